This design comes from an exercise in tuning for small area and a short achievable clock period on the open sky130 flow, not from production work. At most, simulation tests tie the RTL to the original design; equivalence was not proved. Order is by start time. A run may have started before the one above it ended, and the first run may already hold edits. Some runs may be left out. An edit can pass the tests and still lose a function that they never use. Only the layout flow was run in runs 2, 3, 8, 9, 12 and 14; the RTL was not checked for function there.

===== design/flow/constraint.sdc =====
create_clock -name core_clock -period 5.5 [get_ports {HCLK}]
set_input_delay 1.1000 -clock core_clock [delete_from_list [all_inputs] [get_ports {HCLK}]]
set_output_delay 1.1000 -clock core_clock [all_outputs]
set_load 0.01 [all_outputs]

===== design/flow/config.mk =====
export PLATFORM = sky130hd
export DESIGN_NAME = ahb3lite_mem_slave
export DESIGN_NICKNAME = ahb3lite_mem_slave
export VERILOG_FILES = /design/flow/design.v
export SDC_FILE = /design/flow/constraint.sdc
export NUM_CORES = 4
export LEC_CHECK = 0
export CAP_MARGIN = 20
export CORE_MARGIN = 2
export CORE_UTILIZATION = 40
export SLEW_MARGIN = 20

===== design/flow/run.sh =====
#!/bin/bash
# synth_recipe.tcl (not shown) runs the flow's synth.tcl, then flattens the netlist and writes it again
# the make line also repeats each setting of config.mk as NAME=value (left out here)
make -C /OpenROAD-flow-scripts/flow DESIGN_CONFIG=/design/flow/config.mk WORK_HOME=/design/flow/orfs CLKGATE_MAP_FILE= SYNTH_SCRIPT=/design/flow/synth_recipe.tcl finish

===== design/flow/design.v =====
package ahb3lite_pkg;
    typedef enum logic [1:0] {
        IDLE   = 2'b00,
        BUSY   = 2'b01,
        NONSEQ = 2'b10,
        SEQ    = 2'b11
    } HTRANS_state;
    typedef enum logic [2:0] {
        S_IDLE,
        S_WAIT,
        S_DATA,
        S_ERR1,
        S_ERR2
    } slave_state_t;
    localparam logic HRESP_OKAY  = 1'b0;
    localparam logic HRESP_ERROR = 1'b1;
endpackage
module ahb3lite_sp_ram #(
    parameter int DEPTH = 64,
    parameter int AW    = $clog2(DEPTH)
) (
    input  logic          clk_i,
    input  logic          we_i,
    input  logic [AW-1:0] addr_i,
    input  logic [31:0]   wdata_i,
    output logic [31:0]   rdata_o
);
    logic [31:0] mem_q [DEPTH];
    always_ff @(posedge clk_i) begin
        if (we_i) begin
            mem_q[addr_i] <= wdata_i;
        end
    end
    assign rdata_o = mem_q[addr_i];
endmodule
import ahb3lite_pkg::*;
module ahb3lite_mem_slave #(
    parameter int          DEPTH       = 64,
    parameter logic [31:0] BASE_ADDR   = 32'h0000_0000,
    parameter int          WAIT_STATES = 0
) (
    input  logic        HCLK,
    input  logic        HRESET,
    input  logic        HSEL,
    input  logic [31:0] HADDR,
    input  logic [1:0]  HTRANS,
    input  logic        HWRITE,
    input  logic [31:0] HWDATA,
    input  logic        HREADY,
    output logic        HREADYOUT,
    output logic        HRESP,
    output logic [31:0] HRDATA,
    output logic [31:0] mem_WR_addr,
    output logic        mem_write_flag,
    output logic [31:0] HWDATA_toMem,
    output logic [15:0] wr_count
);
    localparam int         AW        = $clog2(DEPTH);
    localparam logic [3:0] WAIT_LAST = 4'(WAIT_STATES > 0 ? WAIT_STATES - 1 : 0);
    ahb3lite_pkg::slave_state_t state_q;
    ahb3lite_pkg::slave_state_t state_d;
    logic [3:0]   wait_cnt_q, wait_cnt_d;
    logic         write_q, write_d;
    logic [15:0]  wr_count_q, wr_count_d;
    logic [31:0]  haddr_q;
    logic [AW-1:0] idx_q;
    logic [31:0]  offset;
    logic         in_range;
    logic         accept;
    logic         commit;
    logic [31:0]  rdata;
    assign offset   = HADDR - BASE_ADDR;
    assign in_range = offset < 32'(DEPTH);
    assign accept   = HSEL && HREADY && HREADYOUT && (HTRANS == NONSEQ || HTRANS == SEQ);
    assign commit   = (state_q == S_DATA) && write_q;
    always_comb begin
        state_d    = state_q;
        wait_cnt_d = wait_cnt_q;
        write_d    = write_q;
        wr_count_d = commit ? wr_count_q + 16'd1 : wr_count_q;
        case (state_q)
            S_WAIT: begin
                if (wait_cnt_q == WAIT_LAST) begin
                    state_d    = S_DATA;
                    wait_cnt_d = 4'd0;
                end else begin
                    wait_cnt_d = wait_cnt_q + 4'd1;
                end
            end
            S_ERR1: state_d = S_ERR2;
            default: begin
                state_d = S_IDLE;
                if (accept) begin
                    write_d = HWRITE;
                    if (!in_range) begin
                        state_d = S_ERR1;
                    end else if (WAIT_STATES > 0) begin
                        state_d = S_WAIT;
                    end else begin
                        state_d = S_DATA;
                    end
                end
            end
        endcase
    end
    always_ff @(posedge HCLK or posedge HRESET) begin
        if (HRESET) begin
            state_q    <= S_IDLE;
            wait_cnt_q <= 4'd0;
            write_q    <= 1'b0;
            wr_count_q <= 16'd0;
        end else begin
            state_q    <= state_d;
            wait_cnt_q <= wait_cnt_d;
            write_q    <= write_d;
            wr_count_q <= wr_count_d;
        end
    end
    always_ff @(posedge HCLK) begin
        if (accept) begin
            haddr_q <= HADDR;
            idx_q   <= offset[AW-1:0];
        end
    end
    ahb3lite_sp_ram #(
        .DEPTH (DEPTH),
        .AW    (AW)
    ) u_ram (
        .clk_i   (HCLK),
        .we_i    (commit),
        .addr_i  (idx_q),
        .wdata_i (HWDATA),
        .rdata_o (rdata)
    );
    assign HREADYOUT      = !(state_q == S_WAIT || state_q == S_ERR1);
    assign HRESP          = (state_q == S_ERR1 || state_q == S_ERR2) ? HRESP_ERROR : HRESP_OKAY;
    assign HRDATA         = (state_q == S_DATA && !write_q) ? rdata : 32'h0;
    assign mem_write_flag = commit;
    assign mem_WR_addr    = commit ? haddr_q : 32'h0;
    assign HWDATA_toMem   = commit ? HWDATA : 32'h0;
    assign wr_count       = wr_count_q;
endmodule

==> flow_summary_export.csv, run 1 <==
group,metric,value,unit
status,status,"timing/DRC/antenna clean",
cells_and_area,final_core_util,0.471,
sta,layout_worst_path_cycle_share,0.969,
cells_and_area,drive_gt1_frac,0.308,
worst_setup_path,endpoint_kind,"primary output",
floorplanning,chipHeight,454,um
floorplanning,initial_utilization,0.402,
worst_setup_path,cp.arrival,4.23,ns
clock_tree,root_buffer,"clkbuf_16",
floorplanning,rows,165,
grt,first_global_vias,39500,
floorplanning,die_x,454,um
synth,synth-edff-count,2080,
sta,hold_viol,0,
worst_setup_path,r2r_setup_slack,1.27,ns
worst_setup_path,crit_required,4.40,ns
floorplanning,die-area,206000,um2
worst_setup_path,reg2reg_to,"u_ram.mem_q[37][30]",
job,max_cap_viol_count,0,
sta,min_period,5.33,ns
synth,netlist.area_leader.share,0.771,
synth,ys.warnings.count,2,
cells_and_area,final_cell_mix,"edfxtp_1, mux4_2, clkbuf_16",
sta,worst_pin_slew,1.04,ns
sta,relSlewSlack,0.305,
cells_and_area,fillCellCount,16400,
sta,max_freq,0.188,GHz
route,drtPass1Iterations,5,
cells_and_area,instances_no_fill,6779,
placed_design,place_hpwl,133000,um
synth,synth-async-reset-ratio,0.0114,
cells_and_area,multiInputGateArea,17400,um2
synth,syn_area,81000,um2
floorplanning,ios,186,
route,detail_route.vias_per_cell,5.79,
grt,grt-ovfl-total,0,
route,drcViolationCount,0,
grt,grt_max_degree,66,
route,wire_per_inst,33.7,um
worst_setup_path,crit_fanout,28,
grt,track_usage,0.221,
grt,grt_pass1_wl,315000,um
synth,synth.distinct_cells,54,
worst_setup_path,cp-start-kind,"flip-flop",
floorplanning,core_area,202000,um2
route,ant_nets,0,
synth,synth_cells,3440,
clock_tree,cts_hold_buffers,0,
clock_tree,htreeDepth,4,
synth,synth.avg_cell_area,23.6,um2
route,drt_iter0_drc,4916,
sta,maxSlewViolCount,0,
grt,antenna_found_initial,14,
sta,tns,0,ns
worst_setup_path,path_class,"flip-flop to primary output",
placed_design,io_buffers,184,
cells_and_area,final_common_cell,"edfxtp_1",
sta,rsz0062_at_grt,"no",
clock_tree,cts_buffers,207,
worst_setup_path,r2r-start,"state_q[0]",
synth,yosys.area.top_type,"edfxtp_1",
placed_design,dp_cells,6357,
clock_tree,clkTransAtPathRegs,0.06,ns
sta,setup_viol,0,
synth,synth_area_leaders,"edfxtp_1, mux4_2, mux2i_1",
worst_setup_path,endpoint,"HRDATA[23]",
cells_and_area,register_area,63200,um2
route,wl,228000,um
cells_and_area,nNetsFinal,3980,
clock_tree,clk_path_buf_depth,3,
sta,fin_skew,0.0457,ns
route,vias,39300,
worst_setup_path,reg2regPathDepth,5,
clock_tree,clkLatencyLatePin,0.85,ns
clock_tree,cts_tree,"done",
placed_design,routabilityCongestion,0.779,
synth,synth_seq_area_share,0.780,
synth,synth_flop_cell,"edfxtp_1",
clock_tree,cts.sinks,2110,
min_path,worst_hold_path_type,"flip-flop to flip-flop",
cells_and_area,area_delta_synth_final,17.1,%
synth,ys_seq_elements,2110,
logic make-up (layout without fill, tap and decap cells):
logic type / after synthesis / count (layout) / share of synthesized area
simple gates: 309 / 309 / 0.0184
buf+inv: 185 / 828 / 0.0122
other cells: 0 / 24 / 0
fa+ha+maj: 3 / 3 / 0.000463
compound gates: 114 / 114 / 0.00936
flops: 2110 / 2110 / 0.780
mux: 703 / 703 / 0.178
xor+xnor: 16 / 16 / 0.00173
per-stage QoR:
step | hold WS [ns] | cell area (um2) | setup slack, ns
after global routing | 0.511 | 94900 | 0.0194
after detailed placement | 0.464 | 88200 | 0.445
after global placement | 0.457 | 88200 | 0.443
after CTS | 0.493 | 94800 | 0.00109
final | 0.484 | 94900 | 0.172
after floorplan | 0.437 | 81000 | 2.06
registers in the layout, indices dropped and copies added, names as in the netlist, named ones only:
name	flops
haddr_q	32
wait_cnt_q	4
write_q	1
state_q	3
u_ram.mem_q	2048
wr_count_q	16
cell type report:
type / instances / share of cell area
sequential: 2110 / 0.666
clock buffer: 257 / 0.0580
tap: 2672 / 0.0352
multi-input combinational: 1145 / 0.184
clock inverter: 129 / 0.00993
antenna: 24 / 0.000633
timing repair buffer: 433 / 0.0464
inverter: 9 / 0.000448
repair_timing:
item                                   4_1_cts  5_1_grt
endpoints found under the hold margin        0        0
pin swaps                                    0        0
setup buffers                                5        6
setup endpoints to repair                   29        4
resized for setup                           10        3
cells in the mapped netlist (all sizes together) (3+ instances only):
| master | count |
|---|---|
| xor2 | 5 |
| nor3 | 13 |
| and2 | 67 |
| nand4 | 9 |
| mux4 | 589 |
| nor4 | 7 |
| a31oi | 17 |
| buf | 131 |
| a211oi | 5 |
| o22a | 5 |
| dfxtp | 6 |
| nand2 | 72 |
| nand3b | 4 |
| a21oi | 9 |
| edfxtp | 2080 |
| dfrtp | 24 |
| o22ai | 18 |
| nand3 | 19 |
| o211ai | 7 |
| mux2i | 95 |
| nor2 | 97 |
| mux2 | 19 |
| inv | 8 |
| nor2b | 7 |
| a21o | 3 |
| nand2b | 5 |
| o21ai | 22 |
| xnor2 | 11 |
| a22oi | 16 |
| ha | 3 |
| clkbuf | 45 |
routing by layer:
metal  GRT usage  part of all wire
met1       0.302              0.40
met2       0.364              0.49
met3      0.0442             0.075
met4      0.0600             0.026
met5           0          0.000031
worst max-delay path: stages, from the launching register on:
cell,delay [ns]
dfxtp_4,0.71
buf_12,0.28
buf_4,0.21
mux4_2,0.28
nor2b_1,0.14
a211oi_1,0.30
a311o_1,0.42
a31oi_1,0.27
buf_4,0.24
clkdlybuf4s50_1,0.47
worst min-delay path by stage:
stage                     end  slack (ns)  cells past startpoint           start
4_1_cts         wait_cnt_q[3]        0.49                      1   wait_cnt_q[3]
3_5_place_dp    wait_cnt_q[3]        0.46                      1   wait_cnt_q[3]
3_3_place_gp    wait_cnt_q[3]        0.46                      1   wait_cnt_q[3]
6_report       wr_count_q[15]        0.48                      1  wr_count_q[15]
2_1_floorplan   wait_cnt_q[3]        0.44                      1   wait_cnt_q[3]
5_1_grt        wr_count_q[15]        0.51                      1  wr_count_q[15]
Power of run 1 is not shown: the default activity estimate is doubtful for this run.
==> inputs of run 2 (changes only) <==
==> design/flow/design.v (replaced) <==
package ahb3lite_pkg;
    typedef enum logic [1:0] {
        IDLE   = 2'b00,
        BUSY   = 2'b01,
        NONSEQ = 2'b10,
        SEQ    = 2'b11
    } HTRANS_state;
    typedef enum logic [2:0] {
        S_IDLE,
        S_WAIT,
        S_DATA,
        S_ERR1,
        S_ERR2
    } slave_state_t;
    localparam logic HRESP_OKAY  = 1'b0;
    localparam logic HRESP_ERROR = 1'b1;
endpackage
module ahb3lite_mem_bit (
    input  logic clk_i,
    input  logic we_i,
    input  logic hold_i,    
    input  logic d_i,
    output logic next_o     
);
    logic q;
    assign next_o = (we_i & d_i) | (hold_i & q);
    always_ff @(posedge clk_i) begin
        q <= next_o;
    end
endmodule
module ahb3lite_aoi222 (
    input  logic [2:0] s_i,
    input  logic [2:0] d_i,
    output logic       y_no
);
    assign y_no = !(|(s_i & d_i));
endmodule
module ahb3lite_rd_bit (
    input  logic [63:0] sel_i,
    input  logic [63:0] bits_i,
    output logic        bit_o
);
    logic [21:0] grp_n;
    for (genvar g = 0; g < 21; g++) begin : g_aoi
        ahb3lite_aoi222 u_aoi (
            .s_i  (sel_i[3*g +: 3]),
            .d_i  (bits_i[3*g +: 3]),
            .y_no (grp_n[g])
        );
    end
    assign grp_n[21] = !(sel_i[63] & bits_i[63]);
    assign bit_o = !(&grp_n);
endmodule
module ahb3lite_sp_ram #(
    parameter int DEPTH = 64,
    parameter int AW    = $clog2(DEPTH)
) (
    input  logic          clk_i,
    input  logic          we_i,
    input  logic [AW-1:0] waddr_i,
    input  logic [31:0]   wdata_i,
    input  logic          re_i,
    input  logic [AW-1:0] raddr_i,
    output logic [31:0]   rdata_o    
);
    logic [63:0] wsel;
    logic [63:0] whold;
    logic [63:0] rsel;
    logic [63:0] next [32];    
    always_comb begin
        for (int w = 0; w < 64; w++) begin
            wsel[w]  = we_i && (waddr_i == 6'(w));
            whold[w] = !wsel[w];
            rsel[w]  = re_i && (raddr_i == 6'(w));
        end
    end
    for (genvar w = 0; w < 64; w++) begin : g_word
        for (genvar b = 0; b < 32; b++) begin : g_bit
            ahb3lite_mem_bit u_bit (
                .clk_i  (clk_i),
                .we_i   (wsel[w]),
                .hold_i (whold[w]),
                .d_i    (wdata_i[b]),
                .next_o (next[b][w])
            );
        end
    end
    for (genvar b = 0; b < 32; b++) begin : g_rd
        ahb3lite_rd_bit u_rd (
            .sel_i  (rsel),
            .bits_i (next[b]),
            .bit_o  (rdata_o[b])
        );
    end
endmodule
module ahb3lite_mem_slave (
    input  logic        HCLK,
    input  logic        HRESET,
    input  logic        HSEL,
    input  logic [31:0] HADDR,
    input  logic [1:0]  HTRANS,
    input  logic        HWRITE,
    input  logic [31:0] HWDATA,
    input  logic        HREADY,
    output logic        HREADYOUT,
    output logic        HRESP,
    output logic [31:0] HRDATA,
    output logic [31:0] mem_WR_addr,
    output logic        mem_write_flag,
    output logic [31:0] HWDATA_toMem,
    output logic [15:0] wr_count
);
    logic        ready_q;    
    logic        resp_q;     
    logic        wr_q;       
    logic [5:0]  waddr_q;    
    logic [31:0] rdata_q;    
    logic [15:0] wr_count_q;
    logic        accept;
    logic        in_range;
    logic        err_start;
    logic        wr_start;
    logic        rd_start;
    logic [31:0] rdata_d;
    assign in_range  = (HADDR[31:6] == 26'd0);
    assign accept    = HSEL && HREADY && ready_q && HTRANS[1];
    assign err_start = accept && !in_range;
    assign wr_start  = accept && in_range && HWRITE;
    assign rd_start  = accept && in_range && !HWRITE;
    always_ff @(posedge HCLK or posedge HRESET) begin
        if (HRESET) begin
            ready_q    <= 1'b1;
            resp_q     <= 1'b0;
            wr_q       <= 1'b0;
            waddr_q    <= 6'd0;
            rdata_q    <= 32'h0;
            wr_count_q <= 16'd0;
        end else begin
            ready_q    <= !err_start;
            resp_q     <= err_start || !ready_q;
            wr_q       <= wr_start;
            waddr_q    <= wr_start ? HADDR[5:0] : 6'd0;
            rdata_q    <= rdata_d;
            wr_count_q <= wr_count_q + {15'd0, wr_q};
        end
    end
    ahb3lite_sp_ram #(
        .DEPTH (64),
        .AW    (6)
    ) u_ram (
        .clk_i   (HCLK),
        .we_i    (wr_q),
        .waddr_i (waddr_q),
        .wdata_i (HWDATA),
        .re_i    (rd_start),
        .raddr_i (HADDR[5:0]),
        .rdata_o (rdata_d)
    );
    assign HREADYOUT      = ready_q;
    assign HRESP          = resp_q;
    assign HRDATA         = rdata_q;
    assign mem_write_flag = wr_q;
    assign mem_WR_addr    = {26'd0, waddr_q};
    assign HWDATA_toMem   = wr_q ? HWDATA : 32'h0;
    assign wr_count       = wr_count_q;
endmodule
--- a/design/flow/config.mk
+++ b/design/flow/config.mk
@@ -9,3 +9,4 @@
 export CORE_MARGIN = 2
 export CORE_UTILIZATION = 40
 export SLEW_MARGIN = 20
+export SYNTH_HIERARCHICAL = 1
==> flow_summary_export.csv, run 2 <==
group,metric,value,unit
status,status,"timing/DRC/antenna clean",
route,drcViolationCount,0,
cells_and_area,nNetsFinal,6262,
sta,rsz0062_at_grt,"no",
clock_tree,cts_resized,0,
floorplanning,ios,186,
floorplanning,core_area,176000,um2
cells_and_area,largestRegisters,"u_ram.g_word.g_bit.u_bit.q (2048), rdata_q (32), wr_count_q (16)",
clock_tree,post_cts_buffers,0,
clock_tree,cts_hold_buffers,0,
sta,tns,0,ns
synth,synth_flop_cell,"dfxtp_1",
synth,syn_area,71100,um2
cells_and_area,fillCellCount,15500,
route,drt_iter0_drc,10800,
synth,synth_cells,5523,
grt,track_usage,0.305,
sta,holdWs,0.453,ns
cells_and_area,fin_area,85400,um2
sta,min_period,4.72,ns
placed_design,dp_cells,8321,
cells_and_area,regMostFlops,"u_ram.g_word.g_bit.u_bit.q",
worst_setup_path,cp.arrival,5.44,ns
synth,synth.cells.most_frequent,"a22o_1, dfxtp_1, a222oi_1",
clock_tree,cts_buffers,206,
cells_and_area,area_delta_synth_final,20.2,%
route,detail_route.vias_per_cell,6.93,
placed_design,place_area,78300,um2
grt,grt-ovfl-total,0,
clock_tree,cts_tree,"done",
floorplanning,die-area,181000,um2
clock_tree,clkTransAtPathRegs,0.07,ns
synth,synth-async-reset-ratio,0.0271,
grt,first_global_vias,57200,
synth,synth_seq_area_share,0.597,
grt,grt_max_degree,66,
worst_setup_path,endpoint_kind,"flip-flop",
cells_and_area,drive_gt1_frac,0.136,
floorplanning,initial_utilization,0.403,
worst_setup_path,path_class,"flip-flop to flip-flop",
placed_design,place_hpwl,175000,um
worst_setup_path,crit_required,6.23,ns
sta,hold_viol,0,
placed_design,io_buffers,158,
sta,maxSlewViolCount,0,
synth,ys.warnings.count,10,
synth,netlist.area_leader.share,0.577,
sta,relSlewSlack,0.203,
clock_tree,root_buffer,"clkbuf_16",
sta,setup_viol,0,
clock_tree,clkLatencyLatePin,0.86,ns
sta,max_freq,0.212,GHz
cells_and_area,largest_reg_flops,2048,
synth,ys_seq_elements,2105,
sta,layout_worst_path_cycle_share,0.857,
sta,fin_skew,0.0426,ns
route,drtPass1Iterations,9,
job,max_cap_viol_count,0,
cells_and_area,final_cell_mix,"a22o_1, dfxtp_1, a222oi_1",
floorplanning,chipHeight,426,um
synth,synth.avg_cell_area,12.9,um2
synth,yosys.area.top_type,"dfxtp_1",
cells_and_area,multiInputGateArea,28700,um2
floorplanning,die_x,426,um
cells_and_area,register_area,42400,um2
sta,worst_pin_slew,1.19,ns
route,ant_nets,0,
route,wl,289000,um
min_path,worst_hold_path_type,"flip-flop to flip-flop",
synth,synth-edff-count,0,
grt,antenna_found_initial,15,
grt,grt_pass1_wl,414000,um
route,vias,60400,
clock_tree,clk_path_buf_depth,3,
worst_setup_path,cp-start-kind,"flip-flop",
clock_tree,htreeDepth,4,
clock_tree,cts.sinks,2105,
cells_and_area,instances_no_fill,8714,
route,wire_per_inst,33.2,um
synth,synth_area_leaders,"dfxtp_1, a22o_1, a222oi_1",
synth,synth.distinct_cells,44,
floorplanning,rows,154,
placed_design,routabilityCongestion,0.974,
worst_setup_path,crit_fanout,24,
[run 2: cell count changes in the layout (fill, tap and decap cells not counted), sizes merged, moves of 67 or more]
cell / before / now
clkinv: 108 / 41
dfxtp: 6 / 2048
mux2i: 95 / 0
edfxtp: 2080 / 0
a22o: 0 / 2048
mux4: 589 / 0
nand4: 9 / 135
buf: 282 / 372
a222oi: 0 / 672
[run 2: area by class of cell]
class / instances / share of cell area
multi-input cells: 3376 / 0.336
repair buffers: 498 / 0.0499
inverters: 2 / 0.000103
diodes: 10 / 0.000293
clock buffers: 320 / 0.0742
clock inverters: 63 / 0.00867
well taps: 2340 / 0.0343
flip-flops and latches: 2105 / 0.497
[run 2: worst paths after layout]
check | from | to | slack [ns] | depth (start not counted)
hold reg to reg | ready_q | resp_q | 0.45 | 1
setup / recovery | wr_q | rdata_q[15] | 0.78 | 8
hold / removal | ready_q | resp_q | 0.45 | 1
setup reg to reg | wr_q | rdata_q[15] | 0.78 | 8
max in group asynchronous | HRESET | rdata_q[28] | 3.82 | 3
min in group asynchronous | HRESET | wr_count_q[5] | 0.75 | 2
[run 2: routing by layer]
metal,GRT usage,share of wire,vias up
li1,-,-,25500
met1,0.413,0.41,30600
met2,0.448,0.43,3743
met3,0.0682,0.10,576
met4,0.167,0.057,8
met5,0,0.00019,-
[run 2: per-module statistics from Yosys, one instance, submodules excluded, excerpt]
| module | cells inside | area (um2) | flip-flops and latches | copies in the design |
|---|---|---|---|---|
| ahb3lite_aoi222 | 1 | 10.0 | 0 | 672 |
| ahb3lite_mem_bit | 2 | 28.8 | 1 | 2048 |
| ahb3lite_rd_bit | 9 | 51.3 | 0 | 32 |
| ahb3lite_mem_slave | 179 | 2270 | 57 | 1 |
[run 2: kinds of logic (layout without fill, tap and decap cells)]
| logic type | Yosys count | after routing | share of synthesized area |
|---|---|---|---|
| AO/OA/AOI/OAI | 2753 | 2753 | 0.350 |
| flip-flops | 2105 | 2105 | 0.597 |
| AND/OR/NAND/NOR | 581 | 581 | 0.0453 |
| buffers and inverters | 67 | 883 | 0.00523 |
| XOR/XNOR | 14 | 14 | 0.00173 |
| adder cells (fa/ha/maj) | 2 | 2 | 0.000352 |
| other | 1 | 36 | 0.0000528 |
[run 2: critical path, cell delays in order, from the launching register on]
cell,delay (ns)
dfrtp_1,0.37
buf_4,0.26
nor3b_2,0.75
nand2_1,0.95
a22o_1,0.50
a222oi_1,0.44
nand4_1,0.48
nor4_1,0.71
nand2_1,0.10
[run 2: metrics by stage]
step	utilization	worst slack, ns
global route	0.485	0.676
floorplan	-	1.27
detailed placement	0.444	0.557
global placement	0.444	0.559
finish	0.485	0.785
CTS	0.484	1.04
Power of run 2 is not shown: the default activity estimate is doubtful for this run.
==> inputs of run 3 (changes only) <==
--- a/design/flow/config.mk
+++ b/design/flow/config.mk
@@ -8,5 +8,6 @@
 export CAP_MARGIN = 20
 export CORE_MARGIN = 2
 export CORE_UTILIZATION = 40
+export SETUP_SLACK_MARGIN = 2.5
 export SLEW_MARGIN = 20
 export SYNTH_HIERARCHICAL = 1
==> flow_summary_export.csv, run 3 <==
group,metric,value,unit
status,status,"timing/DRC/antenna clean",
synth,synth.avg_cell_area,12.9,um2
grt,first_global_vias,59100,
clock_tree,clkTransAtPathRegs,0.07,ns
floorplanning,initial_utilization,0.403,
worst_setup_path,r2r_setup_slack,1.70,ns
route,wire_per_inst,34.8,um
cells_and_area,final_cell_mix,"a22o_1, dfxtp_1, a222oi_1",
synth,ys.warnings.count,10,
route,drcViolationCount,0,
worst_setup_path,path_class,"flip-flop to flip-flop",
worst_setup_path,cp-start-kind,"flip-flop",
worst_setup_path,cp.arrival,4.55,ns
sta,max_freq,0.263,GHz
sta,layout_worst_path_cycle_share,0.692,
route,drtPass1Iterations,10,
synth,netlist.area_leader.share,0.577,
worst_setup_path,crit_fanout,16,
synth,ys_seq_elements,2105,
worst_setup_path,crit_required,6.24,ns
synth,yosys.area.top_type,"dfxtp_1",
worst_setup_path,endpoint,"rdata_q[10]",
clock_tree,cts_hold_buffers,0,
route,ant_nets,0,
grt,grt-ovfl-total,0,
grt,antenna_found_initial,12,
grt,grt_max_degree,66,
synth,synth_area_leaders,"dfxtp_1, a22o_1, a222oi_1",
cells_and_area,largestRegisters,"u_ram.g_word.g_bit.u_bit.q (2048), rdata_q (32), wr_count_q (16)",
cells_and_area,instances_no_fill,8941,
min_path,worst_hold_path_type,"flip-flop to flip-flop",
synth,synth_cells,5523,
clock_tree,cts_tree,"done",
sta,worst_pin_slew,1.11,ns
sta,tns,0,ns
job,max_cap_viol_count,0,
placed_design,io_buffers,158,
placed_design,place_hpwl,170000,um
sta,relSlewSlack,0.260,
route,drt_iter0_drc,12000,
cells_and_area,largest_reg_flops,2048,
worst_setup_path,critPathMaxStageDelay,0.69,ns
synth,synth-async-reset-ratio,0.0271,
worst_setup_path,r2r-start,"waddr_q[1]",
floorplanning,chipHeight,426,um
synth,synth.cells.most_frequent,"a22o_1, dfxtp_1, a222oi_1",
sta,min_period,3.80,ns
floorplanning,rows,154,
synth,syn_area,71100,um2
cells_and_area,drive_gt1_frac,0.194,
cells_and_area,regMostFlops,"u_ram.g_word.g_bit.u_bit.q",
clock_tree,htreeDepth,4,
route,detail_route.vias_per_cell,7.03,
cells_and_area,nNetsFinal,6507,
grt,track_usage,0.326,
synth,synth_seq_area_share,0.597,
sta,hold_viol,0,
clock_tree,cts.sinks,2105,
clock_tree,clkLatencyLatePin,0.88,ns
floorplanning,core_area,176000,um2
synth,synth_flop_cell,"dfxtp_1",
route,vias,62800,
worst_setup_path,worstSetupStartpoint,"waddr_q[1]",
worst_setup_path,endpoint_kind,"flip-flop",
floorplanning,die_x,426,um
worst_setup_path,reg2reg_to,"rdata_q[10]",
synth,synth-edff-count,0,
floorplanning,ios,186,
sta,maxSlewViolCount,0,
sta,rsz0062_at_grt,"yes",
sta,setup_viol,0,
route,wl,312000,um
clock_tree,root_buffer,"clkbuf_16",
clock_tree,cts_buffers,210,
placed_design,dp_cells,8273,
cells_and_area,area_delta_synth_final,28.1,%
grt,grt_pass1_wl,438000,um
worst_setup_path,cp_cell_sequence,"buf_12, buf_12, nor4b_4, nand2_2, buf_4, buf_6, buf_16, a22o_1, a222oi_1, nand4_1, nor4_2, buf_4, nand2_2",
worst_setup_path,slowest_stage,"nand4_1",
cells_and_area,final_core_util,0.516,
worst_setup_path,reg2regPathDepth,13,
placed_design,routabilityCongestion,0.967,
clock_tree,clk_path_buf_depth,3,
floorplanning,die-area,181000,um2
synth,synth.distinct_cells,44,
sta,fin_skew,0.0482,ns
-- run 3: cell counts after synthesis --
Identical to the previous run, type by type.
-- run 3: cell families (layout without fill, tap and decap cells) --
group	count (synthesis)	in the layout	synth area share
xor gates and xnor gates	14	14	0.00173
DFF	2105	2105	0.597
AOI/OAI and AO/OA	2753	2753	0.350
and+or+nand+nor	581	584	0.0453
other	1	33	0.0000528
adders and majority gates	2	2	0.000352
buffers and inverters	67	1110	0.00523
-- run 3: per-stage QoR --
stage | setup slack, ns | instance area (um2) | hold WS (ns)
2_1_floorplan | 1.99 | 71600 | 0.438
6_report | 1.70 | 91100 | 0.457
4_1_cts | 1.87 | 90200 | 0.456
5_1_grt | 1.72 | 91100 | 0.476
3_5_place_dp | 0.494 | 78800 | 0.446
3_3_place_gp | 0.508 | 78800 | 0.443
-- run 3: final cells by class --
class,instances,area (um2)
antenna,7,17.5
clock buffer,304,6120
clock inverter,68,825
fill,14800,85200
inverter,2,8.76
multi-input combinational,3379,30000
sequential,2105,42500
tap,2340,2930
timing repair buffer,736,8710
-- run 3: timing repair --
| action | 4_1_cts | 5_1_grt |
|---|---|---|
| pin swaps | 175 | 104 |
| setup endpoints to repair | 454 | 68 |
| gates cloned | 43 | 5 |
| resized for setup | 610 | 106 |
| setup buffers | 193 | 48 |
| hold endpoints to repair | 0 | 0 |
-- run 3: modules after synthesis, one instance, submodules excluded, a selection --
module	area (um2)	cells	flip-flops and latches	times used
ahb3lite_aoi222	10.0	1	0	672
ahb3lite_mem_bit	28.8	2	1	2048
ahb3lite_mem_slave	2270	179	57	1
ahb3lite_rd_bit	51.3	9	0	32
-- run 3: routing by layer --
metal  track usage  vias to the layer above  wire [um]
li1              -                    26100          -
met1         0.432                    31600     124000
met2         0.475                     4396     133000
met3        0.0925                      718      36700
met4         0.183                       12      18000
met5             0                        -         87
-- run 3: critical path, delay by kind of cell (launching register included) --
| family | cells | cell delay, ns |
|---|---|---|
| AND/OR/NAND/NOR | 5 | 1.63 |
| buffers and inverters | 6 | 0.95 |
| AO/OA/AOI/OAI | 2 | 0.60 |
| flip-flops | 1 | 0.50 |
-- run 3: worst min-delay path by stage --
stage,start,slack (ns),cells past startpoint,to
floorplan,u_ram.g_word[12].g_bit[0].u_bit.q,0.44,1,u_ram.g_word[12].g_bit[0].u_bit.q
global placement,ready_q,0.44,1,resp_q
detailed placement,ready_q,0.45,1,resp_q
CTS,ready_q,0.46,1,resp_q
global route,u_ram.g_word[16].g_bit[20].u_bit.q,0.48,1,u_ram.g_word[16].g_bit[20].u_bit.q
finish,ready_q,0.46,1,resp_q
Power of run 3 is not shown: the default activity estimate is doubtful for this run.
==> inputs of run 4 (changes only) <==
--- a/design/flow/design.v
+++ b/design/flow/design.v
@@ -20,12 +20,10 @@
     input  logic we_i,
     input  logic hold_i,    
     input  logic d_i,
-    output logic next_o     
+    output logic q_o
 );
-    logic q;
-    assign next_o = (we_i & d_i) | (hold_i & q);
     always_ff @(posedge clk_i) begin
-        q <= next_o;
+        q_o <= (we_i & d_i) | (hold_i & q_o);
     end
 endmodule
 module ahb3lite_aoi222 (
@@ -51,27 +49,23 @@
     assign grp_n[21] = !(sel_i[63] & bits_i[63]);
     assign bit_o = !(&grp_n);
 endmodule
-module ahb3lite_sp_ram #(
-    parameter int DEPTH = 64,
-    parameter int AW    = $clog2(DEPTH)
-) (
-    input  logic          clk_i,
-    input  logic          we_i,
-    input  logic [AW-1:0] waddr_i,
-    input  logic [31:0]   wdata_i,
-    input  logic          re_i,
-    input  logic [AW-1:0] raddr_i,
-    output logic [31:0]   rdata_o    
+module ahb3lite_sp_ram (
+    input  logic        clk_i,
+    input  logic        we_i,
+    input  logic [5:0]  waddr_i,
+    input  logic [31:0] wdata_i,
+    input  logic [5:0]  raddr_i,
+    output logic [31:0] rdata_o
 );
     logic [63:0] wsel;
     logic [63:0] whold;
     logic [63:0] rsel;
-    logic [63:0] next [32];    
+    logic [63:0] bits [32];    
     always_comb begin
         for (int w = 0; w < 64; w++) begin
             wsel[w]  = we_i && (waddr_i == 6'(w));
             whold[w] = !wsel[w];
-            rsel[w]  = re_i && (raddr_i == 6'(w));
+            rsel[w]  = (raddr_i == 6'(w));
         end
     end
     for (genvar w = 0; w < 64; w++) begin : g_word
@@ -81,14 +75,14 @@
                 .we_i   (wsel[w]),
                 .hold_i (whold[w]),
                 .d_i    (wdata_i[b]),
-                .next_o (next[b][w])
+                .q_o    (bits[b][w])
             );
         end
     end
     for (genvar b = 0; b < 32; b++) begin : g_rd
         ahb3lite_rd_bit u_rd (
             .sel_i  (rsel),
-            .bits_i (next[b]),
+            .bits_i (bits[b]),
             .bit_o  (rdata_o[b])
         );
     end
@@ -121,12 +115,17 @@
     logic        err_start;
     logic        wr_start;
     logic        rd_start;
+    logic        bypass;
+    logic [31:0] rdata_arr;
     logic [31:0] rdata_d;
     assign in_range  = (HADDR[31:6] == 26'd0);
     assign accept    = HSEL && HREADY && ready_q && HTRANS[1];
     assign err_start = accept && !in_range;
     assign wr_start  = accept && in_range && HWRITE;
     assign rd_start  = accept && in_range && !HWRITE;
+    assign bypass    = wr_q && (waddr_q == HADDR[5:0]);
+    assign rdata_d   = ({32{rd_start && !bypass}} & rdata_arr)
+                     | ({32{rd_start && bypass}} & HWDATA);
     always_ff @(posedge HCLK or posedge HRESET) begin
         if (HRESET) begin
             ready_q    <= 1'b1;
@@ -144,17 +143,13 @@
             wr_count_q <= wr_count_q + {15'd0, wr_q};
         end
     end
-    ahb3lite_sp_ram #(
-        .DEPTH (64),
-        .AW    (6)
-    ) u_ram (
+    ahb3lite_sp_ram u_ram (
         .clk_i   (HCLK),
         .we_i    (wr_q),
         .waddr_i (waddr_q),
         .wdata_i (HWDATA),
-        .re_i    (rd_start),
         .raddr_i (HADDR[5:0]),
-        .rdata_o (rdata_d)
+        .rdata_o (rdata_arr)
     );
     assign HREADYOUT      = ready_q;
     assign HRESP          = resp_q;
--- a/design/flow/config.mk
+++ b/design/flow/config.mk
@@ -8,6 +8,8 @@
 export CAP_MARGIN = 20
 export CORE_MARGIN = 2
 export CORE_UTILIZATION = 40
+export CTS_BUF_LIST = sky130_fd_sc_hd__clkbuf_8 sky130_fd_sc_hd__clkbuf_16
+export CTS_CLUSTER_SIZE = 30
 export SETUP_SLACK_MARGIN = 2.5
 export SLEW_MARGIN = 20
 export SYNTH_HIERARCHICAL = 1
==> flow_summary_export.csv, run 4 <==
group,metric,value,unit
status,status,"timing/DRC/antenna clean",
min_path,worst_hold_path_type,"flip-flop to flip-flop",
worst_setup_path,reg2reg_to,"u_ram.g_word[32].g_bit[20].u_bit.q_o",
min_path,worstHoldStart,"ready_q",
cells_and_area,drive_gt1_frac,0.190,
sta,relSlewSlack,0.209,
clock_tree,htreeDepth,4,
cells_and_area,nNetsFinal,6566,
synth,yosys.area.top_type,"dfxtp_1",
sta,fin_skew,0.0512,ns
cells_and_area,final_cell_mix,"a22o_1, dfxtp_1, a222oi_1",
clock_tree,cts_tree,"done",
worst_setup_path,crit_fanout,32,
clock_tree,root_buffer,"clkbuf_16",
clock_tree,cts.sinks,2105,
worst_setup_path,cp_top_family,"simple AND/OR/NAND/NOR gates",
route,wire_per_inst,35.8,um
grt,antenna_found_initial,8,
sta,maxSlewViolCount,0,
synth,netlist.area_leader.share,0.571,
synth,synth_seq_area_share,0.591,
clock_tree,cts_hold_buffers,0,
min_path,holdPathEnd,"resp_q",
route,drt_iter0_drc,12300,
floorplanning,core_area,178000,um2
synth,synth_area_leaders,"dfxtp_1, a22o_1, a222oi_1",
synth,syn_area,71800,um2
grt,first_global_vias,60100,
sta,max_freq,0.300,GHz
cells_and_area,largest_reg_flops,2048,
synth,synth_flop_cell,"dfxtp_1",
sta,rsz0062_at_grt,"yes",
clock_tree,clk_path_buf_depth,3,
floorplanning,initial_utilization,0.403,
sta,min_period,3.33,ns
clock_tree,clkLatencyLatePin,0.87,ns
worst_setup_path,crit_required,6.24,ns
synth,synth.cells.most_frequent,"a22o_1, dfxtp_1, a222oi_1",
worst_setup_path,path_class,"flip-flop to flip-flop",
cells_and_area,area_delta_synth_final,24.9,%
placed_design,place_hpwl,178000,um
min_path,holdPathStages,1,
synth,synth.distinct_cells,44,
cells_and_area,largestRegisters,"u_ram.g_word.g_bit.u_bit.q_o (2048), rdata_q (32), wr_count_q (16)",
synth,synth.avg_cell_area,12.7,um2
grt,grt-ovfl-total,0,
sta,worst_pin_slew,1.18,ns
sta,layout_worst_path_cycle_share,0.606,
worst_setup_path,crit_path_frequent_cell,"buf_12",
route,wl,323000,um
floorplanning,ios,186,
worst_setup_path,cp.arrival,4.07,ns
placed_design,routabilityCongestion,0.990,
grt,grt_max_degree,66,
clock_tree,clkTransAtPathRegs,0.07,ns
floorplanning,die-area,183000,um2
synth,ys.warnings.count,10,
synth,synth-edff-count,0,
worst_setup_path,worstSetupStartpoint,"wr_q",
route,vias,64700,
clock_tree,cts_buffers,211,
synth,ys_seq_elements,2105,
job,max_cap_viol_count,0,
worst_setup_path,critPathBufInv,3,
placed_design,io_buffers,158,
worst_setup_path,endpoint_kind,"flip-flop",
worst_setup_path,reg2regPathDepth,6,
route,detail_route.vias_per_cell,7.16,
worst_setup_path,r2r-start,"wr_q",
route,drtPass1Iterations,10,
sta,setup_viol,0,
worst_setup_path,critPathMaxStageDelay,0.90,ns
sta,tns,0,ns
floorplanning,die_x,428,um
synth,synth_cells,5649,
worst_setup_path,slowest_stage,"nand2_2",
worst_setup_path,r2r_setup_slack,2.17,ns
grt,track_usage,0.331,
cells_and_area,fillCellCount,15500,
route,ant_nets,0,
synth,synth-async-reset-ratio,0.0271,
route,drcViolationCount,0,
worst_setup_path,cp-start-kind,"flip-flop",
sta,hold_viol,0,
worst_setup_path,cp_cell_sequence,"buf_12, buf_12, bufbuf_16, and3b_1, nand2_2, a22o_1",
floorplanning,rows,155,
cells_and_area,regMostFlops,"u_ram.g_word.g_bit.u_bit.q_o",
floorplanning,chipHeight,428,um
grt,grt_pass1_wl,446000,um
-- run 4: changes by cell type in the layout (fill, tap and decap cells not counted), sizes merged, moves of 8 or more --
| cell | before | now |
|---|---|---|
| inv | 7 | 61 |
| buf | 621 | 562 |
| clkinv | 51 | 43 |
| a21oi | 0 | 32 |
| bufbuf | 17 | 1 |
| clkdlybuf4s50 | 36 | 67 |
| nand3 | 40 | 72 |
| clkbuf | 311 | 287 |
| o21ai | 0 | 33 |
| dlygate4sd2 | 51 | 20 |
| nor2 | 132 | 163 |
-- run 4: cells by family (layout without fill, tap and decap cells) --
group / count (synthesis) / in the layout / synth area share
other: 1 / 34 / 0.0000522
and+or+nand+nor: 617 / 647 / 0.0471
DFF: 2105 / 2105 / 0.591
xor gates and xnor gates: 20 / 20 / 0.00244
buffers and inverters: 87 / 1057 / 0.00662
AOI/OAI and AO/OA: 2817 / 2817 / 0.353
adders and majority gates: 2 / 2 / 0.000348
-- run 4: modules after synthesis, one instance, submodules excluded --
module	flops+latches	cells inside	cell area (um2)	copies in the design
ahb3lite_aoi222	0	1	10.0	672
ahb3lite_mem_bit	1	2	28.8	2048
ahb3lite_mem_slave	57	303	3020	1
ahb3lite_rd_bit	0	9	51.3	32
ahb3lite_sp_ram	0	290	1510	1
-- run 4: layout make-up --
cell class,instances,area [um2],share of cell area
well taps,2355,2950,0.0328
diodes,8,20.0,0.000223
repair buffers,661,6610,0.0736
multi-input cells,3512,30500,0.340
flip-flops and latches,2105,42400,0.473
clock inverters,118,1000,0.0112
clock buffers,276,6200,0.0691
inverters,2,7.51,0.0000836
-- run 4: worst max-delay path by stage --
| stage | to | depth (start not counted) |
|---|---|---|
| 2_1_floorplan | rdata_q[10] | 9 |
| 4_1_cts | u_ram.g_word[32].g_bit[20].u_bit.q_o | 4 |
| 5_1_grt | u_ram.g_word[32].g_bit[12].u_bit.q_o | 6 |
| 3_5_place_dp | rdata_q[2] | 10 |
| 6_report | u_ram.g_word[32].g_bit[20].u_bit.q_o | 6 |
| 3_3_place_gp | rdata_q[2] | 10 |
-- run 4: metrics by stage --
step / std cells / instance area, um2 / hold WS, ns / worst slack (ns) / utilization
global route: 9029 / 89700 / 0.468 / 2.25 / 0.503
floorplan: 5674 / 72500 / 0.438 / 2.51 / -
finish: 9037 / 89700 / 0.458 / 2.17 / 0.503
global placement: 8410 / 79100 / 0.439 / 0.0571 / 0.443
detailed placement: 8410 / 79100 / 0.443 / 0.0172 / 0.443
CTS: 8888 / 87600 / 0.455 / 2.25 / 0.491
-- run 4: what timing repair did --
action                                  CTS  global route
cloned                                   24            22
pin swaps                                71           147
endpoints found under the setup margin  276           915
endpoints found under the hold margin     0             0
setup buffers                            60           117
resized for setup                       344           140
-- run 4: per-layer routing --
layer | part of all wire | global-route usage | vias to the layer above
li1 | - | - | 26400
met1 | 0.38 | 0.435 | 32600
met2 | 0.41 | 0.468 | 4828
met3 | 0.13 | 0.0964 | 886
met4 | 0.074 | 0.223 | 6
met5 | 0.00042 | 0 | -
Power of run 4 is not shown: the default activity estimate is doubtful for this run.
==> inputs of run 5 (changes only) <==
--- a/design/flow/config.mk
+++ b/design/flow/config.mk
@@ -8,8 +8,6 @@
 export CAP_MARGIN = 20
 export CORE_MARGIN = 2
 export CORE_UTILIZATION = 40
-export CTS_BUF_LIST = sky130_fd_sc_hd__clkbuf_8 sky130_fd_sc_hd__clkbuf_16
-export CTS_CLUSTER_SIZE = 30
 export SETUP_SLACK_MARGIN = 2.5
 export SLEW_MARGIN = 20
 export SYNTH_HIERARCHICAL = 1
==> flow_summary_export.csv, run 5 <==
group,metric,value,unit
status,status,"timing/DRC/antenna clean",
worst_setup_path,reg2regPathDepth,4,
synth,ys.warnings.count,10,
cells_and_area,nNetsFinal,6539,
clock_tree,clkLatencyLatePin,0.87,ns
route,detail_route.vias_per_cell,7.19,
route,vias,64700,
floorplanning,initial_utilization,0.403,
synth,yosys.area.top_type,"dfxtp_1",
grt,antenna_found_initial,10,
min_path,worst_hold_path_type,"flip-flop to flip-flop",
route,wire_per_inst,35.8,um
clock_tree,root_buffer,"clkbuf_16",
route,wl,323000,um
worst_setup_path,cp_top_family,"simple AND/OR/NAND/NOR gates",
synth,synth.avg_cell_area,12.7,um2
worst_setup_path,cp-start-kind,"flip-flop",
clock_tree,htreeDepth,4,
cells_and_area,final_cell_mix,"a22o_1, dfxtp_1, a222oi_1",
grt,grt_pass1_wl,446000,um
clock_tree,clk_path_buf_depth,3,
route,ant_nets,0,
cells_and_area,regMostFlops,"u_ram.g_word.g_bit.u_bit.q_o",
floorplanning,rows,155,
grt,track_usage,0.331,
sta,holdWs,0.458,ns
placed_design,place_ws,0.0172,ns
clock_tree,cts.sinks,2105,
route,drcViolationCount,0,
sta,layout_worst_path_cycle_share,0.612,
synth,synth.cells.most_frequent,"a22o_1, dfxtp_1, a222oi_1",
sta,setup_viol,0,
route,drt_iter0_drc,12700,
min_path,holdPathStages,1,
sta,relSlewSlack,0.158,
floorplanning,ios,186,
route,wl_met1,123000,um
worst_setup_path,critPathMaxStageDelay,0.96,ns
sta,rsz0062_at_grt,"yes",
clock_tree,cts_buffers,211,
synth,synth-async-reset-ratio,0.0271,
sta,min_period,3.37,ns
synth,netlist.area_leader.share,0.571,
synth,syn_area,71800,um2
job,max_cap_viol_count,0,
clock_tree,clkTransAtPathRegs,0.06,ns
synth,synth-edff-count,0,
route,drtPass1Iterations,9,
cells_and_area,largest_reg_flops,2048,
synth,synth_seq_area_share,0.591,
worst_setup_path,critPathBufInv,1,
synth,synth_area_leaders,"dfxtp_1, a22o_1, a222oi_1",
route,wl_met3,42100,um
floorplanning,die_x,428,um
placed_design,place_hpwl,178000,um
floorplanning,core_area,178000,um2
synth,synth_cells,5649,
grt,first_global_vias,60100,
cells_and_area,largestRegisters,"u_ram.g_word.g_bit.u_bit.q_o (2048), rdata_q (32), wr_count_q (16)",
placed_design,routabilityCongestion,0.990,
worst_setup_path,cp_cell_sequence,"buf_4, nor4_2, nand2_2, a22o_1",
sta,max_freq,0.297,GHz
placed_design,io_buffers,158,
floorplanning,chipHeight,428,um
worst_setup_path,endpoint_kind,"flip-flop",
worst_setup_path,cp.arrival,4.10,ns
synth,synth_flop_cell,"dfxtp_1",
route,maxUsedRoutingLayer,"met5",
worst_setup_path,slowest_stage,"nor4_2",
cells_and_area,area_delta_synth_final,24.3,%
sta,tns,0,ns
floorplanning,die-area,183000,um2
cells_and_area,drive_gt1_frac,0.187,
grt,grt-ovfl-total,0,
sta,fin_ws,2.13,ns
worst_setup_path,crit_required,6.23,ns
sta,hold_viol,0,
route,wl_met2,133000,um
sta,worst_pin_slew,1.26,ns
synth,ys_seq_elements,2105,
worst_setup_path,cp.depth,4,
sta,fin_skew,0.0538,ns
worst_setup_path,path_class,"flip-flop to flip-flop",
grt,grt_max_degree,66,
synth,synth.distinct_cells,44,
worst_setup_path,crit_fanout,32,
clock_tree,cts_tree,"done",
sta,maxSlewViolCount,0,
run 5: cell types whose count changed in the layout (fill, tap and decap cells not counted), sizes merged:
cell,previous run,this run
buf,562,537
nor2,163,167
inv,61,15
dlygate4sd2,20,19
diode,8,3
clkbuf,287,328
run 5: final cells by class:
cell class	instances	area [um2]
fillers	15500	89100
flip-flops and latches	2105	42400
multi-input cells	3516	30600
clock buffers	322	6370
repair buffers	630	6110
well taps	2355	2950
clock inverters	72	831
inverters	2	7.51
diodes	3	7.51
run 5: what timing repair did:
item	in CTS	in global routing
setup endpoints to repair	277	959
gates cloned	24	20
setup buffers	60	93
pin swaps	71	128
gates resized for setup	343	132
hold buffers	0	0
run 5: per-layer routing:
metal  global-route usage  vias up
li1                     -    26400
met5                    0        -
met3               0.0976      926
met1                0.435    32600
met4                0.227        6
met2                0.466     4838
run 5: Yosys stat by module (local to each module, per instance):
module              copies in the design  area [um2]
ahb3lite_aoi222                      672        10.0
ahb3lite_mem_bit                    2048        28.8
ahb3lite_mem_slave                     1        3020
ahb3lite_rd_bit                       32        51.3
ahb3lite_sp_ram                        1        1510
run 5: cell families (layout without fill, tap and decap cells):
group           after synthesis  count (layout)  share of synthesized area
simple gates                617             651                     0.0471
buf+inv                      87            1026                    0.00662
compound gates             2817            2817                      0.353
other cells                   1              29                  0.0000522
xor+xnor                     20              20                    0.00244
flops                      2105            2105                      0.591
fa+ha+maj                     2               2                   0.000348
run 5: per-stage QoR:
step / area [um2] / util / cells
6_report: 89300 / 0.500 / 9005
5_1_grt: 89300 / 0.500 / 9002
4_1_cts: 87600 / 0.491 / 8888
2_1_floorplan: 72500 / - / 5674
3_5_place_dp: 79100 / 0.443 / 8410
3_3_place_gp: 79100 / 0.443 / 8410
run 5: worst reg2reg max path, cell delays in order (launching register included):
cell     delay, ns
dfrtp_1       0.51
buf_4         0.28
nor4_2        0.97
nand2_2       0.95
a22o_1        0.54
run 5: path summary, 6_finish.rpt:
| path | startpoint | to | slack [ns] |
|---|---|---|---|
| worst max-delay path | waddr_q[0] | u_ram.g_word[32].g_bit[20].u_bit.q_o | 2.13 |
| worst min-delay path | ready_q | resp_q | 0.46 |
| worst max register to register | waddr_q[0] | u_ram.g_word[32].g_bit[20].u_bit.q_o | 2.13 |
| worst min register to register | ready_q | resp_q | 0.46 |
| max in group asynchronous | HRESET | rdata_q[31] | 4.01 |
| min in group asynchronous | HRESET | wr_count_q[15] | 0.79 |
Power of run 5 is not shown: the default activity estimate is doubtful for this run.
==> inputs of run 6 (changes only) <==
--- a/design/flow/design.v
+++ b/design/flow/design.v
@@ -51,8 +51,8 @@
 endmodule
 module ahb3lite_sp_ram (
     input  logic        clk_i,
-    input  logic        we_i,
-    input  logic [5:0]  waddr_i,
+    input  logic [7:0]  whi_i,     
+    input  logic [7:0]  wlo_i,     
     input  logic [31:0] wdata_i,
     input  logic [5:0]  raddr_i,
     output logic [31:0] rdata_o
@@ -63,7 +63,7 @@
     logic [63:0] bits [32];    
     always_comb begin
         for (int w = 0; w < 64; w++) begin
-            wsel[w]  = we_i && (waddr_i == 6'(w));
+            wsel[w]  = whi_i[w / 8] && wlo_i[w % 8];
             whold[w] = !wsel[w];
             rsel[w]  = (raddr_i == 6'(w));
         end
@@ -106,8 +106,10 @@
 );
     logic        ready_q;    
     logic        resp_q;     
-    logic        wr_q;       
+    logic        flag_q;     
     logic [5:0]  waddr_q;    
+    logic [7:0]  whi_q;      
+    logic [7:0]  wlo_q;      
     logic [31:0] rdata_q;    
     logic [15:0] wr_count_q;
     logic        accept;
@@ -115,6 +117,7 @@
     logic        err_start;
     logic        wr_start;
     logic        rd_start;
+    logic        writing;
     logic        bypass;
     logic [31:0] rdata_arr;
     logic [31:0] rdata_d;
@@ -123,30 +126,36 @@
     assign err_start = accept && !in_range;
     assign wr_start  = accept && in_range && HWRITE;
     assign rd_start  = accept && in_range && !HWRITE;
-    assign bypass    = wr_q && (waddr_q == HADDR[5:0]);
+    assign writing   = |whi_q;
+    assign bypass    = whi_q[HADDR[5:3]] && wlo_q[HADDR[2:0]];
     assign rdata_d   = ({32{rd_start && !bypass}} & rdata_arr)
                      | ({32{rd_start && bypass}} & HWDATA);
     always_ff @(posedge HCLK or posedge HRESET) begin
         if (HRESET) begin
             ready_q    <= 1'b1;
             resp_q     <= 1'b0;
-            wr_q       <= 1'b0;
+            flag_q     <= 1'b0;
             waddr_q    <= 6'd0;
+            whi_q      <= 8'd0;
             rdata_q    <= 32'h0;
             wr_count_q <= 16'd0;
         end else begin
             ready_q    <= !err_start;
             resp_q     <= err_start || !ready_q;
-            wr_q       <= wr_start;
+            flag_q     <= wr_start;
             waddr_q    <= wr_start ? HADDR[5:0] : 6'd0;
+            whi_q      <= wr_start ? (8'd1 << HADDR[5:3]) : 8'd0;
             rdata_q    <= rdata_d;
-            wr_count_q <= wr_count_q + {15'd0, wr_q};
+            wr_count_q <= wr_count_q + {15'd0, writing};
         end
+    end
+    always_ff @(posedge HCLK) begin
+        wlo_q <= 8'd1 << HADDR[2:0];
     end
     ahb3lite_sp_ram u_ram (
         .clk_i   (HCLK),
-        .we_i    (wr_q),
-        .waddr_i (waddr_q),
+        .whi_i   (whi_q),
+        .wlo_i   (wlo_q),
         .wdata_i (HWDATA),
         .raddr_i (HADDR[5:0]),
         .rdata_o (rdata_arr)
@@ -154,8 +163,8 @@
     assign HREADYOUT      = ready_q;
     assign HRESP          = resp_q;
     assign HRDATA         = rdata_q;
-    assign mem_write_flag = wr_q;
+    assign mem_write_flag = flag_q;
     assign mem_WR_addr    = {26'd0, waddr_q};
-    assign HWDATA_toMem   = wr_q ? HWDATA : 32'h0;
+    assign HWDATA_toMem   = flag_q ? HWDATA : 32'h0;
     assign wr_count       = wr_count_q;
 endmodule
==> flow_summary_export.csv, run 6 <==
group,metric,value,unit
synth,synth.avg_cell_area,12.7,um2
grt,antenna_found_initial,13,
min_path,worstHoldStart,"HADDR[1]",
cells_and_area,final_common_cell,"dfxtp_1",
sta,holdWs,0.454,ns
route,drcViolationCount,0,
placed_design,io_buffers,158,
worst_setup_path,reg2regPathDepth,3,
cells_and_area,multiInputGateArea,30000,um2
worst_setup_path,reg2reg_to,"u_ram.g_word[60].g_bit[7].u_bit.q_o",
synth,synth.cells.most_frequent,"dfxtp_1, a22o_1, a222oi_1",
clock_tree,clk_path_buf_depth,3,
worst_setup_path,cp-start-kind,"input pin",
floorplanning,die-area,184000,um2
sta,relSlewSlack,0.281,
worst_setup_path,cp.arrival,4.10,ns
grt,grt_max_degree,66,
synth,netlist.area_leader.share,0.571,
clock_tree,clkTransAtPathRegs,0.06,ns
floorplanning,chipHeight,428,um
sta,rsz0062_at_grt,"yes",
worst_setup_path,path_class,"input pin to flip-flop",
status,status,"timing/DRC/antenna clean",
floorplanning,core_area,179000,um2
synth,yosys.area.top_type,"dfxtp_1",
floorplanning,rows,155,
sta,worst_pin_slew,1.08,ns
worst_setup_path,critPathMaxStageDelay,0.64,ns
synth,syn_area,72100,um2
sta,hold_viol,0,
sta,fin_skew,0.0498,ns
min_path,holdPathEnd,"wlo_q[5]",
cells_and_area,register_area,42800,um2
cells_and_area,nNetsFinal,6585,
worst_setup_path,r2r_setup_slack,2.61,ns
floorplanning,initial_utilization,0.403,
synth,ys_seq_elements,2121,
floorplanning,die_x,428,um
job,max_cap_viol_count,0,
worst_setup_path,cp_cell_sequence,"buf_12, buf_12, buf_4, nand4bb_4, nor2_4, buf_4, a222oi_1, nand4_1, nor4_4, nand2_1, o31ai_1, a21oi_1",
cells_and_area,largestRegisters,"u_ram.g_word.g_bit.u_bit.q_o (2048), rdata_q (32), wr_count_q (16)",
cells_and_area,area_delta_synth_final,24.4,%
grt,first_global_vias,59600,
sta,tns,0,ns
route,wire_per_inst,34.7,um
min_path,holdPathStages,2,
worst_setup_path,slowest_stage,"nor4_4",
grt,track_usage,0.323,
synth,synth_flop_cell,"dfxtp_1",
synth,synth-async-reset-ratio,0.0306,
synth,synth_area_leaders,"dfxtp_1, a22o_1, a222oi_1",
grt,grt-ovfl-total,0,
synth,synth.distinct_cells,43,
sta,max_freq,0.296,GHz
clock_tree,cts_tree,"done",
floorplanning,ios,186,
route,drtPass1Iterations,10,
sta,setup_viol,0,
sta,min_period,3.38,ns
clock_tree,clkLatencyLatePin,0.87,ns
worst_setup_path,crit_fanout,11,
clock_tree,cts_hold_buffers,0,
worst_setup_path,crit_required,6.22,ns
clock_tree,htreeDepth,4,
route,ant_nets,0,
sta,maxSlewViolCount,0,
sta,layout_worst_path_cycle_share,0.614,
min_path,worst_hold_path_type,"input pin to flip-flop",
worst_setup_path,cp_top_family,"simple AND/OR/NAND/NOR gates",
synth,ys.warnings.count,10,
clock_tree,root_buffer,"clkbuf_16",
cells_and_area,final_cell_mix,"dfxtp_1, a22o_1, a222oi_1",
cells_and_area,largest_reg_flops,2048,
synth,synth.most_common_cell,"dfxtp_1",
synth,synth_seq_area_share,0.594,
synth,synth_cells,5656,
placed_design,routabilityCongestion,0.961,
cells_and_area,regMostFlops,"u_ram.g_word.g_bit.u_bit.q_o",
worst_setup_path,critPathBufInv,4,
grt,grt_pass1_wl,442000,um
route,vias,64300,
clock_tree,cts_buffers,209,
synth,synth-edff-count,0,
worst_setup_path,endpoint_kind,"flip-flop",
worst_setup_path,r2r-start,"wlo_q[4]",
route,wl,314000,um
route,drt_iter0_drc,12600,
cells_and_area,drive_gt1_frac,0.171,
cells_and_area,final_core_util,0.501,
placed_design,place_hpwl,180000,um
route,detail_route.vias_per_cell,7.10,
clock_tree,cts.sinks,2121,
cells_and_area,fillCellCount,15400,
## run 6: metal layers
metal | track usage | up-vias | wire length (um)
met5 | 0 | - | 63
met1 | 0.422 | 32300 | 120000
met2 | 0.467 | 4757 | 134000
met3 | 0.0966 | 776 | 39600
met4 | 0.197 | 10 | 20500
li1 | - | 26400 | -
## run 6: worst max-delay path by stage
stage / startpoint / to / slack, ns / cells after the start
after floorplan: HADDR[3] / rdata_q[6] / 2.51 / 9
after global placement: HADDR[0] / rdata_q[24] / 0.13 / 12
after detailed placement: HADDR[0] / rdata_q[24] / 0.14 / 12
after CTS: HADDR[2] / rdata_q[22] / 2.36 / 12
after global routing: HADDR[4] / rdata_q[4] / 2.26 / 13
final: HADDR[2] / rdata_q[23] / 2.12 / 12
## run 6: layout make-up
type	instances	area share
antenna	3	0.0000837
clock buffer	311	0.0693
clock inverter	78	0.00938
inverter	68	0.00287
multi-input combinational	3436	0.335
sequential	2121	0.477
tap	2355	0.0329
timing repair buffer	676	0.0731
## run 6: logic make-up after synthesis
logic type	share of synthesized area
flops	0.594
fa+ha+maj	0.000347
compound gates	0.352
xor+xnor	0.00170
simple gates	0.0397
buf+inv	0.0102
mux	0.00245
other cells	0.0000520
## run 6: Yosys stat by module, one instance, submodules excluded
module              times used  cells  cell area [um2]  flip-flops and latches
ahb3lite_mem_slave           1    361             3750                      73
ahb3lite_sp_ram              1    239             1010                       0
ahb3lite_rd_bit             32      9             51.3                       0
ahb3lite_mem_bit          2048      2             28.8                       1
ahb3lite_aoi222            672      1             10.0                       0
## run 6: what timing repair did
action | in CTS | in global routing
gates resized for setup | 359 | 100
cloned | 37 | 5
setup endpoints to repair | 103 | 52
pin swaps | 194 | 139
setup buffers | 156 | 48
## run 6: per-stage QoR
step / setup WS [ns] / std cells / instance area (um2)
4_1_cts: 2.36 / 8992 / 88900
3_3_place_gp: 0.132 / 8409 / 79000
5_1_grt: 2.26 / 9047 / 89700
6_report: 2.12 / 9048 / 89700
2_1_floorplan: 2.51 / 5681 / 72700
3_5_place_dp: 0.141 / 8410 / 79000
Power of run 6 is not shown: the default activity estimate is doubtful for this run.
==> inputs of run 7 (changes only) <==
==> design/flow/flow/run.sh (new file) <==
#!/bin/bash
# Own layout flow: the standard synthesis unchanged, then the standard
# layout with two changes:
#  - the resizer may change a cell's footprint when it repairs timing (the
#    platform default only resizes within the same footprint);
#  - clock tree synthesis clusters up to 20 flip-flops within 100 um per leaf
#    buffer and adds no dummy loads, which needs far fewer clock buffers.
# Each step's full output is in synth.log and layout.log here, and ORFS's own
# per-step logs are under orfs/logs/.
set -euo pipefail
bash standard.sh synth > synth.log 2>&1
bash standard.sh MATCH_CELL_FOOTPRINT=0 \
  "CTS_ARGS=-sink_clustering_enable -repair_clock_nets -dont_use_dummy_load -sink_clustering_size 20 -sink_clustering_max_diameter 100" \
  finish > layout.log 2>&1
==> design/flow/standard.sh (new file) <==
#!/bin/bash
# synth_recipe.tcl (not shown) runs the flow's synth.tcl, then flattens the netlist and writes it again
# the make line also repeats each setting of config.mk as NAME=value (left out here)
make -C /OpenROAD-flow-scripts/flow DESIGN_CONFIG=/design/flow/config.mk WORK_HOME=/design/flow/orfs CLKGATE_MAP_FILE= SYNTH_SCRIPT=/design/flow/synth_recipe.tcl "${@:-finish}"
removed: design/flow/run.sh
==> flow_summary_export.csv, run 7 <==
group,metric,value,unit
worst_setup_path,r2r-start,"wlo_q[4]",
worst_setup_path,endpoint_kind,"flip-flop",
grt,antenna_found_initial,12,
synth,synth-async-reset-ratio,0.0306,
grt,grt_most_used_layer,"met2",
floorplanning,die_x,428,um
clock_tree,cts_buffers,116,
synth,synth.avg_cell_area,12.7,um2
clock_tree,clkLatencyLatePin,0.81,ns
sta,holdWs,0.472,ns
synth,synth_cells,5656,
synth,ys_seq_elements,2121,
cells_and_area,regMostFlops,"u_ram.g_word.g_bit.u_bit.q_o",
placed_design,io_buffers,158,
grt,first_global_vias,58800,
synth,synth-edff-count,0,
clock_tree,root_buffer,"clkbuf_16",
clock_tree,cts.sinks,2121,
synth,synth.distinct_cells,43,
synth,synth_seq_area_share,0.594,
synth,yosys.area.top_type,"dfxtp_1",
worst_setup_path,r2r_setup_slack,2.67,ns
sta,fin_skew,0.0626,ns
min_path,holdPathStages,1,
sta,relSlewSlack,0.273,
clock_tree,cts_hold_buffers,0,
route,wl,307000,um
grt,grt_pass1_wl,436000,um
synth,synth.cells.most_frequent,"dfxtp_1, a22o_1, a222oi_1",
synth,synth_area_leaders,"dfxtp_1, a22o_1, a222oi_1",
grt,use_met3,0.0827,
grt,grtUsageMet1,0.430,
job,max_cap_viol_count,0,
route,drt_iter0_drc,12600,
worst_setup_path,crit_fanout,6,
sta,layout_worst_path_cycle_share,0.644,
min_path,worstHoldStart,"wr_count_q[15]",
clock_tree,clkTransAtPathRegs,0.09,ns
sta,setup_viol,0,
sta,rsz0062_at_grt,"yes",
grt,grt_use_met2,0.449,
worst_setup_path,cp.arrival,4.23,ns
route,wire_per_inst,34.9,um
cells_and_area,instances_no_fill,8808,
sta,min_period,3.54,ns
grt,track_usage,0.317,
placed_design,dp_cells,8462,
synth,synth.most_common_cell,"dfxtp_1",
sta,max_freq,0.282,GHz
floorplanning,die-area,184000,um2
placed_design,place_area,79400,um2
cells_and_area,fin_area,85900,um2
synth,netlist.area_leader.share,0.571,
floorplanning,chipHeight,428,um
route,vias,63100,
worst_setup_path,path_class,"input pin to flip-flop",
floorplanning,initial_utilization,0.403,
route,drtPass1Iterations,9,
cells_and_area,largestRegisters,"u_ram.g_word.g_bit.u_bit.q_o (2048), rdata_q (32), wr_count_q (16)",
cells_and_area,final_cell_mix,"dfxtp_1, a22o_1, a222oi_1",
clock_tree,htreeDepth,3,
min_path,holdPathEnd,"wr_count_q[15]",
worst_setup_path,reg2regPathDepth,5,
floorplanning,core_area,179000,um2
grt,grt-ovfl-total,0,
floorplanning,rows,155,
cells_and_area,nNetsFinal,6520,
cells_and_area,final_common_cell,"dfxtp_1",
cells_and_area,fillCellCount,15600,
worst_setup_path,crit_required,6.19,ns
synth,ys.warnings.count,10,
sta,hold_viol,0,
sta,worst_pin_slew,1.08,ns
cells_and_area,drive_gt1_frac,0.138,
status,status,"timing/DRC/antenna clean",
worst_setup_path,cp-start-kind,"input pin",
sta,tns,0,ns
min_path,worst_hold_path_type,"flip-flop to flip-flop",
floorplanning,ios,186,
synth,syn_area,72100,um2
route,ant_nets,0,
worst_setup_path,reg2reg_to,"u_ram.g_word[52].g_bit[25].u_bit.q_o",
clock_tree,clk_path_buf_depth,3,
synth,synth_flop_cell,"dfxtp_1",
route,detail_route.vias_per_cell,7.16,
cells_and_area,area_delta_synth_final,19.2,%
grt,grt_max_degree,67,
clock_tree,cts_tree,"done",
placed_design,place_hpwl,179000,um
sta,maxSlewViolCount,0,
placed_design,routabilityCongestion,0.970,
route,drcViolationCount,0,
cells_and_area,largest_reg_flops,2048,
==> run 7: cells by family (layout without fill, tap and decap cells) <==
family / after synthesis / after routing / synth area share
compound gates: 2817 / 2817 / 0.352
flops: 2121 / 2121 / 0.594
simple gates: 538 / 562 / 0.0397
buf+inv: 152 / 892 / 0.0102
xor+xnor: 14 / 14 / 0.00170
mux: 11 / 11 / 0.00245
fa+ha+maj: 2 / 2 / 0.000347
other cells: 1 / 34 / 0.0000520
==> run 7: how the worst max path moves through the flow <==
stage,start,end,cells past startpoint
2_1_floorplan,HADDR[1],rdata_q[6],9
3_3_place_gp,HADDR[1],rdata_q[2],13
3_5_place_dp,HADDR[1],rdata_q[10],12
4_1_cts,HADDR[3],rdata_q[28],13
5_1_grt,HADDR[3],rdata_q[20],14
6_report,HADDR[2],rdata_q[28],14
==> run 7: routing by layer <==
metal	up-vias	share of wire
met5	-	0.00019
met4	8	0.070
met3	748	0.12
met2	4501	0.41
met1	31800	0.40
li1	26100	-
==> run 7: critical path, cell delays in order <==
cell and delay [ns]:
buf_12 0.12, buf_12 0.14, nand4b_1 0.22, nor2_4 0.11
buf_12 0.14, buf_6 0.12, a222oi_1 0.58, nand4_1 0.53
buf_6 0.30, nor4_4 0.32, nand2_1 0.13, o31ai_1 0.09
a21oi_1 0.11, buf_4 0.17
==> run 7: per-module statistics from Yosys (local to each module, per instance) <==
module	copies in the design	area, um2
ahb3lite_aoi222	672	10.0
ahb3lite_mem_bit	2048	28.8
ahb3lite_mem_slave	1	3750
ahb3lite_rd_bit	32	51.3
ahb3lite_sp_ram	1	1010
==> run 7: area by class of cell <==
cell class | instances | area (um2) | area share
sequential | 2121 | 42800 | 0.498
multi-input combinational | 3432 | 29900 | 0.348
timing repair buffer | 708 | 7050 | 0.0822
tap | 2355 | 2950 | 0.0343
clock buffer | 116 | 2900 | 0.0338
inverter | 68 | 256 | 0.00299
antenna | 8 | 20.0 | 0.000233
==> run 7: metrics by stage <==
| step | setup slack, ns | utilization |
|---|---|---|
| 6_report | 1.96 | 0.480 |
| 5_1_grt | 2.10 | 0.480 |
| 4_1_cts | 2.22 | 0.477 |
| 3_5_place_dp | 0.112 | 0.444 |
| 3_3_place_gp | -0.189 | 0.444 |
| 2_1_floorplan | 2.50 | - |
==> run 7: what timing repair did <==
item,in CTS,in global routing
endpoints found under the setup margin,70,32
pin swaps,224,121
setup buffers,158,28
cloned,30,5
gates resized for setup,304,46
Power of run 7 is not shown: the default activity estimate is doubtful for this run.
==> inputs of run 8 (changes only) <==
--- a/design/flow/design.v
+++ b/design/flow/design.v
@@ -20,10 +20,12 @@
     input  logic we_i,
     input  logic hold_i,    
     input  logic d_i,
-    output logic q_o
+    output logic next_o     
 );
+    logic q;
+    assign next_o = (we_i & d_i) | (hold_i & q);
     always_ff @(posedge clk_i) begin
-        q_o <= (we_i & d_i) | (hold_i & q_o);
+        q <= next_o;
     end
 endmodule
 module ahb3lite_aoi222 (
@@ -55,7 +57,7 @@
     input  logic [7:0]  wlo_i,     
     input  logic [31:0] wdata_i,
     input  logic [5:0]  raddr_i,
-    output logic [31:0] rdata_o
+    output logic [31:0] rdata_o    
 );
     logic [63:0] wsel;
     logic [63:0] whold;
@@ -75,7 +77,7 @@
                 .we_i   (wsel[w]),
                 .hold_i (whold[w]),
                 .d_i    (wdata_i[b]),
-                .q_o    (bits[b][w])
+                .next_o (bits[b][w])
             );
         end
     end
@@ -110,6 +112,7 @@
     logic [5:0]  waddr_q;    
     logic [7:0]  whi_q;      
     logic [7:0]  wlo_q;      
+    logic        rd_q;       
     logic [31:0] rdata_q;    
     logic [15:0] wr_count_q;
     logic        accept;
@@ -118,18 +121,13 @@
     logic        wr_start;
     logic        rd_start;
     logic        writing;
-    logic        bypass;
     logic [31:0] rdata_arr;
-    logic [31:0] rdata_d;
     assign in_range  = (HADDR[31:6] == 26'd0);
     assign accept    = HSEL && HREADY && ready_q && HTRANS[1];
     assign err_start = accept && !in_range;
     assign wr_start  = accept && in_range && HWRITE;
     assign rd_start  = accept && in_range && !HWRITE;
     assign writing   = |whi_q;
-    assign bypass    = whi_q[HADDR[5:3]] && wlo_q[HADDR[2:0]];
-    assign rdata_d   = ({32{rd_start && !bypass}} & rdata_arr)
-                     | ({32{rd_start && bypass}} & HWDATA);
     always_ff @(posedge HCLK or posedge HRESET) begin
         if (HRESET) begin
             ready_q    <= 1'b1;
@@ -137,7 +135,7 @@
             flag_q     <= 1'b0;
             waddr_q    <= 6'd0;
             whi_q      <= 8'd0;
-            rdata_q    <= 32'h0;
+            rd_q       <= 1'b0;
             wr_count_q <= 16'd0;
         end else begin
             ready_q    <= !err_start;
@@ -145,12 +143,13 @@
             flag_q     <= wr_start;
             waddr_q    <= wr_start ? HADDR[5:0] : 6'd0;
             whi_q      <= wr_start ? (8'd1 << HADDR[5:3]) : 8'd0;
-            rdata_q    <= rdata_d;
+            rd_q       <= rd_start;
             wr_count_q <= wr_count_q + {15'd0, writing};
         end
     end
     always_ff @(posedge HCLK) begin
-        wlo_q <= 8'd1 << HADDR[2:0];
+        wlo_q   <= 8'd1 << HADDR[2:0];
+        rdata_q <= rdata_arr;
     end
     ahb3lite_sp_ram u_ram (
         .clk_i   (HCLK),
@@ -162,7 +161,7 @@
     );
     assign HREADYOUT      = ready_q;
     assign HRESP          = resp_q;
-    assign HRDATA         = rdata_q;
+    assign HRDATA         = rd_q ? rdata_q : 32'h0;
     assign mem_write_flag = flag_q;
     assign mem_WR_addr    = {26'd0, waddr_q};
     assign HWDATA_toMem   = flag_q ? HWDATA : 32'h0;
==> flow_summary_export.csv, run 8 <==
group,metric,value,unit
sta,hold_viol,0,
worst_setup_path,crit_fanout,5,
clock_tree,clkTransAtPathRegs,0.09,ns
synth,synth_flop_cell,"dfxtp_1",
floorplanning,die_x,426,um
sta,setup_viol,0,
floorplanning,ios,186,
floorplanning,core_area,176000,um2
cells_and_area,largest_reg_flops,2048,
route,wl,302000,um
synth,syn_area,71200,um2
cells_and_area,register_area,42700,um2
worst_setup_path,path_class,"flip-flop to flip-flop",
synth,ys_seq_elements,2122,
sta,relSlewSlack,0.222,
cells_and_area,area_delta_synth_final,19.8,%
cells_and_area,multiInputGateArea,29000,um2
route,ant_nets,0,
placed_design,routabilityCongestion,0.924,
route,detail_route.vias_per_cell,7.06,
worst_setup_path,worstSetupStartpoint,"whi_q[3]",
cells_and_area,fin_area,85300,um2
route,vias,61000,
cells_and_area,fillCellCount,15700,
cells_and_area,final_cell_mix,"dfxtp_1, a22o_1, a222oi_1",
cells_and_area,largestRegisters,"u_ram.g_word.g_bit.u_bit.q (2048), rdata_q (32), wr_count_q (16)",
worst_setup_path,crit_required,6.14,ns
worst_setup_path,cp-start-kind,"flip-flop",
synth,synth-edff-count,0,
grt,track_usage,0.314,
grt,first_global_vias,56800,
min_path,worstHoldStart,"ready_q",
sta,max_freq,0.285,GHz
cells_and_area,regMostFlops,"u_ram.g_word.g_bit.u_bit.q",
synth,synth_cells,5552,
min_path,worst_hold_path_type,"flip-flop to flip-flop",
placed_design,place_area,77900,um2
clock_tree,cts_hold_buffers,0,
synth,synth.cells.most_frequent,"dfxtp_1, a22o_1, a222oi_1",
floorplanning,rows,154,
synth,synth_area_leaders,"dfxtp_1, a22o_1, a222oi_1",
sta,min_period,3.51,ns
synth,synth-async-reset-ratio,0.0160,
cells_and_area,final_core_util,0.483,
route,wire_per_inst,34.9,um
status,status,"timing/DRC/antenna clean",
clock_tree,cts_buffers,116,
synth,synth.distinct_cells,37,
route,drtPass1Iterations,12,
worst_setup_path,endpoint_kind,"flip-flop",
cells_and_area,nNetsFinal,6378,
placed_design,place_hpwl,171000,um
clock_tree,cts.sinks,2122,
sta,tns,0,ns
placed_design,io_buffers,158,
clock_tree,clkLatencyLatePin,0.79,ns
floorplanning,chipHeight,426,um
worst_setup_path,r2r-start,"whi_q[3]",
grt,grt_max_degree,66,
synth,netlist.area_leader.share,0.587,
sta,rsz0062_at_grt,"yes",
synth,synth.avg_cell_area,12.8,um2
sta,fin_skew,0.0887,ns
floorplanning,initial_utilization,0.403,
grt,grt_pass1_wl,423000,um
synth,yosys.area.top_type,"dfxtp_1",
synth,ys.warnings.count,10,
clock_tree,cts_tree,"done",
clock_tree,root_buffer,"clkbuf_16",
clock_tree,htreeDepth,3,
synth,synth_seq_area_share,0.599,
sta,layout_worst_path_cycle_share,0.639,
sta,maxSlewViolCount,0,
route,drcViolationCount,0,
synth,synth.most_common_cell,"dfxtp_1",
sta,worst_pin_slew,1.16,ns
clock_tree,clk_path_buf_depth,3,
grt,antenna_found_initial,9,
route,drt_iter0_drc,12200,
floorplanning,die-area,181000,um2
cells_and_area,drive_gt1_frac,0.144,
grt,grt-ovfl-total,0,
worst_setup_path,cp.arrival,4.15,ns
job,max_cap_viol_count,0,
cells_and_area,final_common_cell,"dfxtp_1",
-- run 8: critical path, cell delays in order, from the launching register on --
cell        delay [ns]
dfrtp_4           0.59
buf_6             0.17
nand2_8           0.07
clkinvlp_4        0.16
buf_6             0.18
a22o_1            0.24
a222oi_1          0.79
nand4_1           0.51
nor4_2            0.32
buf_4             0.25
nand2_2           0.05
-- run 8: worst paths after layout --
path / to / slack [ns] / cells after the start
setup / recovery: rdata_q[25] / 1.99 / 10
hold / removal: resp_q / 0.47 / 1
setup reg to reg: rdata_q[25] / 1.99 / 10
hold reg to reg: resp_q / 0.47 / 1
max in group asynchronous: rd_q / 3.79 / 2
min in group asynchronous: flag_q / 0.86 / 2
-- run 8: cell type report --
type | count | share of cell area
antenna | 3 | 0.0000880
clock buffer | 116 | 0.0340
inverter | 67 | 0.00449
multi-input combinational | 3331 | 0.340
sequential | 2122 | 0.501
tap | 2340 | 0.0343
timing repair buffer | 667 | 0.0868
-- run 8: logic make-up after synthesis --
family | Yosys count | synth area share
AO/OA/AOI/OAI | 2753 | 0.350
XOR/XNOR | 14 | 0.00183
adder cells (fa/ha/maj) | 2 | 0.000352
buffers and inverters | 126 | 0.00805
flip-flops | 2122 | 0.599
other | 1 | 0.0000527
AND/OR/NAND/NOR | 534 | 0.0403
-- run 8: per-module statistics from Yosys (local to each module, per instance) --
module              cell area (um2)  cells inside  flops+latches  copies in the design
ahb3lite_mem_bit               28.8             2              1                  2048
ahb3lite_mem_slave             2850           257             74                     1
ahb3lite_sp_ram                1010           239              0                     1
ahb3lite_aoi222                10.0             1              0                   672
ahb3lite_rd_bit                51.3             9              0                    32
-- run 8: what timing repair did --
item	4_1_cts	5_1_grt
pin swaps	197	105
endpoints found under the setup margin	98	50
setup buffers	138	34
resized for setup	551	115
cloned	29	6
-- run 8: per-stage QoR --
| stage | std cells | worst slack [ns] | hold slack (ns) |
|---|---|---|---|
| after global routing | 8645 | 2.04 | 0.476 |
| after CTS | 8603 | 2.20 | 0.467 |
| final | 8646 | 1.99 | 0.468 |
| after global placement | 8320 | 0.551 | 0.438 |
| after floorplan | 5577 | 2.50 | 0.438 |
| after detailed placement | 8320 | 0.606 | 0.449 |
-- run 8: metal layers --
layer,wire length [um],GRT usage
met5,13,0
met2,127000,0.451
met3,37200,0.0936
met4,15900,0.156
met1,122000,0.428
Power of run 8 is not shown: the default activity estimate is doubtful for this run.
==> inputs of run 9 (changes only) <==
==> design/flow/run.sh (new file) <==
#!/bin/bash
# synth_recipe.tcl (not shown) runs the flow's synth.tcl, then flattens the netlist and writes it again
# the make line also repeats each setting of config.mk as NAME=value (left out here)
make -C /OpenROAD-flow-scripts/flow DESIGN_CONFIG=/design/flow/config.mk WORK_HOME=/design/flow/orfs CLKGATE_MAP_FILE= SYNTH_SCRIPT=/design/flow/synth_recipe.tcl finish
--- a/design/flow/config.mk
+++ b/design/flow/config.mk
@@ -8,6 +8,7 @@
 export CAP_MARGIN = 20
 export CORE_MARGIN = 2
 export CORE_UTILIZATION = 40
+export CTS_BUF_LIST = sky130_fd_sc_hd__clkbuf_8
 export SETUP_SLACK_MARGIN = 2.5
 export SLEW_MARGIN = 20
 export SYNTH_HIERARCHICAL = 1
removed: design/flow/flow/run.sh
removed: design/flow/standard.sh
==> flow_summary_export.csv, run 9 <==
group,metric,value,unit
floorplanning,initial_utilization,0.403,
cells_and_area,area_delta_synth_final,25.1,%
synth,netlist.area_leader.share,0.587,
worst_setup_path,worstSetupStartpoint,"whi_q[4]",
worst_setup_path,crit_required,6.44,ns
clock_tree,cts_hold_buffers,0,
grt,track_usage,0.316,
synth,synth_seq_area_share,0.599,
worst_setup_path,reg2regPathDepth,10,
worst_setup_path,cp-start-kind,"flip-flop",
cells_and_area,final_common_cell,"dfxtp_1",
cells_and_area,instances_no_fill,9138,
clock_tree,clkLatencyLatePin,1.10,ns
sta,maxSlewViolCount,0,
floorplanning,die_x,426,um
sta,relSlewSlack,0.208,
cells_and_area,fin_area,89000,um2
clock_tree,clk_path_buf_depth,4,
cells_and_area,regMostFlops,"u_ram.g_word.g_bit.u_bit.q",
synth,ys_seq_elements,2122,
job,max_cap_viol_count,0,
cells_and_area,drive_gt1_frac,0.203,
grt,first_global_vias,59100,
synth,synth.most_common_cell,"dfxtp_1",
placed_design,dp_cells,8320,
worst_setup_path,cp.arrival,4.35,ns
min_path,worst_hold_path_type,"input pin to flip-flop",
sta,tns,0,ns
placed_design,place_hpwl,171000,um
grt,grt_pass1_wl,427000,um
status,status,"timing/DRC/antenna clean",
worst_setup_path,path_class,"flip-flop to flip-flop",
route,ant_nets,0,
placed_design,routabilityCongestion,0.924,
placed_design,io_buffers,158,
placed_design,place_area,77900,um2
grt,grt_max_degree,66,
synth,synth.avg_cell_area,12.8,um2
synth,synth_cells,5552,
placed_design,place_ws,0.606,ns
clock_tree,cts.sinks,2122,
clock_tree,htreeDepth,5,
synth,synth.cells.most_frequent,"dfxtp_1, a22o_1, a222oi_1",
route,wire_per_inst,33.0,um
synth,ys.warnings.count,10,
synth,yosys.area.top_type,"dfxtp_1",
sta,fin_skew,0.0595,ns
floorplanning,rows,154,
sta,max_freq,0.293,GHz
route,drcViolationCount,0,
worst_setup_path,endpoint,"rdata_q[27]",
route,drt_iter0_drc,12200,
synth,synth_area_leaders,"dfxtp_1, a22o_1, a222oi_1",
sta,layout_worst_path_cycle_share,0.620,
worst_setup_path,critPathMaxStageDelay,0.71,ns
cells_and_area,final_cell_mix,"dfxtp_1, a22o_1, a222oi_1",
clock_tree,cts_tree,"done",
route,vias,62800,
route,drtPass1Iterations,11,
floorplanning,ios,186,
route,detail_route.vias_per_cell,6.87,
worst_setup_path,crit_fanout,7,
synth,syn_area,71200,um2
cells_and_area,largest_reg_flops,2048,
sta,hold_viol,0,
synth,synth.distinct_cells,37,
floorplanning,core_area,176000,um2
clock_tree,cts_buffers,358,
grt,antenna_found_initial,13,
cells_and_area,largestRegisters,"u_ram.g_word.g_bit.u_bit.q (2048), rdata_q (32), wr_count_q (16)",
sta,rsz0062_at_grt,"yes",
synth,synth-async-reset-ratio,0.0160,
grt,grt-ovfl-total,0,
sta,setup_viol,0,
sta,worst_pin_slew,1.19,ns
worst_setup_path,endpoint_kind,"flip-flop",
worst_setup_path,slowest_stage,"a222oi_1",
synth,synth_flop_cell,"dfxtp_1",
floorplanning,chipHeight,426,um
sta,min_period,3.41,ns
clock_tree,clkTransAtPathRegs,0.06,ns
worst_setup_path,reg2reg_to,"rdata_q[27]",
synth,synth-edff-count,0,
worst_setup_path,r2r-start,"whi_q[4]",
clock_tree,root_buffer,"clkbuf_8",
route,wl,302000,um
floorplanning,die-area,181000,um2
cells_and_area,nNetsFinal,6608,
sta,fin_ws,2.09,ns
worst_setup_path,r2r_setup_slack,2.09,ns
worst_setup_path,cp_cell_sequence,"nand2_2, clkinvlp_4, buf_6, buf_12, a22o_1, a222oi_1, nand4_1, nor4_1, buf_4, nand2_1",
[run 9: cell counts after synthesis]
No cell type changed its count.
[run 9: logic make-up after synthesis]
kind of cell | count (synthesis) | synth area share
fa+ha+maj | 2 | 0.000352
flops | 2122 | 0.599
compound gates | 2753 | 0.350
xor+xnor | 14 | 0.00183
simple gates | 534 | 0.0403
buf+inv | 126 | 0.00805
other cells | 1 | 0.0000527
[run 9: what timing repair did]
action / CTS / global route
endpoints found under the setup margin: 121 / 97
setup buffers: 135 / 34
pin swaps: 167 / 70
gates cloned: 21 / 5
resized for setup: 615 / 251
[run 9: metrics by stage]
stage	util	hold slack, ns
5_1_grt	0.504	0.411
2_1_floorplan	-	0.438
3_3_place_gp	0.441	0.438
6_report	0.504	0.419
3_5_place_dp	0.441	0.449
4_1_cts	0.499	0.361
[run 9: Yosys stat by module, one instance, submodules excluded]
module / times used / cells inside / flip-flops and latches / cell area [um2]
ahb3lite_sp_ram: 1 / 239 / 0 / 1010
ahb3lite_rd_bit: 32 / 9 / 0 / 51.3
ahb3lite_aoi222: 672 / 1 / 0 / 10.0
ahb3lite_mem_slave: 1 / 257 / 74 / 2850
ahb3lite_mem_bit: 2048 / 2 / 1 / 28.8
[run 9: worst max-delay path, delay by kind of cell, from the launching register on]
family	cells	cell delay, ns
AOI/OAI and AO/OA	2	0.95
buffers and inverters	4	0.75
DFF	1	0.52
and+or+nand+nor	4	1.05
[run 9: worst min path at each step]
stage                                                 from                               end  cells past startpoint
after floorplan           u_ram.g_word[0].g_bit[0].u_bit.q  u_ram.g_word[0].g_bit[0].u_bit.q                      1
after global routing                              HADDR[1]                          wlo_q[3]                      3
after detailed placement                           ready_q                            resp_q                      1
after global placement                             ready_q                            resp_q                      1
final                                             HADDR[1]                          wlo_q[3]                      3
after CTS                                         HADDR[0]                          wlo_q[3]                      3
[run 9: per-layer routing]
metal	track usage	vias to the layer above	part of all wire
met4	0.152	6	0.048
met2	0.453	4293	0.42
li1	-	26200	-
met1	0.426	31600	0.41
met5	0	-	0.00016
met3	0.104	661	0.12
[run 9: final cells by class]
class | count | area [um2]
Antenna cell | 9 | 22.5
Timing Repair Buffer | 655 | 6890
Clock buffer | 471 | 6480
Clock inverter | 143 | 651
Multi-Input combinational cell | 3331 | 29000
Fill cell | 15400 | 87500
Tap cell | 2340 | 2930
Inverter | 67 | 379
Sequential cell | 2122 | 42700
Power of run 9 is not shown: the default activity estimate is doubtful for this run.
==> inputs of run 10 (changes only) <==
==> design/flow/design.v: back to that of run 6 <==
==> flow_summary_export.csv, run 10 <==
group,metric,value,unit
synth,netlist.area_leader.share,0.571,
clock_tree,root_buffer,"clkbuf_8",
worst_setup_path,cp.arrival,2.11,ns
cells_and_area,drive_gt1_frac,0.185,
sta,fin_skew,0.0620,ns
synth,ys.warnings.count,10,
clock_tree,cts_tree,"done",
route,detail_route.vias_per_cell,7.02,
floorplanning,initial_utilization,0.403,
sta,setup_viol,0,
floorplanning,chipHeight,428,um
placed_design,io_buffers,158,
sta,relSlewSlack,0.0858,
clock_tree,clk_path_buf_depth,4,
sta,max_freq,0.311,GHz
synth,synth.most_common_cell,"dfxtp_1",
synth,synth_area_leaders,"dfxtp_1, a22o_1, a222oi_1",
cells_and_area,fillCellCount,15600,
synth,synth-edff-count,0,
synth,synth.distinct_cells,43,
grt,grt_pass1_wl,441000,um
placed_design,place_hpwl,180000,um
cells_and_area,regMostFlops,"u_ram.g_word.g_bit.u_bit.q_o",
cells_and_area,final_cell_mix,"dfxtp_1, a22o_1, a222oi_1",
synth,ys_seq_elements,2121,
worst_setup_path,crit_required,4.40,ns
clock_tree,clkLatencyLatePin,1.09,ns
sta,maxSlewViolCount,0,
floorplanning,die-area,184000,um2
sta,layout_worst_path_cycle_share,0.584,
grt,antenna_found_initial,11,
clock_tree,cts.sinks,2121,
synth,synth_flop_cell,"dfxtp_1",
route,vias,65000,
floorplanning,die_x,428,um
worst_setup_path,cp-start-kind,"flip-flop",
grt,track_usage,0.321,
route,drtPass1Iterations,10,
synth,synth.cells.most_frequent,"dfxtp_1, a22o_1, a222oi_1",
sta,rsz0062_at_grt,"yes",
placed_design,routabilityCongestion,0.961,
floorplanning,core_area,179000,um2
min_path,worst_hold_path_type,"input pin to flip-flop",
cells_and_area,largest_reg_flops,2048,
job,max_cap_viol_count,0,
clock_tree,clkTransAtPathRegs,0.06,ns
cells_and_area,nNetsFinal,6720,
cells_and_area,final_common_cell,"dfxtp_1",
sta,holdWs,0.293,ns
grt,first_global_vias,60700,
cells_and_area,largestRegisters,"u_ram.g_word.g_bit.u_bit.q_o (2048), rdata_q (32), wr_count_q (16)",
cells_and_area,multiInputGateArea,30000,um2
route,wire_per_inst,34.0,um
grt,grt_max_degree,66,
clock_tree,cts_buffers,358,
synth,synth-async-reset-ratio,0.0306,
floorplanning,rows,155,
sta,hold_viol,0,
sta,worst_pin_slew,1.37,ns
cells_and_area,area_delta_synth_final,23.9,%
route,ant_nets,0,
floorplanning,ios,186,
synth,synth_cells,5656,
synth,synth.avg_cell_area,12.7,um2
sta,min_period,3.21,ns
synth,yosys.area.top_type,"dfxtp_1",
grt,grt-ovfl-total,0,
synth,syn_area,72100,um2
worst_setup_path,crit_fanout,6,
worst_setup_path,path_class,"flip-flop to primary output",
synth,synth_seq_area_share,0.594,
sta,tns,0,ns
route,drt_iter0_drc,13100,
route,wl,315000,um
status,status,"timing/DRC/antenna clean",
route,drcViolationCount,0,
clock_tree,htreeDepth,5,
worst_setup_path,endpoint_kind,"primary output",
cells_and_area,register_area,42800,um2
==> run 10: cell count changes after synthesis, sizes merged, moves of 4 or more <==
cell and delta:
dfxtp -32, mux4 +4, and2 -28, a21oi +32, clkbuf +13, nand4 +33, and3 -6, buf +12
o31ai +32, nor3 -5, dfrtp +31, mux2i +4
==> run 10: cells by family after synthesis <==
family / count (synthesis) / share of synthesized area
fa+ha+maj: 2 / 0.000347
simple gates: 538 / 0.0397
compound gates: 2817 / 0.352
buf+inv: 152 / 0.0102
mux: 11 / 0.00245
flops: 2121 / 0.594
xor+xnor: 14 / 0.00170
other cells: 1 / 0.0000520
==> run 10: per-stage QoR <==
stage          worst slack, ns  cell area [um2]  instances   util
6_report                  2.29            89300       9264  0.499
5_1_grt                   2.26            89200       9255  0.499
4_1_cts                   2.18            87800       9168  0.491
3_5_place_dp             0.141            79000       8410  0.442
3_3_place_gp             0.132            79000       8409  0.442
2_1_floorplan             2.51            72700       5681      -
==> run 10: worst paths after layout <==
kind,from,to,slack [ns],cells after the start
min reg2reg,ready_q,resp_q,0.46,1
min,HADDR[1],wlo_q[4],0.29,2
max,flag_q,HWDATA_toMem[29],2.29,3
max reg2reg,wlo_q[4],u_ram.g_word[60].g_bit[28].u_bit.q_o,2.59,3
min in group asynchronous,HRESET,wr_count_q[1],0.46,2
max in group asynchronous,HRESET,flag_q,3.96,3
==> run 10: final cells by class <==
class                           instances  share of cell area
Antenna cell                           16            0.000449
Timing Repair Buffer                  663              0.0713
Multi-Input combinational cell       3435               0.336
Clock inverter                        171             0.00991
Inverter                               68             0.00289
Tap cell                             2355              0.0330
Sequential cell                      2121               0.479
Clock buffer                          435              0.0671
==> run 10: timing repair <==
action	CTS	global route
cloned	24	14
gates resized for setup	292	205
hold buffers	0	0
setup endpoints to repair	140	66
setup buffers	128	66
pin swaps	98	144
==> run 10: Yosys stat by module, one instance, submodules excluded <==
module	copies in the design	cells inside	flops+latches	cell area (um2)
ahb3lite_rd_bit	32	9	0	51.3
ahb3lite_mem_bit	2048	2	1	28.8
ahb3lite_aoi222	672	1	0	10.0
ahb3lite_mem_slave	1	361	73	3750
ahb3lite_sp_ram	1	239	0	1010
==> run 10: worst max-delay path, cell delays in order (launching register included) <==
cell	delay, ns
dfrtp_4	0.57
clkbuf_16	0.20
and2_4	0.16
buf_6	0.12
==> run 10: metal layers <==
metal,up-vias,share of wire,track usage
met4,8,0.066,0.204
met3,913,0.13,0.100
met5,-,0.00013,0
met2,4816,0.42,0.462
met1,32600,0.38,0.416
li1,26700,-,-
Power of run 10 is not shown: the default activity estimate is doubtful for this run.
==> inputs of run 11 (changes only) <==
==> design/flow/design.v (replaced) <==
package ahb3lite_pkg;
    typedef enum logic [1:0] {
        IDLE   = 2'b00,
        BUSY   = 2'b01,
        NONSEQ = 2'b10,
        SEQ    = 2'b11
    } HTRANS_state;
    typedef enum logic [2:0] {
        S_IDLE,
        S_WAIT,
        S_DATA,
        S_ERR1,
        S_ERR2
    } slave_state_t;
    localparam logic HRESP_OKAY  = 1'b0;
    localparam logic HRESP_ERROR = 1'b1;
endpackage
module ahb3lite_mem_bit (
    input  logic clk_i,
    input  logic we_i,
    input  logic hold_i,    
    input  logic d_i,
    output logic next_o     
);
    logic q;
    assign next_o = (we_i & d_i) | (hold_i & q);
    always_ff @(posedge clk_i) begin
        q <= next_o;
    end
endmodule
module ahb3lite_oai22 (
    input  logic [1:0] sn_i,
    input  logic [1:0] d_i,
    output logic       y_no
);
    assign y_no = !(&(sn_i | d_i));
endmodule
module ahb3lite_rd_bit (
    input  logic [63:0] sel_ni,
    input  logic [63:0] bits_i,
    output logic        bit_o
);
    logic [31:0] grp_n;
    for (genvar g = 0; g < 32; g++) begin : g_oai
        ahb3lite_oai22 u_oai (
            .sn_i (sel_ni[2*g +: 2]),
            .d_i  (bits_i[2*g +: 2]),
            .y_no (grp_n[g])
        );
    end
    assign bit_o = !(|grp_n);
endmodule
module ahb3lite_sp_ram (
    input  logic        clk_i,
    input  logic [7:0]  whi_i,     
    input  logic [7:0]  wlo_i,     
    input  logic [31:0] wdata_i,
    input  logic [5:0]  raddr_i,
    output logic [31:0] rdata_o    
);
    logic [63:0] wsel;
    logic [63:0] whold;
    logic [63:0] rsel_n;
    logic [63:0] bits [32];    
    always_comb begin
        for (int w = 0; w < 64; w++) begin
            wsel[w]  = whi_i[w / 8] && wlo_i[w % 8];
            whold[w] = !wsel[w];
            rsel_n[w] = (raddr_i != 6'(w));
        end
    end
    for (genvar w = 0; w < 64; w++) begin : g_word
        for (genvar b = 0; b < 32; b++) begin : g_bit
            ahb3lite_mem_bit u_bit (
                .clk_i  (clk_i),
                .we_i   (wsel[w]),
                .hold_i (whold[w]),
                .d_i    (wdata_i[b]),
                .next_o (bits[b][w])
            );
        end
    end
    for (genvar b = 0; b < 32; b++) begin : g_rd
        ahb3lite_rd_bit u_rd (
            .sel_ni (rsel_n),
            .bits_i (bits[b]),
            .bit_o  (rdata_o[b])
        );
    end
endmodule
module ahb3lite_tap_flag (
    input  logic clk_i,
    input  logic rst_i,
    input  logic d_i,
    output logic q_o
);
    always_ff @(posedge clk_i or posedge rst_i) begin
        if (rst_i) begin
            q_o <= 1'b0;
        end else begin
            q_o <= d_i;
        end
    end
endmodule
module ahb3lite_mem_slave (
    input  logic        HCLK,
    input  logic        HRESET,
    input  logic        HSEL,
    input  logic [31:0] HADDR,
    input  logic [1:0]  HTRANS,
    input  logic        HWRITE,
    input  logic [31:0] HWDATA,
    input  logic        HREADY,
    output logic        HREADYOUT,
    output logic        HRESP,
    output logic [31:0] HRDATA,
    output logic [31:0] mem_WR_addr,
    output logic        mem_write_flag,
    output logic [31:0] HWDATA_toMem,
    output logic [15:0] wr_count
);
    logic        ready_q;    
    logic        resp_q;     
    logic [3:0]  flag_q;     
    logic [5:0]  waddr_q;    
    logic [7:0]  whi_q;      
    logic [7:0]  wlo_q;      
    logic        rd_q;       
    logic [31:0] rdata_q;    
    logic [15:0] wr_count_q;
    logic        accept;
    logic        in_range;
    logic        err_start;
    logic        wr_start;
    logic        rd_start;
    logic        writing;
    logic [31:0] rdata_arr;
    assign in_range  = (HADDR[31:6] == 26'd0);
    assign accept    = HSEL && HREADY && ready_q && HTRANS[1];
    assign err_start = accept && !in_range;
    assign wr_start  = accept && in_range && HWRITE;
    assign rd_start  = accept && in_range && !HWRITE;
    assign writing   = |whi_q;
    always_ff @(posedge HCLK or posedge HRESET) begin
        if (HRESET) begin
            ready_q    <= 1'b1;
            resp_q     <= 1'b0;
            waddr_q    <= 6'd0;
            whi_q      <= 8'd0;
            rd_q       <= 1'b0;
            wr_count_q <= 16'd0;
        end else begin
            ready_q    <= !err_start;
            resp_q     <= err_start || !ready_q;
            waddr_q    <= wr_start ? HADDR[5:0] : 6'd0;
            whi_q      <= wr_start ? (8'd1 << HADDR[5:3]) : 8'd0;
            rd_q       <= rd_start;
            wr_count_q <= wr_count_q + {15'd0, writing};
        end
    end
    for (genvar k = 0; k < 4; k++) begin : g_flag
        ahb3lite_tap_flag u_flag (
            .clk_i (HCLK),
            .rst_i (HRESET),
            .d_i   (wr_start),
            .q_o   (flag_q[k])
        );
    end
    always_ff @(posedge HCLK) begin
        wlo_q   <= 8'd1 << HADDR[2:0];
        rdata_q <= rdata_arr;
    end
    ahb3lite_sp_ram u_ram (
        .clk_i   (HCLK),
        .whi_i   (whi_q),
        .wlo_i   (wlo_q),
        .wdata_i (HWDATA),
        .raddr_i (HADDR[5:0]),
        .rdata_o (rdata_arr)
    );
    assign HREADYOUT      = ready_q;
    assign HRESP          = resp_q;
    assign HRDATA         = rd_q ? rdata_q : 32'h0;
    assign mem_write_flag = flag_q[0];
    assign mem_WR_addr    = {26'd0, waddr_q};
    for (genvar k = 0; k < 4; k++) begin : g_tap
        assign HWDATA_toMem[8*k +: 8] = flag_q[k] ? HWDATA[8*k +: 8] : 8'h0;
    end
    assign wr_count       = wr_count_q;
endmodule
==> design/flow/flow/run.sh (new file) <==
#!/bin/bash
# Own layout flow: the standard synthesis unchanged, then the standard
# layout with two changes:
#  - the resizer may change a cell's footprint when it repairs timing (the
#    platform default only resizes within the same footprint);
#  - clock tree synthesis clusters up to 20 flip-flops within 100 um per leaf
#    buffer and adds no dummy loads, which needs far fewer clock buffers.
# Each step's full output is in synth.log and layout.log here, and ORFS's own
# per-step logs are under orfs/logs/.
set -euo pipefail
bash standard.sh synth > synth.log 2>&1
bash standard.sh MATCH_CELL_FOOTPRINT=0 \
  "CTS_ARGS=-sink_clustering_enable -repair_clock_nets -dont_use_dummy_load -sink_clustering_size 20 -sink_clustering_max_diameter 100" \
  finish > layout.log 2>&1
==> design/flow/standard.sh (new file) <==
#!/bin/bash
# synth_recipe.tcl (not shown) runs the flow's synth.tcl, then flattens the netlist and writes it again
# the make line also repeats each setting of config.mk as NAME=value (left out here)
make -C /OpenROAD-flow-scripts/flow DESIGN_CONFIG=/design/flow/config.mk WORK_HOME=/design/flow/orfs CLKGATE_MAP_FILE= SYNTH_SCRIPT=/design/flow/synth_recipe.tcl "${@:-finish}"
--- a/design/flow/config.mk
+++ b/design/flow/config.mk
@@ -7,8 +7,8 @@
 export LEC_CHECK = 0
 export CAP_MARGIN = 20
 export CORE_MARGIN = 2
-export CORE_UTILIZATION = 40
-export CTS_BUF_LIST = sky130_fd_sc_hd__clkbuf_8
+export CORE_UTILIZATION = 50
+export PLACE_DENSITY = 0.65
 export SETUP_SLACK_MARGIN = 2.5
 export SLEW_MARGIN = 20
 export SYNTH_HIERARCHICAL = 1
removed: design/flow/run.sh
==> flow_summary_export.csv, run 11 <==
group,metric,value,unit
status,status,"timing/DRC/antenna clean",
job,max_cap_viol_count,0,
route,wl,291000,um
sta,min_period,3.27,ns
synth,synth.cells.most_frequent,"dfxtp_1, a22o_1, o22ai_1",
worst_setup_path,cp_top_family,"buffers and inverters",
sta,holdWs,0.459,ns
worst_setup_path,endpoint_kind,"primary output",
synth,yosys.area.top_type,"dfxtp_1",
clock_tree,cts.sinks,2125,
clock_tree,htreeDepth,3,
floorplanning,rows,138,
worst_setup_path,r2r-start,"whi_q[4]",
worst_setup_path,cp.arrival,2.17,ns
worst_setup_path,crit_required,4.40,ns
synth,syn_area,71700,um2
clock_tree,cts_tree,"done",
grt,track_usage,0.377,
worst_setup_path,slowest_stage,"clkdlybuf4s50_1",
clock_tree,clkTransAtPathRegs,0.08,ns
sta,relSlewSlack,0.362,
route,drcViolationCount,0,
sta,max_freq,0.306,GHz
min_path,holdPathEnd,"resp_q",
cells_and_area,regMostFlops,"u_ram.g_word.g_bit.u_bit.q",
sta,tns,0,ns
cells_and_area,final_core_util,0.597,
floorplanning,die-area,147000,um2
synth,synth_cells,5972,
route,ant_nets,0,
placed_design,io_buffers,158,
cells_and_area,fillCellCount,11700,
min_path,worstHoldStart,"ready_q",
sta,rsz0062_at_grt,"yes",
placed_design,place_hpwl,166000,um
cells_and_area,largest_reg_flops,2048,
cells_and_area,final_cell_mix,"dfxtp_1, a22o_1, o22ai_1",
cells_and_area,drive_gt1_frac,0.134,
synth,synth.avg_cell_area,12.0,um2
grt,grt_pass1_wl,412000,um
sta,hold_viol,0,
synth,synth-edff-count,0,
synth,netlist.area_leader.share,0.583,
route,detail_route.vias_per_cell,7.22,
synth,synth_flop_cell,"dfxtp_1",
route,wire_per_inst,33.7,um
route,vias,62400,
synth,synth_seq_area_share,0.596,
synth,synth-async-reset-ratio,0.0174,
grt,grt_max_degree,48,
floorplanning,die_x,383,um
floorplanning,chipHeight,383,um
sta,maxSlewViolCount,0,
worst_setup_path,critPathMaxStageDelay,0.56,ns
sta,layout_worst_path_cycle_share,0.594,
cells_and_area,final_common_cell,"dfxtp_1",
min_path,holdPathStages,1,
placed_design,place_area,78600,um2
synth,synth.distinct_cells,42,
cells_and_area,area_delta_synth_final,18.1,%
route,drtPass1Iterations,6,
synth,ys_seq_elements,2125,
synth,synth_area_leaders,"dfxtp_1, a22o_1, o22ai_1",
worst_setup_path,cp_cell_sequence,"buf_12, and2_2, clkdlybuf4s50_1",
sta,setup_viol,0,
sta,worst_pin_slew,0.948,ns
synth,ys.warnings.count,11,
synth,synth.most_common_cell,"dfxtp_1",
cells_and_area,fin_area,84700,um2
cells_and_area,largestRegisters,"u_ram.g_word.g_bit.u_bit.q (2048), rdata_q (32), wr_count_q (16)",
floorplanning,ios,186,
worst_setup_path,reg2reg_to,"rdata_q[24]",
worst_setup_path,critPathBufInv,2,
clock_tree,cts_buffers,116,
worst_setup_path,crit_fanout,34,
cells_and_area,nNetsFinal,6823,
grt,antenna_found_initial,16,
sta,fin_skew,0.0430,ns
clock_tree,clkLatencyLatePin,0.77,ns
floorplanning,core_area,142000,um2
grt,first_global_vias,58300,
clock_tree,clk_path_buf_depth,3,
clock_tree,root_buffer,"clkbuf_16",
route,drt_iter0_drc,7902,
worst_setup_path,reg2regPathDepth,9,
worst_setup_path,path_class,"flip-flop to primary output",
worst_setup_path,r2r_setup_slack,2.37,ns
min_path,worst_hold_path_type,"flip-flop to flip-flop",
floorplanning,initial_utilization,0.505,
placed_design,routabilityCongestion,0.908,
worst_setup_path,cp-start-kind,"flip-flop",
grt,grt-ovfl-total,0,
run 11: cell count changes after synthesis, moves of 33 or more:
cell and delta:
a222oi_1 -672, nor4_1 +191, nand3_1 -37, nand4_1 -98, o22ai_1 +1024, nor2_1 -33
run 11: worst max path at each step:
stage | startpoint | slack (ns) | endpoint | cells past startpoint
2_1_floorplan | HADDR[0] | 2.73 | rdata_q[0] | 8
3_3_place_gp | HADDR[0] | 0.53 | rdata_q[10] | 10
3_5_place_dp | HADDR[0] | 0.51 | rdata_q[10] | 10
4_1_cts | rd_q | 2.21 | HRDATA[13] | 3
5_1_grt | rd_q | 2.19 | HRDATA[15] | 3
6_report | rd_q | 2.23 | HRDATA[15] | 3
run 11: repair_timing:
item                                    CTS  global route
gates cloned                             33             7
hold buffers                              0             0
pin swaps                                21            18
setup buffers                            31            62
gates resized for setup                 337           134
endpoints found under the setup margin   99            65
run 11: kinds of logic after synthesis:
| family | count (synthesis) | synth area share |
|---|---|---|
| AOI/OAI and AO/OA | 3073 | 0.339 |
| xor gates and xnor gates | 14 | 0.00181 |
| adders and majority gates | 2 | 0.000349 |
| buffers and inverters | 127 | 0.00849 |
| DFF | 2125 | 0.596 |
| other | 1 | 0.0000523 |
| and+or+nand+nor | 630 | 0.0542 |
run 11: modules after synthesis (local to each module, per instance):
module | copies in the design | flip-flops and latches
ahb3lite_tap_flag | 4 | 1
ahb3lite_oai22 | 1024 | 0
ahb3lite_rd_bit | 32 | 0
ahb3lite_mem_slave | 1 | 73
ahb3lite_mem_bit | 2048 | 1
ahb3lite_sp_ram | 1 | 0
run 11: per-stage QoR:
stage,std cells,setup slack [ns]
2_1_floorplan,5997,2.73
3_3_place_gp,8388,0.528
3_5_place_dp,8389,0.514
4_1_cts,8569,2.21
5_1_grt,8641,2.19
6_report,8647,2.23
run 11: cell type report:
type                            count  area (um2)  share of cell area
Sequential cell                  2125       42800               0.505
Multi-Input combinational cell   3745       29100               0.343
Timing Repair Buffer              676        7030              0.0830
Clock buffer                      116        2900              0.0343
Tap cell                         1890        2360              0.0279
Inverter                           71         477             0.00563
Timing Repair inverter             15        90.1             0.00106
Antenna cell                        9        22.5            0.000266
run 11: metal layers:
metal  wire length [um]  vias up  track usage
li1                   -    26500            -
met1             116000    31200        0.505
met2             121000     3985        0.538
met3              31200      731       0.0872
met4              23100        2        0.261
met5                 13        -            0
Power of run 11 is not shown: the default activity estimate is doubtful for this run.
==> inputs of run 12 (changes only) <==
--- a/design/flow/design.v
+++ b/design/flow/design.v
@@ -36,6 +36,7 @@
     assign y_no = !(&(sn_i | d_i));
 endmodule
 module ahb3lite_rd_bit (
+    input  logic        en_ni,
     input  logic [63:0] sel_ni,
     input  logic [63:0] bits_i,
     output logic        bit_o
@@ -48,13 +49,14 @@
             .y_no (grp_n[g])
         );
     end
-    assign bit_o = !(|grp_n);
+    assign bit_o = !(|{grp_n, en_ni});
 endmodule
 module ahb3lite_sp_ram (
     input  logic        clk_i,
     input  logic [7:0]  whi_i,     
     input  logic [7:0]  wlo_i,     
     input  logic [31:0] wdata_i,
+    input  logic        re_i,
     input  logic [5:0]  raddr_i,
     output logic [31:0] rdata_o    
 );
@@ -82,6 +84,7 @@
     end
     for (genvar b = 0; b < 32; b++) begin : g_rd
         ahb3lite_rd_bit u_rd (
+            .en_ni  (!re_i),
             .sel_ni (rsel_n),
             .bits_i (bits[b]),
             .bit_o  (rdata_o[b])
@@ -125,7 +128,6 @@
     logic [5:0]  waddr_q;    
     logic [7:0]  whi_q;      
     logic [7:0]  wlo_q;      
-    logic        rd_q;       
     logic [31:0] rdata_q;    
     logic [15:0] wr_count_q;
     logic        accept;
@@ -147,14 +149,14 @@
             resp_q     <= 1'b0;
             waddr_q    <= 6'd0;
             whi_q      <= 8'd0;
-            rd_q       <= 1'b0;
+            rdata_q    <= 32'h0;
             wr_count_q <= 16'd0;
         end else begin
             ready_q    <= !err_start;
             resp_q     <= err_start || !ready_q;
             waddr_q    <= wr_start ? HADDR[5:0] : 6'd0;
             whi_q      <= wr_start ? (8'd1 << HADDR[5:3]) : 8'd0;
-            rd_q       <= rd_start;
+            rdata_q    <= rdata_arr;
             wr_count_q <= wr_count_q + {15'd0, writing};
         end
     end
@@ -167,20 +169,20 @@
         );
     end
     always_ff @(posedge HCLK) begin
-        wlo_q   <= 8'd1 << HADDR[2:0];
-        rdata_q <= rdata_arr;
+        wlo_q <= 8'd1 << HADDR[2:0];
     end
     ahb3lite_sp_ram u_ram (
         .clk_i   (HCLK),
         .whi_i   (whi_q),
         .wlo_i   (wlo_q),
         .wdata_i (HWDATA),
+        .re_i    (rd_start),
         .raddr_i (HADDR[5:0]),
         .rdata_o (rdata_arr)
     );
     assign HREADYOUT      = ready_q;
     assign HRESP          = resp_q;
-    assign HRDATA         = rd_q ? rdata_q : 32'h0;
+    assign HRDATA         = rdata_q;
     assign mem_write_flag = flag_q[0];
     assign mem_WR_addr    = {26'd0, waddr_q};
     for (genvar k = 0; k < 4; k++) begin : g_tap
--- a/design/flow/config.mk
+++ b/design/flow/config.mk
@@ -7,8 +7,7 @@
 export LEC_CHECK = 0
 export CAP_MARGIN = 20
 export CORE_MARGIN = 2
-export CORE_UTILIZATION = 50
-export PLACE_DENSITY = 0.65
+export CORE_UTILIZATION = 40
 export SETUP_SLACK_MARGIN = 2.5
 export SLEW_MARGIN = 20
 export SYNTH_HIERARCHICAL = 1
==> flow_summary_export.csv, run 12 <==
group,metric,value,unit
status,status,"timing/DRC/antenna clean",
route,wl_met3,37100,um
cells_and_area,largest_reg_flops,2048,
min_path,worst_hold_path_type,"flip-flop to flip-flop",
floorplanning,die_x,428,um
synth,ys_seq_elements,2124,
route,wl_met2,133000,um
clock_tree,root_buffer,"clkbuf_16",
placed_design,place_hpwl,179000,um
cells_and_area,final_cell_mix,"a22o_1, dfxtp_1, o22ai_1",
cells_and_area,fillCellCount,15900,
clock_tree,cts_hold_buffers,0,
placed_design,routabilityCongestion,0.903,
synth,synth_cells,5973,
floorplanning,initial_utilization,0.403,
worst_setup_path,path_class,"flip-flop to flip-flop",
synth,synth_seq_area_share,0.595,
sta,max_freq,0.318,GHz
synth,yosys.area.top_type,"dfxtp_1",
route,ant_nets,0,
sta,worst_pin_slew,1.07,ns
floorplanning,ios,186,
worst_setup_path,cp-start-kind,"flip-flop",
min_path,holdPathEnd,"resp_q",
sta,tns,0,ns
worst_setup_path,r2r_setup_slack,2.35,ns
cells_and_area,largestRegisters,"u_ram.g_word.g_bit.u_bit.q (2048), rdata_q (32), wr_count_q (16)",
floorplanning,core_area,179000,um2
sta,maxSlewViolCount,0,
synth,synth.most_common_cell,"dfxtp_1",
worst_setup_path,cp.arrival,3.83,ns
route,drt_iter0_drc,8508,
synth,netlist.area_leader.share,0.572,
sta,rsz0062_at_grt,"yes",
route,maxUsedRoutingLayer,"met5",
cells_and_area,nNetsFinal,6874,
cells_and_area,regMostFlops,"u_ram.g_word.g_bit.u_bit.q",
synth,synth.cells.most_frequent,"dfxtp_1, a22o_1, o22ai_1",
sta,setup_viol,0,
synth,synth.avg_cell_area,12.1,um2
sta,min_period,3.15,ns
clock_tree,cts_buffers,116,
clock_tree,cts_tree,"done",
floorplanning,chipHeight,428,um
worst_setup_path,r2r-start,"wlo_q[7]",
worst_setup_path,crit_required,6.18,ns
synth,synth-async-reset-ratio,0.0320,
placed_design,io_buffers,158,
route,wire_per_inst,34.9,um
grt,antenna_found_initial,26,
clock_tree,clkTransAtPathRegs,0.09,ns
grt,first_global_vias,58600,
grt,grt_max_degree,41,
synth,synth-edff-count,0,
grt,track_usage,0.329,
route,drtPass1Iterations,9,
route,vias,63100,
min_path,holdPathStages,1,
cells_and_area,area_delta_synth_final,19.8,%
worst_setup_path,reg2reg_to,"rdata_q[6]",
sta,layout_worst_path_cycle_share,0.572,
worst_setup_path,endpoint_kind,"flip-flop",
synth,syn_area,72000,um2
job,max_cap_viol_count,0,
route,wl,320000,um
floorplanning,rows,155,
route,detail_route.vias_per_cell,6.88,
sta,fin_skew,0.0881,ns
cells_and_area,drive_gt1_frac,0.143,
sta,hold_viol,0,
clock_tree,clk_path_buf_depth,3,
grt,grt-ovfl-total,0,
synth,synth.distinct_cells,44,
floorplanning,die-area,183000,um2
grt,grt_pass1_wl,446000,um
synth,synth_area_leaders,"dfxtp_1, a22o_1, o22ai_1",
route,wl_met1,130000,um
route,drcViolationCount,0,
worst_setup_path,reg2regPathDepth,10,
clock_tree,htreeDepth,3,
synth,ys.warnings.count,11,
clock_tree,clkLatencyLatePin,0.83,ns
worst_setup_path,crit_fanout,20,
min_path,worstHoldStart,"ready_q",
synth,synth_flop_cell,"dfxtp_1",
sta,relSlewSlack,0.287,
clock_tree,cts.sinks,2124,
[run 12: cell types whose count changed after synthesis]
cell and delta:
and2_1 -32, dfxtp_1 -32, nor3_2 +32, nor4_1 -32
or3_1 +32, dfrtp_1 +31, and3b_1 -1, inv_1 +1
nand2_1 +1, nor2_1 +1
[run 12: kinds of logic (layout without fill, tap and decap cells)]
kind of cell,Yosys count,count (layout),synth area share
AOI/OAI and AO/OA,3073,3073,0.338
buffers and inverters,128,929,0.00852
and+or+nand+nor,631,631,0.0557
xor gates and xnor gates,14,14,0.00181
adders and majority gates,2,2,0.000348
DFF,2124,2124,0.595
other,1,32,0.0000521
[run 12: worst max-delay path by stage]
| stage | startpoint | to | slack [ns] | depth (start not counted) |
|---|---|---|---|---|
| 2_1_floorplan | HADDR[8] | rdata_q[0] | 2.49 | 8 |
| 3_3_place_gp | HADDR[4] | rdata_q[24] | 0.44 | 9 |
| 3_5_place_dp | HADDR[4] | rdata_q[24] | 0.43 | 9 |
| 4_1_cts | whi_q[1] | rdata_q[30] | 2.42 | 8 |
| 5_1_grt | whi_q[4] | rdata_q[30] | 2.44 | 8 |
| 6_report | wlo_q[7] | rdata_q[6] | 2.35 | 10 |
[run 12: what timing repair did]
item	CTS	global route
gates cloned	46	6
setup buffers	55	38
resized for setup	432	48
pin swaps	23	11
endpoints found under the setup margin	79	34
[run 12: worst max-delay path: stages (launching register included)]
cell and delay [ns]:
dfxtp_4 0.51, buf_4 0.21, nand2_1 0.11, clkinvlp_4 0.40
buf_4 0.33, a22o_1 0.20, o22ai_1 0.11, nor4_2 0.39
buf_4 0.23, nand4_1 0.33, nor3_2 0.23
[run 12: layer usage]
layer / GRT usage / vias to the layer above
li1: - / 26600
met1: 0.449 / 31900
met2: 0.472 / 3959
met3: 0.0861 / 626
met4: 0.181 / 14
met5: 0 / -
[run 12: cell type report]
type                            count  area, um2  area share
Multi-Input combinational cell   3746      29100       0.337
Clock buffer                      116       2900      0.0336
Timing Repair inverter             15       95.1     0.00110
Antenna cell                        6       15.0    0.000174
Sequential cell                  2124      42900       0.498
Tap cell                         2355       2950      0.0342
Timing Repair Buffer              726       7800      0.0904
Inverter                           72        472     0.00547
[run 12: Yosys stat by module, one instance, submodules excluded]
module / flip-flops and latches / area (um2) / copies in the design
ahb3lite_tap_flag: 1 / 28.8 / 4
ahb3lite_mem_bit: 1 / 28.8 / 2048
ahb3lite_mem_slave: 72 / 2750 / 1
ahb3lite_sp_ram: 0 / 1150 / 1
ahb3lite_oai22: 0 / 6.26 / 1024
ahb3lite_rd_bit: 0 / 82.6 / 32
[run 12: through the flow]
stage	cell area, um2	hold WS (ns)	setup WS [ns]	instances	utilization
floorplan	72100	0.440	2.49	5998	-
global placement	79700	0.436	0.441	8893	0.446
finish	86300	0.460	2.35	9160	0.483
detailed placement	79700	0.442	0.431	8893	0.446
CTS	85700	0.462	2.42	9110	0.480
global route	86300	0.480	2.44	9155	0.483
Power of run 12 is not shown: the default activity estimate is doubtful for this run.
==> inputs of run 13 (changes only) <==
==> design/flow/design.v: back to that of run 11 <==
==> flow_summary_export.csv, run 13 <==
group,metric,value,unit
cells_and_area,area_delta_synth_final,20.5,%
synth,ys_seq_elements,2125,
route,drt_iter0_drc,9076,
grt,grt_pass1_wl,437000,um
synth,synth_area_leaders,"dfxtp_1, a22o_1, o22ai_1",
synth,synth.most_common_cell,"dfxtp_1",
clock_tree,cts_buffers,116,
sta,hold_viol,0,
worst_setup_path,endpoint_kind,"primary output",
clock_tree,clkLatencyLatePin,0.78,ns
worst_setup_path,path_class,"flip-flop to primary output",
synth,netlist.area_leader.share,0.583,
cells_and_area,drive_gt1_frac,0.150,
job,max_cap_viol_count,0,
worst_setup_path,r2r-start,"whi_q[0]",
synth,synth.distinct_cells,42,
worst_setup_path,reg2regPathDepth,10,
route,wl,313000,um
worst_setup_path,reg2reg_to,"rdata_q[2]",
sta,fin_skew,0.0382,ns
floorplanning,rows,155,
synth,synth-async-reset-ratio,0.0174,
route,ant_nets,0,
clock_tree,cts_tree,"done",
route,drtPass1Iterations,8,
sta,setup_viol,0,
clock_tree,clk_path_buf_depth,3,
clock_tree,root_buffer,"clkbuf_16",
floorplanning,core_area,178000,um2
grt,grt_max_degree,56,
sta,max_freq,0.319,GHz
synth,synth.avg_cell_area,12.0,um2
sta,maxSlewViolCount,0,
synth,synth_seq_area_share,0.596,
sta,worst_pin_slew,0.830,ns
sta,min_period,3.14,ns
synth,synth-edff-count,0,
clock_tree,cts_hold_buffers,0,
cells_and_area,final_common_cell,"dfxtp_1",
clock_tree,clkTransAtPathRegs,0.08,ns
worst_setup_path,cp-start-kind,"flip-flop",
clock_tree,cts.sinks,2125,
floorplanning,chipHeight,427,um
cells_and_area,regMostFlops,"u_ram.g_word.g_bit.u_bit.q",
worst_setup_path,r2r_setup_slack,2.45,ns
placed_design,place_area,79900,um2
floorplanning,die_x,427,um
floorplanning,die-area,183000,um2
sta,layout_worst_path_cycle_share,0.570,
cells_and_area,largest_reg_flops,2048,
sta,relSlewSlack,0.446,
cells_and_area,fin_area,86500,um2
sta,holdWs,0.470,ns
grt,track_usage,0.326,
cells_and_area,final_cell_mix,"dfxtp_1, a22o_1, o22ai_1",
route,wire_per_inst,34.1,um
cells_and_area,nNetsFinal,6890,
grt,grt-ovfl-total,0,
grt,antenna_found_initial,9,
min_path,holdPathStages,1,
floorplanning,initial_utilization,0.403,
cells_and_area,largestRegisters,"u_ram.g_word.g_bit.u_bit.q (2048), rdata_q (32), wr_count_q (16)",
cells_and_area,fillCellCount,15900,
worst_setup_path,cp.arrival,2.04,ns
placed_design,io_buffers,158,
synth,synth.cells.most_frequent,"dfxtp_1, a22o_1, o22ai_1",
synth,ys.warnings.count,11,
placed_design,place_hpwl,178000,um
synth,synth_cells,5972,
placed_design,dp_cells,8913,
synth,syn_area,71700,um2
clock_tree,htreeDepth,3,
route,drcViolationCount,0,
min_path,holdPathEnd,"u_ram.g_word[34].g_bit[21].u_bit.q",
route,vias,63000,
floorplanning,ios,186,
sta,tns,0,ns
sta,rsz0062_at_grt,"yes",
synth,synth_flop_cell,"dfxtp_1",
status,status,"timing/DRC/antenna clean",
min_path,worstHoldStart,"u_ram.g_word[34].g_bit[21].u_bit.q",
worst_setup_path,crit_fanout,6,
placed_design,routabilityCongestion,0.916,
worst_setup_path,crit_required,4.40,ns
cells_and_area,instances_no_fill,9173,
route,detail_route.vias_per_cell,6.87,
synth,yosys.area.top_type,"dfxtp_1",
grt,first_global_vias,59000,
min_path,worst_hold_path_type,"flip-flop to flip-flop",
[run 13: cell types whose count changed after synthesis, moves of 31 or more]
cell | previous run | this run
and2_1 | 34 | 66
nor4_1 | 202 | 234
dfxtp_1 | 2056 | 2088
dfrtp_1 | 67 | 36
nor3_2 | 32 | 0
or3_1 | 32 | 0
[run 13: layout make-up]
class                      count  area (um2)  area share
antenna                        3        7.51   0.0000868
clock buffer                 116        2900      0.0336
inverter                      71         473     0.00547
multi-input combinational   3745       29200       0.338
sequential                  2125       42800       0.495
tap                         2355        2950      0.0341
timing repair buffer         753        8110      0.0938
timing repair inverter         5        35.0    0.000405
[run 13: worst max-delay path by stage]
stage,startpoint,to,cells after the start
2_1_floorplan,HADDR[0],rdata_q[0],8
3_3_place_gp,HADDR[0],rdata_q[20],10
3_5_place_dp,HADDR[0],rdata_q[31],10
4_1_cts,rd_q,HRDATA[25],2
5_1_grt,rd_q,HRDATA[18],5
6_report,rd_q,HRDATA[15],5
[run 13: Yosys stat by module (local to each module, per instance)]
| module | cells inside | cell area, um2 | flops+latches | times used |
|---|---|---|---|---|
| ahb3lite_mem_slave | 253 | 2820 | 73 | 1 |
| ahb3lite_sp_ram | 239 | 1140 | 0 | 1 |
| ahb3lite_rd_bit | 11 | 72.6 | 0 | 32 |
| ahb3lite_mem_bit | 2 | 28.8 | 1 | 2048 |
| ahb3lite_tap_flag | 2 | 28.8 | 1 | 4 |
| ahb3lite_oai22 | 1 | 6.26 | 0 | 1024 |
[run 13: repair_timing]
item / 4_1_cts / 5_1_grt
setup buffers: 33 / 65
setup endpoints to repair: 97 / 57
pin swaps: 13 / 8
resized for setup: 520 / 60
gates cloned: 39 / 4
[run 13: critical path, stage by stage, from the launching register on]
cell       delay [ns]
dfrtp_4          0.56
buf_12           0.17
clkbuf_16        0.15
buf_8            0.12
and2_4           0.13
buf_6            0.11
[run 13: layer usage]
metal	GRT usage	up-vias	share of wire
met5	0	-	0.000058
met4	0.199	2	0.072
met3	0.0697	686	0.10
met2	0.478	3948	0.42
met1	0.439	31800	0.40
li1	-	26600	-
[run 13: cells by family (layout without fill, tap and decap cells)]
kind of cell,after synthesis,after routing,share of synthesized area
compound gates,3073,3073,0.339
flops,2125,2125,0.596
simple gates,630,630,0.0542
buf+inv,127,945,0.00849
xor+xnor,14,14,0.00181
fa+ha+maj,2,2,0.000349
other cells,1,29,0.0000523
[run 13: metrics by stage]
stage,worst slack (ns),utilization
global placement,0.479,0.448
detailed placement,0.641,0.448
finish,2.36,0.485
CTS,2.25,0.480
global route,2.33,0.485
floorplan,2.73,-
Power of run 13 is not shown: the default activity estimate is doubtful for this run.
==> inputs of run 14 (changes only) <==
==> design/flow/design.v: back to that of run 12 <==
--- a/design/flow/config.mk
+++ b/design/flow/config.mk
@@ -8,6 +8,6 @@
 export CAP_MARGIN = 20
 export CORE_MARGIN = 2
 export CORE_UTILIZATION = 40
-export SETUP_SLACK_MARGIN = 2.5
+export SETUP_SLACK_MARGIN = 2.8
 export SLEW_MARGIN = 20
 export SYNTH_HIERARCHICAL = 1
==> flow_summary_export.csv, run 14 <==
group,metric,value,unit
status,status,"timing/DRC/antenna clean",
route,ant_nets,0,
sta,max_freq,0.325,GHz
synth,synth.most_common_cell,"dfxtp_1",
floorplanning,core_area,179000,um2
cells_and_area,drive_gt1_frac,0.238,
floorplanning,die-area,183000,um2
job,max_cap_viol_count,0,
clock_tree,cts_hold_buffers,0,
placed_design,io_buffers,158,
cells_and_area,area_delta_synth_final,32.5,%
worst_setup_path,crit_required,6.16,ns
cells_and_area,final_common_cell,"dfxtp_1",
route,drt_iter0_drc,11200,
placed_design,place_hpwl,180000,um
clock_tree,clkLatencyLatePin,0.82,ns
cells_and_area,largest_reg_flops,2048,
floorplanning,ios,186,
sta,setup_viol,0,
worst_setup_path,r2r_setup_slack,2.42,ns
sta,relSlewSlack,0.488,
synth,netlist.area_leader.share,0.572,
sta,layout_worst_path_cycle_share,0.559,
synth,synth.distinct_cells,44,
cells_and_area,final_cell_mix,"dfxtp_1, a22o_1, o22ai_1",
grt,first_global_vias,62400,
synth,synth-edff-count,0,
synth,synth.cells.most_frequent,"dfxtp_1, a22o_1, o22ai_1",
synth,synth_flop_cell,"dfxtp_1",
floorplanning,initial_utilization,0.403,
worst_setup_path,cp.arrival,3.74,ns
route,wl,356000,um
worst_setup_path,endpoint_kind,"flip-flop",
cells_and_area,multiInputGateArea,31300,um2
placed_design,routabilityCongestion,0.915,
sta,maxSlewViolCount,0,
clock_tree,clk_path_buf_depth,3,
clock_tree,htreeDepth,3,
worst_setup_path,endpoint,"rdata_q[14]",
cells_and_area,nNetsFinal,7370,
synth,ys_seq_elements,2124,
sta,min_period,3.08,ns
clock_tree,cts_buffers,117,
grt,grt-ovfl-total,0,
floorplanning,chipHeight,428,um
clock_tree,root_buffer,"clkbuf_16",
route,drcViolationCount,0,
clock_tree,cts.sinks,2124,
synth,synth.avg_cell_area,12.1,um2
worst_setup_path,reg2regPathDepth,13,
grt,grt_max_degree,43,
sta,rsz0062_at_grt,"yes",
floorplanning,rows,155,
cells_and_area,fillCellCount,14800,
sta,worst_pin_slew,0.767,ns
route,wire_per_inst,36.8,um
floorplanning,die_x,428,um
min_path,worst_hold_path_type,"flip-flop to flip-flop",
sta,fin_ws,2.42,ns
route,vias,68500,
worst_setup_path,cp-start-kind,"flip-flop",
synth,synth_area_leaders,"dfxtp_1, a22o_1, o22ai_1",
route,drtPass1Iterations,9,
grt,track_usage,0.362,
placed_design,place_ws,0.0713,ns
min_path,holdPathStages,1,
clock_tree,cts_tree,"done",
worst_setup_path,worstSetupStartpoint,"whi_q[1]",
grt,grt_pass1_wl,485000,um
cells_and_area,register_area,42900,um2
synth,synth-async-reset-ratio,0.0320,
synth,synth_cells,5973,
worst_setup_path,crit_fanout,4,
cells_and_area,regMostFlops,"u_ram.g_word.g_bit.u_bit.q",
sta,hold_viol,0,
synth,ys.warnings.count,11,
synth,synth_seq_area_share,0.595,
clock_tree,clkTransAtPathRegs,0.09,ns
synth,syn_area,72000,um2
grt,antenna_found_initial,27,
sta,fin_skew,0.0907,ns
worst_setup_path,r2r-start,"whi_q[1]",
worst_setup_path,reg2reg_to,"rdata_q[14]",
synth,yosys.area.top_type,"dfxtp_1",
worst_setup_path,path_class,"flip-flop to flip-flop",
cells_and_area,largestRegisters,"u_ram.g_word.g_bit.u_bit.q (2048), rdata_q (32), wr_count_q (16)",
route,detail_route.vias_per_cell,7.09,
[run 14: through the flow]
step | cells | area [um2] | TNS, ns | hold slack, ns | util
after floorplan | 5998 | 72100 | 0 | 0.440 | -
after global placement | 8959 | 80200 | -0.0197 | 0.451 | 0.449
after detailed placement | 8960 | 80300 | 0 | 0.452 | 0.449
after CTS | 9544 | 93400 | 0 | 0.469 | 0.523
after global routing | 9652 | 95400 | 0 | 0.482 | 0.534
final | 9656 | 95400 | 0 | 0.469 | 0.534
[run 14: critical path: stages (launching register included)]
cell        delay, ns
dfrtp_2          0.43
buf_12           0.17
buf_8            0.12
nand2_8          0.05
clkinvlp_4       0.15
buf_4            0.14
buf_6            0.10
a22o_1           0.17
o22ai_1          0.11
nor4_2           0.29
buf_4            0.20
nand4_1          0.46
buf_4            0.35
nor3_4           0.16
[run 14: cell type report]
class | instances | share of cell area
clock buffers | 117 | 0.0307
flip-flops and latches | 2124 | 0.450
repair buffers | 1220 | 0.154
repair inverters | 15 | 0.00115
multi-input cells | 3747 | 0.328
diodes | 6 | 0.000157
well taps | 2355 | 0.0309
inverters | 72 | 0.00522
[run 14: worst min path at each step]
stage                                            from                                 to
floorplan            u_ram.g_word[0].g_bit[0].u_bit.q   u_ram.g_word[0].g_bit[0].u_bit.q
global placement     u_ram.g_word[0].g_bit[2].u_bit.q   u_ram.g_word[0].g_bit[2].u_bit.q
detailed placement  u_ram.g_word[46].g_bit[8].u_bit.q  u_ram.g_word[46].g_bit[8].u_bit.q
CTS                 u_ram.g_word[7].g_bit[21].u_bit.q  u_ram.g_word[7].g_bit[21].u_bit.q
global route        u_ram.g_word[17].g_bit[6].u_bit.q  u_ram.g_word[17].g_bit[6].u_bit.q
finish              u_ram.g_word[7].g_bit[21].u_bit.q  u_ram.g_word[7].g_bit[21].u_bit.q
[run 14: layer usage]
metal  GRT usage  part of all wire  wire (um)
met3       0.112              0.14      50300
met5           0           0.00047        167
met1       0.488              0.38     136000
met2       0.494              0.40     141000
met4       0.244             0.079      28200
[run 14: kinds of logic (layout without fill, tap and decap cells)]
| family | after synthesis | in the layout | synth area share |
|---|---|---|---|
| other cells | 1 | 32 | 0.0000521 |
| flops | 2124 | 2124 | 0.595 |
| fa+ha+maj | 2 | 2 | 0.000348 |
| xor+xnor | 14 | 14 | 0.00181 |
| simple gates | 631 | 632 | 0.0557 |
| buf+inv | 128 | 1424 | 0.00852 |
| compound gates | 3073 | 3073 | 0.338 |
[run 14: repair_timing]
| item | CTS | global route |
|---|---|---|
| pin swaps | 99 | 99 |
| setup buffers | 365 | 95 |
| gates cloned | 102 | 11 |
| setup endpoints to repair | 154 | 57 |
| resized for setup | 1203 | 200 |
[run 14: Yosys stat by module (local to each module, per instance)]
module              cells inside  flops+latches  times used  area [um2]
ahb3lite_mem_slave           221             72           1        2750
ahb3lite_sp_ram              240              0           1        1150
ahb3lite_rd_bit               12              0          32        82.6
ahb3lite_mem_bit               2              1        2048        28.8
ahb3lite_tap_flag              2              1           4        28.8
ahb3lite_oai22                 1              0        1024        6.26
Power of run 14 is not shown: the default activity estimate is doubtful for this run.
==> inputs of run 15 (changes only) <==
--- a/design/flow/design.v
+++ b/design/flow/design.v
@@ -36,7 +36,6 @@
     assign y_no = !(&(sn_i | d_i));
 endmodule
 module ahb3lite_rd_bit (
-    input  logic        en_ni,
     input  logic [63:0] sel_ni,
     input  logic [63:0] bits_i,
     output logic        bit_o
@@ -49,14 +48,13 @@
             .y_no (grp_n[g])
         );
     end
-    assign bit_o = !(|{grp_n, en_ni});
+    assign bit_o = !(|grp_n);
 endmodule
 module ahb3lite_sp_ram (
     input  logic        clk_i,
     input  logic [7:0]  whi_i,     
     input  logic [7:0]  wlo_i,     
     input  logic [31:0] wdata_i,
-    input  logic        re_i,
     input  logic [5:0]  raddr_i,
     output logic [31:0] rdata_o    
 );
@@ -84,7 +82,6 @@
     end
     for (genvar b = 0; b < 32; b++) begin : g_rd
         ahb3lite_rd_bit u_rd (
-            .en_ni  (!re_i),
             .sel_ni (rsel_n),
             .bits_i (bits[b]),
             .bit_o  (rdata_o[b])
@@ -128,6 +125,7 @@
     logic [5:0]  waddr_q;    
     logic [7:0]  whi_q;      
     logic [7:0]  wlo_q;      
+    logic [3:0]  rd_q;       
     logic [31:0] rdata_q;    
     logic [15:0] wr_count_q;
     logic        accept;
@@ -149,14 +147,12 @@
             resp_q     <= 1'b0;
             waddr_q    <= 6'd0;
             whi_q      <= 8'd0;
-            rdata_q    <= 32'h0;
             wr_count_q <= 16'd0;
         end else begin
             ready_q    <= !err_start;
             resp_q     <= err_start || !ready_q;
             waddr_q    <= wr_start ? HADDR[5:0] : 6'd0;
             whi_q      <= wr_start ? (8'd1 << HADDR[5:3]) : 8'd0;
-            rdata_q    <= rdata_arr;
             wr_count_q <= wr_count_q + {15'd0, writing};
         end
     end
@@ -168,21 +164,31 @@
             .q_o   (flag_q[k])
         );
     end
+    for (genvar k = 0; k < 4; k++) begin : g_rdflag
+        ahb3lite_tap_flag u_flag (
+            .clk_i (HCLK),
+            .rst_i (HRESET),
+            .d_i   (rd_start),
+            .q_o   (rd_q[k])
+        );
+    end
     always_ff @(posedge HCLK) begin
-        wlo_q <= 8'd1 << HADDR[2:0];
+        wlo_q   <= 8'd1 << HADDR[2:0];
+        rdata_q <= rdata_arr;
     end
     ahb3lite_sp_ram u_ram (
         .clk_i   (HCLK),
         .whi_i   (whi_q),
         .wlo_i   (wlo_q),
         .wdata_i (HWDATA),
-        .re_i    (rd_start),
         .raddr_i (HADDR[5:0]),
         .rdata_o (rdata_arr)
     );
     assign HREADYOUT      = ready_q;
     assign HRESP          = resp_q;
-    assign HRDATA         = rdata_q;
+    for (genvar k = 0; k < 4; k++) begin : g_rd
+        assign HRDATA[8*k +: 8] = rd_q[k] ? rdata_q[8*k +: 8] : 8'h0;
+    end
     assign mem_write_flag = flag_q[0];
     assign mem_WR_addr    = {26'd0, waddr_q};
     for (genvar k = 0; k < 4; k++) begin : g_tap
--- a/design/flow/config.mk
+++ b/design/flow/config.mk
@@ -8,6 +8,6 @@
 export CAP_MARGIN = 20
 export CORE_MARGIN = 2
 export CORE_UTILIZATION = 40
-export SETUP_SLACK_MARGIN = 2.8
+export SETUP_SLACK_MARGIN = 2.5
 export SLEW_MARGIN = 20
 export SYNTH_HIERARCHICAL = 1
==> flow_summary_export.csv, run 15 <==
group,metric,value,unit
status,status,"timing/DRC/antenna clean",
floorplanning,initial_utilization,0.403,
synth,synth-edff-count,0,
clock_tree,clkTransAtPathRegs,0.09,ns
synth,ys.warnings.count,11,
route,drtPass1Iterations,7,
synth,ys_seq_elements,2128,
sta,layout_worst_path_cycle_share,0.562,
worst_setup_path,crit_fanout,13,
route,wl_met3,33100,um
route,detail_route.vias_per_cell,6.91,
sta,holdWs,0.461,ns
worst_setup_path,r2r_setup_slack,2.41,ns
synth,synth_seq_area_share,0.596,
placed_design,place_ws,0.474,ns
clock_tree,cts_buffers,116,
grt,grt_pass1_wl,441000,um
sta,min_period,3.09,ns
grt,antenna_found_initial,14,
sta,rsz0062_at_grt,"yes",
grt,grt_max_degree,35,
cells_and_area,nNetsFinal,6825,
synth,yosys.area.top_type,"dfxtp_1",
clock_tree,root_buffer,"clkbuf_16",
placed_design,dp_cells,8891,
synth,synth.cells.most_frequent,"dfxtp_1, a22o_1, o22ai_1",
route,drt_iter0_drc,8863,
worst_setup_path,path_class,"input pin to flip-flop",
worst_setup_path,crit_required,6.20,ns
route,wl_met2,133000,um
cells_and_area,instances_no_fill,9116,
sta,maxSlewViolCount,0,
sta,hold_viol,0,
cells_and_area,largestRegisters,"u_ram.g_word.g_bit.u_bit.q (2048), rdata_q (32), wr_count_q (16)",
floorplanning,ios,186,
clock_tree,clk_path_buf_depth,3,
sta,fin_skew,0.0813,ns
grt,grt-ovfl-total,0,
route,maxUsedRoutingLayer,"met5",
cells_and_area,drive_gt1_frac,0.135,
sta,fin_ws,2.41,ns
placed_design,io_buffers,158,
floorplanning,die_x,428,um
grt,track_usage,0.330,
synth,synth-async-reset-ratio,0.0188,
cells_and_area,largest_reg_flops,2048,
floorplanning,chipHeight,428,um
clock_tree,clkLatencyLatePin,0.80,ns
clock_tree,htreeDepth,3,
job,max_cap_viol_count,0,
synth,synth.distinct_cells,42,
sta,relSlewSlack,0.467,
cells_and_area,area_delta_synth_final,20.0,%
min_path,worst_hold_path_type,"flip-flop to flip-flop",
route,wl,318000,um
clock_tree,cts.sinks,2128,
cells_and_area,final_common_cell,"dfxtp_1",
sta,max_freq,0.324,GHz
synth,synth.avg_cell_area,12.0,um2
placed_design,routabilityCongestion,0.882,
synth,syn_area,71800,um2
floorplanning,rows,155,
worst_setup_path,endpoint_kind,"flip-flop",
cells_and_area,regMostFlops,"u_ram.g_word.g_bit.u_bit.q",
route,ant_nets,0,
sta,worst_pin_slew,0.792,ns
synth,netlist.area_leader.share,0.582,
cells_and_area,final_cell_mix,"dfxtp_1, a22o_1, o22ai_1",
grt,first_global_vias,59200,
sta,setup_viol,0,
synth,synth_area_leaders,"dfxtp_1, a22o_1, o22ai_1",
floorplanning,core_area,178000,um2
route,wire_per_inst,34.9,um
clock_tree,cts_tree,"done",
synth,synth_flop_cell,"dfxtp_1",
sta,tns,0,ns
synth,synth_cells,5976,
route,vias,63000,
route,wl_met1,127000,um
route,drcViolationCount,0,
placed_design,place_hpwl,174000,um
worst_setup_path,cp.arrival,3.78,ns
worst_setup_path,cp-start-kind,"input pin",
synth,synth.most_common_cell,"dfxtp_1",
floorplanning,die-area,183000,um2
run 15: Yosys stat by module (local to each module, per instance):
module              flops+latches  times used
ahb3lite_tap_flag               1           8
ahb3lite_mem_bit                1        2048
ahb3lite_oai22                  0        1024
ahb3lite_rd_bit                 0          32
ahb3lite_mem_slave             72           1
ahb3lite_sp_ram                 0           1
run 15: layout make-up:
class,instances,area (um2)
antenna,11,27.5
clock buffer,116,2900
fill,16000,92200
inverter,75,440
multi-input combinational,3745,29200
sequential,2128,42900
tap,2355,2950
timing repair buffer,683,7810
timing repair inverter,3,20.0
run 15: cell families (layout without fill, tap and decap cells):
group | after synthesis | count (layout) | synth area share
buf+inv | 128 | 877 | 0.00854
other cells | 1 | 37 | 0.0000522
xor+xnor | 14 | 14 | 0.00181
simple gates | 630 | 630 | 0.0541
fa+ha+maj | 2 | 2 | 0.000348
compound gates | 3073 | 3073 | 0.339
flops | 2128 | 2128 | 0.596
run 15: stage by stage:
stage               instance area (um2)  utilization
detailed placement                79800        0.447
CTS                               85500        0.479
global route                      86200        0.483
finish                            86200        0.483
global placement                  79800        0.447
floorplan                         71900            -
run 15: metal layers:
layer	global-route usage	vias to the layer above
li1	-	26500
met1	0.440	31600
met2	0.476	4080
met3	0.0763	750
met4	0.216	10
met5	0	-
run 15: final timing paths:
path	from	endpoint	depth (start not counted)
hold / removal	ready_q	resp_q	1
min in group asynchronous	HRESET	g_rdflag[3].u_flag.q_o	2
max in group asynchronous	HRESET	ready_q	3
setup reg to reg	wlo_q[1]	rdata_q[5]	10
setup / recovery	HADDR[3]	rdata_q[11]	10
hold reg to reg	ready_q	resp_q	1
run 15: what timing repair did:
action	4_1_cts	5_1_grt
pin swaps	24	15
setup buffers	30	19
hold buffers	0	0
gates cloned	39	10
setup endpoints to repair	98	44
resized for setup	423	102
run 15: worst max-delay path, cell delays in order:
cell and delay (ns):
dlymetal6s2s_1 0.27, clkbuf_16 0.27, and4bb_4 0.27, nand2_4 0.22, buf_4 0.23, o22ai_1 0.12
nor4_2 0.44, buf_4 0.21, nand4_1 0.36, nor2_1 0.26
Power of run 15 is not shown: the default activity estimate is doubtful for this run.
==> inputs of run 16 (changes only) <==
==> design/flow/flow/run.sh (replaced) <==
#!/bin/bash
# Own layout flow: the standard synthesis unchanged, then the standard
# layout with three changes:
#  - the resizer may change a cell's footprint when it repairs timing (the
#    platform default only resizes within the same footprint);
#  - clock tree synthesis clusters up to 20 flip-flops within 100 um per leaf
#    buffer and adds no dummy loads, which needs far fewer clock buffers;
#  - every input and output port still gets its own buffer, but a buf_2
#    rather than the default delay-buffer cell.
# Each step's full output is in synth.log and layout.log here, and ORFS's own
# per-step logs are under orfs/logs/.
set -euo pipefail
bash standard.sh synth > synth.log 2>&1
bash standard.sh MATCH_CELL_FOOTPRINT=0 \
  "CTS_ARGS=-sink_clustering_enable -repair_clock_nets -dont_use_dummy_load -sink_clustering_size 20 -sink_clustering_max_diameter 100" \
  "BUFFER_PORTS_ARGS=-buffer_cell sky130_fd_sc_hd__buf_2" \
  finish > layout.log 2>&1
==> flow_summary_export.csv, run 16 <==
group,metric,value,unit
min_path,worst_hold_path_type,"input pin to asynchronous set/reset pin",
worst_setup_path,path_class,"input pin to flip-flop",
sta,min_period,3.09,ns
worst_setup_path,crit_fanout,17,
clock_tree,htreeDepth,3,
clock_tree,cts_hold_buffers,0,
worst_setup_path,cp_cell_sequence,"clkbuf_4, and4bb_4, nand2_2, buf_4, buf_4, o22ai_1, nor4_1, nand4_1, nor2_1",
grt,grt_pass1_wl,413000,um
route,detail_route.vias_per_cell,6.77,
cells_and_area,drive_gt1_frac,0.147,
worst_setup_path,r2r_setup_slack,2.46,ns
synth,ys_seq_elements,2128,
cells_and_area,regMostFlops,"u_ram.g_word.g_bit.u_bit.q",
sta,relSlewSlack,0.454,
cells_and_area,area_delta_synth_final,16.6,%
synth,yosys.area.top_type,"dfxtp_1",
sta,layout_worst_path_cycle_share,0.562,
sta,maxSlewViolCount,0,
cells_and_area,fillCellCount,16200,
grt,first_global_vias,58000,
clock_tree,root_buffer,"clkbuf_16",
cells_and_area,nNetsFinal,6753,
route,wl,291000,um
synth,synth-edff-count,0,
synth,synth.avg_cell_area,12.0,um2
floorplanning,chipHeight,428,um
synth,synth_area_leaders,"dfxtp_1, a22o_1, o22ai_1",
cells_and_area,final_cell_mix,"dfxtp_1, a22o_1, o22ai_1",
worst_setup_path,cp-start-kind,"input pin",
worst_setup_path,cp.arrival,3.80,ns
cells_and_area,largestRegisters,"u_ram.g_word.g_bit.u_bit.q (2048), rdata_q (32), wr_count_q (16)",
worst_setup_path,crit_required,6.22,ns
clock_tree,cts_buffers,116,
worst_setup_path,slowest_stage,"nor4_1",
synth,synth.cells.most_frequent,"dfxtp_1, a22o_1, o22ai_1",
clock_tree,clkTransAtPathRegs,0.08,ns
placed_design,dp_cells,8864,
synth,synth_cells,5976,
route,drt_iter0_drc,7928,
placed_design,place_ws,1.01,ns
worst_setup_path,critPathMaxStageDelay,0.70,ns
route,vias,61200,
sta,max_freq,0.324,GHz
synth,synth.distinct_cells,42,
floorplanning,rows,155,
sta,holdWs,0.242,ns
cells_and_area,largest_reg_flops,2048,
synth,synth_flop_cell,"dfxtp_1",
floorplanning,die_x,428,um
route,wire_per_inst,32.2,um
floorplanning,die-area,183000,um2
grt,antenna_found_initial,9,
grt,grt_max_degree,66,
placed_design,io_buffers,158,
synth,synth.most_common_cell,"dfxtp_1",
route,ant_nets,0,
sta,worst_pin_slew,0.811,ns
status,status,"timing/DRC/antenna clean",
sta,rsz0062_at_grt,"yes",
floorplanning,initial_utilization,0.403,
clock_tree,cts_tree,"done",
route,drtPass1Iterations,6,
job,max_cap_viol_count,0,
synth,ys.warnings.count,11,
sta,fin_ws,2.41,ns
grt,grt-ovfl-total,0,
worst_setup_path,endpoint_kind,"flip-flop",
worst_setup_path,critPathBufInv,3,
placed_design,place_hpwl,174000,um
clock_tree,cts.sinks,2128,
placed_design,routabilityCongestion,0.885,
route,drcViolationCount,0,
worst_setup_path,cp_top_family,"simple AND/OR/NAND/NOR gates",
floorplanning,ios,186,
synth,synth_seq_area_share,0.596,
sta,fin_skew,0.0447,ns
cells_and_area,instances_no_fill,9037,
clock_tree,clkLatencyLatePin,0.79,ns
sta,hold_viol,0,
clock_tree,clk_path_buf_depth,3,
synth,syn_area,71800,um2
synth,netlist.area_leader.share,0.582,
floorplanning,core_area,178000,um2
synth,synth-async-reset-ratio,0.0188,
worst_setup_path,crit_path_frequent_cell,"buf_4",
sta,setup_viol,0,
cells_and_area,final_common_cell,"dfxtp_1",
sta,tns,0,ns
grt,track_usage,0.302,
run 16: changes by cell type in the layout (fill, tap and decap cells not counted), moves of 19 or more:
cell             delta
buf_2             +120
dlymetal6s2s_1     -60
clkdlybuf4s50_1    -55
nor4_1             -53
nor4_2             +49
clkbuf_16          -40
buf_12             -33
and2_1             +23
buf_4              +19
run 16: metal layers:
layer  track usage  routed length (um)
met1         0.404              121000
met2         0.464              128000
met3        0.0597               25300
met4         0.151               16800
met5             0                  71
run 16: worst register-to-register path, stage by stage (launching register included):
cell        delay, ns
dfxtp_1          0.52
buf_4            0.30
nand2_1          0.20
clkinvlp_4       0.23
buf_12           0.14
buf_4            0.15
a22o_1           0.16
o22ai_1          0.14
nor4_4           0.49
nand4_1          0.43
nor2_1           0.22
run 16: per-stage QoR:
stage	cell area, um2	utilization
finish	83700	0.469
global route	83700	0.469
CTS	83100	0.466
detailed placement	78700	0.441
global placement	78700	0.441
floorplan	71900	-
run 16: logic make-up (layout without fill, tap and decap cells):
| family | after synthesis | count (layout) | synth area share |
|---|---|---|---|
| compound gates | 3073 | 3073 | 0.339 |
| flops | 2128 | 2128 | 0.596 |
| fa+ha+maj | 2 | 2 | 0.000348 |
| xor+xnor | 14 | 14 | 0.00181 |
| buf+inv | 128 | 805 | 0.00854 |
| simple gates | 630 | 630 | 0.0541 |
| other cells | 1 | 30 | 0.0000522 |
run 16: path summary, 6_finish.rpt:
| kind | startpoint | to | cells after the start |
|---|---|---|---|
| setup / recovery | HADDR[2] | rdata_q[0] | 9 |
| hold / removal | HRESET | g_flag[2].u_flag.q_o | 2 |
| setup reg to reg | wlo_q[4] | rdata_q[25] | 10 |
| hold reg to reg | ready_q | resp_q | 1 |
| max in group asynchronous | HRESET | ready_q | 3 |
| min in group core_clock | ready_q | resp_q | 1 |
run 16: layout make-up:
type	instances	area (um2)	share of cell area
inverter	75	495	0.00592
antenna	4	10.0	0.000120
multi-input combinational	3745	29400	0.352
sequential	2128	42800	0.512
tap	2355	2950	0.0352
clock buffer	116	2900	0.0347
timing repair inverter	2	12.5	0.000149
timing repair buffer	612	5080	0.0607
run 16: what timing repair did:
item	CTS	global route
gates cloned	4	4
pin swaps	5	13
resized for setup	304	68
endpoints found under the setup margin	77	49
setup buffers	9	36
run 16: modules after synthesis (local to each module, per instance):
| module | cell area [um2] | flops+latches |
|---|---|---|
| ahb3lite_tap_flag | 28.8 | 1 |
| ahb3lite_mem_slave | 2780 | 72 |
| ahb3lite_rd_bit | 72.6 | 0 |
| ahb3lite_sp_ram | 1140 | 0 |
| ahb3lite_oai22 | 6.26 | 0 |
| ahb3lite_mem_bit | 28.8 | 1 |
Power of run 16 is not shown: the default activity estimate is doubtful for this run.
==> inputs of run 17 (changes only) <==
--- a/design/flow/config.mk
+++ b/design/flow/config.mk
@@ -8,6 +8,6 @@
 export CAP_MARGIN = 20
 export CORE_MARGIN = 2
 export CORE_UTILIZATION = 40
-export SETUP_SLACK_MARGIN = 2.5
+export SETUP_SLACK_MARGIN = 2.3
 export SLEW_MARGIN = 20
 export SYNTH_HIERARCHICAL = 1
==> flow_summary_export.csv, run 17 <==
group,metric,value,unit
worst_setup_path,critPathBufInv,3,
sta,rsz0062_at_grt,"no",
worst_setup_path,r2r_setup_slack,2.21,ns
grt,grt-ovfl-total,0,
clock_tree,clkTransAtPathRegs,0.08,ns
worst_setup_path,cp_top_family,"simple AND/OR/NAND/NOR gates",
sta,fin_skew,0.0394,ns
worst_setup_path,crit_fanout,17,
worst_setup_path,reg2regPathDepth,9,
clock_tree,htreeDepth,3,
worst_setup_path,endpoint_kind,"flip-flop",
route,drcViolationCount,0,
route,detail_route.vias_per_cell,6.77,
floorplanning,die-area,183000,um2
sta,relSlewSlack,0.373,
worst_setup_path,path_class,"flip-flop to flip-flop",
worst_setup_path,cp.depth,9,
synth,synth.avg_cell_area,12.0,um2
cells_and_area,drive_gt1_frac,0.136,
worst_setup_path,cp.arrival,3.98,ns
clock_tree,clk_path_buf_depth,3,
synth,synth-async-reset-ratio,0.0188,
min_path,worst_hold_path_type,"input pin to asynchronous set/reset pin",
synth,synth.distinct_cells,42,
synth,yosys.area.top_type,"dfxtp_1",
sta,maxSlewViolCount,0,
cells_and_area,largest_reg_flops,2048,
cells_and_area,nNetsFinal,6711,
cells_and_area,final_cell_mix,"dfxtp_1, a22o_1, o22ai_1",
floorplanning,chipHeight,428,um
cells_and_area,largestRegisters,"u_ram.g_word.g_bit.u_bit.q (2048), rdata_q (32), wr_count_q (16)",
floorplanning,core_area,178000,um2
clock_tree,cts_tree,"done",
synth,synth_flop_cell,"dfxtp_1",
synth,synth_area_leaders,"dfxtp_1, a22o_1, o22ai_1",
cells_and_area,regMostFlops,"u_ram.g_word.g_bit.u_bit.q",
synth,synth.most_common_cell,"dfxtp_1",
sta,worst_pin_slew,0.932,ns
grt,antenna_found_initial,9,
route,drt_iter0_drc,7534,
sta,min_period,3.29,ns
sta,setup_viol,0,
placed_design,io_buffers,158,
cells_and_area,fillCellCount,16300,
sta,tns,0,ns
worst_setup_path,r2r-start,"wlo_q[0]",
grt,grt_pass1_wl,409000,um
cells_and_area,final_common_cell,"dfxtp_1",
clock_tree,clkLatencyLatePin,0.79,ns
route,wire_per_inst,31.8,um
clock_tree,cts.sinks,2128,
worst_setup_path,endpoint,"rdata_q[2]",
synth,synth_seq_area_share,0.596,
worst_setup_path,cp_cell_sequence,"nand2_1, clkinvlp_4, buf_4, a22o_1, o22ai_1, nor4_1, buf_4, nand4_1, nor2_1",
clock_tree,cts_hold_buffers,0,
grt,grt_max_degree,66,
clock_tree,cts_buffers,116,
placed_design,routabilityCongestion,0.885,
status,status,"timing/DRC/antenna clean",
floorplanning,die_x,428,um
placed_design,place_hpwl,174000,um
worst_setup_path,slowest_stage,"dfxtp_2",
worst_setup_path,worstSetupStartpoint,"wlo_q[0]",
synth,netlist.area_leader.share,0.582,
route,drtPass1Iterations,8,
sta,max_freq,0.304,GHz
cells_and_area,area_delta_synth_final,15.0,%
clock_tree,root_buffer,"clkbuf_16",
worst_setup_path,crit_path_frequent_cell,"buf_4",
worst_setup_path,crit_required,6.19,ns
synth,ys_seq_elements,2128,
sta,hold_viol,0,
floorplanning,ios,186,
floorplanning,rows,155,
grt,first_global_vias,57700,
route,vias,60900,
synth,ys.warnings.count,11,
route,ant_nets,0,
synth,synth.cells.most_frequent,"dfxtp_1, a22o_1, o22ai_1",
synth,synth-edff-count,0,
job,max_cap_viol_count,0,
worst_setup_path,critPathMaxStageDelay,0.69,ns
floorplanning,initial_utilization,0.403,
worst_setup_path,reg2reg_to,"rdata_q[2]",
grt,track_usage,0.298,
route,wl,286000,um
worst_setup_path,cp-start-kind,"flip-flop",
synth,syn_area,71800,um2
sta,layout_worst_path_cycle_share,0.599,
synth,synth_cells,5976,
-- run 17: modules after synthesis, one instance, submodules excluded --
module | times used | cells inside | flops+latches
ahb3lite_oai22 | 1024 | 1 | 0
ahb3lite_mem_bit | 2048 | 2 | 1
ahb3lite_rd_bit | 32 | 11 | 0
ahb3lite_tap_flag | 8 | 2 | 1
ahb3lite_sp_ram | 1 | 239 | 0
ahb3lite_mem_slave | 1 | 249 | 72
-- run 17: worst min-delay path by stage --
stage / from / to / slack (ns) / depth (start not counted)
after floorplan: u_ram.g_word[0].g_bit[0].u_bit.q / u_ram.g_word[0].g_bit[0].u_bit.q / 0.44 / 1
after global routing: HRESET / g_rdflag[0].u_flag.q_o / 0.23 / 2
final: HRESET / g_flag[2].u_flag.q_o / 0.23 / 2
after CTS: HRESET / g_flag[0].u_flag.q_o / 0.20 / 2
after global placement: ready_q / resp_q / 0.44 / 1
after detailed placement: ready_q / resp_q / 0.44 / 1
-- run 17: layout make-up --
type / instances / area, um2 / share of cell area
well taps: 2355 / 2950 / 0.0357
inverters: 75 / 454 / 0.00550
clock buffers: 116 / 2900 / 0.0351
repair buffers: 572 / 4300 / 0.0520
flip-flops and latches: 2128 / 42800 / 0.519
diodes: 3 / 7.51 / 0.0000909
multi-input cells: 3745 / 29200 / 0.353
-- run 17: per-layer routing --
layer | global-route usage | share of wire | up-vias
li1 | - | - | 26300
met1 | 0.404 | 0.42 | 30900
met2 | 0.457 | 0.44 | 3162
met3 | 0.0534 | 0.082 | 549
met4 | 0.151 | 0.055 | 10
met5 | 0 | 0.00026 | -
-- run 17: kinds of logic after synthesis --
kind of cell,Yosys count,share of synthesized area
adders and majority gates,2,0.000348
other,1,0.0000522
xor gates and xnor gates,14,0.00181
DFF,2128,0.596
AOI/OAI and AO/OA,3073,0.339
buffers and inverters,128,0.00854
and+or+nand+nor,630,0.0541
-- run 17: what timing repair did --
item,in CTS,in global routing
pin swaps,0,2
endpoints found under the setup margin,59,36
setup buffers,4,7
cloned,0,0
gates resized for setup,156,50
-- run 17: stage by stage --
step                      area [um2]  setup slack (ns)  std cells  utilization  hold WS [ns]
after floorplan                71900              2.73       6001            -         0.440
after detailed placement       78700              1.01       8864        0.441         0.440
after global placement         78700             0.912       8864        0.441         0.439
final                          82600              2.21       8994        0.463         0.235
after global routing           82600              2.30       8992        0.463         0.225
after CTS                      82300              2.15       8984        0.461         0.201
Power of run 17 is not shown: the default activity estimate is doubtful for this run.

## static timing again, ports no longer ideal
The flow's constraints put no driver on any port. The routed layouts listed below were extracted and timed again, unchanged, in two steps.
Step 1, drivers: a clkbuf_16 drives HCLK and a buf_2 each remaining input, both assumed.
Step 2 moves the port delays by t, midway between the first and last clock arrival at a register: inputs arrive t later, outputs are due t later. That takes back most of the time a late clock gives input paths.
Slacks: ideal / step 1 / step 2; pairs: ideal / step 1.
run | shift t [ns] | setup WS [ns] | clock arrival spread, ns | cell pins on the clock port's net
run 1 | 0.911 | 0.172 / 0.084 / 0.995 | 0.051 / 0.051 | 1
run 2 | 0.931 | 0.785 / 0.785 / 0.229 | 0.047 / 0.047 | 1
run 3 | 0.950 | 1.696 / 1.696 / 0.780 | 0.050 / 0.051 | 1
run 4 | 0.940 | 2.169 / 2.105 / 1.165 | 0.064 / 0.064 | 1
run 5 | 0.934 | 2.131 / 2.131 / 1.266 | 0.065 / 0.065 | 1
run 6 | 0.929 | 2.125 / 2.145 / 1.216 | 0.054 / 0.054 | 1
run 7 | 0.864 | 1.959 / 1.994 / 1.130 | 0.065 / 0.066 | 1
run 8 | 0.849 | 1.986 / 1.986 / 1.224 | 0.116 / 0.116 | 1
run 9 | 1.144 | 2.091 / 2.091 / 1.095 | 0.083 / 0.083 | 1
run 10 | 1.135 | 2.289 / 2.197 / 1.148 | 0.089 / 0.088 | 1
run 11 | 0.827 | 2.234 / 2.154 / 1.478 | 0.045 / 0.045 | 1
run 12 | 0.875 | 2.352 / 2.210 / 1.411 | 0.094 / 0.095 | 1
run 13 | 0.850 | 2.365 / 2.283 / 1.602 | 0.055 / 0.056 | 1
run 14 | 0.871 | 2.423 / 2.353 / 1.532 | 0.096 / 0.095 | 1
run 15 | 0.843 | 2.411 / 2.274 / 1.636 | 0.088 / 0.087 | 1
run 16 | 0.853 | 2.411 / 2.237 / 1.618 | 0.052 / 0.051 | 1
run 17 | 0.855 | 2.207 / 2.207 / 1.431 | 0.044 / 0.044 | 1
After both steps setup and hold are still met in every run listed. The setup slack of run 10, which loses most, moves by -0.092 ns with the drivers and by -1.141 ns with both steps.
